What follows belongs to an exercise in optimizing a design on an open flow for a short achievable clock period and few clock cycles; a production flow would make more cautious choices.
Only simulation tests tie the RTL to the original design; equivalence was not proved.
The runs stand in the order in which they began. Some may have run side by side, so a run need not build on the results above it, and the first need not be the original design.
The series may have gaps, and a smaller design here may also do less where the tests do not look.

==> flow/design.v <==
`default_nettype none
package isa_pkg;
    typedef logic [2:0] reg_idx_t;
    typedef enum logic [3:0] {
        OP_MISC  = 4'b0000,
        OP_ARITH = 4'b0001,   
        OP_LOGIC = 4'b0010,   
        OP_MEM   = 4'b0011,   
        OP_MOVLL = 4'b0100,
        OP_MOVLH = 4'b0101,
        OP_MOVHL = 4'b0110,
        OP_MOVHH = 4'b0111
    } opcode_e;
    typedef enum logic [4:0] {
        FN_END    = 5'b00000,
        FN_NOP    = 5'b00011,
        FN_OUT    = 5'b01100,
        FN_MOV    = 5'b10000,
        FN_NOT    = 5'b10001,
        FN_NEG    = 5'b10010,
        FN_LDRAML = 5'b11000,
        FN_LDRAMH = 5'b11001
    } misc_func_e;
    typedef enum logic [2:0] {
        CND_JMP  = 3'b001,
        CND_JEZ  = 3'b010,
        CND_JNZ  = 3'b011,
        CND_JAZ  = 3'b100,
        CND_JBZ  = 3'b101,
        CND_JAEZ = 3'b110,
        CND_JBEZ = 3'b111
    } cond_e;
    typedef struct packed {
        logic       branch;   
        opcode_e    opcode;
        reg_idx_t   dst;
        reg_idx_t   src0;
        reg_idx_t   src1;
        logic [1:0] func;
    } reg_fmt_t;
    typedef struct packed {
        logic               branch;
        cond_e              cond;
        logic [12-1:0] target;
    } br_fmt_t;
    typedef union packed {
        reg_fmt_t r;
        br_fmt_t  b;
    } instr_u;
endpackage
`default_nettype wire
`default_nettype none
package core_pkg;
    typedef struct packed {
        logic [12-1:0]  addr;
        logic [16-1:0] wdata;
        logic                we;
    } mem_req_t;
    typedef struct packed {
        logic [16-1:0] rdata;
    } mem_rsp_t;
    typedef enum logic [3:0] {
        ALU_PASS, ALU_NOT, ALU_NEG,
        ALU_ADD, ALU_SUB, ALU_MUL, ALU_SAR,
        ALU_AND, ALU_OR, ALU_XOR, ALU_ROL
    } alu_op_e;
    typedef struct packed {
        alu_op_e           alu_op;
        logic [2:0]        ra0;
        logic [2:0]        ra1;
        logic [2:0]        wa;
        logic              we_h;
        logic              we_l;
        logic              imm;     
        logic [1:0]        lane;
        logic              load;
        logic              store;
        logic              out;
        logic              jump;
        logic              halt;
        logic              hsel;    
    } dec_t;
    typedef enum logic [2:0] {
        ST_FETCH, ST_WAIT_INSTR, ST_EXEC, ST_WAIT_LOAD,
        ST_WAIT_STORE, ST_WAIT_OUT, ST_HALT
    } seq_state_e;
endpackage
`default_nettype wire
`timescale 1ns/1ps
`default_nettype none
module alu
(
    input  wire core_pkg::alu_op_e        op,
    input  wire [32-1:0]   a,
    input  wire [32-1:0]   b,
    output logic [32-1:0]  result
);
    logic [4:0]           sh;
    logic [2*32-1:0] rot;
    assign sh  = b[4:0];
    assign rot = {a, a} << sh;   
    always_comb begin
        case (op)
            core_pkg::ALU_PASS: begin
                result = a;
            end
            core_pkg::ALU_NOT: begin
                result = ~a;
            end
            core_pkg::ALU_NEG: begin
                result = -a;
            end
            core_pkg::ALU_ADD: begin
                result = a + b;
            end
            core_pkg::ALU_SUB: begin
                result = a - b;
            end
            core_pkg::ALU_MUL: begin
                result = a * b;   
            end
            core_pkg::ALU_SAR: begin
                result = $signed(a) >>> sh;
            end
            core_pkg::ALU_AND: begin
                result = a & b;
            end
            core_pkg::ALU_OR: begin
                result = a | b;
            end
            core_pkg::ALU_XOR: begin
                result = a ^ b;
            end
            core_pkg::ALU_ROL: begin
                result = rot[2*32-1:32];
            end
            default: begin
                result = a;
            end
        endcase
    end
endmodule
`default_nettype wire
`timescale 1ns/1ps
`default_nettype none
module reg_file
(
    input  wire                 CLK,
    input  wire                 rst_n,
    input  wire isa_pkg::reg_idx_t       ra0,
    input  wire isa_pkg::reg_idx_t       ra1,
    input  wire isa_pkg::reg_idx_t       wa,
    input  wire [32-1:0]   wr_data,
    input  wire                 wr_en,
    input  wire                 we_h,
    input  wire                 we_l,
    output logic [32-1:0]  rd0,
    output logic [32-1:0]  rd1
);
    localparam int HALF = 32 / 2;
    logic [32-1:0] regs [8];
    always_ff @(posedge CLK or negedge rst_n) begin
        if (!rst_n) begin
            for (int i = 0; i < 8; i++) begin
                regs[i] <= '0;
            end
        end else if (wr_en) begin
            if (we_h) begin
                regs[wa][32-1:HALF] <= wr_data[32-1:HALF];
            end
            if (we_l) begin
                regs[wa][HALF-1:0] <= wr_data[HALF-1:0];
            end
        end
    end
    assign rd0 = regs[ra0];
    assign rd1 = regs[ra1];
endmodule
`default_nettype wire
`timescale 1ns/1ps
`default_nettype none
module instr_decoder
(
    input  wire isa_pkg::instr_u instr,
    output core_pkg::dec_t        dec
);
    logic [4:0] fn;
    assign fn = {instr.r.src1, instr.r.func};
    always_comb begin
        dec        = '0;   
        dec.alu_op = core_pkg::ALU_PASS;
        dec.ra0    = instr.r.src0;
        dec.ra1    = instr.r.src1;
        dec.wa     = instr.r.dst;
        dec.lane   = instr.r.opcode[1:0];
        dec.hsel   = instr.r.func[0];
        if (instr.b.branch) begin
            dec.ra0  = 3'd5;
            dec.jump = |instr.b.cond;   
        end else begin
            case (instr.r.opcode)
                isa_pkg::OP_MISC: begin
                    case (fn)
                        isa_pkg::FN_END:    dec.halt = 1'b1;
                        isa_pkg::FN_OUT:    dec.out  = 1'b1;
                        isa_pkg::FN_MOV:    {dec.we_h, dec.we_l} = 2'b11;
                        isa_pkg::FN_NOT:    {dec.alu_op, dec.we_h, dec.we_l} = {core_pkg::ALU_NOT, 2'b11};
                        isa_pkg::FN_NEG:    {dec.alu_op, dec.we_h, dec.we_l} = {core_pkg::ALU_NEG, 2'b11};
                        isa_pkg::FN_LDRAML: {dec.load, dec.we_l} = 2'b11;
                        isa_pkg::FN_LDRAMH: {dec.load, dec.we_h} = 2'b11;
                        default:   dec.halt = 1'b0;
                    endcase
                end
                isa_pkg::OP_ARITH: begin
                    {dec.we_h, dec.we_l} = 2'b11;
                    case (instr.r.func)
                        2'd0:    dec.alu_op = core_pkg::ALU_ADD;
                        2'd1:    dec.alu_op = core_pkg::ALU_SUB;
                        2'd2:    dec.alu_op = core_pkg::ALU_MUL;
                        default: dec.alu_op = core_pkg::ALU_SAR;
                    endcase
                end
                isa_pkg::OP_LOGIC: begin
                    {dec.we_h, dec.we_l} = 2'b11;
                    case (instr.r.func)
                        2'd0:    dec.alu_op = core_pkg::ALU_AND;
                        2'd1:    dec.alu_op = core_pkg::ALU_OR;
                        2'd2:    dec.alu_op = core_pkg::ALU_XOR;
                        default: dec.alu_op = core_pkg::ALU_ROL;
                    endcase
                end
                isa_pkg::OP_MEM: dec.store = !instr.r.func[1];   
                isa_pkg::OP_MOVLL, isa_pkg::OP_MOVLH, isa_pkg::OP_MOVHL, isa_pkg::OP_MOVHH: begin
                    dec.imm              = 1'b1;
                    dec.ra0              = instr.r.dst;
                    {dec.we_h, dec.we_l} = 2'b11;
                end
                default: dec.imm = 1'b0;
            endcase
        end
    end
endmodule
`default_nettype wire
`timescale 1ns/1ps
`default_nettype none
module core_sequencer
(
    input  wire                 CLK,
    input  wire                 rst_n,
    input  wire core_pkg::dec_t           dec,
    input  wire [32-1:0]   rd0,
    input  wire [32-1:0]   rd1,
    input  wire [32-1:0]   alu_result,
    input  wire                 mem_req_ready,
    input  wire core_pkg::mem_rsp_t       mem_rsp,
    input  wire                 mem_rsp_valid,
    input  wire                 out_ready,
    output isa_pkg::instr_u              instr,
    output logic [32-1:0]  wr_data,
    output logic                wr_en,
    output core_pkg::mem_req_t            mem_req,
    output logic                mem_req_valid,
    output logic [32-1:0]  out_data,
    output logic                out_valid,
    output logic                halted
);
    core_pkg::seq_state_e          state;
    logic [12-1:0]  ip;
    logic [12-1:0]  next_ip;
    logic [16-1:0] ld_data;
    logic                ld_wb;      
    logic                take;
    logic                is_zero;
    logic                is_neg;
    logic                req_fire;
    logic                issue;      
    core_pkg::mem_req_t            issue_req;
    logic [32-1:0]  ins_data;
    assign req_fire = mem_req_valid && mem_req_ready;
    assign halted   = (state == core_pkg::ST_HALT);
    assign is_zero  = (rd0 == '0);
    assign is_neg   = rd0[32-1];
    assign next_ip  = (dec.jump && take) ? instr.b.target : ip + 1'b1;
    assign wr_en    = ld_wb || (state == core_pkg::ST_EXEC && !dec.load && (dec.we_h || dec.we_l));
    always_comb begin
        case (instr.b.cond)
            isa_pkg::CND_JMP:  take = 1'b1;
            isa_pkg::CND_JEZ:  take = is_zero;
            isa_pkg::CND_JNZ:  take = !is_zero;
            isa_pkg::CND_JAZ:  take = !is_neg && !is_zero;
            isa_pkg::CND_JBZ:  take = is_neg;
            isa_pkg::CND_JAEZ: take = !is_neg;
            isa_pkg::CND_JBEZ: take = is_neg || is_zero;
            default:  take = 1'b0;
        endcase
    end
    always_comb begin
        ins_data                      = alu_result;
        ins_data[8*dec.lane +: 8]     = instr[7:0];
        if (ld_wb) begin
            wr_data = {ld_data, ld_data};   
        end else if (dec.imm) begin
            wr_data = ins_data;
        end else begin
            wr_data = alu_result;
        end
    end
    always_comb begin
        issue     = 1'b0;
        issue_req       = '0;
        issue_req.addr  = ip;
        case (state)
            core_pkg::ST_FETCH:      issue = !mem_req_valid;   
            core_pkg::ST_EXEC: begin
                if (dec.load) begin
                    issue          = 1'b1;
                    issue_req.addr = rd0[12-1:0];
                end else if (dec.store) begin
                    issue           = 1'b1;
                    issue_req.addr  = rd1[12-1:0];
                    issue_req.wdata = dec.hsel ? rd0[32-1:16] : rd0[16-1:0];
                    issue_req.we    = 1'b1;
                end else if (!dec.halt && !dec.out) begin
                    issue          = 1'b1;
                    issue_req.addr = next_ip;
                end
            end
            core_pkg::ST_WAIT_LOAD:  issue = mem_rsp_valid;
            core_pkg::ST_WAIT_STORE: issue = req_fire;
            core_pkg::ST_WAIT_OUT:   issue = out_ready;
            default:       issue = 1'b0;
        endcase
    end
    always_ff @(posedge CLK or negedge rst_n) begin
        if (!rst_n) begin
            state         <= core_pkg::ST_FETCH;
            ip            <= 12'h008;
            mem_req_valid <= 1'b0;
            out_valid     <= 1'b0;
            ld_wb         <= 1'b0;
        end else begin
            ld_wb <= 1'b0;
            if (issue) begin
                mem_req_valid <= 1'b1;
            end else if (req_fire) begin
                mem_req_valid <= 1'b0;
            end
            case (state)
                core_pkg::ST_FETCH: begin
                    if (req_fire) begin
                        state <= core_pkg::ST_WAIT_INSTR;
                    end
                end
                core_pkg::ST_WAIT_INSTR: begin
                    if (mem_rsp_valid) begin
                        state <= core_pkg::ST_EXEC;
                    end
                end
                core_pkg::ST_EXEC: begin
                    ip <= next_ip;
                    if (dec.halt) begin
                        state <= core_pkg::ST_HALT;
                    end else if (dec.load) begin
                        state <= core_pkg::ST_WAIT_LOAD;
                    end else if (dec.store) begin
                        state <= core_pkg::ST_WAIT_STORE;
                    end else if (dec.out) begin
                        state     <= core_pkg::ST_WAIT_OUT;
                        out_valid <= 1'b1;
                    end else begin
                        state <= core_pkg::ST_FETCH;
                    end
                end
                core_pkg::ST_WAIT_LOAD: begin
                    if (mem_rsp_valid) begin
                        ld_wb <= 1'b1;
                        state <= core_pkg::ST_FETCH;
                    end
                end
                core_pkg::ST_WAIT_STORE: begin
                    if (req_fire) begin
                        state <= core_pkg::ST_FETCH;
                    end
                end
                core_pkg::ST_WAIT_OUT: begin
                    if (out_ready) begin
                        out_valid <= 1'b0;
                        state     <= core_pkg::ST_FETCH;
                    end
                end
                default: state <= core_pkg::ST_HALT;
            endcase
        end
    end
    always_ff @(posedge CLK) begin
        if (issue) begin
            mem_req <= issue_req;
        end
        if (state == core_pkg::ST_WAIT_INSTR && mem_rsp_valid) begin
            instr <= mem_rsp.rdata;
        end
        if (state == core_pkg::ST_WAIT_LOAD && mem_rsp_valid) begin
            ld_data <= mem_rsp.rdata;
        end
        if (state == core_pkg::ST_EXEC && dec.out) begin
            out_data <= alu_result;
        end
    end
endmodule
`default_nettype wire
`timescale 1ns/1ps
`default_nettype none
module core_top
(
    input  wire                 CLK,
    input  wire                 rst_n,
    input  wire                 mem_req_ready,
    input  wire core_pkg::mem_rsp_t       mem_rsp,
    input  wire                 mem_rsp_valid,
    input  wire                 out_ready,
    output core_pkg::mem_req_t            mem_req,
    output logic                mem_req_valid,
    output logic [32-1:0]  out_data,
    output logic                out_valid,
    output logic                halted
);
    isa_pkg::instr_u             instr;
    core_pkg::dec_t               dec;
    logic [32-1:0] rd0;
    logic [32-1:0] rd1;
    logic [32-1:0] alu_result;
    logic [32-1:0] wr_data;
    logic               wr_en;
    core_sequencer u_core_sequencer (
        .CLK(CLK), .rst_n(rst_n), .dec(dec), .rd0(rd0), .rd1(rd1),
        .alu_result(alu_result), .mem_req_ready(mem_req_ready), .mem_rsp(mem_rsp),
        .mem_rsp_valid(mem_rsp_valid), .out_ready(out_ready), .instr(instr),
        .wr_data(wr_data), .wr_en(wr_en), .mem_req(mem_req), .mem_req_valid(mem_req_valid),
        .out_data(out_data), .out_valid(out_valid), .halted(halted)
    );
    instr_decoder u_instr_decoder (.instr(instr), .dec(dec));
    reg_file u_reg_file (
        .CLK(CLK), .rst_n(rst_n), .ra0(dec.ra0), .ra1(dec.ra1), .wa(dec.wa),
        .wr_data(wr_data), .wr_en(wr_en), .we_h(dec.we_h), .we_l(dec.we_l),
        .rd0(rd0), .rd1(rd1)
    );
    alu u_alu (.op(dec.alu_op), .a(rd0), .b(rd1), .result(alu_result));
endmodule
`default_nettype wire
==> flow/run.sh <==
#!/bin/bash
# synth_recipe.tcl (not shown) runs the flow's synth.tcl, then flattens the netlist and writes it again
# the make line also repeats each setting of config.mk as NAME=value (left out here)
make -C /OpenROAD-flow-scripts/flow DESIGN_CONFIG=/design/flow/config.mk WORK_HOME=/design/flow/orfs CLKGATE_MAP_FILE= SYNTH_SCRIPT=/design/flow/synth_recipe.tcl finish
==> flow/config.mk <==
export PLATFORM = sky130hd
export DESIGN_NAME = core_top
export DESIGN_NICKNAME = core_top
export VERILOG_FILES = /design/flow/design.v
export SDC_FILE = /design/flow/constraint.sdc
export NUM_CORES = 4
export LEC_CHECK = 0
export CAP_MARGIN = 20
export CORE_MARGIN = 2
export CORE_UTILIZATION = 40
export SLEW_MARGIN = 20
==> flow/constraint.sdc <==
create_clock -name core_clock -period 15.0 [get_ports {CLK}]
set_input_delay 3.0000 -clock core_clock [delete_from_list [all_inputs] [get_ports {CLK}]]
set_output_delay 3.0000 -clock core_clock [all_outputs]
set_load 0.01 [all_outputs]
==> run notes, run 1 <==
* 252000 µm — Detailed Route WL
* flip-flop — element type at the critical path start
* fa_1 18%, dfrtp_1 15%, ha_1 6.4%, edfxtp_1 6.2%, nor2_1 5.3% — Synth area leaders
* 90 — maximum number of pins on one net before global-route repair
* 6093 — Post-Syn Nets
* flip-flop to flip-flop — worst hold-check path type
* 2 — number of H-tree levels
* 0 — count of final hold-check violations
* finished clean — run status
* 9.06% — fraction of layout cells with a size suffix above 1
* 40.2% — initial cell density of the core
* flip-flop — nature of the critical path endpoint
* 0 — residual overflow from global routing
* 84 — count of buffers from port buffering
* 0 — Max-cap violations
* 367 — total of flip-flops plus latches after synthesis
* 0 — number of max-slew violations in the final report
* 74.7% — fraction of registers with async set/reset
* 5432 — instance count of the mapped netlist
* 6.63 — mean number of vias per cell
* 24 — Critical Path Fanout Max
* 1.03 ns — Crit path largest cell delay
* 45000 µm² — Mapped Area
* 352000 µm — global-route wire length before repair
* false — setup repair after global routing missed its margin
* 339 µm — die height
* 13.82 ns — Min Clock Period, post-route
* flip-flop to flip-flop — Setup CP Type
* 115000 µm² — Total Die Area
* 112000 µm² — placeable core area
* 36.3 µm — wire per inst
* 8 — count of buffering cells on the critical path with inverters included
* 46 — cts bufs inserted
* dfrtp_1 — most instantiated flip-flop cell in the synthesis netlist
* 11.1% — relative slew slack
* u_reg_file.regs[5][26] — capture point of the worst reg-to-reg path
* 32200 µm² — area of combinational cells with multiple inputs
* 123 — total number of placement rows
* 339 µm — die width
* built — TritonCTS clock tree
* adder cells — top cell family by delay on the critical path
* 18.2% — area fraction of the dominant cell type after synthesis
* 48100 µm² — post-detailed-placement cell area
* u_core_sequencer.instr[11] — Reg-to-Reg Start
* 0 — number of failing setup endpoints in the final timing report
* 0.65 ns — later-pin clock latency in the skew report
* 0 — count of hold buffers inserted by post-cts repair
* 85 — Ports
* 6057 — post-layout net count
* nor4b_1 — CP max stage cell
* 18 — antenna violations before repair
* 1.18 ns — crit path setup slack, layout
* 8 — number of search-and-repair iterations in the first detailed-routing pass
* 0.0272 ns — maximum clock skew at final layout
* 49800 µm² — Design Area, Final
* 1.32 ns — Worst Tran Pin Value
* 14.35 ns — crit path DAT
* 0.06 ns — clock slew at reported path FFs
* u_reg_file.regs[4][30] — Min-Delay Endpoint
* 367 — count of clock tree sinks
* 3 — clk buf depth
* 11200 — layout filler cell count
* fa_1 — library cell appearing most often on the critical path
* u_reg_file.regs[4][30] — startpoint of the tightest hold check path
* 15.53 ns — worst path required time
* 1.18 ns — reg-to-reg setup timing slack
* fa_1 — post-synthesis cell type with the largest combined area
* 113 — Unique masters post-synth
* 43.1% — Total Routing Usage GR
* 0 — total setup buffers inserted after CTS
* 93 — number of synthesized flops with an enable pin
* 35 — R2R cell count
* 92.1% — crit share post-route
* 1.86 ns — pre-CTS setup slack
* 6440 — Iteration-0 DRC Markers
* 5 — total number of yosys warnings
* 189000 µm — detailed-placement wirelength estimate
* 0.0723 GHz — peak clock frequency supported by timing
* 2 — Hold Path Depth
* 1.10 — routability cong.
* 45200 — via count of the first global-routing pass
* 46000 — detailed-route via count
* 9650 µm² — area of all sequential standard cells
* 0 ns — Setup TNS Final
* 0 — Antenna Violating Nets Remaining
* 0 — post-cts sizing count
* 10.6% — layout-stage area growth over the synthesis result
* 0 — DR DRC count
* 21.4% — fraction of the yosys area taken by sequential cells
* clkbuf_16 — clk root buf
* 8.28 µm² — Avg Cell Area, Syn
==> layout by cell type, fill, tap and decap left out, drive strengths merged, types with 120 or more instances in the layout <==
cell type and count:
buf 220, nand3 120, fa 409, o21ai 390, dfrtp 273, nor2 643
a21oi 301, inv 497, ha 231, nand2 635
==> cells by family (layout without fill, tap and decap cells) <==
family | Yosys count | in the layout | synth area share [%]
AND/OR/NAND/NOR | 1709 | 1709 | 16.5
AO/OA/AOI/OAI | 1499 | 1499 | 22.3
buffers and inverters | 898 | 899 | 7.70
adder cells (fa/ha/maj) | 642 | 642 | 24.7
flip-flops | 367 | 367 | 21.4
multiplexers | 173 | 173 | 4.28
XOR/XNOR | 144 | 144 | 3.03
other | 0 | 8 | 0
==> sequential cells by signal, summed over array words and instances (netlist names) <==
| register | flops |
|---|---|
| u_core_sequencer.ld_wb | 1 |
| u_reg_file.regs | 256 |
| u_core_sequencer.state | 3 |
| u_core_sequencer.ld_data | 16 |
| u_core_sequencer.out_data | 32 |
| u_core_sequencer.out_valid | 1 |
| u_core_sequencer.mem_req | 29 |
| u_core_sequencer.instr | 16 |
| u_core_sequencer.mem_req_valid | 1 |
| u_core_sequencer.ip | 12 |
==> final cells by class <==
class                      count  share of cell area [%]
clock inverter                29                   0.714
tap                         1500                    3.77
multi-input combinational   4167                    64.6
antenna                        8                  0.0402
inverter                     511                    3.87
clock buffer                  56                    2.53
timing repair buffer         303                    5.05
sequential                   367                    19.4
==> metal layers <==
metal	GRT usage, %	share of wire, %	vias to the layer above	wire (µm)
met1	53.5	37	22700	93600
met3	9.88	11	1061	26600
met5	0	0.035	-	87
met2	64.6	42	3321	107000
met4	34.1	10	14	25200
li1	-	-	18900	-
==> worst min-delay path, stage by stage, from the launching register on <==
cell,delay (ns)
dfrtp_1,0.34
nand2_1,0.05
o31ai_1,0.05
==> stage by stage <==
step	utilization [%]	cells	hold slack, ns
floorplan	-	5432	0.449
global placement	42.9	6848	0.461
detailed placement	43.0	6848	0.466
CTS	44.4	6933	0.479
global route	44.4	6934	0.512
finish	44.4	6941	0.477
==> Yosys cell counts (all sizes together), types with 23 or more instances <==
cell      n
clkbuf  284
and3     30
a22o     28
dfrtp   273
ha      231
o211ai   83
fa      409
a221oi   57
edfxtp   93
nor4     29
inv     493
a211oi   55
a31oi    69
mux2     65
and2     24
nand2b   41
mux2i    99
xnor2   116
nor2b    24
nand4    27
a21oi   301
o31ai    61
nor2    643
o21a     33
nand2   635
o22ai    40
o221ai   29
nand3   120
nor3     62
a21o     57
a22oi    37
a311oi   23
buf     103
o21ai   390
==> how the worst max path moves through the flow <==
stage	depth (start not counted)	slack, ns	from	end
3_3_place_gp	37	1.57	u_core_sequencer.instr[11]	u_reg_file.regs[1][20]
4_1_cts	36	1.78	u_core_sequencer.instr[11]	u_reg_file.regs[0][15]
5_1_grt	36	0.94	u_core_sequencer.instr[11]	u_reg_file.regs[3][30]
6_report	35	1.18	u_core_sequencer.instr[11]	u_reg_file.regs[5][26]
2_1_floorplan	41	4.78	u_core_sequencer.instr[12]	u_reg_file.regs[0][28]
3_5_place_dp	36	1.86	u_core_sequencer.instr[11]	u_reg_file.regs[0][15]
Testbench counts, summed over its fixed seeds: cycles 202,317.
Power of run 1 is not shown: the default activity estimate is doubtful for this run.
==> run 2: changes to the inputs <==
==> flow/design.v (replaced) <==
`default_nettype none
package isa_pkg;
    typedef logic [2:0] reg_idx_t;
    typedef enum logic [3:0] {
        OP_MISC  = 4'b0000,
        OP_ARITH = 4'b0001,   
        OP_LOGIC = 4'b0010,   
        OP_MEM   = 4'b0011,   
        OP_MOVLL = 4'b0100,
        OP_MOVLH = 4'b0101,
        OP_MOVHL = 4'b0110,
        OP_MOVHH = 4'b0111
    } opcode_e;
    typedef enum logic [4:0] {
        FN_END    = 5'b00000,
        FN_NOP    = 5'b00011,
        FN_OUT    = 5'b01100,
        FN_MOV    = 5'b10000,
        FN_NOT    = 5'b10001,
        FN_NEG    = 5'b10010,
        FN_LDRAML = 5'b11000,
        FN_LDRAMH = 5'b11001
    } misc_func_e;
    typedef enum logic [2:0] {
        CND_JMP  = 3'b001,
        CND_JEZ  = 3'b010,
        CND_JNZ  = 3'b011,
        CND_JAZ  = 3'b100,
        CND_JBZ  = 3'b101,
        CND_JAEZ = 3'b110,
        CND_JBEZ = 3'b111
    } cond_e;
    typedef struct packed {
        logic       branch;   
        opcode_e    opcode;
        reg_idx_t   dst;
        reg_idx_t   src0;
        reg_idx_t   src1;
        logic [1:0] func;
    } reg_fmt_t;
    typedef struct packed {
        logic               branch;
        cond_e              cond;
        logic [12-1:0] target;
    } br_fmt_t;
    typedef union packed {
        reg_fmt_t r;
        br_fmt_t  b;
    } instr_u;
endpackage
`default_nettype wire
`default_nettype none
package core_pkg;
    typedef struct packed {
        logic [12-1:0]  addr;
        logic [16-1:0] wdata;
        logic                we;
    } mem_req_t;
    typedef struct packed {
        logic [16-1:0] rdata;
    } mem_rsp_t;
    typedef enum logic [3:0] {
        ALU_PASS, ALU_NOT, ALU_NEG,
        ALU_ADD, ALU_SUB, ALU_MUL, ALU_SAR,
        ALU_AND, ALU_OR, ALU_XOR, ALU_ROL
    } alu_op_e;
    typedef struct packed {
        alu_op_e           alu_op;
        logic [2:0]        ra0;
        logic [2:0]        ra1;
        logic [2:0]        wa;
        logic              we_h;
        logic              we_l;
        logic              imm;     
        logic [1:0]        lane;
        logic              load;
        logic              store;
        logic              out;
        logic              jump;
        logic              halt;
        logic              hsel;    
    } dec_t;
    typedef enum logic [2:0] {
        ST_FETCH, ST_WAIT_INSTR, ST_EXEC, ST_WAIT_LOAD,
        ST_WAIT_STORE, ST_WAIT_OUT, ST_HALT
    } seq_state_e;
endpackage
`default_nettype wire
`timescale 1ns/1ps
`default_nettype none
module ks_add32
(
    input  wire [31:0]  x,
    input  wire [31:0]  y,
    input  wire         cin,
    output logic [31:0] s
);
    wire [31:0] g [0:5];
    wire [31:0] p [0:5];
    assign g[0] = {x[31:1] & y[31:1], (x[0] & y[0]) | ((x[0] ^ y[0]) & cin)};
    assign p[0] = x ^ y;
    genvar l, i;
    generate
        for (l = 0; l < 5; l = l + 1) begin : g_lvl
            for (i = 0; i < 32; i = i + 1) begin : g_bit
                if (i >= (1 << l)) begin : g_op
                    assign g[l+1][i] = g[l][i] | (p[l][i] & g[l][i - (1 << l)]);
                    assign p[l+1][i] = p[l][i] & p[l][i - (1 << l)];
                end else begin : g_pass
                    assign g[l+1][i] = g[l][i];
                    assign p[l+1][i] = p[l][i];
                end
            end
        end
    endgenerate
    assign s = (x ^ y) ^ {g[5][30:0], cin};
endmodule
module alu
(
    input  wire [31:0]  a,
    input  wire [31:0]  b,
    input  wire         op_sub,
    input  wire         op_neg,
    input  wire         sel_sum,
    input  wire         sel_a,
    input  wire         sel_not,
    input  wire         sel_and,
    input  wire         sel_or,
    input  wire         sel_xor,
    input  wire         sel_sar,
    input  wire         sel_rol,
    output logic [31:0] result
);
    logic [31:0] x;
    logic [31:0] y;
    logic [31:0] sum;
    logic [4:0]  sh;
    logic [31:0] sar;
    logic [63:0] rot;
    assign x  = a ^ {32{op_neg}};
    assign y  = (b ^ {32{op_sub}}) & {32{!op_neg}};
    assign sh = b[4:0];
    ks_add32 u_add (.x(x), .y(y), .cin(op_sub | op_neg), .s(sum));
    assign sar = $signed(a) >>> sh;
    assign rot = {a, a} << sh;
    assign result = ({32{sel_sum}} & sum)
                  | ({32{sel_a}}   & a)
                  | ({32{sel_not}} & ~a)
                  | ({32{sel_and}} & (a & b))
                  | ({32{sel_or}}  & (a | b))
                  | ({32{sel_xor}} & (a ^ b))
                  | ({32{sel_sar}} & sar)
                  | ({32{sel_rol}} & rot[63:32]);
endmodule
module csa32
(
    input  wire [31:0]  x,
    input  wire [31:0]  y,
    input  wire [31:0]  z,
    output logic [31:0] s,
    output logic [31:0] c
);
    assign s = x ^ y ^ z;
    assign c = {((x[30:0] & y[30:0]) | (x[30:0] & z[30:0]) | (y[30:0] & z[30:0])), 1'b0};
endmodule
module mul_stage1
(
    input  wire [31:0]   a,
    input  wire [31:0]   b,
    output logic [191:0] rows
);
    wire [31:0] pp [0:16];
    wire [31:0] l1 [0:11];
    wire [31:0] l2 [0:7];
    wire [15:0] negs;
    wire [32:0] bx;
    assign bx = {b, 1'b0};
    genvar i, k;
    generate
        for (i = 0; i < 16; i = i + 1) begin : g_booth
            wire b2  = bx[2*i+2];
            wire b1  = bx[2*i+1];
            wire b0  = bx[2*i];
            wire one = b1 ^ b0;
            wire two = (b2 & !b1 & !b0) | (!b2 & b1 & b0);
            wire neg = b2 & !(b1 & b0);
            wire [31:0] mag = ({32{one}} & a) | ({32{two}} & {a[30:0], 1'b0});
            wire [31:0] row = mag ^ {32{neg}};
            if (i == 0) begin : g_r0
                assign pp[i] = row;
            end else begin : g_rn
                assign pp[i] = {row[31-2*i:0], {(2*i){1'b0}}};
            end
            assign negs[i] = neg;
        end
        for (i = 0; i < 16; i = i + 1) begin : g_negrow
            assign pp[16][2*i]   = negs[i];
            assign pp[16][2*i+1] = 1'b0;
        end
        for (k = 0; k < 5; k = k + 1) begin : g_l1
            csa32 u (.x(pp[3*k]), .y(pp[3*k+1]), .z(pp[3*k+2]), .s(l1[2*k]), .c(l1[2*k+1]));
        end
        assign l1[10] = pp[15];
        assign l1[11] = pp[16];
        for (k = 0; k < 4; k = k + 1) begin : g_l2
            csa32 u (.x(l1[3*k]), .y(l1[3*k+1]), .z(l1[3*k+2]), .s(l2[2*k]), .c(l2[2*k+1]));
        end
        for (k = 0; k < 2; k = k + 1) begin : g_l3
            csa32 u (.x(l2[3*k]), .y(l2[3*k+1]), .z(l2[3*k+2]),
                     .s(rows[64*k +: 32]), .c(rows[64*k+32 +: 32]));
        end
    endgenerate
    assign rows[128 +: 32] = l2[6];
    assign rows[160 +: 32] = l2[7];
endmodule
module mul_stage2
(
    input  wire [191:0] rows,
    output logic [31:0] p
);
    wire [31:0] l4 [0:3];
    wire [31:0] l5 [0:2];
    wire [31:0] s6;
    wire [31:0] c6;
    csa32 u_a (.x(rows[0 +: 32]),  .y(rows[32 +: 32]),  .z(rows[64 +: 32]),  .s(l4[0]), .c(l4[1]));
    csa32 u_b (.x(rows[96 +: 32]), .y(rows[128 +: 32]), .z(rows[160 +: 32]), .s(l4[2]), .c(l4[3]));
    csa32 u_c (.x(l4[0]), .y(l4[1]), .z(l4[2]), .s(l5[0]), .c(l5[1]));
    assign l5[2] = l4[3];
    csa32 u_d (.x(l5[0]), .y(l5[1]), .z(l5[2]), .s(s6), .c(c6));
    ks_add32 u_add (.x(s6), .y(c6), .cin(1'b0), .s(p));
endmodule
`default_nettype wire
`timescale 1ns/1ps
`default_nettype none
module reg_file
(
    input  wire                 CLK,
    input  wire                 rst_n,
    input  wire [2:0]           ra0,
    input  wire [2:0]           ra1,
    input  wire                 e_we,
    input  wire [3:0]           e_be,
    input  wire [2:0]           e_wa,
    input  wire [31:0]          e_wd,
    input  wire                 m_we,
    input  wire [2:0]           m_wa,
    input  wire [31:0]          m_wd,
    input  wire                 l_we,
    input  wire                 l_hi,
    input  wire [2:0]           l_wa,
    input  wire [15:0]          l_wd,
    output logic [31:0]         rd0,
    output logic [31:0]         rd1,
    output logic [31:0]         r5
);
    logic [31:0] regs [8];
    always_ff @(posedge CLK or negedge rst_n) begin
        if (!rst_n) begin
            for (int i = 0; i < 8; i++) begin
                regs[i] <= '0;
            end
        end else begin
            for (int i = 0; i < 8; i++) begin
                for (int l = 0; l < 4; l++) begin
                    if (e_we && e_wa == 3'(i) && e_be[l]) begin
                        regs[i][8*l +: 8] <= e_wd[8*l +: 8];
                    end else if (m_we && m_wa == 3'(i)) begin
                        regs[i][8*l +: 8] <= m_wd[8*l +: 8];
                    end else if (l_we && l_wa == 3'(i) && (l_hi == l[1])) begin
                        regs[i][8*l +: 8] <= l_wd[8*l[0] +: 8];
                    end
                end
            end
        end
    end
    assign rd0 = regs[ra0];
    assign rd1 = regs[ra1];
    assign r5  = regs[5];
endmodule
`default_nettype wire
`timescale 1ns/1ps
`default_nettype none
`default_nettype wire
`timescale 1ns/1ps
`default_nettype none
`default_nettype wire
`timescale 1ns/1ps
`default_nettype none
module core_top
(
    input  wire                 CLK,
    input  wire                 rst_n,
    input  wire                 mem_req_ready,
    input  wire core_pkg::mem_rsp_t       mem_rsp,
    input  wire                 mem_rsp_valid,
    input  wire                 out_ready,
    output core_pkg::mem_req_t            mem_req,
    output logic                mem_req_valid,
    output logic [32-1:0]  out_data,
    output logic                out_valid,
    output logic                halted
);
    localparam int IBD = 4;   
    localparam int TQD = 4;   
    function automatic logic br_eval(input logic [2:0] c, input logic z, input logic n);
        case (c)
            3'd0:    br_eval = 1'b0;
            3'd1:    br_eval = 1'b1;
            3'd2:    br_eval = z;
            3'd3:    br_eval = !z;
            3'd4:    br_eval = !z && !n;
            3'd5:    br_eval = n;
            3'd6:    br_eval = !n;
            default: br_eval = z || n;
        endcase
    endfunction
    function automatic logic writes_r5(input logic [15:0] i);
        logic wr;
        wr = 1'b0;
        if (!i[15]) begin
            case (i[14:11])
                4'b0000: wr = (i[4:0] == 5'b10000) || (i[4:0] == 5'b10001) || (i[4:0] == 5'b10010) ||
                              (i[4:0] == 5'b11000) || (i[4:0] == 5'b11001);
                4'b0001, 4'b0010, 4'b0100, 4'b0101, 4'b0110, 4'b0111: wr = 1'b1;
                default: wr = 1'b0;
            endcase
        end
        writes_r5 = wr && (i[10:8] == 3'd5);
    endfunction
    logic [11:0]  fpc;                
    logic         rq_fetch;           
    logic         rq_load;            
    logic         rq_store;           
    logic [2:0]   rq_dst;             
    logic         rq_hi;              
    logic [3:0]   tq_fetch;
    logic [3:0]   tq_live;
    logic [11:0]  tq_pc  [TQD];
    logic [2:0]   tq_dst [TQD];
    logic [3:0]   tq_hi;
    logic [1:0]   tq_head;
    logic [1:0]   tq_tail;
    logic [2:0]   tq_cnt;
    logic [2:0]   lf_cnt;             
    logic [15:0]  ib_ins [IBD];
    logic [11:0]  ib_pc1 [IBD];       
    logic [IBD-1:0] ib_pred;          
    logic [IBD-1:0] ib_wr5;
    logic [2:0]   ib_cnt;
    logic [7:0]   pend_ld;            
    logic         m2_v;
    logic [2:0]   m2_dst;
    logic [191:0] m2_rows;
    logic [31:0]  ra;
    logic [31:0]  rb;
    logic [31:0]  r5;
    logic         r5z;
    logic         r5n;
    logic         acc;
    logic         rq_read;
    logic         rq_data;
    assign acc     = mem_req_valid && mem_req_ready;
    assign rq_read = mem_req_valid && (rq_fetch || rq_load);
    assign rq_data = mem_req_valid && (rq_load || rq_store);
    logic         rsp_v;
    logic         rsp_ins;
    logic         rsp_ld;
    logic [15:0]  rw;
    assign rw      = mem_rsp.rdata;
    assign rsp_v   = mem_rsp_valid && (tq_cnt != 3'd0);
    assign rsp_ins = rsp_v && tq_fetch[tq_head] && tq_live[tq_head];
    assign rsp_ld  = rsp_v && !tq_fetch[tq_head];
    logic [15:0]  w;
    logic         ir_v;
    logic [3:0]   op;
    logic [2:0]   fd;
    logic [2:0]   fs0;
    logic [2:0]   fs1;
    logic [1:0]   ff;
    logic [4:0]   fn;
    logic         e_br, e_misc, e_end, e_out, e_mov, e_not, e_neg, e_ld, e_ari, e_mul, e_log, e_st, e_imm;
    logic         rd_a, rd_b, wr_alu, wr_d;
    assign w      = ib_ins[0];
    assign ir_v   = (ib_cnt != 3'd0);
    assign op     = w[14:11];
    assign fd     = w[10:8];
    assign fs0    = w[7:5];
    assign fs1    = w[4:2];
    assign ff     = w[1:0];
    assign fn     = w[4:0];
    assign e_br   = w[15];
    assign e_misc = !w[15] && (op == 4'b0000);
    assign e_end  = e_misc && (fn == 5'b00000);
    assign e_out  = e_misc && (fn == 5'b01100);
    assign e_mov  = e_misc && (fn == 5'b10000);
    assign e_not  = e_misc && (fn == 5'b10001);
    assign e_neg  = e_misc && (fn == 5'b10010);
    assign e_ld   = e_misc && (fn[4:1] == 4'b1100);
    assign e_ari  = !w[15] && (op == 4'b0001);
    assign e_mul  = e_ari && (ff == 2'd2);
    assign e_log  = !w[15] && (op == 4'b0010);
    assign e_st   = !w[15] && (op == 4'b0011) && !ff[1];
    assign e_imm  = !w[15] && (op[3:2] == 2'b01);
    assign rd_a   = e_out || e_mov || e_not || e_neg || e_ld || e_ari || e_log || e_st;
    assign rd_b   = e_ari || e_log || e_st;
    assign wr_alu = e_mov || e_not || e_neg || (e_ari && !e_mul) || e_log;
    assign wr_d   = wr_alu || e_mul || e_imm || e_ld;
    logic [7:0]   busy;
    logic         haz;
    logic         port_ok;
    logic         tq_ok;
    logic         out_ok;
    logic         st_done;
    logic         e_can;
    logic         e_fire;
    logic         e_data;
    logic         halt_now;
    assign busy     = pend_ld | (m2_v ? (8'b1 << m2_dst) : 8'b0);
    assign haz      = (rd_a && busy[fs0]) || (rd_b && busy[fs1]) || (wr_d && busy[fd]) || (e_br && busy[5]);
    assign port_ok  = !rq_data || mem_req_ready;
    assign tq_ok    = (tq_cnt + {2'b0, rq_read}) <= 3'(TQD - 1);
    assign out_ok   = !out_valid || out_ready;
    assign st_done  = !(mem_req_valid && rq_store) || mem_req_ready;
    assign e_can    = ir_v && !haz && !halted;
    assign e_fire   = e_can && (!(e_ld || e_st) || port_ok) && (!e_ld || tq_ok) &&
                      (!e_out || out_ok) && (!e_end || (st_done && out_ok));
    assign e_data   = e_fire && (e_ld || e_st);
    assign halt_now = e_fire && e_end;
    logic         e_take;
    logic         e_redir;
    logic [11:0]  e_tgt;
    logic         haz5;
    logic [7:0]   pv;
    logic         d_redir;
    logic         kill;
    assign r5z     = (r5 == 32'd0);
    assign r5n     = r5[31];
    assign e_take  = br_eval(w[14:12], r5z, r5n);
    assign e_redir = e_can && e_br && (e_take != ib_pred[0]);
    assign e_tgt   = e_take ? w[11:0] : ib_pc1[0];
    always_comb begin
        haz5 = busy[5];
        for (int i = 0; i < IBD; i++) begin
            if (3'(i) < ib_cnt && ib_wr5[i]) begin
                haz5 = 1'b1;
            end
        end
        for (int c = 0; c < 8; c++) begin
            pv[c] = (c == 1) || ((c != 0) && (haz5 || br_eval(3'(c), r5z, r5n)));
        end
    end
    assign d_redir = rsp_ins && rw[15] && pv[rw[14:12]];
    assign kill    = e_redir || d_redir;
    logic [31:0]  alu_res;
    logic [191:0] m1_rows;
    logic [31:0]  mul_res;
    logic         e_wen;
    logic [3:0]   e_be;
    logic [31:0]  e_wd;
    reg_file u_rf (
        .CLK(CLK), .rst_n(rst_n), .ra0(fs0), .ra1(fs1),
        .e_we(e_wen), .e_be(e_be), .e_wa(fd), .e_wd(e_wd),
        .m_we(m2_v), .m_wa(m2_dst), .m_wd(mul_res),
        .l_we(rsp_ld), .l_hi(tq_hi[tq_head]), .l_wa(tq_dst[tq_head]), .l_wd(rw),
        .rd0(ra), .rd1(rb), .r5(r5)
    );
    alu u_alu (
        .a(ra), .b(rb),
        .op_sub(e_ari && (ff == 2'd1)), .op_neg(e_neg),
        .sel_sum((e_ari && !ff[1]) || e_neg), .sel_a(e_mov), .sel_not(e_not),
        .sel_and(e_log && (ff == 2'd0)), .sel_or(e_log && (ff == 2'd1)),
        .sel_xor(e_log && (ff == 2'd2)), .sel_sar(e_ari && (ff == 2'd3)),
        .sel_rol(e_log && (ff == 2'd3)),
        .result(alu_res)
    );
    mul_stage1 u_mul1 (.a(ra), .b(rb), .rows(m1_rows));
    mul_stage2 u_mul2 (.rows(m2_rows), .p(mul_res));
    assign e_wen = e_can && (wr_alu || e_imm);
    assign e_be  = e_imm ? (4'b0001 << op[1:0]) : 4'b1111;
    assign e_wd  = e_imm ? {4{w[7:0]}} : alu_res;
    logic         credit_ok;
    logic         fetch_ok;
    logic [11:0]  fpc_next;
    assign credit_ok = ({1'b0, ib_cnt} + {1'b0, lf_cnt} + {3'b0, mem_req_valid && rq_fetch}) <= 4'(IBD - 1);
    assign fetch_ok  = (credit_ok || e_redir) && tq_ok;
    always_comb begin
        if (e_redir) begin
            fpc_next = e_tgt;
        end else if (d_redir) begin
            fpc_next = rw[11:0];
        end else if (acc && rq_fetch) begin
            fpc_next = fpc + 12'd1;
        end else begin
            fpc_next = fpc;
        end
    end
    always_ff @(posedge CLK or negedge rst_n) begin
        if (!rst_n) begin
            fpc           <= 12'h008;
            mem_req_valid <= 1'b1;
            mem_req       <= {12'h008, 16'h0, 1'b0};
            rq_fetch      <= 1'b1;
            rq_load       <= 1'b0;
            rq_store      <= 1'b0;
            rq_dst        <= 3'd0;
            rq_hi         <= 1'b0;
        end else begin
            fpc <= fpc_next;
            if (halted || halt_now) begin
                mem_req_valid <= 1'b0;
                rq_fetch      <= 1'b0;
                rq_load       <= 1'b0;
                rq_store      <= 1'b0;
            end else if (e_data) begin
                mem_req_valid <= 1'b1;
                rq_fetch      <= 1'b0;
                rq_load       <= e_ld;
                rq_store      <= e_st;
                rq_dst        <= fd;
                rq_hi         <= fn[0];
                if (e_ld) begin
                    mem_req <= {ra[11:0], 16'h0, 1'b0};
                end else begin
                    mem_req <= {rb[11:0], ff[0] ? ra[31:16] : ra[15:0], 1'b1};
                end
            end else if (rq_data && !mem_req_ready) begin
                mem_req_valid <= 1'b1;
            end else if (fetch_ok) begin
                mem_req_valid <= 1'b1;
                rq_fetch      <= 1'b1;
                rq_load       <= 1'b0;
                rq_store      <= 1'b0;
                mem_req       <= {fpc_next, 16'h0, 1'b0};
            end else begin
                mem_req_valid <= 1'b0;
                rq_fetch      <= 1'b0;
                rq_load       <= 1'b0;
                rq_store      <= 1'b0;
            end
        end
    end
    logic tq_push;
    logic tq_pop;
    assign tq_push = acc && (rq_fetch || rq_load);
    assign tq_pop  = rsp_v;
    always_ff @(posedge CLK or negedge rst_n) begin
        if (!rst_n) begin
            tq_head  <= 2'd0;
            tq_tail  <= 2'd0;
            tq_cnt   <= 3'd0;
            tq_live  <= 4'd0;
            tq_fetch <= 4'd0;
            lf_cnt   <= 3'd0;
        end else begin
            if (kill) begin
                tq_live <= 4'd0;
            end
            if (tq_push) begin
                tq_fetch[tq_tail] <= rq_fetch;
                tq_live[tq_tail]  <= rq_fetch && !kill;
                tq_hi[tq_tail]    <= rq_hi;
                tq_tail           <= tq_tail + 2'd1;
            end
            if (tq_pop) begin
                tq_head <= tq_head + 2'd1;
            end
            tq_cnt <= tq_cnt + {2'b0, tq_push} - {2'b0, tq_pop};
            if (kill) begin
                lf_cnt <= 3'd0;
            end else begin
                lf_cnt <= lf_cnt + {2'b0, tq_push && rq_fetch} - {2'b0, rsp_ins};
            end
        end
    end
    always_ff @(posedge CLK) begin
        if (tq_push) begin
            tq_pc[tq_tail]  <= mem_req[28:17];
            tq_dst[tq_tail] <= rq_dst;
        end
    end
    logic         ib_push;
    logic [2:0]   ib_slot;
    logic [11:0]  rsp_pc1;
    assign ib_push = rsp_ins && !e_redir;
    assign ib_slot = ib_cnt - {2'b0, e_fire};
    assign rsp_pc1 = tq_pc[tq_head] + 12'd1;
    always_ff @(posedge CLK or negedge rst_n) begin
        if (!rst_n) begin
            ib_cnt  <= 3'd0;
            ib_pred <= '0;
            ib_wr5  <= '0;
        end else begin
            if (e_redir) begin
                ib_cnt <= 3'd0;
            end else begin
                ib_cnt <= ib_cnt - {2'b0, e_fire} + {2'b0, ib_push};
            end
            for (int i = 0; i < IBD; i++) begin
                if (ib_push && ib_slot == 3'(i)) begin
                    ib_pred[i] <= rw[15] && pv[rw[14:12]];
                    ib_wr5[i]  <= writes_r5(rw);
                end else if (e_fire && i < IBD - 1) begin
                    ib_pred[i] <= ib_pred[i+1];
                    ib_wr5[i]  <= ib_wr5[i+1];
                end
            end
        end
    end
    always_ff @(posedge CLK) begin
        for (int i = 0; i < IBD; i++) begin
            if (ib_push && ib_slot == 3'(i)) begin
                ib_ins[i] <= rw;
                ib_pc1[i] <= rsp_pc1;
            end else if (e_fire && i < IBD - 1) begin
                ib_ins[i] <= ib_ins[i+1];
                ib_pc1[i] <= ib_pc1[i+1];
            end
        end
    end
    always_ff @(posedge CLK or negedge rst_n) begin
        if (!rst_n) begin
            pend_ld   <= 8'd0;
            m2_v      <= 1'b0;
            out_valid <= 1'b0;
            halted    <= 1'b0;
        end else begin
            for (int i = 0; i < 8; i++) begin
                if (e_fire && e_ld && fd == 3'(i)) begin
                    pend_ld[i] <= 1'b1;
                end else if (rsp_ld && tq_dst[tq_head] == 3'(i)) begin
                    pend_ld[i] <= 1'b0;
                end
            end
            m2_v <= e_can && e_mul;
            if (halt_now) begin
                halted <= 1'b1;
            end
            if (e_fire && e_out) begin
                out_valid <= 1'b1;
            end else if (out_ready) begin
                out_valid <= 1'b0;
            end
        end
    end
    always_ff @(posedge CLK) begin
        if (e_can && e_mul) begin
            m2_rows <= m1_rows;
            m2_dst  <= fd;
        end
        if (e_fire && e_out) begin
            out_data <= ra;
        end
    end
endmodule
`default_nettype wire
==> run notes, run 2 <==
* 323 — number of synthesized flops with an enable pin
* flip-flop — element type at the critical path start
* 1.31 ns — Worst Tran Pin Value
* 12.6% — relative slew slack
* 147000 µm² — Total Die Area
* nor4_1 — CP max stage cell
* 80 — cts bufs inserted
* 15.54 ns — worst path required time
* 0 — residual overflow from global routing
* 0.07 ns — clock slew at reported path FFs
* 6442 — post-layout net count
* 0.121 GHz — peak clock frequency supported by timing
* 11.5% — fraction of layout cells with a size suffix above 1
* 10.3% — layout-stage area growth over the synthesis result
* 0 — count of hold buffers inserted by post-cts repair
* 6097 — instance count of the mapped netlist
* 256 — number of flip-flops under the largest register name
* clkbuf_16 — clk root buf
* 273000 µm — Detailed Route WL
* flip-flop — nature of the critical path endpoint
* 40.1% — initial cell density of the core
* built — TritonCTS clock tree
* 9.42 µm² — Avg Cell Area, Syn
* 57400 µm² — Mapped Area
* nand2_1 — most repeated cell in the gate-level netlist after synthesis
* false — setup repair after global routing missed its margin
* 0 — number of failing setup endpoints in the final timing report
* 52800 — detailed-route via count
* 112 — maximum number of pins on one net before global-route repair
* 3 — clk buf depth
* 0 — DR DRC count
* u_rf.regs — most flop-heavy register
* 383 µm — die width
* flip-flop to flip-flop — worst hold-check path type
* 0 ns — Setup TNS Final
* 8.82 ns — crit path DAT
* edfxtp_1 17%, dfrtp_1 15%, fa_1 7.1%, mux2i_1 6.7%, ha_1 5.0% — Synth area leaders
* 535 x nand2_1, 387 x mux2i_1, 341 x dfrtp_1 — most instantiated cells after synthesis
* 31.9% — fraction of the yosys area taken by sequential cells
* 0.75 ns — later-pin clock latency in the skew report
* 383 µm — die height
* 6.64 — mean number of vias per cell
* 0 — total setup buffers inserted after CTS
* 1.08 — routability cong.
* u_rf.regs x256, m2_rows x112, ib_ins x64 — registers with the highest flip-flop counts
* 85 — Ports
* 143000 µm² — placeable core area
* edfxtp_1 — post-synthesis cell type with the largest combined area
* 0 — number of max-slew violations in the final report
* 34.3 µm — wire per inst
* 8.27 ns — Min Clock Period, post-route
* 6.73 ns — crit path setup slack, layout
* 16.9% — area fraction of the dominant cell type after synthesis
* 7.00 ns — pre-CTS setup slack
* 33 — Critical Path Fanout Max
* 194000 µm — detailed-placement wirelength estimate
* flip-flop to flip-flop — Setup CP Type
* 36.3% — Total Routing Usage GR
* nor3_1 -> nand2_1 -> nor4_1 -> nand2_2 -> buf_4 -> nand2_1 -> inv_1 -> a21oi_1 -> fa_1 -> inv_1 -> fa_1 -> a21o_1 -> a21oi_1 -> o21ai_0 -> a221oi_1 -> o21bai_1 -> a41o_1 -> xnor2_1 -> o211ai_1 -> nor3_2 -> o21ai_0 — critical path, cell by cell
* 7711 — Iteration-0 DRC Markers
* 8 — number of search-and-repair iterations in the first detailed-routing pass
* finished clean — run status
* 139 — total number of placement rows
* 6.73 ns — reg-to-reg setup timing slack
* 50000 — via count of the first global-routing pass
* 16 — antenna violations before repair
* 3 — number of H-tree levels
* nand2_1 — commonest non-fill, non-tap cell in the layout
* 668 — count of clock tree sinks
* 0.0617 ns — maximum clock skew at final layout
* 119 — Unique masters post-synth
* 0 — Max-cap violations
* 55.2% — crit share post-route
* 0 — count of final hold-check violations
* 668 — total of flip-flops plus latches after synthesis
* 533 x nand2_1, 386 x mux2i_1, 341 x dfrtp_1, 334 x o21ai_0, 332 x inv_1 — most frequent cells in the layout
* 84 — count of buffers from port buffering
* 51.6% — fraction of registers with async set/reset
* 13600 — layout filler cell count
* 382000 µm — global-route wire length before repair
* dfrtp_1 — most instantiated flip-flop cell in the synthesis netlist
* 0.87 ns — Crit path largest cell delay
* 0 — Antenna Violating Nets Remaining
* 6552 — Post-Syn Nets
* 14 — total number of yosys warnings
* 0 — post-cts sizing count
## run 2: changes by cell type in the layout (fill, tap and decap cells not counted), sizes merged, moves of 148 or more
| cell | previous run | this run |
|---|---|---|
| o211ai | 83 | 237 |
| xnor2 | 116 | 264 |
| nor2 | 643 | 332 |
| edfxtp | 93 | 323 |
| a22oi | 37 | 242 |
| mux2i | 99 | 387 |
| fa | 409 | 203 |
## run 2: cell families after synthesis
logic type | count (synthesis) | synth area share [%]
compound gates | 1826 | 22.0
xor+xnor | 382 | 5.85
fa+ha+maj | 434 | 12.1
buf+inv | 860 | 6.15
flops | 668 | 31.9
mux | 557 | 10.8
simple gates | 1370 | 11.1
## run 2: cell type report
type | instances | area (µm²) | area share (%)
multi-input combinational | 4569 | 36000 | 56.8
clock buffer | 117 | 2300 | 3.63
timing repair buffer | 308 | 2570 | 4.05
inverter | 360 | 1350 | 2.13
antenna | 4 | 10.0 | 0.0158
clock inverter | 32 | 389 | 0.614
tap | 1903 | 2380 | 3.76
sequential | 668 | 18300 | 28.9
## run 2: metrics by stage
step / util [%] / instances / hold WS [ns] / area (µm²)
floorplan: - / 6097 / 0.424 / 57400
global placement: 42.3 / 7804 / 0.466 / 60600
detailed placement: 42.3 / 7805 / 0.474 / 60600
CTS: 44.2 / 7954 / 0.490 / 63300
global route: 44.3 / 7958 / 0.515 / 63300
finish: 44.3 / 7961 / 0.488 / 63400
## run 2: critical path: cells and delay by family (launching register included)
family	cells	cell delay (ns)
AOI/OAI and AO/OA	9	2.71
xor gates and xnor gates	1	0.32
adders and majority gates	2	0.69
buffers and inverters	3	0.88
DFF	1	0.52
and+or+nand+nor	6	2.89
## run 2: layer usage
metal	routed length (µm)	track usage [%]
met1	106000	47.0
met2	111000	51.5
met3	34000	11.7
met4	21600	24.3
met5	34	0
## run 2: final timing paths
| kind | startpoint | end | cells after the start |
|---|---|---|---|
| worst max-delay path | ib_ins[0][15] | u_rf.regs[3][22] | 21 |
| worst min-delay path | mem_req[0] | mem_req[0] | 1 |
| worst max register to register | ib_ins[0][15] | u_rf.regs[3][22] | 21 |
| worst min register to register | mem_req[0] | mem_req[0] | 1 |
| max in group asynchronous | rst_n | u_rf.regs[4][16] | 3 |
| min in group asynchronous | rst_n | m2_v | 1 |
Testbench counts for the RTL of run 2, summed over its fixed seeds: cycles 77,667.
Power of run 2 is not shown: the default activity estimate is doubtful for this run.
==> run 3: changes to the inputs <==
--- a/flow/design.v
+++ b/flow/design.v
@@ -303,4 +303,5 @@
     localparam int IBD = 4;   
     localparam int TQD = 4;   
+    localparam int NB  = 8;   
     function automatic logic br_eval(input logic [2:0] c, input logic z, input logic n);
         case (c)
@@ -339,4 +340,5 @@
     logic [2:0]   tq_dst [TQD];
     logic [3:0]   tq_hi;
+    logic [3:0]   tq_bp;              
     logic [1:0]   tq_head;
     logic [1:0]   tq_tail;
@@ -347,4 +349,11 @@
     logic [IBD-1:0] ib_pred;          
     logic [IBD-1:0] ib_wr5;
+    logic [IBD-1:0] ib_bp;
+    logic [NB-1:0]  bt_v;
+    logic [11:0]    bt_pc  [NB];
+    logic [11:0]    bt_tgt [NB];
+    logic [2:0]     bt_ptr;
+    logic           bt_hit;
+    logic [11:0]    bt_t;
     logic [2:0]   ib_cnt;
     logic [7:0]   pend_ld;            
@@ -371,7 +380,55 @@
     assign rsp_ins = rsp_v && tq_fetch[tq_head] && tq_live[tq_head];
     assign rsp_ld  = rsp_v && !tq_fetch[tq_head];
+    localparam int C_BR = 0, C_END = 1, C_OUT = 2, C_LD = 3, C_ST = 4, C_MUL = 5, C_IMM = 6,
+                   C_RDA = 7, C_RDB = 8, C_WRALU = 9, C_WRD = 10, C_SUB = 11, C_NEG = 12,
+                   C_SUM = 13, C_A = 14, C_NOT = 15, C_AND = 16, C_OR = 17, C_XOR = 18,
+                   C_SAR = 19, C_ROL = 20, C_BE = 21, CW = 25;
+    function automatic logic [CW-1:0] decode(input logic [15:0] i);
+        logic [CW-1:0] c;
+        logic [3:0]    o;
+        logic [4:0]    f;
+        logic          misc, mov, inv, neg, ari, lgc, ld, st, mul, imm, out;
+        o    = i[14:11];
+        f    = i[4:0];
+        misc = !i[15] && (o == 4'b0000);
+        mov  = misc && (f == 5'b10000);
+        inv  = misc && (f == 5'b10001);
+        neg  = misc && (f == 5'b10010);
+        out  = misc && (f == 5'b01100);
+        ld   = misc && (f[4:1] == 4'b1100);
+        ari  = !i[15] && (o == 4'b0001);
+        lgc  = !i[15] && (o == 4'b0010);
+        st   = !i[15] && (o == 4'b0011) && !f[1];
+        mul  = ari && (f[1:0] == 2'd2);
+        imm  = !i[15] && (o[3:2] == 2'b01);
+        c           = '0;
+        c[C_BR]     = i[15];
+        c[C_END]    = misc && (f == 5'b00000);
+        c[C_OUT]    = out;
+        c[C_LD]     = ld;
+        c[C_ST]     = st;
+        c[C_MUL]    = mul;
+        c[C_IMM]    = imm;
+        c[C_RDA]    = out || mov || inv || neg || ld || ari || lgc || st;
+        c[C_RDB]    = ari || lgc || st;
+        c[C_WRALU]  = mov || inv || neg || (ari && !mul) || lgc;
+        c[C_WRD]    = mov || inv || neg || ari || lgc || imm || ld;
+        c[C_SUB]    = ari && (f[1:0] == 2'd1);
+        c[C_NEG]    = neg;
+        c[C_SUM]    = (ari && !f[1]) || neg;
+        c[C_A]      = mov;
+        c[C_NOT]    = inv;
+        c[C_AND]    = lgc && (f[1:0] == 2'd0);
+        c[C_OR]     = lgc && (f[1:0] == 2'd1);
+        c[C_XOR]    = lgc && (f[1:0] == 2'd2);
+        c[C_SAR]    = ari && (f[1:0] == 2'd3);
+        c[C_ROL]    = lgc && (f[1:0] == 2'd3);
+        c[C_BE +: 4] = imm ? (4'b0001 << o[1:0]) : 4'b1111;
+        decode = c;
+    endfunction
+    logic [CW-1:0] ib_ctl [IBD];
     logic [15:0]  w;
     logic         ir_v;
-    logic [3:0]   op;
+    logic [CW-1:0] ec;
     logic [2:0]   fd;
     logic [2:0]   fs0;
@@ -379,9 +436,9 @@
     logic [1:0]   ff;
     logic [4:0]   fn;
-    logic         e_br, e_misc, e_end, e_out, e_mov, e_not, e_neg, e_ld, e_ari, e_mul, e_log, e_st, e_imm;
+    logic         e_br, e_end, e_out, e_ld, e_mul, e_st, e_imm;
     logic         rd_a, rd_b, wr_alu, wr_d;
     assign w      = ib_ins[0];
+    assign ec     = ib_ctl[0];
     assign ir_v   = (ib_cnt != 3'd0);
-    assign op     = w[14:11];
     assign fd     = w[10:8];
     assign fs0    = w[7:5];
@@ -389,21 +446,15 @@
     assign ff     = w[1:0];
     assign fn     = w[4:0];
-    assign e_br   = w[15];
-    assign e_misc = !w[15] && (op == 4'b0000);
-    assign e_end  = e_misc && (fn == 5'b00000);
-    assign e_out  = e_misc && (fn == 5'b01100);
-    assign e_mov  = e_misc && (fn == 5'b10000);
-    assign e_not  = e_misc && (fn == 5'b10001);
-    assign e_neg  = e_misc && (fn == 5'b10010);
-    assign e_ld   = e_misc && (fn[4:1] == 4'b1100);
-    assign e_ari  = !w[15] && (op == 4'b0001);
-    assign e_mul  = e_ari && (ff == 2'd2);
-    assign e_log  = !w[15] && (op == 4'b0010);
-    assign e_st   = !w[15] && (op == 4'b0011) && !ff[1];
-    assign e_imm  = !w[15] && (op[3:2] == 2'b01);
-    assign rd_a   = e_out || e_mov || e_not || e_neg || e_ld || e_ari || e_log || e_st;
-    assign rd_b   = e_ari || e_log || e_st;
-    assign wr_alu = e_mov || e_not || e_neg || (e_ari && !e_mul) || e_log;
-    assign wr_d   = wr_alu || e_mul || e_imm || e_ld;
+    assign e_br   = ec[C_BR];
+    assign e_end  = ec[C_END];
+    assign e_out  = ec[C_OUT];
+    assign e_ld   = ec[C_LD];
+    assign e_mul  = ec[C_MUL];
+    assign e_st   = ec[C_ST];
+    assign e_imm  = ec[C_IMM];
+    assign rd_a   = ec[C_RDA];
+    assign rd_b   = ec[C_RDB];
+    assign wr_alu = ec[C_WRALU];
+    assign wr_d   = ec[C_WRD];
     logic [7:0]   busy;
     logic         haz;
@@ -450,5 +501,23 @@
         end
     end
-    assign d_redir = rsp_ins && rw[15] && pv[rw[14:12]];
+    logic         d_pt;
+    logic         bp_h;
+    logic [11:0]  d_tgt;
+    logic [11:0]  rsp_pc1;
+    assign rsp_pc1 = tq_pc[tq_head] + 12'd1;
+    assign d_pt    = rw[15] && pv[rw[14:12]];
+    assign bp_h    = tq_bp[tq_head];
+    assign d_redir = rsp_ins && (bp_h ? !d_pt : d_pt);
+    assign d_tgt   = bp_h ? rsp_pc1 : rw[11:0];
+    always_comb begin
+        bt_hit = 1'b0;
+        bt_t   = 12'd0;
+        for (int i = 0; i < NB; i++) begin
+            if (bt_v[i] && bt_pc[i] == fpc) begin
+                bt_hit = 1'b1;
+                bt_t   = bt_t | bt_tgt[i];
+            end
+        end
+    end
     assign kill    = e_redir || d_redir;
     logic [31:0]  alu_res;
@@ -467,9 +536,8 @@
     alu u_alu (
         .a(ra), .b(rb),
-        .op_sub(e_ari && (ff == 2'd1)), .op_neg(e_neg),
-        .sel_sum((e_ari && !ff[1]) || e_neg), .sel_a(e_mov), .sel_not(e_not),
-        .sel_and(e_log && (ff == 2'd0)), .sel_or(e_log && (ff == 2'd1)),
-        .sel_xor(e_log && (ff == 2'd2)), .sel_sar(e_ari && (ff == 2'd3)),
-        .sel_rol(e_log && (ff == 2'd3)),
+        .op_sub(ec[C_SUB]), .op_neg(ec[C_NEG]),
+        .sel_sum(ec[C_SUM]), .sel_a(ec[C_A]), .sel_not(ec[C_NOT]),
+        .sel_and(ec[C_AND]), .sel_or(ec[C_OR]), .sel_xor(ec[C_XOR]),
+        .sel_sar(ec[C_SAR]), .sel_rol(ec[C_ROL]),
         .result(alu_res)
     );
@@ -477,5 +545,5 @@
     mul_stage2 u_mul2 (.rows(m2_rows), .p(mul_res));
     assign e_wen = e_can && (wr_alu || e_imm);
-    assign e_be  = e_imm ? (4'b0001 << op[1:0]) : 4'b1111;
+    assign e_be  = ec[C_BE +: 4];
     assign e_wd  = e_imm ? {4{w[7:0]}} : alu_res;
     logic         credit_ok;
@@ -488,7 +556,7 @@
             fpc_next = e_tgt;
         end else if (d_redir) begin
-            fpc_next = rw[11:0];
+            fpc_next = d_tgt;
         end else if (acc && rq_fetch) begin
-            fpc_next = fpc + 12'd1;
+            fpc_next = bt_hit ? bt_t : fpc + 12'd1;
         end else begin
             fpc_next = fpc;
@@ -560,4 +628,5 @@
                 tq_live[tq_tail]  <= rq_fetch && !kill;
                 tq_hi[tq_tail]    <= rq_hi;
+                tq_bp[tq_tail]    <= bt_hit;
                 tq_tail           <= tq_tail + 2'd1;
             end
@@ -581,8 +650,6 @@
     logic         ib_push;
     logic [2:0]   ib_slot;
-    logic [11:0]  rsp_pc1;
     assign ib_push = rsp_ins && !e_redir;
     assign ib_slot = ib_cnt - {2'b0, e_fire};
-    assign rsp_pc1 = tq_pc[tq_head] + 12'd1;
     always_ff @(posedge CLK or negedge rst_n) begin
         if (!rst_n) begin
@@ -590,4 +657,5 @@
             ib_pred <= '0;
             ib_wr5  <= '0;
+            ib_bp   <= '0;
         end else begin
             if (e_redir) begin
@@ -598,9 +666,11 @@
             for (int i = 0; i < IBD; i++) begin
                 if (ib_push && ib_slot == 3'(i)) begin
-                    ib_pred[i] <= rw[15] && pv[rw[14:12]];
+                    ib_pred[i] <= d_pt;
                     ib_wr5[i]  <= writes_r5(rw);
+                    ib_bp[i]   <= bp_h;
                 end else if (e_fire && i < IBD - 1) begin
                     ib_pred[i] <= ib_pred[i+1];
                     ib_wr5[i]  <= ib_wr5[i+1];
+                    ib_bp[i]   <= ib_bp[i+1];
                 end
             end
@@ -611,11 +681,30 @@
             if (ib_push && ib_slot == 3'(i)) begin
                 ib_ins[i] <= rw;
+                ib_ctl[i] <= decode(rw);
                 ib_pc1[i] <= rsp_pc1;
             end else if (e_fire && i < IBD - 1) begin
                 ib_ins[i] <= ib_ins[i+1];
+                ib_ctl[i] <= ib_ctl[i+1];
                 ib_pc1[i] <= ib_pc1[i+1];
             end
         end
     end
+    logic bt_ins;
+    assign bt_ins = e_can && e_br && e_take && !ib_bp[0];
+    always_ff @(posedge CLK or negedge rst_n) begin
+        if (!rst_n) begin
+            bt_v   <= '0;
+            bt_ptr <= 3'd0;
+        end else if (bt_ins) begin
+            bt_v[bt_ptr] <= 1'b1;
+            bt_ptr       <= bt_ptr + 3'd1;
+        end
+    end
+    always_ff @(posedge CLK) begin
+        if (bt_ins) begin
+            bt_pc[bt_ptr]  <= ib_pc1[0] - 12'd1;
+            bt_tgt[bt_ptr] <= w[11:0];
+        end
+    end
     always_ff @(posedge CLK or negedge rst_n) begin
         if (!rst_n) begin
==> flow/flow/run.sh (new file) <==
#!/bin/bash
# Own flow: the standard layout (standard.sh), run with a larger setup
# slack margin for ORFS's repair_timing so that the resizer keeps working on
# paths well below the design's clock period. The SDC, the synthesis and
# every other step are the standard ones.
set -euo pipefail
MARGIN=${MARGIN:-10}
sed -e "s/CLKGATE_MAP_FILE= /CLKGATE_MAP_FILE= SETUP_SLACK_MARGIN=${MARGIN} /" standard.sh > standard_margin.sh
grep -q "SETUP_SLACK_MARGIN=${MARGIN}" standard_margin.sh
bash standard_margin.sh > flow_make.log 2>&1
==> flow/standard.sh (new file) <==
#!/bin/bash
# synth_recipe.tcl (not shown) runs the flow's synth.tcl, then flattens the netlist and writes it again
# the make line also repeats each setting of config.mk as NAME=value (left out here)
make -C /OpenROAD-flow-scripts/flow DESIGN_CONFIG=/design/flow/config.mk WORK_HOME=/design/flow/orfs CLKGATE_MAP_FILE= SYNTH_SCRIPT=/design/flow/synth_recipe.tcl "${@:-finish}"
--- a/flow/config.mk
+++ b/flow/config.mk
@@ -6,6 +6,8 @@
 export NUM_CORES = 4
 export LEC_CHECK = 0
+export ABC_CLOCK_PERIOD_IN_PS = 4000
 export CAP_MARGIN = 20
 export CORE_MARGIN = 2
 export CORE_UTILIZATION = 40
 export SLEW_MARGIN = 20
+export TNS_END_PERCENT = 100
removed: flow/run.sh
==> run notes, run 3 <==
* 486000 µm — global-route wire length before repair
* flip-flop to flip-flop — Setup CP Type
* 66600 — detailed-route via count
* 38.3% — Total Routing Usage GR
* 0.82 ns — later-pin clock latency in the skew report
* 88 — maximum number of pins on one net before global-route repair
* 6.75 — mean number of vias per cell
* true — setup repair after global routing missed its margin
* 975 — total of flip-flops plus latches after synthesis
* 9.66 ns — reg-to-reg setup timing slack
* 61700 — via count of the first global-routing pass
* 0.07 ns — clock slew at reported path FFs
* edfxtp_1 — most instantiated flip-flop cell in the synthesis netlist
* 18 — total number of yosys warnings
* 35.6% — crit share post-route
* 0 — DR DRC count
* flip-flop — nature of the critical path endpoint
* 42200 µm² — area of combinational cells with multiple inputs
* 5.34 ns — Min Clock Period, post-route
* 2 — Hold Path Depth
* 0.0896 ns — maximum clock skew at final layout
* 0 — Max-cap violations
* 422 µm — die height
* 13.0% — relative slew slack
* 36.4 µm — wire per inst
* 3 — number of H-tree levels
* 174000 µm² — placeable core area
* 925 x nand2_1, 615 x edfxtp_1, 422 x o21ai_0 — most instantiated cells after synthesis
* 0 — Antenna Violating Nets Remaining
* 256 — number of flip-flops under the largest register name
* 84 — count of buffers from port buffering
* 0.187 GHz — peak clock frequency supported by timing
* 1.30 ns — Worst Tran Pin Value
* 15.58 ns — worst path required time
* 0 ns — Setup TNS Final
* 36.9% — fraction of registers with async set/reset
* finished clean — run status
* compound AO/OA/AOI/OAI gates — top cell family by delay on the critical path
* 21.6% — fraction of layout cells with a size suffix above 1
* clkbuf_16 — clk root buf
* 422 µm — die width
* u_rf.regs — most flop-heavy register
* 0 — number of failing setup endpoints in the final timing report
* 11200 — Iteration-0 DRC Markers
* built — TritonCTS clock tree
* 359000 µm — Detailed Route WL
* 0 — count of final hold-check violations
* 85 — Ports
* 26.4% — area fraction of the dominant cell type after synthesis
* 9.88 µm² — Avg Cell Area, Syn
* 0.492 ns — hold slack final
* 975 — count of clock tree sinks
* 9 — count of buffering cells on the critical path with inverters included
* 7086 — instance count of the mapped netlist
* flip-flop to flip-flop — worst hold-check path type
* 153 — total number of placement rows
* 111 — cts bufs inserted
* nand2_1 — most repeated cell in the gate-level netlist after synthesis
* 41 — Critical Path Fanout Max
* 7546 — Post-Syn Nets
* 23 — R2R cell count
* 178000 µm² — Total Die Area
* u_rf.regs[6][20] — capture point of the worst reg-to-reg path
* 1.02 — routability cong.
* 27500 µm² — area of all sequential standard cells
* edfxtp_1 — post-synthesis cell type with the largest combined area
* 40.3% — initial cell density of the core
* u_rf.regs x256, m2_rows x112, ib_ctl x100 — registers with the highest flip-flop counts
* 39.3% — fraction of the yosys area taken by sequential cells
* 0 — number of max-slew violations in the final report
* 25.1% — layout-stage area growth over the synthesis result
* 117 — Unique masters post-synth
* 615 — number of synthesized flops with an enable pin
* nand2_1 — commonest non-fill, non-tap cell in the layout
* 0.41 ns — Crit path largest cell delay
* flip-flop — element type at the critical path start
* 70000 µm² — Mapped Area
* 898 x nand2_1, 615 x edfxtp_1, 401 x buf_4, 396 x xnor2_1, 388 x o21ai_0 — most frequent cells in the layout
* o41ai_4 — CP max stage cell
* 7888 — post-layout net count
* buf_12 -> buf_16 -> clkinv_2 -> buf_12 -> a22o_1 -> a221oi_2 -> nor2_4 -> buf_12 -> xnor2_4 -> fa_2 -> inv_2 -> fa_2 -> a21o_1 -> a31o_4 -> a21oi_4 -> o21ai_4 -> buf_6 -> buf_6 -> xnor2_4 -> o2111ai_2 -> o41ai_4 -> buf_6 -> o22ai_2 — critical path, cell by cell
* 0 — residual overflow from global routing
* 15600 — layout filler cell count
* 221000 µm — detailed-placement wirelength estimate
* edfxtp_1 26%, dfrtp_1 13%, fa_1 5.8%, xnor2_1 5.3%, nand2_1 5.0% — Synth area leaders
* 5.92 ns — crit path DAT
* tq_fetch[2] — startpoint of the tightest hold check path
* 3 — clk buf depth
* 8 — number of search-and-repair iterations in the first detailed-routing pass
* ib_ins[0][7] — Reg-to-Reg Start
* tq_fetch[2] — Min-Delay Endpoint
* 20 — antenna violations before repair
run 3: cell types whose count changed in the layout (fill, tap and decap cells not counted), sizes merged, moves of 45 or more:
| cell | change |
|---|---|
| o21ai | +59 |
| a22oi | +79 |
| mux2i | -126 |
| a211oi | -47 |
| edfxtp | +292 |
| xnor2 | +157 |
| buf | +402 |
| o211ai | -96 |
| nand2 | +391 |
| clkbuf | +45 |
run 3: cell families (layout without fill, tap and decap cells):
family | count (synthesis) | count (layout) | synth area share (%)
AO/OA/AOI/OAI | 1946 | 1948 | 18.9
AND/OR/NAND/NOR | 1842 | 1849 | 11.9
flip-flops | 975 | 975 | 39.3
buffers and inverters | 919 | 1350 | 5.43
XOR/XNOR | 514 | 514 | 6.45
multiplexers | 451 | 451 | 8.08
adder cells (fa/ha/maj) | 439 | 439 | 10.0
other | 0 | 11 | 0
run 3: worst max-delay path by stage:
stage                              from          endpoint  depth (start not counted)
final                      ib_ins[0][7]  u_rf.regs[6][20]                         23
after global routing       ib_ins[0][4]  u_rf.regs[5][26]                         25
after CTS                  ib_ins[0][3]  u_rf.regs[6][20]                         22
after detailed placement   ib_ins[0][4]  u_rf.regs[2][19]                         21
after global placement    mem_req_ready     ib_ctl[2][11]                         13
after floorplan           mem_req_ready          ib_bp[3]                         12
run 3: final cells by class:
class,count,share of cell area (%)
multi-input combinational,5201,48.1
sequential,975,31.4
timing repair buffer,762,10.8
clock buffer,138,3.46
tap,2325,3.32
inverter,374,1.80
clock inverter,73,0.986
antenna,11,0.0314
timing repair inverter,3,0.0243
run 3: routing by layer:
layer	wire [µm]	vias up	global-route usage, %	part of all wire, %
met1	133000	32900	49.9	37
met2	145000	5647	54.4	40
li1	-	26600	-	-
met4	29000	20	22.8	8.1
met5	477	-	0.833	0.13
met3	51700	1409	13.7	14
run 3: through the flow:
stage | setup WS, ns | utilization [%] | instance area (µm²) | instances
final | 9.66 | 50.4 | 87600 | 9862
after detailed placement | 7.40 | 42.7 | 74200 | 9193
after global placement | 7.53 | 42.7 | 74100 | 9190
after global routing | 9.74 | 50.4 | 87500 | 9854
after floorplan | 8.38 | - | 70900 | 7086
after CTS | 9.90 | 48.6 | 84400 | 9702
run 3: worst min-delay path, delay by kind of cell (launching register included):
kind	cells	cell delay (ns)
DFF	1	0.35
and+or+nand+nor	2	0.10
run 3: what timing repair did:
| action | 4_1_cts | 5_1_grt |
|---|---|---|
| gates cloned | 67 | 25 |
| pin swaps | 103 | 146 |
| hold buffers | 0 | 0 |
| setup buffers | 231 | 123 |
| setup endpoints to repair | 971 | 716 |
| hold endpoints to repair | 0 | 0 |
| resized for setup | 559 | 334 |
Testbench counts for the RTL of run 3, summed over its fixed seeds: cycles 74,108.
Power of run 3 is left out: the tool's default activity adds up to more than one toggle a clock period on the data nets, which glitch-free logic cannot reach.
==> run 4: changes to the inputs <==
--- a/flow/design.v
+++ b/flow/design.v
@@ -164,13 +164,17 @@
     assign c = {((x[30:0] & y[30:0]) | (x[30:0] & z[30:0]) | (y[30:0] & z[30:0])), 1'b0};
 endmodule
-module mul_stage1
+module mul_tree
 (
-    input  wire [31:0]   a,
-    input  wire [31:0]   b,
-    output logic [191:0] rows
+    input  wire [31:0]  a,
+    input  wire [31:0]  b,
+    output logic [31:0] s,
+    output logic [31:0] c
 );
     wire [31:0] pp [0:16];
     wire [31:0] l1 [0:11];
     wire [31:0] l2 [0:7];
+    wire [31:0] l3 [0:5];
+    wire [31:0] l4 [0:3];
+    wire [31:0] l5 [0:2];
     wire [15:0] negs;
     wire [32:0] bx;
@@ -207,26 +211,15 @@
         end
         for (k = 0; k < 2; k = k + 1) begin : g_l3
-            csa32 u (.x(l2[3*k]), .y(l2[3*k+1]), .z(l2[3*k+2]),
-                     .s(rows[64*k +: 32]), .c(rows[64*k+32 +: 32]));
+            csa32 u (.x(l2[3*k]), .y(l2[3*k+1]), .z(l2[3*k+2]), .s(l3[2*k]), .c(l3[2*k+1]));
+        end
+        assign l3[4] = l2[6];
+        assign l3[5] = l2[7];
+        for (k = 0; k < 2; k = k + 1) begin : g_l4
+            csa32 u (.x(l3[3*k]), .y(l3[3*k+1]), .z(l3[3*k+2]), .s(l4[2*k]), .c(l4[2*k+1]));
         end
     endgenerate
-    assign rows[128 +: 32] = l2[6];
-    assign rows[160 +: 32] = l2[7];
-endmodule
-module mul_stage2
-(
-    input  wire [191:0] rows,
-    output logic [31:0] p
-);
-    wire [31:0] l4 [0:3];
-    wire [31:0] l5 [0:2];
-    wire [31:0] s6;
-    wire [31:0] c6;
-    csa32 u_a (.x(rows[0 +: 32]),  .y(rows[32 +: 32]),  .z(rows[64 +: 32]),  .s(l4[0]), .c(l4[1]));
-    csa32 u_b (.x(rows[96 +: 32]), .y(rows[128 +: 32]), .z(rows[160 +: 32]), .s(l4[2]), .c(l4[3]));
-    csa32 u_c (.x(l4[0]), .y(l4[1]), .z(l4[2]), .s(l5[0]), .c(l5[1]));
+    csa32 u_l5 (.x(l4[0]), .y(l4[1]), .z(l4[2]), .s(l5[0]), .c(l5[1]));
     assign l5[2] = l4[3];
-    csa32 u_d (.x(l5[0]), .y(l5[1]), .z(l5[2]), .s(s6), .c(c6));
-    ks_add32 u_add (.x(s6), .y(c6), .cin(1'b0), .s(p));
+    csa32 u_l6 (.x(l5[0]), .y(l5[1]), .z(l5[2]), .s(s), .c(c));
 endmodule
 `default_nettype wire
@@ -237,16 +230,16 @@
     input  wire                 CLK,
     input  wire                 rst_n,
-    input  wire [2:0]           ra0,
-    input  wire [2:0]           ra1,
+    input  wire [7:0]           rs0,
+    input  wire [7:0]           rs1,
     input  wire                 e_we,
     input  wire [3:0]           e_be,
-    input  wire [2:0]           e_wa,
+    input  wire [7:0]           e_ws,
     input  wire [31:0]          e_wd,
     input  wire                 m_we,
-    input  wire [2:0]           m_wa,
+    input  wire [7:0]           m_ws,
     input  wire [31:0]          m_wd,
     input  wire                 l_we,
     input  wire                 l_hi,
-    input  wire [2:0]           l_wa,
+    input  wire [7:0]           l_ws,
     input  wire [15:0]          l_wd,
     output logic [31:0]         rd0,
@@ -263,9 +256,9 @@
             for (int i = 0; i < 8; i++) begin
                 for (int l = 0; l < 4; l++) begin
-                    if (e_we && e_wa == 3'(i) && e_be[l]) begin
+                    if (e_we && e_ws[i] && e_be[l]) begin
                         regs[i][8*l +: 8] <= e_wd[8*l +: 8];
-                    end else if (m_we && m_wa == 3'(i)) begin
+                    end else if (m_we && m_ws[i]) begin
                         regs[i][8*l +: 8] <= m_wd[8*l +: 8];
-                    end else if (l_we && l_wa == 3'(i) && (l_hi == l[1])) begin
+                    end else if (l_we && l_ws[i] && (l_hi == l[1])) begin
                         regs[i][8*l +: 8] <= l_wd[8*l[0] +: 8];
                     end
@@ -274,7 +267,13 @@
         end
     end
-    assign rd0 = regs[ra0];
-    assign rd1 = regs[ra1];
-    assign r5  = regs[5];
+    always_comb begin
+        rd0 = '0;
+        rd1 = '0;
+        for (int i = 0; i < 8; i++) begin
+            rd0 = rd0 | ({32{rs0[i]}} & regs[i]);
+            rd1 = rd1 | ({32{rs1[i]}} & regs[i]);
+        end
+    end
+    assign r5 = regs[5];
 endmodule
 `default_nettype wire
@@ -329,55 +328,7 @@
         writes_r5 = wr && (i[10:8] == 3'd5);
     endfunction
-    logic [11:0]  fpc;                
-    logic         rq_fetch;           
-    logic         rq_load;            
-    logic         rq_store;           
-    logic [2:0]   rq_dst;             
-    logic         rq_hi;              
-    logic [3:0]   tq_fetch;
-    logic [3:0]   tq_live;
-    logic [11:0]  tq_pc  [TQD];
-    logic [2:0]   tq_dst [TQD];
-    logic [3:0]   tq_hi;
-    logic [3:0]   tq_bp;              
-    logic [1:0]   tq_head;
-    logic [1:0]   tq_tail;
-    logic [2:0]   tq_cnt;
-    logic [2:0]   lf_cnt;             
-    logic [15:0]  ib_ins [IBD];
-    logic [11:0]  ib_pc1 [IBD];       
-    logic [IBD-1:0] ib_pred;          
-    logic [IBD-1:0] ib_wr5;
-    logic [IBD-1:0] ib_bp;
-    logic [NB-1:0]  bt_v;
-    logic [11:0]    bt_pc  [NB];
-    logic [11:0]    bt_tgt [NB];
-    logic [2:0]     bt_ptr;
-    logic           bt_hit;
-    logic [11:0]    bt_t;
-    logic [2:0]   ib_cnt;
-    logic [7:0]   pend_ld;            
-    logic         m2_v;
-    logic [2:0]   m2_dst;
-    logic [191:0] m2_rows;
-    logic [31:0]  ra;
-    logic [31:0]  rb;
-    logic [31:0]  r5;
-    logic         r5z;
-    logic         r5n;
-    logic         acc;
-    logic         rq_read;
-    logic         rq_data;
-    assign acc     = mem_req_valid && mem_req_ready;
-    assign rq_read = mem_req_valid && (rq_fetch || rq_load);
-    assign rq_data = mem_req_valid && (rq_load || rq_store);
-    logic         rsp_v;
-    logic         rsp_ins;
-    logic         rsp_ld;
-    logic [15:0]  rw;
-    assign rw      = mem_rsp.rdata;
-    assign rsp_v   = mem_rsp_valid && (tq_cnt != 3'd0);
-    assign rsp_ins = rsp_v && tq_fetch[tq_head] && tq_live[tq_head];
-    assign rsp_ld  = rsp_v && !tq_fetch[tq_head];
+    function automatic logic [7:0] onehot(input logic [2:0] r);
+        onehot = 8'b1 << r;
+    endfunction
     localparam int C_BR = 0, C_END = 1, C_OUT = 2, C_LD = 3, C_ST = 4, C_MUL = 5, C_IMM = 6,
                    C_RDA = 7, C_RDB = 8, C_WRALU = 9, C_WRD = 10, C_SUB = 11, C_NEG = 12,
@@ -427,11 +378,81 @@
         decode = c;
     endfunction
+    logic [11:0]  fpc;                
+    logic         rq_fetch;           
+    logic         rq_load;            
+    logic         rq_store;           
+    logic [2:0]   rq_dst;             
+    logic         rq_hi;              
+    logic         sk_v;               
+    logic [28:0]  sk_req;
+    logic         sk_load;
+    logic         sk_store;
+    logic [2:0]   sk_dst;
+    logic         sk_hi;
+    logic         osk_v;              
+    logic [31:0]  osk_data;
+    logic [3:0]   tq_fetch;
+    logic [3:0]   tq_live;
+    logic [11:0]  tq_pc  [TQD];
+    logic [2:0]   tq_dst [TQD];
+    logic [3:0]   tq_hi;
+    logic [3:0]   tq_bp;              
+    logic [1:0]   tq_head;
+    logic [1:0]   tq_tail;
+    logic [2:0]   tq_cnt;
+    logic [2:0]   lf_cnt;             
+    logic [IBD-1:0] ib_v;
+    logic [15:0]  ib_ins [IBD];
     logic [CW-1:0] ib_ctl [IBD];
+    logic [7:0]   ib_s0  [IBD];       
+    logic [7:0]   ib_s1  [IBD];
+    logic [7:0]   ib_sd  [IBD];
+    logic [11:0]  ib_pc1 [IBD];       
+    logic [IBD-1:0] ib_pred;          
+    logic [IBD-1:0] ib_wr5;
+    logic [IBD-1:0] ib_bp;
+    logic [7:0]   pend_ld;            
+    logic         m2_v;
+    logic [7:0]   m2_sd;
+    logic [31:0]  m2_a;
+    logic [31:0]  m2_b;
+    logic         m3_v;
+    logic [7:0]   m3_sd;
+    logic [31:0]  m3_s;
+    logic [31:0]  m3_c;
+    logic [NB-1:0]  bt_v;
+    logic [11:0]    bt_pc  [NB];
+    logic [11:0]    bt_tgt [NB];
+    logic [2:0]     bt_ptr;
+    logic           bt_hit;
+    logic [11:0]    bt_t;
+    logic [31:0]  ra;
+    logic [31:0]  rb;
+    logic [31:0]  r5;
+    logic         r5z;
+    logic         r5n;
+    logic         acc;
+    logic         rq_read;
+    logic         rq_data;
+    logic         cur_pend;
+    assign acc      = mem_req_valid && mem_req_ready;
+    assign rq_read  = mem_req_valid && (rq_fetch || rq_load);
+    assign rq_data  = mem_req_valid && (rq_load || rq_store);
+    assign cur_pend = rq_data && !mem_req_ready;
+    logic         rsp_v;
+    logic         rsp_ins;
+    logic         rsp_ld;
+    logic [15:0]  rw;
+    assign rw      = mem_rsp.rdata;
+    assign rsp_v   = mem_rsp_valid && (tq_cnt != 3'd0);
+    assign rsp_ins = rsp_v && tq_fetch[tq_head] && tq_live[tq_head];
+    assign rsp_ld  = rsp_v && !tq_fetch[tq_head];
     logic [15:0]  w;
     logic         ir_v;
     logic [CW-1:0] ec;
+    logic [7:0]   s0;
+    logic [7:0]   s1;
+    logic [7:0]   sd;
     logic [2:0]   fd;
-    logic [2:0]   fs0;
-    logic [2:0]   fs1;
     logic [1:0]   ff;
     logic [4:0]   fn;
@@ -440,8 +461,9 @@
     assign w      = ib_ins[0];
     assign ec     = ib_ctl[0];
-    assign ir_v   = (ib_cnt != 3'd0);
+    assign ir_v   = ib_v[0];
+    assign s0     = ib_s0[0];
+    assign s1     = ib_s1[0];
+    assign sd     = ib_sd[0];
     assign fd     = w[10:8];
-    assign fs0    = w[7:5];
-    assign fs1    = w[4:2];
     assign ff     = w[1:0];
     assign fn     = w[4:0];
@@ -459,23 +481,23 @@
     logic [7:0]   busy;
     logic         haz;
-    logic         port_ok;
     logic         tq_ok;
-    logic         out_ok;
-    logic         st_done;
     logic         e_can;
     logic         e_fire;
     logic         e_data;
+    logic         e_ofire;
+    logic         o_free;
     logic         halt_now;
-    assign busy     = pend_ld | (m2_v ? (8'b1 << m2_dst) : 8'b0);
-    assign haz      = (rd_a && busy[fs0]) || (rd_b && busy[fs1]) || (wr_d && busy[fd]) || (e_br && busy[5]);
-    assign port_ok  = !rq_data || mem_req_ready;
-    assign tq_ok    = (tq_cnt + {2'b0, rq_read}) <= 3'(TQD - 1);
-    assign out_ok   = !out_valid || out_ready;
-    assign st_done  = !(mem_req_valid && rq_store) || mem_req_ready;
+    assign busy     = pend_ld | (m2_v ? m2_sd : 8'b0) | (m3_v ? m3_sd : 8'b0);
+    assign haz      = (rd_a && |(s0 & busy)) || (rd_b && |(s1 & busy)) || (wr_d && |(sd & busy)) ||
+                      (e_br && busy[5]);
+    assign tq_ok    = (tq_cnt + {2'b0, rq_read} + {2'b0, sk_v && sk_load}) <= 3'(TQD - 1);
     assign e_can    = ir_v && !haz && !halted;
-    assign e_fire   = e_can && (!(e_ld || e_st) || port_ok) && (!e_ld || tq_ok) &&
-                      (!e_out || out_ok) && (!e_end || (st_done && out_ok));
+    assign e_fire   = e_can && !e_end && (!(e_ld || e_st) || (!sk_v && (!e_ld || tq_ok))) &&
+                      (!e_out || !osk_v);
     assign e_data   = e_fire && (e_ld || e_st);
-    assign halt_now = e_fire && e_end;
+    assign e_ofire  = e_fire && e_out;
+    assign o_free   = !out_valid || out_ready;
+    assign halt_now = ir_v && e_end && !halted && !sk_v && !osk_v && o_free &&
+                      (!(mem_req_valid && rq_store) || mem_req_ready);
     logic         e_take;
     logic         e_redir;
@@ -483,4 +505,8 @@
     logic         haz5;
     logic [7:0]   pv;
+    logic         d_pt;
+    logic         bp_h;
+    logic [11:0]  d_tgt;
+    logic [11:0]  rsp_pc1;
     logic         d_redir;
     logic         kill;
@@ -491,18 +517,9 @@
     assign e_tgt   = e_take ? w[11:0] : ib_pc1[0];
     always_comb begin
-        haz5 = busy[5];
-        for (int i = 0; i < IBD; i++) begin
-            if (3'(i) < ib_cnt && ib_wr5[i]) begin
-                haz5 = 1'b1;
-            end
-        end
+        haz5 = busy[5] || |(ib_v & ib_wr5);
         for (int c = 0; c < 8; c++) begin
             pv[c] = (c == 1) || ((c != 0) && (haz5 || br_eval(3'(c), r5z, r5n)));
         end
     end
-    logic         d_pt;
-    logic         bp_h;
-    logic [11:0]  d_tgt;
-    logic [11:0]  rsp_pc1;
     assign rsp_pc1 = tq_pc[tq_head] + 12'd1;
     assign d_pt    = rw[15] && pv[rw[14:12]];
@@ -510,4 +527,5 @@
     assign d_redir = rsp_ins && (bp_h ? !d_pt : d_pt);
     assign d_tgt   = bp_h ? rsp_pc1 : rw[11:0];
+    assign kill    = e_redir || d_redir;
     always_comb begin
         bt_hit = 1'b0;
@@ -520,16 +538,17 @@
         end
     end
-    assign kill    = e_redir || d_redir;
     logic [31:0]  alu_res;
-    logic [191:0] m1_rows;
+    logic [31:0]  mt_s;
+    logic [31:0]  mt_c;
     logic [31:0]  mul_res;
     logic         e_wen;
-    logic [3:0]   e_be;
     logic [31:0]  e_wd;
+    logic [7:0]   l_ws;
+    assign l_ws = onehot(tq_dst[tq_head]);
     reg_file u_rf (
-        .CLK(CLK), .rst_n(rst_n), .ra0(fs0), .ra1(fs1),
-        .e_we(e_wen), .e_be(e_be), .e_wa(fd), .e_wd(e_wd),
-        .m_we(m2_v), .m_wa(m2_dst), .m_wd(mul_res),
-        .l_we(rsp_ld), .l_hi(tq_hi[tq_head]), .l_wa(tq_dst[tq_head]), .l_wd(rw),
+        .CLK(CLK), .rst_n(rst_n), .rs0(s0), .rs1(s1),
+        .e_we(e_wen), .e_be(ec[C_BE +: 4]), .e_ws(sd), .e_wd(e_wd),
+        .m_we(m3_v), .m_ws(m3_sd), .m_wd(mul_res),
+        .l_we(rsp_ld), .l_hi(tq_hi[tq_head]), .l_ws(l_ws), .l_wd(rw),
         .rd0(ra), .rd1(rb), .r5(r5)
     );
@@ -542,14 +561,17 @@
         .result(alu_res)
     );
-    mul_stage1 u_mul1 (.a(ra), .b(rb), .rows(m1_rows));
-    mul_stage2 u_mul2 (.rows(m2_rows), .p(mul_res));
+    mul_tree u_mt  (.a(m2_a), .b(m2_b), .s(mt_s), .c(mt_c));
+    ks_add32 u_madd (.x(m3_s), .y(m3_c), .cin(1'b0), .s(mul_res));
     assign e_wen = e_can && (wr_alu || e_imm);
-    assign e_be  = ec[C_BE +: 4];
     assign e_wd  = e_imm ? {4{w[7:0]}} : alu_res;
     logic         credit_ok;
     logic         fetch_ok;
     logic [11:0]  fpc_next;
-    assign credit_ok = ({1'b0, ib_cnt} + {1'b0, lf_cnt} + {3'b0, mem_req_valid && rq_fetch}) <= 4'(IBD - 1);
+    logic [2:0]   ib_n;
+    logic [28:0]  e_req;
+    assign ib_n      = 3'(ib_v[0]) + 3'(ib_v[1]) + 3'(ib_v[2]) + 3'(ib_v[3]);
+    assign credit_ok = ({1'b0, ib_n} + {1'b0, lf_cnt} + {3'b0, mem_req_valid && rq_fetch}) <= 4'(IBD - 1);
     assign fetch_ok  = (credit_ok || e_redir) && tq_ok;
+    assign e_req     = e_ld ? {ra[11:0], 16'h0, 1'b0} : {rb[11:0], ff[0] ? ra[31:16] : ra[15:0], 1'b1};
     always_comb begin
         if (e_redir) begin
@@ -573,4 +595,10 @@
             rq_dst        <= 3'd0;
             rq_hi         <= 1'b0;
+            sk_v          <= 1'b0;
+            sk_req        <= '0;
+            sk_load       <= 1'b0;
+            sk_store      <= 1'b0;
+            sk_dst        <= 3'd0;
+            sk_hi         <= 1'b0;
         end else begin
             fpc <= fpc_next;
@@ -580,6 +608,33 @@
                 rq_load       <= 1'b0;
                 rq_store      <= 1'b0;
+                sk_v          <= 1'b0;
+            end else if (cur_pend) begin
+                if (e_data) begin
+                    sk_v     <= 1'b1;
+                    sk_req   <= e_req;
+                    sk_load  <= e_ld;
+                    sk_store <= e_st;
+                    sk_dst   <= fd;
+                    sk_hi    <= fn[0];
+                end
+            end else if (sk_v) begin
+                mem_req_valid <= 1'b1;
+                mem_req       <= sk_req;
+                rq_fetch      <= 1'b0;
+                rq_load       <= sk_load;
+                rq_store      <= sk_store;
+                rq_dst        <= sk_dst;
+                rq_hi         <= sk_hi;
+                sk_v          <= e_data;
+                if (e_data) begin
+                    sk_req   <= e_req;
+                    sk_load  <= e_ld;
+                    sk_store <= e_st;
+                    sk_dst   <= fd;
+                    sk_hi    <= fn[0];
+                end
             end else if (e_data) begin
                 mem_req_valid <= 1'b1;
+                mem_req       <= e_req;
                 rq_fetch      <= 1'b0;
                 rq_load       <= e_ld;
@@ -587,17 +642,10 @@
                 rq_dst        <= fd;
                 rq_hi         <= fn[0];
-                if (e_ld) begin
-                    mem_req <= {ra[11:0], 16'h0, 1'b0};
-                end else begin
-                    mem_req <= {rb[11:0], ff[0] ? ra[31:16] : ra[15:0], 1'b1};
-                end
-            end else if (rq_data && !mem_req_ready) begin
-                mem_req_valid <= 1'b1;
             end else if (fetch_ok) begin
                 mem_req_valid <= 1'b1;
+                mem_req       <= {fpc_next, 16'h0, 1'b0};
                 rq_fetch      <= 1'b1;
                 rq_load       <= 1'b0;
                 rq_store      <= 1'b0;
-                mem_req       <= {fpc_next, 16'h0, 1'b0};
             end else begin
                 mem_req_valid <= 1'b0;
@@ -619,4 +667,5 @@
             tq_live  <= 4'd0;
             tq_fetch <= 4'd0;
+            tq_bp    <= 4'd0;
             lf_cnt   <= 3'd0;
         end else begin
@@ -648,11 +697,13 @@
         end
     end
-    logic         ib_push;
-    logic [2:0]   ib_slot;
+    logic           ib_push;
+    logic [IBD-1:0] v_sh;             
+    logic [IBD-1:0] slot;             
     assign ib_push = rsp_ins && !e_redir;
-    assign ib_slot = ib_cnt - {2'b0, e_fire};
+    assign v_sh    = e_fire ? {1'b0, ib_v[IBD-1:1]} : ib_v;
+    assign slot    = ~v_sh & {v_sh[IBD-2:0], 1'b1};
     always_ff @(posedge CLK or negedge rst_n) begin
         if (!rst_n) begin
-            ib_cnt  <= 3'd0;
+            ib_v    <= '0;
             ib_pred <= '0;
             ib_wr5  <= '0;
@@ -660,10 +711,10 @@
         end else begin
             if (e_redir) begin
-                ib_cnt <= 3'd0;
+                ib_v <= '0;
             end else begin
-                ib_cnt <= ib_cnt - {2'b0, e_fire} + {2'b0, ib_push};
+                ib_v <= v_sh | (ib_push ? slot : '0);
             end
             for (int i = 0; i < IBD; i++) begin
-                if (ib_push && ib_slot == 3'(i)) begin
+                if (ib_push && slot[i]) begin
                     ib_pred[i] <= d_pt;
                     ib_wr5[i]  <= writes_r5(rw);
@@ -679,11 +730,17 @@
     always_ff @(posedge CLK) begin
         for (int i = 0; i < IBD; i++) begin
-            if (ib_push && ib_slot == 3'(i)) begin
+            if (ib_push && slot[i]) begin
                 ib_ins[i] <= rw;
                 ib_ctl[i] <= decode(rw);
+                ib_s0[i]  <= onehot(rw[7:5]);
+                ib_s1[i]  <= onehot(rw[4:2]);
+                ib_sd[i]  <= onehot(rw[10:8]);
                 ib_pc1[i] <= rsp_pc1;
             end else if (e_fire && i < IBD - 1) begin
                 ib_ins[i] <= ib_ins[i+1];
                 ib_ctl[i] <= ib_ctl[i+1];
+                ib_s0[i]  <= ib_s0[i+1];
+                ib_s1[i]  <= ib_s1[i+1];
+                ib_sd[i]  <= ib_sd[i+1];
                 ib_pc1[i] <= ib_pc1[i+1];
             end
@@ -711,22 +768,33 @@
             pend_ld   <= 8'd0;
             m2_v      <= 1'b0;
+            m3_v      <= 1'b0;
             out_valid <= 1'b0;
+            osk_v     <= 1'b0;
             halted    <= 1'b0;
         end else begin
             for (int i = 0; i < 8; i++) begin
-                if (e_fire && e_ld && fd == 3'(i)) begin
+                if (e_data && e_ld && sd[i]) begin
                     pend_ld[i] <= 1'b1;
-                end else if (rsp_ld && tq_dst[tq_head] == 3'(i)) begin
+                end else if (rsp_ld && l_ws[i]) begin
                     pend_ld[i] <= 1'b0;
                 end
             end
             m2_v <= e_can && e_mul;
+            m3_v <= m2_v;
             if (halt_now) begin
                 halted <= 1'b1;
             end
-            if (e_fire && e_out) begin
-                out_valid <= 1'b1;
-            end else if (out_ready) begin
+            if (halted || halt_now) begin
                 out_valid <= 1'b0;
+                osk_v     <= 1'b0;
+            end else if (!o_free) begin
+                if (e_ofire) begin
+                    osk_v <= 1'b1;
+                end
+            end else if (osk_v) begin
+                out_valid <= 1'b1;
+                osk_v     <= e_ofire;
+            end else begin
+                out_valid <= e_ofire;
             end
         end
@@ -734,8 +802,23 @@
     always_ff @(posedge CLK) begin
         if (e_can && e_mul) begin
-            m2_rows <= m1_rows;
-            m2_dst  <= fd;
-        end
-        if (e_fire && e_out) begin
+            m2_a  <= ra;
+            m2_b  <= rb;
+            m2_sd <= sd;
+        end
+        if (m2_v) begin
+            m3_s  <= mt_s;
+            m3_c  <= mt_c;
+            m3_sd <= m2_sd;
+        end
+        if (!o_free) begin
+            if (e_ofire) begin
+                osk_data <= ra;
+            end
+        end else if (osk_v) begin
+            out_data <= osk_data;
+            if (e_ofire) begin
+                osk_data <= ra;
+            end
+        end else if (e_ofire) begin
             out_data <= ra;
         end
==> run notes, run 4 <==
* 763 x edfxtp_1, 711 x nand2_1, 527 x a22oi_1 — most instantiated cells after synthesis
* 14 — Critical Path Fanout Max
* 194000 µm² — Total Die Area
* u_rf.regs x256, ib_ctl x100 — registers with the highest flip-flop counts
* 30.1% — area fraction of the dominant cell type after synthesis
* 0.81 ns — later-pin clock latency in the skew report
* 0.0724 ns — maximum clock skew at final layout
* edfxtp_1 — most instantiated flip-flop cell in the synthesis netlist
* 30.1 µm — wire per inst
* 17 — antenna violations before repair
* 1.30 ns — Worst Tran Pin Value
* 10.3 µm² — Avg Cell Area, Syn
* 40.2% — initial cell density of the core
* 195000 µm — detailed-placement wirelength estimate
* buf_4 -> nand2_1 -> o21ai_4 -> buf_12 -> a22oi_2 -> xnor2_2 -> fa_1 -> fa_1 -> fa_1 -> fa_1 -> inv_1 -> fa_2 -> xnor2_2 -> xnor2_2 -> xnor2_1 -> xnor2_1 -> xnor2_1 -> xnor2_1 — critical path, cell by cell
* 440 µm — die width
* 0 — count of final hold-check violations
* 7874 — Post-Syn Nets
* 9648 — number of placed instances with taps included
* 13.4% — fraction of layout cells with a size suffix above 1
* m3_sd[4] — Min-Delay Endpoint
* 428000 µm — global-route wire length before repair
* 79700 µm² — post-detailed-placement cell area
* 6.38 — mean number of vias per cell
* 5.05 ns — Min Clock Period, post-route
* 34.6% — fraction of registers with async set/reset
* 15.55 ns — worst path required time
* m3_s[31] — capture point of the worst reg-to-reg path
* built — TritonCTS clock tree
* 9558 — Iteration-0 DRC Markers
* 5.61 ns — crit path DAT
* 0 — count of hold buffers inserted by post-cts repair
* 0.60 ns — Crit path largest cell delay
* 9 — number of search-and-repair iterations in the first detailed-routing pass
* 76100 µm² — Mapped Area
* flip-flop — nature of the critical path endpoint
* 256 — number of flip-flops under the largest register name
* fa_1 — CP max stage cell
* adder cells — top cell family by delay on the critical path
* 9.95 ns — reg-to-reg setup timing slack
* 87400 µm² — Design Area, Final
* 84 — count of buffers from port buffering
* edfxtp_1 — post-synthesis cell type with the largest combined area
* 85 — Ports
* m2_sd[4] — startpoint of the tightest hold check path
* 18 — R2R cell count
* 0 — Max-cap violations
* edfxtp_1 — commonest non-fill, non-tap cell in the layout
* m2_b[3] — Reg-to-Reg Start
* 1166 — total of flip-flops plus latches after synthesis
* 160 — total number of placement rows
* 0 — DR DRC count
* flip-flop to flip-flop — Setup CP Type
* 763 x edfxtp_1, 707 x nand2_1, 504 x a22oi_1, 440 x o21ai_0, 410 x xnor2_1 — most frequent cells in the layout
* 64100 — detailed-route via count
* 106 — maximum number of pins on one net before global-route repair
* 440 µm — die height
* 0 — number of failing setup endpoints in the final timing report
* u_rf.regs — most flop-heavy register
* 14.8% — layout-stage area growth over the synthesis result
* finished clean — run status
* clkbuf_16 — clk root buf
* 0 — residual overflow from global routing
* 10100 — Non-Filler Instances
* 33.7% — crit share post-route
* 302000 µm — Detailed Route WL
* 100 — Unique masters post-synth
* 134 — cts bufs inserted
* 0.06 ns — clock slew at reported path FFs
* 43.3% — fraction of the yosys area taken by sequential cells
* edfxtp_1 — most repeated cell in the gate-level netlist after synthesis
* 1166 — count of clock tree sinks
* true — setup repair after global routing missed its margin
* 30.0% — Total Routing Usage GR
* 3 — clk buf depth
* 0.198 GHz — peak clock frequency supported by timing
* flip-flop to flip-flop — worst hold-check path type
* 0.443 ns — hold slack final
* 0 — Hold Path Depth
* 14 — total number of yosys warnings
* 763 — number of synthesized flops with an enable pin
* 7890 — post-layout net count
* edfxtp_1 30%, dfrtp_1 13%, fa_1 5.4%, a22oi_1 5.2%, xnor2_1 4.9% — Synth area leaders
* 0 ns — Setup TNS Final
* 0 — Antenna Violating Nets Remaining
* flip-flop — element type at the critical path start
* 0 — number of max-slew violations in the final report
* 3 — count of buffering cells on the critical path with inverters included
* 61700 — via count of the first global-routing pass
* 1.01 — routability cong.
* 4 — number of H-tree levels
* 12.7% — relative slew slack
* 190000 µm² — placeable core area
* 7416 — instance count of the mapped netlist
run 4: metrics by stage:
step	setup slack [ns]	util, %
floorplan	9.48	-
global placement	8.17	42.0
detailed placement	8.21	42.0
CTS	9.64	45.0
global route	9.82	46.1
finish	9.95	46.1
run 4: how the worst max path moves through the flow:
stage	startpoint	endpoint	cells after the start
finish	m2_b[3]	m3_s[31]	18
global route	m2_b[3]	m3_s[31]	18
CTS	m2_a[13]	m3_s[31]	16
detailed placement	mem_rsp_valid	u_rf.regs[0][30]	12
global placement	mem_rsp[14]	mem_req[22]	11
floorplan	mem_rsp_valid	ib_bp[3]	5
run 4: routing by layer:
metal,track usage [%],vias up,share of wire [%]
met2,44.4,4164,43
met5,0,-,0.016
met3,7.82,1069,11
met1,39.3,31800,39
li1,-,27100,-
met4,18.3,8,7.1
run 4: kinds of logic (layout without fill, tap and decap cells):
group           Yosys count  after routing  synth area share [%]
buf+inv                1010           1133                  5.34
flops                  1166           1166                  43.3
simple gates           1672           1673                  9.96
fa+ha+maj               437            437                  9.21
other cells               0              2                     0
mux                     535            535                  7.74
xor+xnor                536            536                  6.17
compound gates         2060           2060                  18.2
run 4: final cells by class:
| class | instances | area (µm²) |
|---|---|---|
| clock inverter | 70 | 863 |
| fill | 17400 | 102000 |
| antenna | 2 | 5.00 |
| tap | 2511 | 3140 |
| inverter | 424 | 1680 |
| timing repair inverter | 1 | 6.26 |
| multi-input combinational | 5241 | 40400 |
| clock buffer | 174 | 3640 |
| sequential | 1166 | 33000 |
| timing repair buffer | 464 | 4590 |
run 4: repair_timing:
action / CTS / global route
gates resized for setup: 189 / 188
setup endpoints to repair: 890 / 606
cloned: 6 / 10
setup buffers: 25 / 117
pin swaps: 7 / 82
Testbench counts for the RTL of run 4, summed over its fixed seeds: cycles 75,254.
Power of run 4 is not shown: the default activity estimate is doubtful for this run.
==> run 5: changes to the inputs <==
--- a/flow/design.v
+++ b/flow/design.v
@@ -164,10 +164,9 @@
     assign c = {((x[30:0] & y[30:0]) | (x[30:0] & z[30:0]) | (y[30:0] & z[30:0])), 1'b0};
 endmodule
-module mul_tree
+module mul_rows
 (
-    input  wire [31:0]  a,
-    input  wire [31:0]  b,
-    output logic [31:0] s,
-    output logic [31:0] c
+    input  wire [31:0]   a,
+    input  wire [31:0]   b,
+    output logic [127:0] rows
 );
     wire [31:0] pp [0:16];
@@ -175,6 +174,4 @@
     wire [31:0] l2 [0:7];
     wire [31:0] l3 [0:5];
-    wire [31:0] l4 [0:3];
-    wire [31:0] l5 [0:2];
     wire [15:0] negs;
     wire [32:0] bx;
@@ -216,10 +213,21 @@
         assign l3[5] = l2[7];
         for (k = 0; k < 2; k = k + 1) begin : g_l4
-            csa32 u (.x(l3[3*k]), .y(l3[3*k+1]), .z(l3[3*k+2]), .s(l4[2*k]), .c(l4[2*k+1]));
+            csa32 u (.x(l3[3*k]), .y(l3[3*k+1]), .z(l3[3*k+2]),
+                     .s(rows[64*k +: 32]), .c(rows[64*k+32 +: 32]));
         end
     endgenerate
-    csa32 u_l5 (.x(l4[0]), .y(l4[1]), .z(l4[2]), .s(l5[0]), .c(l5[1]));
-    assign l5[2] = l4[3];
-    csa32 u_l6 (.x(l5[0]), .y(l5[1]), .z(l5[2]), .s(s), .c(c));
+endmodule
+module mul_sum
+(
+    input  wire [127:0] rows,
+    output logic [31:0] p
+);
+    wire [31:0] s5;
+    wire [31:0] c5;
+    wire [31:0] s6;
+    wire [31:0] c6;
+    csa32 u_l5 (.x(rows[0 +: 32]), .y(rows[32 +: 32]), .z(rows[64 +: 32]), .s(s5), .c(c5));
+    csa32 u_l6 (.x(s5), .y(c5), .z(rows[96 +: 32]), .s(s6), .c(c6));
+    ks_add32 u_add (.x(s6), .y(c6), .cin(1'b0), .s(p));
 endmodule
 `default_nettype wire
@@ -237,8 +245,10 @@
     input  wire [31:0]          e_wd,
     input  wire                 m_we,
+    input  wire [3:0]           m_be,
     input  wire [7:0]           m_ws,
     input  wire [31:0]          m_wd,
     input  wire                 l_we,
     input  wire                 l_hi,
+    input  wire [1:0]           l_bm,
     input  wire [7:0]           l_ws,
     input  wire [15:0]          l_wd,
@@ -258,7 +268,7 @@
                     if (e_we && e_ws[i] && e_be[l]) begin
                         regs[i][8*l +: 8] <= e_wd[8*l +: 8];
-                    end else if (m_we && m_ws[i]) begin
+                    end else if (m_we && m_ws[i] && m_be[l]) begin
                         regs[i][8*l +: 8] <= m_wd[8*l +: 8];
-                    end else if (l_we && l_ws[i] && (l_hi == l[1])) begin
+                    end else if (l_we && l_ws[i] && (l_hi == l[1]) && l_bm[l[0]]) begin
                         regs[i][8*l +: 8] <= l_wd[8*l[0] +: 8];
                     end
@@ -384,4 +394,5 @@
     logic [2:0]   rq_dst;             
     logic         rq_hi;              
+    logic [1:0]   rq_bm;              
     logic         sk_v;               
     logic [28:0]  sk_req;
@@ -390,4 +401,5 @@
     logic [2:0]   sk_dst;
     logic         sk_hi;
+    logic [1:0]   sk_bm;
     logic         osk_v;              
     logic [31:0]  osk_data;
@@ -397,4 +409,6 @@
     logic [2:0]   tq_dst [TQD];
     logic [3:0]   tq_hi;
+    logic [3:0]   tq_val;
+    logic [1:0]   tq_bm  [TQD];
     logic [3:0]   tq_bp;              
     logic [1:0]   tq_head;
@@ -412,5 +426,4 @@
     logic [IBD-1:0] ib_wr5;
     logic [IBD-1:0] ib_bp;
-    logic [7:0]   pend_ld;            
     logic         m2_v;
     logic [7:0]   m2_sd;
@@ -419,6 +432,6 @@
     logic         m3_v;
     logic [7:0]   m3_sd;
-    logic [31:0]  m3_s;
-    logic [31:0]  m3_c;
+    logic [3:0]   m3_be;              
+    logic [127:0] m3_r;
     logic [NB-1:0]  bt_v;
     logic [11:0]    bt_pc  [NB];
@@ -488,7 +501,5 @@
     logic         o_free;
     logic         halt_now;
-    assign busy     = pend_ld | (m2_v ? m2_sd : 8'b0) | (m3_v ? m3_sd : 8'b0);
-    assign haz      = (rd_a && |(s0 & busy)) || (rd_b && |(s1 & busy)) || (wr_d && |(sd & busy)) ||
-                      (e_br && busy[5]);
+    assign haz      = (rd_a && |(s0 & busy)) || (rd_b && |(s1 & busy)) || (e_br && busy[5]);
     assign tq_ok    = (tq_cnt + {2'b0, rq_read} + {2'b0, sk_v && sk_load}) <= 3'(TQD - 1);
     assign e_can    = ir_v && !haz && !halted;
@@ -516,8 +527,24 @@
     assign e_redir = e_can && e_br && (e_take != ib_pred[0]);
     assign e_tgt   = e_take ? w[11:0] : ib_pc1[0];
+    logic         zk;                 
+    logic         zq;                 
+    assign zk = e_can && ec[C_SUB] && ib_wr5[0] && !busy[5] && !(|(ib_v[IBD-1:1] & ib_wr5[IBD-1:1]));
+    assign zq = (ra == rb);
     always_comb begin
         haz5 = busy[5] || |(ib_v & ib_wr5);
         for (int c = 0; c < 8; c++) begin
-            pv[c] = (c == 1) || ((c != 0) && (haz5 || br_eval(3'(c), r5z, r5n)));
+            if (!haz5) begin
+                pv[c] = br_eval(3'(c), r5z, r5n);
+            end else if (zk) begin
+                case (c)
+                    0:       pv[c] = 1'b0;
+                    2:       pv[c] = zq;
+                    3:       pv[c] = !zq;
+                    4, 5:    pv[c] = !zq;
+                    default: pv[c] = 1'b1;
+                endcase
+            end else begin
+                pv[c] = (c != 0);
+            end
         end
     end
@@ -539,6 +566,5 @@
     end
     logic [31:0]  alu_res;
-    logic [31:0]  mt_s;
-    logic [31:0]  mt_c;
+    logic [127:0] mt_r;
     logic [31:0]  mul_res;
     logic         e_wen;
@@ -549,6 +575,6 @@
         .CLK(CLK), .rst_n(rst_n), .rs0(s0), .rs1(s1),
         .e_we(e_wen), .e_be(ec[C_BE +: 4]), .e_ws(sd), .e_wd(e_wd),
-        .m_we(m3_v), .m_ws(m3_sd), .m_wd(mul_res),
-        .l_we(rsp_ld), .l_hi(tq_hi[tq_head]), .l_ws(l_ws), .l_wd(rw),
+        .m_we(m3_v), .m_be(m3_be), .m_ws(m3_sd), .m_wd(mul_res),
+        .l_we(rsp_ld), .l_hi(tq_hi[tq_head]), .l_bm(tq_bm[tq_head]), .l_ws(l_ws), .l_wd(rw),
         .rd0(ra), .rd1(rb), .r5(r5)
     );
@@ -561,8 +587,46 @@
         .result(alu_res)
     );
-    mul_tree u_mt  (.a(m2_a), .b(m2_b), .s(mt_s), .c(mt_c));
-    ks_add32 u_madd (.x(m3_s), .y(m3_c), .cin(1'b0), .s(mul_res));
+    mul_rows u_mrows (.a(m2_a), .b(m2_b), .rows(mt_r));
+    mul_sum  u_msum  (.rows(m3_r), .p(mul_res));
     assign e_wen = e_can && (wr_alu || e_imm);
     assign e_wd  = e_imm ? {4{w[7:0]}} : alu_res;
+    logic         ew_v;
+    logic [3:0]   ew_be;
+    assign ew_v  = e_wen || (e_can && e_mul);
+    assign ew_be = e_mul ? 4'hf : ec[C_BE +: 4];
+    function automatic logic [1:0] ld_mask(input logic [1:0] bm, input logic [2:0] dst, input logic hi);
+        ld_mask = bm;
+        if (ew_v && dst == fd) begin
+            ld_mask = bm & ~(hi ? ew_be[3:2] : ew_be[1:0]);
+        end
+    endfunction
+    logic [7:0]   busy_n;
+    logic [3:0]   m3_be_n;
+    assign m3_be_n = (ew_v && (sd == m2_sd)) ? ~ew_be : 4'hf;
+    always_comb begin
+        busy_n = ((e_can && e_mul) ? sd : 8'b0) | ((m2_v && (m3_be_n != 4'd0)) ? m2_sd : 8'b0);
+        if (e_data && e_ld) begin
+            busy_n = busy_n | sd;
+        end
+        if (mem_req_valid && rq_load && (ld_mask(rq_bm, rq_dst, rq_hi) != 2'd0)) begin
+            busy_n = busy_n | onehot(rq_dst);
+        end
+        if (sk_v && sk_load && (ld_mask(sk_bm, sk_dst, sk_hi) != 2'd0)) begin
+            busy_n = busy_n | onehot(sk_dst);
+        end
+        for (int i = 0; i < TQD; i++) begin
+            if (tq_val[i] && !tq_fetch[i] && !(tq_pop && tq_head == 2'(i)) &&
+                (ld_mask(tq_bm[i], tq_dst[i], tq_hi[i]) != 2'd0)) begin
+                busy_n = busy_n | onehot(tq_dst[i]);
+            end
+        end
+    end
+    always_ff @(posedge CLK or negedge rst_n) begin
+        if (!rst_n) begin
+            busy <= 8'd0;
+        end else begin
+            busy <= busy_n;
+        end
+    end
     logic         credit_ok;
     logic         fetch_ok;
@@ -595,4 +659,6 @@
             rq_dst        <= 3'd0;
             rq_hi         <= 1'b0;
+            rq_bm         <= 2'd0;
+            sk_bm         <= 2'd0;
             sk_v          <= 1'b0;
             sk_req        <= '0;
@@ -603,4 +669,6 @@
         end else begin
             fpc <= fpc_next;
+            rq_bm <= ld_mask(rq_bm, rq_dst, rq_hi);
+            sk_bm <= ld_mask(sk_bm, sk_dst, sk_hi);
             if (halted || halt_now) begin
                 mem_req_valid <= 1'b0;
@@ -617,4 +685,5 @@
                     sk_dst   <= fd;
                     sk_hi    <= fn[0];
+                    sk_bm    <= 2'b11;
                 end
             end else if (sk_v) begin
@@ -626,4 +695,5 @@
                 rq_dst        <= sk_dst;
                 rq_hi         <= sk_hi;
+                rq_bm         <= ld_mask(sk_bm, sk_dst, sk_hi);
                 sk_v          <= e_data;
                 if (e_data) begin
@@ -633,4 +703,5 @@
                     sk_dst   <= fd;
                     sk_hi    <= fn[0];
+                    sk_bm    <= 2'b11;
                 end
             end else if (e_data) begin
@@ -642,4 +713,5 @@
                 rq_dst        <= fd;
                 rq_hi         <= fn[0];
+                rq_bm         <= 2'b11;
             end else if (fetch_ok) begin
                 mem_req_valid <= 1'b1;
@@ -668,6 +740,10 @@
             tq_fetch <= 4'd0;
             tq_bp    <= 4'd0;
+            tq_val   <= 4'd0;
             lf_cnt   <= 3'd0;
         end else begin
+            if (tq_pop) begin
+                tq_val[tq_head] <= 1'b0;
+            end
             if (kill) begin
                 tq_live <= 4'd0;
@@ -678,4 +754,5 @@
                 tq_hi[tq_tail]    <= rq_hi;
                 tq_bp[tq_tail]    <= bt_hit;
+                tq_val[tq_tail]   <= 1'b1;
                 tq_tail           <= tq_tail + 2'd1;
             end
@@ -692,4 +769,11 @@
     end
     always_ff @(posedge CLK) begin
+        for (int i = 0; i < TQD; i++) begin
+            if (tq_push && tq_tail == 2'(i)) begin
+                tq_bm[i] <= ld_mask(rq_bm, rq_dst, rq_hi);
+            end else begin
+                tq_bm[i] <= ld_mask(tq_bm[i], tq_dst[i], tq_hi[i]);
+            end
+        end
         if (tq_push) begin
             tq_pc[tq_tail]  <= mem_req[28:17];
@@ -766,5 +850,4 @@
     always_ff @(posedge CLK or negedge rst_n) begin
         if (!rst_n) begin
-            pend_ld   <= 8'd0;
             m2_v      <= 1'b0;
             m3_v      <= 1'b0;
@@ -773,11 +856,4 @@
             halted    <= 1'b0;
         end else begin
-            for (int i = 0; i < 8; i++) begin
-                if (e_data && e_ld && sd[i]) begin
-                    pend_ld[i] <= 1'b1;
-                end else if (rsp_ld && l_ws[i]) begin
-                    pend_ld[i] <= 1'b0;
-                end
-            end
             m2_v <= e_can && e_mul;
             m3_v <= m2_v;
@@ -807,7 +883,7 @@
         end
         if (m2_v) begin
-            m3_s  <= mt_s;
-            m3_c  <= mt_c;
+            m3_r  <= mt_r;
             m3_sd <= m2_sd;
+            m3_be <= m3_be_n;
         end
         if (!o_free) begin
--- a/flow/flow/run.sh
+++ b/flow/flow/run.sh
@@ -5,5 +5,5 @@
 # every other step are the standard ones.
 set -euo pipefail
-MARGIN=${MARGIN:-10}
+MARGIN=${MARGIN:-11}
 sed -e "s/CLKGATE_MAP_FILE= /CLKGATE_MAP_FILE= SETUP_SLACK_MARGIN=${MARGIN} /" standard.sh > standard_margin.sh
 grep -q "SETUP_SLACK_MARGIN=${MARGIN}" standard_margin.sh
--- a/flow/config.mk
+++ b/flow/config.mk
@@ -9,5 +9,5 @@
 export CAP_MARGIN = 20
 export CORE_MARGIN = 2
-export CORE_UTILIZATION = 40
+export CORE_UTILIZATION = 50
 export SLEW_MARGIN = 20
 export TNS_END_PERCENT = 100
==> run notes, run 5 <==
* finished clean — run status
* 15.65 ns — worst path required time
* 30.3% — area fraction of the dominant cell type after synthesis
* 6.96 — mean number of vias per cell
* 10500 — Non-Filler Instances
* 19 — R2R cell count
* 4.97 ns — Min Clock Period, post-route
* 84 — count of buffers from port buffering
* 0.984 — routability cong.
* 156000 µm² — placeable core area
* 0 — residual overflow from global routing
* 66900 — via count of the first global-routing pass
* 371000 µm — Detailed Route WL
* flip-flop — nature of the critical path endpoint
* 0.06 ns — clock slew at reported path FFs
* true — setup repair after global routing missed its margin
* 0 — DR DRC count
* 8 — Critical Path Fanout Max
* 5.62 ns — crit path DAT
* 88 — maximum number of pins on one net before global-route repair
* edfxtp_1 — most instantiated flip-flop cell in the synthesis netlist
* 4 — number of H-tree levels
* 10.4 µm² — Avg Cell Area, Syn
* 793 x edfxtp_1, 762 x nand2_1, 507 x a22oi_1 — most instantiated cells after synthesis
* 85 — Ports
* ib_s0[0][2] — launching element of the worst setup path
* 3 — clk buf depth
* 10.03 ns — reg-to-reg setup timing slack
* edfxtp_1 30%, dfrtp_1 13%, fa_1 5.3%, a22oi_1 4.8%, mux2i_1 4.6% — Synth area leaders
* u_rf.regs — most flop-heavy register
* 33.1% — crit share post-route
* 8045 — Post-Syn Nets
* 43.6% — fraction of the yosys area taken by sequential cells
* flip-flop to flip-flop — Setup CP Type
* 0.85 ns — later-pin clock latency in the skew report
* 98 — Unique masters post-synth
* 400 µm — die width
* 50.3% — initial cell density of the core
* 25 — total number of yosys warnings
* 1.29 ns — Worst Tran Pin Value
* 31.7% — layout-stage area growth over the synthesis result
* 0 — count of hold buffers inserted by post-cts repair
* 0.0955 ns — maximum clock skew at final layout
* 42.8% — Total Routing Usage GR
* 496000 µm — global-route wire length before repair
* u_rf.regs[6][24] — capture point of the worst reg-to-reg path
* u_rf.regs[6][24] — Setup crit end
* 7578 — instance count of the mapped netlist
* edfxtp_1 — most repeated cell in the gate-level netlist after synthesis
* 207000 µm — detailed-placement wirelength estimate
* 400 µm — die height
* 29.6% — fraction of layout cells with a size suffix above 1
* 8736 — post-layout net count
* 7 — number of search-and-repair iterations in the first detailed-routing pass
* 13.9% — relative slew slack
* 72800 — detailed-route via count
* 33.9% — fraction of registers with async set/reset
* 0 ns — Setup TNS Final
* 9349 — number of placed instances with taps included
* 145 — total number of placement rows
* flip-flop — element type at the critical path start
* ib_s0[0][2] — Reg-to-Reg Start
* 11500 — Iteration-0 DRC Markers
* clkbuf_16 — clk root buf
* 793 x edfxtp_1, 657 x nand2_1, 500 x buf_4, 424 x a22oi_1, 391 x dfrtp_1 — most frequent cells in the layout
* 160000 µm² — Total Die Area
* 0.201 GHz — peak clock frequency supported by timing
* 0 — number of max-slew violations in the final report
* 78500 µm² — Mapped Area
* 20 — antenna violations before repair
* 0 — Antenna Violating Nets Remaining
* 35.5 µm — wire per inst
* 139 — cts bufs inserted
* 1212 — total of flip-flops plus latches after synthesis
* built — TritonCTS clock tree
* 0 — Max-cap violations
* edfxtp_1 — commonest non-fill, non-tap cell in the layout
* 256 — number of flip-flops under the largest register name
* 1212 — count of clock tree sinks
* 793 — number of synthesized flops with an enable pin
* edfxtp_1 — post-synthesis cell type with the largest combined area
* flip-flop to flip-flop — worst hold-check path type
* 0 — count of final hold-check violations
* 0 — number of failing setup endpoints in the final timing report
==> run 5: worst min-delay path by stage <==
stage / start / to / slack (ns) / depth (start not counted)
final: sk_req[1] / sk_req[1] / 0.48 / 2
after floorplan: ib_sd[0][0] / m2_sd[0] / 0.42 / 0
after global placement: sk_req[2] / sk_req[2] / 0.46 / 2
after detailed placement: sk_req[4] / sk_req[4] / 0.47 / 2
after global routing: bt_v[5] / bt_v[5] / 0.50 / 1
after CTS: sk_req[2] / sk_req[2] / 0.48 / 2
==> run 5: timing repair <==
| item | CTS | global route |
|---|---|---|
| setup endpoints to repair | 1442 | 1263 |
| setup buffers | 482 | 197 |
| resized for setup | 1291 | 882 |
| gates cloned | 89 | 67 |
| pin swaps | 287 | 354 |
==> run 5: kinds of logic after synthesis <==
group                      Yosys count  share of synthesized area [%]
AOI/OAI and AO/OA                 1971                           16.5
and+or+nand+nor                   1827                           10.7
adders and majority gates          446                           9.07
buffers and inverters              889                           4.42
muxes                              668                           9.33
xor gates and xnor gates           565                           6.30
DFF                               1212                           43.6
==> run 5: routing by layer <==
metal | track usage [%] | up-vias | share of wire (%)
li1 | - | 29300 | -
met3 | 13.7 | 1751 | 14
met2 | 60.8 | 5825 | 41
met1 | 55.6 | 35800 | 36
met4 | 29.1 | 22 | 9.3
met5 | 0.892 | - | 0.13
==> run 5: area by class of cell <==
cell class                 count  area (µm²)
multi-input combinational   5536       47500
timing repair buffer        1062       13100
timing repair inverter         1        8.76
tap                         2058        2570
fill                       11600       52600
inverter                     317        1280
clock buffer                 193        3790
clock inverter                64         891
sequential                  1212       34300
antenna                        8        20.0
==> run 5: critical path, stage by stage (launching register included) <==
cell and delay (ns):
edfxtp_1 0.50, buf_12 0.20, a22oi_2 0.12, nand4_1 0.19, buf_12 0.19, xor2_2 0.14
fa_2 0.36, fa_2 0.36, a211o_1 0.35, a2111oi_4 0.43, nor4b_2 0.12, o211a_1 0.30
o21ai_4 0.31, buf_6 0.15, nand2b_4 0.08, o41ai_4 0.28, xnor2_2 0.14, a211oi_4 0.26
buf_12 0.19, o31ai_1 0.09
==> run 5: stage by stage <==
step | setup WS, ns | util [%] | cell area (µm²) | hold WS, ns
after floorplan | 8.85 | - | 80000 | 0.424
after global placement | 8.63 | 52.7 | 82300 | 0.459
after detailed placement | 8.55 | 52.7 | 82300 | 0.466
after CTS | 10.28 | 62.2 | 97000 | 0.479
after global routing | 9.99 | 66.3 | 103000 | 0.498
final | 10.03 | 66.3 | 103000 | 0.483
Testbench counts for the RTL of run 5, summed over its fixed seeds: cycles 73,364.
Power of run 5 is not shown: the default activity estimate is doubtful for this run.
==> run 6: changes to the inputs <==
--- a/flow/design.v
+++ b/flow/design.v
@@ -312,5 +312,5 @@
     localparam int IBD = 4;   
     localparam int TQD = 4;   
-    localparam int NB  = 8;   
+    localparam int NB  = 4;   
     function automatic logic br_eval(input logic [2:0] c, input logic z, input logic n);
         case (c)
@@ -437,5 +437,5 @@
     logic [11:0]    bt_pc  [NB];
     logic [11:0]    bt_tgt [NB];
-    logic [2:0]     bt_ptr;
+    logic [1:0]     bt_ptr;
     logic           bt_hit;
     logic [11:0]    bt_t;
@@ -652,7 +652,6 @@
         if (!rst_n) begin
             fpc           <= 12'h008;
-            mem_req_valid <= 1'b1;
-            mem_req       <= {12'h008, 16'h0, 1'b0};
-            rq_fetch      <= 1'b1;
+            mem_req_valid <= 1'b0;
+            rq_fetch      <= 1'b0;
             rq_load       <= 1'b0;
             rq_store      <= 1'b0;
@@ -689,5 +688,4 @@
             end else if (sk_v) begin
                 mem_req_valid <= 1'b1;
-                mem_req       <= sk_req;
                 rq_fetch      <= 1'b0;
                 rq_load       <= sk_load;
@@ -707,5 +705,4 @@
             end else if (e_data) begin
                 mem_req_valid <= 1'b1;
-                mem_req       <= e_req;
                 rq_fetch      <= 1'b0;
                 rq_load       <= e_ld;
@@ -716,5 +713,4 @@
             end else if (fetch_ok) begin
                 mem_req_valid <= 1'b1;
-                mem_req       <= {fpc_next, 16'h0, 1'b0};
                 rq_fetch      <= 1'b1;
                 rq_load       <= 1'b0;
@@ -728,4 +724,15 @@
         end
     end
+    always_ff @(posedge CLK) begin
+        if (!(halted || halt_now) && !cur_pend) begin
+            if (sk_v) begin
+                mem_req <= sk_req;
+            end else if (e_data) begin
+                mem_req <= e_req;
+            end else if (fetch_ok) begin
+                mem_req <= {fpc_next, 16'h0, 1'b0};
+            end
+        end
+    end
     logic tq_push;
     logic tq_pop;
@@ -836,8 +843,8 @@
         if (!rst_n) begin
             bt_v   <= '0;
-            bt_ptr <= 3'd0;
+            bt_ptr <= 2'd0;
         end else if (bt_ins) begin
             bt_v[bt_ptr] <= 1'b1;
-            bt_ptr       <= bt_ptr + 3'd1;
+            bt_ptr       <= bt_ptr + 2'd1;
         end
     end
--- a/flow/config.mk
+++ b/flow/config.mk
@@ -9,5 +9,5 @@
 export CAP_MARGIN = 20
 export CORE_MARGIN = 2
-export CORE_UTILIZATION = 50
+export CORE_UTILIZATION = 60
 export SLEW_MARGIN = 20
 export TNS_END_PERCENT = 100
==> run notes, run 6 <==
* edfxtp_1 29%, dfrtp_1 13%, fa_1 5.5%, a22oi_1 5.3%, mux2i_1 4.7% — Synth area leaders
* 85 — Ports
* flip-flop to flip-flop — Setup CP Type
* 8529 — number of placed instances with taps included
* edfxtp_1 — most instantiated flip-flop cell in the synthesis netlist
* 19 — R2R cell count
* 357 µm — die height
* 0 ns — Setup TNS Final
* 10.08 ns — reg-to-reg setup timing slack
* 6 — count of buffering cells on the critical path with inverters included
* 0 — Antenna Violating Nets Remaining
* 0.07 ns — clock slew at reported path FFs
* or3_4 — CP max stage cell
* 42.1% — fraction of the yosys area taken by sequential cells
* 12 — number of max-slew violations in the final report
* -24.2% — relative slew slack
* 45000 µm² — area of combinational cells with multiple inputs
* 10.4 µm² — Avg Cell Area, Syn
* ib_s1[0][3] — Reg-to-Reg Start
* nand2_1 — commonest non-fill, non-tap cell in the layout
* 48.9% — Total Routing Usage GR
* u_rf.regs — most flop-heavy register
* 14 — number of search-and-repair iterations in the first detailed-routing pass
* 27.3% — fraction of layout cells with a size suffix above 1
* 15.53 ns — worst path required time
* 7167 — instance count of the mapped netlist
* 7.39 — mean number of vias per cell
* 9350 — Non-Filler Instances
* 0 — number of failing setup endpoints in the final timing report
* 84 — count of buffers from port buffering
* 22 — antenna violations before repair
* 256 — number of flip-flops under the largest register name
* 1111 — count of clock tree sinks
* 36.2 µm — wire per inst
* 119 — cts bufs inserted
* 6 — Critical Path Fanout Max
* 75 — maximum number of pins on one net before global-route repair
* 69100 — detailed-route via count
* 774 x nand2_1, 726 x edfxtp_1, 525 x a22oi_1 — most instantiated cells after synthesis
* 193000 µm — detailed-placement wirelength estimate
* 726 — number of synthesized flops with an enable pin
* 0 — count of hold buffers inserted by post-cts repair
* flip-flop — nature of the critical path endpoint
* 0.46 ns — Crit path largest cell delay
* buf_6 — library cell appearing most often on the critical path
* 29.2% — area fraction of the dominant cell type after synthesis
* 25.1% — layout-stage area growth over the synthesis result
* 0.0639 ns — maximum clock skew at final layout
* 19 — WP depth
* true — setup repair after global routing missed its margin
* u_rf.regs x256, ib_ctl x96, m3_r x89 — registers with the highest flip-flop counts
* 448000 µm — global-route wire length before repair
* 7913 — layout filler cell count
* 60.4% — initial cell density of the core
* 0.467 ns — hold slack final
* 4.92 ns — Min Clock Period, post-route
* 357 µm — die width
* 32.8% — crit share post-route
* 63200 — via count of the first global-routing pass
* 74700 µm² — Mapped Area
* 1111 — total of flip-flops plus latches after synthesis
* bt_v[3] — startpoint of the tightest hold check path
* max-capacitance violations, max-slew violations — violated checks
* 129 — total number of placement rows
* 127000 µm² — Total Die Area
* 3 — clk buf depth
* 3 — number of H-tree levels
* 31400 µm² — area of all sequential standard cells
* 124000 µm² — placeable core area
* 77600 µm² — post-detailed-placement cell area
* edfxtp_1 — post-synthesis cell type with the largest combined area
* 338000 µm — Detailed Route WL
* 0.82 ns — later-pin clock latency in the skew report
* 0 — residual overflow from global routing
* 1.84 ns — Worst Tran Pin Value
* built — TritonCTS clock tree
* 7635 — Post-Syn Nets
* 1 — Hold Path Depth
* 8066 — post-layout net count
* mem_req[21] — capture point of the worst reg-to-reg path
* 0.203 GHz — peak clock frequency supported by timing
* buf_6 -> buf_12 -> buf_4 -> buf_4 -> a22oi_1 -> nand4_1 -> buf_6 -> ha_1 -> nor4_4 -> nand2_4 -> nor3_4 -> a2111oi_4 -> or3_4 -> or3_4 -> buf_6 -> o22ai_2 -> a22o_1 -> a211oi_2 -> a211o_1 — critical path, cell by cell
* 1.01 — routability cong.
* flip-flop to flip-flop — worst hold-check path type
* 33.9% — fraction of registers with async set/reset
* 732 x nand2_1, 726 x edfxtp_1, 494 x a22oi_1, 373 x dfrtp_1, 367 x buf_4 — most frequent cells in the layout
* 0 — count of final hold-check violations
* nand2_1 — most repeated cell in the gate-level netlist after synthesis
* finished with violations — run status
* bt_v[3] — Min-Delay Endpoint
* 0 — DR DRC count
* 13000 — Iteration-0 DRC Markers
* 106 — Unique masters post-synth
* 2 — Max-cap violations
* 5.45 ns — crit path DAT
* clkbuf_16 — clk root buf
* 25 — total number of yosys warnings
* flip-flop — element type at the critical path start
* simple AND/OR/NAND/NOR gates — top cell family by delay on the critical path
* 93400 µm² — Design Area, Final
[run 6: changes by cell type in the layout (fill, tap and decap cells not counted), moves of 48 or more]
cell	before	now
o21ai_0	203	293
mux2_2	118	198
buf_12	173	125
nand2_1	657	732
nand3_1	160	105
xnor2_1	324	247
inv_1	278	230
a21oi_1	326	201
edfxtp_1	793	726
buf_4	500	367
a22oi_2	83	31
a22oi_1	424	494
[run 6: layout make-up]
class                   instances  area share, %
diodes                         15         0.0402
clock buffers                 165           3.61
clock inverters                56          0.552
inverters                     277           1.25
multi-input cells            5268           48.1
flip-flops and latches       1111           33.6
well taps                    1637           2.19
repair buffers                816           10.6
repair inverters                5         0.0469
[run 6: metal layers]
metal,vias to the layer above,track usage (%),wire (µm)
met5,-,0,416
met4,20,32.1,32000
met3,1844,20.8,58300
met2,6445,66.2,133000
met1,33500,63.7,114000
li1,27300,-,-
[run 6: timing repair]
action	CTS	global route
endpoints found under the setup margin	1373	1041
gates cloned	79	39
pin swaps	277	250
gates resized for setup	1036	664
setup buffers	310	157
[run 6: worst max-delay path by stage]
stage / from / end
CTS: mem_rsp[14] / mem_req[17]
floorplan: mem_rsp_valid / ib_bp[3]
global route: ib_s1[0][3] / u_rf.regs[4][28]
global placement: mem_rsp_valid / ib_ctl[0][15]
detailed placement: mem_rsp_valid / ib_ctl[0][17]
finish: ib_s1[0][3] / mem_req[21]
[run 6: logic make-up (layout without fill, tap and decap cells)]
| family | count (synthesis) | after routing | synth area share [%] |
|---|---|---|---|
| xor+xnor | 483 | 483 | 5.67 |
| mux | 736 | 736 | 11.0 |
| compound gates | 1883 | 1890 | 16.8 |
| other cells | 0 | 15 | 0 |
| flops | 1111 | 1111 | 42.1 |
| simple gates | 1676 | 1712 | 10.3 |
| buf+inv | 831 | 1319 | 4.58 |
| fa+ha+maj | 447 | 447 | 9.56 |
[run 6: metrics by stage]
stage	util, %	setup WS (ns)
5_1_grt	75.5	10.04
2_1_floorplan	-	9.65
3_3_place_gp	62.8	8.26
3_5_place_dp	62.8	8.21
6_report	75.6	10.08
4_1_cts	71.7	10.27
Testbench counts for the RTL of run 6, summed over its fixed seeds: cycles 73,386.
Power of run 6 is not shown: the default activity estimate is doubtful for this run.
==> run 7: changes to the inputs <==
--- a/flow/design.v
+++ b/flow/design.v
@@ -132,17 +132,19 @@
     output logic [31:0] result
 );
-    logic [31:0] x;
-    logic [31:0] y;
-    logic [31:0] sum;
+    logic [31:0] s_add;
+    logic [31:0] s_sub;
+    logic [31:0] s_neg;
     logic [4:0]  sh;
     logic [31:0] sar;
     logic [63:0] rot;
-    assign x  = a ^ {32{op_neg}};
-    assign y  = (b ^ {32{op_sub}}) & {32{!op_neg}};
     assign sh = b[4:0];
-    ks_add32 u_add (.x(x), .y(y), .cin(op_sub | op_neg), .s(sum));
+    ks_add32 u_add (.x(a),  .y(b),     .cin(1'b0), .s(s_add));
+    ks_add32 u_sub (.x(a),  .y(~b),    .cin(1'b1), .s(s_sub));
+    ks_add32 u_neg (.x(~a), .y(32'd0), .cin(1'b1), .s(s_neg));
     assign sar = $signed(a) >>> sh;
     assign rot = {a, a} << sh;
-    assign result = ({32{sel_sum}} & sum)
+    assign result = ({32{sel_sum && !op_sub && !op_neg}} & s_add)
+                  | ({32{op_sub}}  & s_sub)
+                  | ({32{op_neg}}  & s_neg)
                   | ({32{sel_a}}   & a)
                   | ({32{sel_not}} & ~a)
@@ -268,8 +270,8 @@
                     if (e_we && e_ws[i] && e_be[l]) begin
                         regs[i][8*l +: 8] <= e_wd[8*l +: 8];
-                    end else if (m_we && m_ws[i] && m_be[l]) begin
-                        regs[i][8*l +: 8] <= m_wd[8*l +: 8];
                     end else if (l_we && l_ws[i] && (l_hi == l[1]) && l_bm[l[0]]) begin
                         regs[i][8*l +: 8] <= l_wd[8*l[0] +: 8];
+                    end else if (m_we && m_ws[i] && m_be[l]) begin
+                        regs[i][8*l +: 8] <= m_wd[8*l +: 8];
                     end
                 end
@@ -531,24 +533,28 @@
     assign zk = e_can && ec[C_SUB] && ib_wr5[0] && !busy[5] && !(|(ib_v[IBD-1:1] & ib_wr5[IBD-1:1]));
     assign zq = (ra == rb);
+    logic [7:0]   pv0;
+    logic [7:0]   pv1;
     always_comb begin
         haz5 = busy[5] || |(ib_v & ib_wr5);
         for (int c = 0; c < 8; c++) begin
             if (!haz5) begin
-                pv[c] = br_eval(3'(c), r5z, r5n);
+                pv0[c] = br_eval(3'(c), r5z, r5n);
+                pv1[c] = br_eval(3'(c), r5z, r5n);
             end else if (zk) begin
                 case (c)
-                    0:       pv[c] = 1'b0;
-                    2:       pv[c] = zq;
-                    3:       pv[c] = !zq;
-                    4, 5:    pv[c] = !zq;
-                    default: pv[c] = 1'b1;
+                    0:       begin pv0[c] = 1'b0; pv1[c] = 1'b0; end
+                    2:       begin pv0[c] = 1'b0; pv1[c] = 1'b1; end
+                    3, 4, 5: begin pv0[c] = 1'b1; pv1[c] = 1'b0; end
+                    default: begin pv0[c] = 1'b1; pv1[c] = 1'b1; end
                 endcase
             end else begin
-                pv[c] = (c != 0);
+                pv0[c] = (c != 0);
+                pv1[c] = (c != 0);
             end
         end
+        pv = zq ? pv1 : pv0;
     end
     assign rsp_pc1 = tq_pc[tq_head] + 12'd1;
-    assign d_pt    = rw[15] && pv[rw[14:12]];
+    assign d_pt    = rw[15] && (zq ? pv1[rw[14:12]] : pv0[rw[14:12]]);
     assign bp_h    = tq_bp[tq_head];
     assign d_redir = rsp_ins && (bp_h ? !d_pt : d_pt);
==> run notes, run 7 <==
* 204000 µm — detailed-placement wirelength estimate
* 28.6% — area fraction of the dominant cell type after synthesis
* 361 µm — die width
* edfxtp_1 — most instantiated flip-flop cell in the synthesis netlist
* 78600 µm² — post-detailed-placement cell area
* 60.7% — initial cell density of the core
* 1111 — total of flip-flops plus latches after synthesis
* 1.04 — routability cong.
* 3 — number of H-tree levels
* 3 — clk buf depth
* 788 x nand2_1, 726 x edfxtp_1, 517 x a22oi_1 — most instantiated cells after synthesis
* 82 — residual overflow from global routing
* clkbuf_16 — clk root buf
* did not finish — run status
* 76400 µm² — Mapped Area
* 726 — number of synthesized flops with an enable pin
* nand2_1 — most repeated cell in the gate-level netlist after synthesis
* 41.1% — fraction of the yosys area taken by sequential cells
* 76 — maximum number of pins on one net before global-route repair
* 130 — total number of placement rows
* 7950 — Post-Syn Nets
* 69.0% — Total Routing Usage GR
* [ERROR GRT-0232] Routing congestion too high. Check the congestion heatmap in the GUI. — Log Error
* 33.9% — fraction of registers with async set/reset
* 122 — Unique masters post-synth
* 1111 — count of clock tree sinks
* 117 — cts bufs inserted
* 0 — count of hold buffers inserted by post-cts repair
* 25 — total number of yosys warnings
* edfxtp_1 — post-synthesis cell type with the largest combined area
* 84 — count of buffers from port buffering
* 7490 — instance count of the mapped netlist
* edfxtp_1 29%, dfrtp_1 12%, fa_1 5.4%, a22oi_1 5.1%, mux2i_1 4.2% — Synth area leaders
* 10.2 µm² — Avg Cell Area, Syn
* 361 µm — die height
* global routing — last stage the flow got to
* 85 — Ports
[run 7: cell count changes after synthesis, moves of 32 or more]
cell and delta:
o21ai_1 +50, a21oi_1 +88, mux2_1 -47, o21ai_0 -56, mux2_4 -41, xnor2_1 +32
nor2_1 -64, o211ai_1 +160, inv_1 +38
[run 7: how the worst max path moves through the flow]
| stage | depth (start not counted) | endpoint | start | slack (ns) |
|---|---|---|---|---|
| after floorplan | 4 | ib_bp[3] | mem_rsp_valid | 9.02 |
| after global placement | 8 | ib_s0[0][2] | mem_rsp_valid | 8.62 |
| after CTS | 20 | u_rf.regs[0][28] | ib_s1[0][6] | 10.30 |
| after detailed placement | 8 | ib_sd[0][7] | mem_rsp_valid | 8.56 |
[run 7: cells by family after synthesis]
logic type | synth area share, %
simple gates | 10.8
mux | 8.90
compound gates | 19.2
flops | 41.1
fa+ha+maj | 9.22
xor+xnor | 5.57
buf+inv | 5.17
[run 7: what timing repair did]
action,in CTS
setup buffers,469
gates cloned,109
pin swaps,325
setup endpoints to repair,1486
resized for setup,1444
[run 7: per-stage QoR]
step | setup slack [ns] | std cells
2_1_floorplan | 9.02 | 7490
3_3_place_gp | 8.62 | 8799
3_5_place_dp | 8.56 | 8799
4_1_cts | 10.30 | 9600
[run 7: routing by layer]
metal  overflow  global-route usage, %
met1          6                   75.5
met2         41                   82.9
met3          7                   54.1
met4         28                   56.0
met5          0                   29.7
Testbench counts for the RTL of run 7, summed over its fixed seeds: cycles 73,386.
==> run 8: changes to the inputs <==
--- a/flow/design.v
+++ b/flow/design.v
@@ -257,7 +257,31 @@
     output logic [31:0]         rd0,
     output logic [31:0]         rd1,
-    output logic [31:0]         r5
+    output logic [31:0]         r5,
+    output logic [255:0]        nxt,         
+    output logic [255:0]        nxt_em       
 );
     logic [31:0] regs [8];
+    always_comb begin
+        for (int i = 0; i < 8; i++) begin
+            for (int l = 0; l < 4; l++) begin
+                if (e_we && e_ws[i] && e_be[l]) begin
+                    nxt_em[32*i+8*l +: 8] = e_wd[8*l +: 8];
+                end else if (m_we && m_ws[i] && m_be[l]) begin
+                    nxt_em[32*i+8*l +: 8] = m_wd[8*l +: 8];
+                end else begin
+                    nxt_em[32*i+8*l +: 8] = regs[i][8*l +: 8];
+                end
+                if (e_we && e_ws[i] && e_be[l]) begin
+                    nxt[32*i+8*l +: 8] = e_wd[8*l +: 8];
+                end else if (l_we && l_ws[i] && (l_hi == l[1]) && l_bm[l[0]]) begin
+                    nxt[32*i+8*l +: 8] = l_wd[8*l[0] +: 8];
+                end else if (m_we && m_ws[i] && m_be[l]) begin
+                    nxt[32*i+8*l +: 8] = m_wd[8*l +: 8];
+                end else begin
+                    nxt[32*i+8*l +: 8] = regs[i][8*l +: 8];
+                end
+            end
+        end
+    end
     always_ff @(posedge CLK or negedge rst_n) begin
         if (!rst_n) begin
@@ -267,13 +291,5 @@
         end else begin
             for (int i = 0; i < 8; i++) begin
-                for (int l = 0; l < 4; l++) begin
-                    if (e_we && e_ws[i] && e_be[l]) begin
-                        regs[i][8*l +: 8] <= e_wd[8*l +: 8];
-                    end else if (l_we && l_ws[i] && (l_hi == l[1]) && l_bm[l[0]]) begin
-                        regs[i][8*l +: 8] <= l_wd[8*l[0] +: 8];
-                    end else if (m_we && m_ws[i] && m_be[l]) begin
-                        regs[i][8*l +: 8] <= m_wd[8*l +: 8];
-                    end
-                end
+                regs[i] <= nxt[32*i +: 32];
             end
         end
@@ -373,5 +389,5 @@
         c[C_MUL]    = mul;
         c[C_IMM]    = imm;
-        c[C_RDA]    = out || mov || inv || neg || ld || ari || lgc || st;
+        c[C_RDA]    = i[15] || out || mov || inv || neg || ld || ari || lgc || st;
         c[C_RDB]    = ari || lgc || st;
         c[C_WRALU]  = mov || inv || neg || (ari && !mul) || lgc;
@@ -428,4 +444,14 @@
     logic [IBD-1:0] ib_wr5;
     logic [IBD-1:0] ib_bp;
+    logic         ex_v;               
+    logic [15:0]  ex_w;
+    logic [CW-1:0] ex_ctl;
+    logic [7:0]   ex_sd;
+    logic [11:0]  ex_pc1;
+    logic         ex_pred;
+    logic         ex_bp;
+    logic         ex_wr5;
+    logic [31:0]  opA;                
+    logic [31:0]  opB;
     logic         m2_v;
     logic [7:0]   m2_sd;
@@ -474,10 +500,10 @@
     logic         e_br, e_end, e_out, e_ld, e_mul, e_st, e_imm;
     logic         rd_a, rd_b, wr_alu, wr_d;
-    assign w      = ib_ins[0];
-    assign ec     = ib_ctl[0];
-    assign ir_v   = ib_v[0];
+    assign w      = ex_w;
+    assign ec     = ex_ctl;
+    assign ir_v   = ex_v;
     assign s0     = ib_s0[0];
     assign s1     = ib_s1[0];
-    assign sd     = ib_sd[0];
+    assign sd     = ex_sd;
     assign fd     = w[10:8];
     assign ff     = w[1:0];
@@ -503,9 +529,15 @@
     logic         o_free;
     logic         halt_now;
-    assign haz      = (rd_a && |(s0 & busy)) || (rd_b && |(s1 & busy)) || (e_br && busy[5]);
+    logic [7:0]   busy_rr;
+    logic         rr_haz;
+    logic         rr_adv;
+    assign busy_rr  = busy | (m2_v ? m2_sd : 8'b0) | ((ex_v && (e_mul || e_ld)) ? sd : 8'b0);
+    assign rr_haz   = (ib_ctl[0][C_RDA] && |(s0 & busy_rr)) || (ib_ctl[0][C_RDB] && |(s1 & busy_rr));
+    assign haz      = 1'b0;
     assign tq_ok    = (tq_cnt + {2'b0, rq_read} + {2'b0, sk_v && sk_load}) <= 3'(TQD - 1);
-    assign e_can    = ir_v && !haz && !halted;
+    assign e_can    = ir_v && !halted;
     assign e_fire   = e_can && !e_end && (!(e_ld || e_st) || (!sk_v && (!e_ld || tq_ok))) &&
                       (!e_out || !osk_v);
+    assign rr_adv   = ib_v[0] && !halted && (!ex_v || e_fire) && !rr_haz && !e_redir;
     assign e_data   = e_fire && (e_ld || e_st);
     assign e_ofire  = e_fire && e_out;
@@ -526,35 +558,15 @@
     assign r5z     = (r5 == 32'd0);
     assign r5n     = r5[31];
-    assign e_take  = br_eval(w[14:12], r5z, r5n);
-    assign e_redir = e_can && e_br && (e_take != ib_pred[0]);
-    assign e_tgt   = e_take ? w[11:0] : ib_pc1[0];
-    logic         zk;                 
-    logic         zq;                 
-    assign zk = e_can && ec[C_SUB] && ib_wr5[0] && !busy[5] && !(|(ib_v[IBD-1:1] & ib_wr5[IBD-1:1]));
-    assign zq = (ra == rb);
-    logic [7:0]   pv0;
-    logic [7:0]   pv1;
+    assign e_take  = br_eval(w[14:12], opA == 32'd0, opA[31]);
+    assign e_redir = e_can && e_br && (e_take != ex_pred);
+    assign e_tgt   = e_take ? w[11:0] : ex_pc1;
     always_comb begin
-        haz5 = busy[5] || |(ib_v & ib_wr5);
+        haz5 = busy_rr[5] || |(ib_v & ib_wr5) || (ex_v && ex_wr5) || (m3_v && m3_sd[5] && (m3_be != 4'd0));
         for (int c = 0; c < 8; c++) begin
-            if (!haz5) begin
-                pv0[c] = br_eval(3'(c), r5z, r5n);
-                pv1[c] = br_eval(3'(c), r5z, r5n);
-            end else if (zk) begin
-                case (c)
-                    0:       begin pv0[c] = 1'b0; pv1[c] = 1'b0; end
-                    2:       begin pv0[c] = 1'b0; pv1[c] = 1'b1; end
-                    3, 4, 5: begin pv0[c] = 1'b1; pv1[c] = 1'b0; end
-                    default: begin pv0[c] = 1'b1; pv1[c] = 1'b1; end
-                endcase
-            end else begin
-                pv0[c] = (c != 0);
-                pv1[c] = (c != 0);
-            end
+            pv[c] = haz5 ? (c != 0) : br_eval(3'(c), r5z, r5n);
         end
-        pv = zq ? pv1 : pv0;
     end
     assign rsp_pc1 = tq_pc[tq_head] + 12'd1;
-    assign d_pt    = rw[15] && (zq ? pv1[rw[14:12]] : pv0[rw[14:12]]);
+    assign d_pt    = rw[15] && pv[rw[14:12]];
     assign bp_h    = tq_bp[tq_head];
     assign d_redir = rsp_ins && (bp_h ? !d_pt : d_pt);
@@ -578,4 +590,7 @@
     logic [7:0]   l_ws;
     assign l_ws = onehot(tq_dst[tq_head]);
+    logic [255:0] rf_nxt;
+    logic [31:0]  opA_n;
+    logic [31:0]  opB_n;
     reg_file u_rf (
         .CLK(CLK), .rst_n(rst_n), .rs0(s0), .rs1(s1),
@@ -583,6 +598,16 @@
         .m_we(m3_v), .m_be(m3_be), .m_ws(m3_sd), .m_wd(mul_res),
         .l_we(rsp_ld), .l_hi(tq_hi[tq_head]), .l_bm(tq_bm[tq_head]), .l_ws(l_ws), .l_wd(rw),
-        .rd0(ra), .rd1(rb), .r5(r5)
+        .rd0(), .rd1(), .r5(r5), .nxt(), .nxt_em(rf_nxt)
     );
+    always_comb begin
+        opA_n = '0;
+        opB_n = '0;
+        for (int i = 0; i < 8; i++) begin
+            opA_n = opA_n | ({32{s0[i]}} & rf_nxt[32*i +: 32]);
+            opB_n = opB_n | ({32{s1[i]}} & rf_nxt[32*i +: 32]);
+        end
+    end
+    assign ra = opA;
+    assign rb = opB;
     alu u_alu (
         .a(ra), .b(rb),
@@ -595,9 +620,9 @@
     mul_rows u_mrows (.a(m2_a), .b(m2_b), .rows(mt_r));
     mul_sum  u_msum  (.rows(m3_r), .p(mul_res));
-    assign e_wen = e_can && (wr_alu || e_imm);
+    assign e_wen = e_fire && (wr_alu || e_imm);
     assign e_wd  = e_imm ? {4{w[7:0]}} : alu_res;
     logic         ew_v;
     logic [3:0]   ew_be;
-    assign ew_v  = e_wen || (e_can && e_mul);
+    assign ew_v  = e_wen || (e_fire && e_mul);
     assign ew_be = e_mul ? 4'hf : ec[C_BE +: 4];
     function automatic logic [1:0] ld_mask(input logic [1:0] bm, input logic [2:0] dst, input logic hi);
@@ -611,5 +636,5 @@
     assign m3_be_n = (ew_v && (sd == m2_sd)) ? ~ew_be : 4'hf;
     always_comb begin
-        busy_n = ((e_can && e_mul) ? sd : 8'b0) | ((m2_v && (m3_be_n != 4'd0)) ? m2_sd : 8'b0);
+        busy_n = 8'b0;
         if (e_data && e_ld) begin
             busy_n = busy_n | sd;
@@ -798,5 +823,5 @@
     logic [IBD-1:0] slot;             
     assign ib_push = rsp_ins && !e_redir;
-    assign v_sh    = e_fire ? {1'b0, ib_v[IBD-1:1]} : ib_v;
+    assign v_sh    = rr_adv ? {1'b0, ib_v[IBD-1:1]} : ib_v;
     assign slot    = ~v_sh & {v_sh[IBD-2:0], 1'b1};
     always_ff @(posedge CLK or negedge rst_n) begin
@@ -817,5 +842,5 @@
                     ib_wr5[i]  <= writes_r5(rw);
                     ib_bp[i]   <= bp_h;
-                end else if (e_fire && i < IBD - 1) begin
+                end else if (rr_adv && i < IBD - 1) begin
                     ib_pred[i] <= ib_pred[i+1];
                     ib_wr5[i]  <= ib_wr5[i+1];
@@ -830,9 +855,9 @@
                 ib_ins[i] <= rw;
                 ib_ctl[i] <= decode(rw);
-                ib_s0[i]  <= onehot(rw[7:5]);
+                ib_s0[i]  <= rw[15] ? onehot(3'd5) : onehot(rw[7:5]);
                 ib_s1[i]  <= onehot(rw[4:2]);
                 ib_sd[i]  <= onehot(rw[10:8]);
                 ib_pc1[i] <= rsp_pc1;
-            end else if (e_fire && i < IBD - 1) begin
+            end else if (rr_adv && i < IBD - 1) begin
                 ib_ins[i] <= ib_ins[i+1];
                 ib_ctl[i] <= ib_ctl[i+1];
@@ -844,6 +869,28 @@
         end
     end
+    always_ff @(posedge CLK or negedge rst_n) begin
+        if (!rst_n) begin
+            ex_v <= 1'b0;
+        end else if (rr_adv) begin
+            ex_v <= 1'b1;
+        end else if (e_fire || e_redir) begin
+            ex_v <= 1'b0;
+        end
+    end
+    always_ff @(posedge CLK) begin
+        if (rr_adv) begin
+            ex_w    <= ib_ins[0];
+            ex_ctl  <= ib_ctl[0];
+            ex_sd   <= ib_sd[0];
+            ex_pc1  <= ib_pc1[0];
+            ex_pred <= ib_pred[0];
+            ex_bp   <= ib_bp[0];
+            ex_wr5  <= ib_wr5[0];
+            opA     <= opA_n;
+            opB     <= opB_n;
+        end
+    end
     logic bt_ins;
-    assign bt_ins = e_can && e_br && e_take && !ib_bp[0];
+    assign bt_ins = e_can && e_br && e_take && !ex_bp;
     always_ff @(posedge CLK or negedge rst_n) begin
         if (!rst_n) begin
@@ -857,5 +904,5 @@
     always_ff @(posedge CLK) begin
         if (bt_ins) begin
-            bt_pc[bt_ptr]  <= ib_pc1[0] - 12'd1;
+            bt_pc[bt_ptr]  <= ex_pc1 - 12'd1;
             bt_tgt[bt_ptr] <= w[11:0];
         end
@@ -869,5 +916,5 @@
             halted    <= 1'b0;
         end else begin
-            m2_v <= e_can && e_mul;
+            m2_v <= e_fire && e_mul;
             m3_v <= m2_v;
             if (halt_now) begin
@@ -890,5 +937,5 @@
     end
     always_ff @(posedge CLK) begin
-        if (e_can && e_mul) begin
+        if (e_fire && e_mul) begin
             m2_a  <= ra;
             m2_b  <= rb;
--- a/flow/config.mk
+++ b/flow/config.mk
@@ -9,5 +9,5 @@
 export CAP_MARGIN = 20
 export CORE_MARGIN = 2
-export CORE_UTILIZATION = 60
+export CORE_UTILIZATION = 50
 export SLEW_MARGIN = 20
 export TNS_END_PERCENT = 100
==> run notes, run 8 <==
* 942 x nand2_1, 850 x edfxtp_1, 620 x o21ai_0 — most instantiated cells after synthesis
* edfxtp_1 — post-synthesis cell type with the largest combined area
* 30 — antenna violations before repair
* 36.0 µm — wire per inst
* 12500 — layout filler cell count
* u_rf.regs — most flop-heavy register
* 5.35 ns — crit path DAT
* 410 µm — die height
* 0 ns — Setup TNS Final
* flip-flop to flip-flop — worst hold-check path type
* edfxtp_1 — commonest non-fill, non-tap cell in the layout
* 7.07 — mean number of vias per cell
* true — setup repair after global routing missed its margin
* 8704 — Post-Syn Nets
* 15.36 ns — worst path required time
* 44.7% — Total Routing Usage GR
* 543000 µm — global-route wire length before repair
* 4.98 ns — Min Clock Period, post-route
* 82500 µm² — Mapped Area
* flip-flop to flip-flop — Setup CP Type
* 25 — total number of yosys warnings
* 168000 µm² — Total Die Area
* 1.32 ns — Worst Tran Pin Value
* 1236 — count of clock tree sinks
* 0 — number of failing setup endpoints in the final timing report
* 33.2% — crit share post-route
* 145 — cts bufs inserted
* 0 — count of final hold-check violations
* 10.0 µm² — Avg Cell Area, Syn
* 30.9% — area fraction of the dominant cell type after synthesis
* 85 — Ports
* 53900 µm — met3 layer wire length in the routed design
* flip-flop — element type at the critical path start
* 0.0300 ns — maximum clock skew at final layout
* 410 µm — die width
* 141000 µm — wire length on met1
* 164000 µm² — placeable core area
* 79100 — detailed-route via count
* 0.83 ns — later-pin clock latency in the skew report
* 0.201 GHz — peak clock frequency supported by timing
* 68 — maximum number of pins on one net before global-route repair
* 850 — number of synthesized flops with an enable pin
* 4 — number of H-tree levels
* 239000 µm — detailed-placement wirelength estimate
* 850 x edfxtp_1, 784 x nand2_1, 548 x buf_4, 394 x nor2_1, 370 x dfrtp_1 — most frequent cells in the layout
* met5 — highest routed metal layer
* 1.03 — routability cong.
* 8 — number of search-and-repair iterations in the first detailed-routing pass
* 256 — number of flip-flops under the largest register name
* 12.3% — relative slew slack
* 0 — DR DRC count
* 12100 — Iteration-0 DRC Markers
* 73200 — via count of the first global-routing pass
* 95 — Unique masters post-synth
* 84 — count of buffers from port buffering
* u_rf.regs x256, ib_ctl x96, m3_r x89 — registers with the highest flip-flop counts
* 42.6% — fraction of the yosys area taken by sequential cells
* 172000 µm — routed length on met2
* finished clean — run status
* 402000 µm — Detailed Route WL
* 30.6% — fraction of registers with async set/reset
* 0 — residual overflow from global routing
* 0.06 ns — clock slew at reported path FFs
* 65.8% — final design utilization
* 1236 — total of flip-flops plus latches after synthesis
* 0 — Max-cap violations
* 29.7% — fraction of layout cells with a size suffix above 1
* 31.2% — layout-stage area growth over the synthesis result
* 0 — number of max-slew violations in the final report
* 9333 — post-layout net count
* built — TritonCTS clock tree
* clkbuf_16 — clk root buf
* 3 — clk buf depth
* edfxtp_1 31%, dfrtp_1 11%, fa_1 5.0%, nand2_1 4.3%, o21ai_0 3.8% — Synth area leaders
* edfxtp_1 — most instantiated flip-flop cell in the synthesis netlist
* 149 — total number of placement rows
* 4 — Critical Path Fanout Max
* 8234 — instance count of the mapped netlist
* 50.2% — initial cell density of the core
* 0 — Antenna Violating Nets Remaining
* flip-flop — nature of the critical path endpoint
* nand2_1 — most repeated cell in the gate-level netlist after synthesis
run 8: path summary, 6_finish.rpt:
check	start	end	slack [ns]	depth (start not counted)
setup / recovery	m3_r[21]	opB[28]	10.02	15
hold / removal	ib_sd[0][6]	ex_sd[6]	0.42	0
setup reg to reg	m3_r[21]	opB[28]	10.02	15
hold reg to reg	ib_sd[0][6]	ex_sd[6]	0.42	0
max in group asynchronous	rst_n	tq_head[0]	11.43	4
min in group asynchronous	rst_n	u_rf.regs[0][29]	2.06	1
run 8: layout make-up:
cell class	instances	area (µm²)	share of cell area (%)
Tap cell	2189	2740	2.53
Sequential cell	1236	35200	32.5
Timing Repair inverter	4	37.5	0.0347
Clock buffer	187	3900	3.60
Multi-Input combinational cell	6055	51200	47.3
Clock inverter	83	850	0.785
Antenna cell	15	37.5	0.0347
Inverter	340	1440	1.33
Timing Repair Buffer	1081	12900	11.9
run 8: kinds of logic (layout without fill, tap and decap cells):
family / after synthesis / after routing / share of synthesized area, %
simple gates: 2085 / 2148 / 11.4
compound gates: 2401 / 2401 / 18.9
fa+ha+maj: 449 / 449 / 8.69
other cells: 0 / 15 / 0
mux: 585 / 585 / 8.70
xor+xnor: 472 / 472 / 5.01
buf+inv: 1006 / 1695 / 4.68
flops: 1236 / 1236 / 42.6
run 8: stage by stage:
step | hold WS, ns | instances | setup slack (ns) | instance area [µm²]
floorplan | 0.400 | 8234 | 9.69 | 84100
global placement | 0.401 | 10100 | 8.38 | 86100
detailed placement | 0.405 | 10100 | 8.38 | 86200
CTS | 0.416 | 10800 | 10.17 | 101000
global route | 0.424 | 11200 | 10.02 | 108000
finish | 0.418 | 11200 | 10.02 | 108000
run 8: per-layer routing:
layer  vias to the layer above  GRT usage, %
met4                        32          28.8
met5                         -         0.172
met2                      6570          66.1
li1                      31800             -
met3                      1954          13.8
met1                     38700          56.8
run 8: worst max-delay path, stage by stage, from the launching register on:
cell      delay, ns
edfxtp_1       0.40
fa_1           0.51
fa_1           0.58
ha_4           0.22
a21o_1         0.17
a311o_1        0.29
a21o_1         0.19
a21o_1         0.17
a221o_1        0.37
a21oi_4        0.19
xor2_4         0.18
buf_12         0.16
o21ai_4        0.06
mux2_4         0.30
a32oi_2        0.22
nand4_1        0.50
run 8: what timing repair did:
action,in CTS,in global routing
gates resized for setup,1441,759
gates cloned,92,67
setup buffers,407,262
pin swaps,267,386
setup endpoints to repair,1628,1050
hold buffers,0,0
Testbench counts for the RTL of run 8, summed over its fixed seeds: cycles 75,937.
Power of run 8 is not shown: the default activity estimate is doubtful for this run.
==> run 9: changes to the inputs <==
==> flow/design.v: back to that of run 7 <==
==> run notes, run 9 <==
* finished clean — run status
* u_rf.regs[0][28] — Setup crit end
* 1.34 ns — Worst Tran Pin Value
* 0 — count of final hold-check violations
* 50.3% — initial cell density of the core
* 144 — maximum number of pins on one net before global-route repair
* 1111 — count of clock tree sinks
* 10300 — Non-Filler Instances
* 7490 — instance count of the mapped netlist
* 1111 — total of flip-flops plus latches after synthesis
* 726 x edfxtp_1, 675 x nand2_1, 487 x buf_4, 439 x a22oi_1, 371 x dfrtp_1 — most frequent cells in the layout
* flip-flop to flip-flop — worst hold-check path type
* 3 — clk buf depth
* 0.07 ns — clock slew at reported path FFs
* 66.3% — final design utilization
* 68100 — via count of the first global-routing pass
* flip-flop to flip-flop — Setup CP Type
* ib_s1[0][2] — Reg-to-Reg Start
* 120 — cts bufs inserted
* clkbuf_16 — clk root buf
* 9.93 ns — crit path setup slack, layout
* nand2_1 — most repeated cell in the gate-level netlist after synthesis
* 256 — number of flip-flops under the largest register name
* 10.2 µm² — Avg Cell Area, Syn
* 395 µm — die width
* 8573 — post-layout net count
* 33.8% — crit share post-route
* 15.66 ns — worst path required time
* u_rf.regs[0][28] — capture point of the worst reg-to-reg path
* 8.17 ns — pre-CTS setup slack
* 395 µm — die height
* 156000 µm² — Total Die Area
* edfxtp_1 — commonest non-fill, non-tap cell in the layout
* u_rf.regs x256, ib_ctl x96, m3_r x89 — registers with the highest flip-flop counts
* 25 — total number of yosys warnings
* 1.03 — routability cong.
* 20 — antenna violations before repair
* 7950 — Post-Syn Nets
* 76400 µm² — Mapped Area
* 1 — Hold Path Depth
* edfxtp_1 — post-synthesis cell type with the largest combined area
* 5.73 ns — crit path DAT
* 143 — total number of placement rows
* 10.4% — relative slew slack
* u_rf.regs — most flop-heavy register
* 0 — Antenna Violating Nets Remaining
* 0 — number of failing setup endpoints in the final timing report
* true — setup repair after global routing missed its margin
* 3 — number of H-tree levels
* 7.08 — mean number of vias per cell
* 11700 — Iteration-0 DRC Markers
* edfxtp_1 — most instantiated flip-flop cell in the synthesis netlist
* ib_s1[0][2] — launching element of the worst setup path
* bt_v[1] — startpoint of the tightest hold check path
* 0.197 GHz — peak clock frequency supported by timing
* 0 — Max-cap violations
* 84 — count of buffers from port buffering
* 788 x nand2_1, 726 x edfxtp_1, 517 x a22oi_1 — most instantiated cells after synthesis
* 33.9% — fraction of registers with async set/reset
* 5.07 ns — Min Clock Period, post-route
* 726 — number of synthesized flops with an enable pin
* 0 — DR DRC count
* flip-flop — element type at the critical path start
* 85 — Ports
* 13 — number of search-and-repair iterations in the first detailed-routing pass
* 203000 µm — detailed-placement wirelength estimate
* 31.8% — layout-stage area growth over the synthesis result
* 0 ns — Setup TNS Final
* flip-flop — nature of the critical path endpoint
* 9174 — number of placed instances with taps included
* 72700 — detailed-route via count
* 0.111 ns — maximum clock skew at final layout
* 122 — Unique masters post-synth
* edfxtp_1 29%, dfrtp_1 12%, fa_1 5.4%, a22oi_1 5.1%, mux2i_1 4.2% — Synth area leaders
* 17 — R2R cell count
* 41.1% — fraction of the yosys area taken by sequential cells
* 0.84 ns — later-pin clock latency in the skew report
* 31.3% — fraction of layout cells with a size suffix above 1
* 493000 µm — global-route wire length before repair
* 28.6% — area fraction of the dominant cell type after synthesis
* 17 — Critical Path Fanout Max
* 9.93 ns — reg-to-reg setup timing slack
* 43.4% — Total Routing Usage GR
* 152000 µm² — placeable core area
* 0 — residual overflow from global routing
* 362000 µm — Detailed Route WL
* 0 — number of max-slew violations in the final report
* built — TritonCTS clock tree
* 35.2 µm — wire per inst
-- run 9: repair_timing --
action	4_1_cts	5_1_grt
cloned	104	39
setup endpoints to repair	1262	1244
hold buffers	0	0
pin swaps	381	342
setup buffers	563	138
gates resized for setup	1668	661
-- run 9: critical path: stages (launching register included) --
cell      delay (ns)
edfxtp_1        0.47
buf_12          0.23
a22oi_1         0.20
and4_4          0.32
buf_12          0.20
ha_4            0.25
a21oi_4         0.15
o31ai_4         0.10
a211o_1         0.33
a31oi_4         0.27
o211ai_4        0.13
a221o_2         0.45
a222oi_1        0.49
mux2_2          0.41
a221o_1         0.44
o21ai_4         0.24
buf_6           0.14
o21ai_1         0.06
-- run 9: layer usage --
layer | GRT usage, % | wire length, µm
met1 | 55.8 | 128000
met3 | 17.5 | 56800
met4 | 27.8 | 30300
met2 | 60.2 | 147000
met5 | 1.11 | 540
-- run 9: how the worst min path moves through the flow --
stage                     slack (ns)       end
after global placement          0.45  tq_bp[0]
after floorplan                 0.42  m2_sd[0]
after CTS                       0.47   bt_v[1]
final                           0.47   bt_v[1]
after global routing            0.49   bt_v[0]
after detailed placement        0.45   bt_v[2]
-- run 9: final cells by class --
type	instances	area, µm²
clock inverters	90	1090
clock buffers	140	3190
repair buffers	1088	13600
flip-flops and latches	1111	31400
diodes	20	50.0
inverters	335	1480
repair inverters	1	16.3
multi-input cells	5456	47300
fillers	11400	51100
well taps	2030	2540
-- run 9: through the flow --
| step | cell area (µm²) | hold slack, ns |
|---|---|---|
| 6_report | 101000 | 0.471 |
| 5_1_grt | 101000 | 0.491 |
| 4_1_cts | 96100 | 0.473 |
| 3_5_place_dp | 79000 | 0.452 |
| 3_3_place_gp | 79000 | 0.448 |
| 2_1_floorplan | 77200 | 0.424 |
-- run 9: cell families (layout without fill, tap and decap cells) --
| logic type | count (synthesis) | count (layout) | share of synthesized area [%] |
|---|---|---|---|
| buffers and inverters | 946 | 1654 | 5.17 |
| AOI/OAI and AO/OA | 2165 | 2167 | 19.2 |
| adders and majority gates | 439 | 439 | 9.22 |
| muxes | 620 | 620 | 8.90 |
| other | 0 | 20 | 0 |
| DFF | 1111 | 1111 | 41.1 |
| xor gates and xnor gates | 485 | 485 | 5.57 |
| and+or+nand+nor | 1724 | 1745 | 10.8 |
Testbench counts for the RTL of run 9, summed over its fixed seeds: cycles 73,386.
Power of run 9 is not shown: the default activity estimate is doubtful for this run.
==> run 10: changes to the inputs <==
--- a/flow/design.v
+++ b/flow/design.v
@@ -257,7 +257,29 @@
     output logic [31:0]         rd0,
     output logic [31:0]         rd1,
-    output logic [31:0]         r5
+    output logic [31:0]         r5,
+    output logic [255:0]        nxt,         
+    output logic [255:0]        nxt_em       
 );
     logic [31:0] regs [8];
+    always_comb begin
+        for (int i = 0; i < 8; i++) begin
+            for (int l = 0; l < 4; l++) begin
+                if (e_we && e_ws[i] && e_be[l]) begin
+                    nxt_em[32*i+8*l +: 8] = e_wd[8*l +: 8];
+                end else begin
+                    nxt_em[32*i+8*l +: 8] = regs[i][8*l +: 8];
+                end
+                if (e_we && e_ws[i] && e_be[l]) begin
+                    nxt[32*i+8*l +: 8] = e_wd[8*l +: 8];
+                end else if (l_we && l_ws[i] && (l_hi == l[1]) && l_bm[l[0]]) begin
+                    nxt[32*i+8*l +: 8] = l_wd[8*l[0] +: 8];
+                end else if (m_we && m_ws[i] && m_be[l]) begin
+                    nxt[32*i+8*l +: 8] = m_wd[8*l +: 8];
+                end else begin
+                    nxt[32*i+8*l +: 8] = regs[i][8*l +: 8];
+                end
+            end
+        end
+    end
     always_ff @(posedge CLK or negedge rst_n) begin
         if (!rst_n) begin
@@ -267,13 +289,5 @@
         end else begin
             for (int i = 0; i < 8; i++) begin
-                for (int l = 0; l < 4; l++) begin
-                    if (e_we && e_ws[i] && e_be[l]) begin
-                        regs[i][8*l +: 8] <= e_wd[8*l +: 8];
-                    end else if (l_we && l_ws[i] && (l_hi == l[1]) && l_bm[l[0]]) begin
-                        regs[i][8*l +: 8] <= l_wd[8*l[0] +: 8];
-                    end else if (m_we && m_ws[i] && m_be[l]) begin
-                        regs[i][8*l +: 8] <= m_wd[8*l +: 8];
-                    end
-                end
+                regs[i] <= nxt[32*i +: 32];
             end
         end
@@ -373,5 +387,5 @@
         c[C_MUL]    = mul;
         c[C_IMM]    = imm;
-        c[C_RDA]    = out || mov || inv || neg || ld || ari || lgc || st;
+        c[C_RDA]    = i[15] || out || mov || inv || neg || ld || ari || lgc || st;
         c[C_RDB]    = ari || lgc || st;
         c[C_WRALU]  = mov || inv || neg || (ari && !mul) || lgc;
@@ -428,4 +442,14 @@
     logic [IBD-1:0] ib_wr5;
     logic [IBD-1:0] ib_bp;
+    logic         ex_v;               
+    logic [15:0]  ex_w;
+    logic [CW-1:0] ex_ctl;
+    logic [7:0]   ex_sd;
+    logic [11:0]  ex_pc1;
+    logic         ex_pred;
+    logic         ex_bp;
+    logic         ex_wr5;
+    logic [31:0]  opA;                
+    logic [31:0]  opB;
     logic         m2_v;
     logic [7:0]   m2_sd;
@@ -474,10 +498,10 @@
     logic         e_br, e_end, e_out, e_ld, e_mul, e_st, e_imm;
     logic         rd_a, rd_b, wr_alu, wr_d;
-    assign w      = ib_ins[0];
-    assign ec     = ib_ctl[0];
-    assign ir_v   = ib_v[0];
+    assign w      = ex_w;
+    assign ec     = ex_ctl;
+    assign ir_v   = ex_v;
     assign s0     = ib_s0[0];
     assign s1     = ib_s1[0];
-    assign sd     = ib_sd[0];
+    assign sd     = ex_sd;
     assign fd     = w[10:8];
     assign ff     = w[1:0];
@@ -503,9 +527,16 @@
     logic         o_free;
     logic         halt_now;
-    assign haz      = (rd_a && |(s0 & busy)) || (rd_b && |(s1 & busy)) || (e_br && busy[5]);
+    logic [7:0]   busy_rr;
+    logic         rr_haz;
+    logic         rr_adv;
+    assign busy_rr  = busy | (m2_v ? m2_sd : 8'b0) | ((m3_v && (m3_be != 4'd0)) ? m3_sd : 8'b0) |
+                      ((ex_v && (e_mul || e_ld)) ? sd : 8'b0);
+    assign rr_haz   = (ib_ctl[0][C_RDA] && |(s0 & busy_rr)) || (ib_ctl[0][C_RDB] && |(s1 & busy_rr));
+    assign haz      = 1'b0;
     assign tq_ok    = (tq_cnt + {2'b0, rq_read} + {2'b0, sk_v && sk_load}) <= 3'(TQD - 1);
-    assign e_can    = ir_v && !haz && !halted;
+    assign e_can    = ir_v && !halted;
     assign e_fire   = e_can && !e_end && (!(e_ld || e_st) || (!sk_v && (!e_ld || tq_ok))) &&
                       (!e_out || !osk_v);
+    assign rr_adv   = ib_v[0] && !halted && (!ex_v || e_fire) && !rr_haz && !e_redir;
     assign e_data   = e_fire && (e_ld || e_st);
     assign e_ofire  = e_fire && e_out;
@@ -526,39 +557,42 @@
     assign r5z     = (r5 == 32'd0);
     assign r5n     = r5[31];
-    assign e_take  = br_eval(w[14:12], r5z, r5n);
-    assign e_redir = e_can && e_br && (e_take != ib_pred[0]);
-    assign e_tgt   = e_take ? w[11:0] : ib_pc1[0];
-    logic         zk;                 
-    logic         zq;                 
-    assign zk = e_can && ec[C_SUB] && ib_wr5[0] && !busy[5] && !(|(ib_v[IBD-1:1] & ib_wr5[IBD-1:1]));
-    assign zq = (ra == rb);
-    logic [7:0]   pv0;
-    logic [7:0]   pv1;
+    assign e_take  = br_eval(w[14:12], opA == 32'd0, opA[31]);
+    assign e_redir = e_can && e_br && (e_take != ex_pred);
+    assign e_tgt   = e_take ? w[11:0] : ex_pc1;
     always_comb begin
-        haz5 = busy[5] || |(ib_v & ib_wr5);
+        haz5 = busy_rr[5] || |(ib_v & ib_wr5) || (ex_v && ex_wr5) || (m3_v && m3_sd[5] && (m3_be != 4'd0));
         for (int c = 0; c < 8; c++) begin
-            if (!haz5) begin
-                pv0[c] = br_eval(3'(c), r5z, r5n);
-                pv1[c] = br_eval(3'(c), r5z, r5n);
-            end else if (zk) begin
-                case (c)
-                    0:       begin pv0[c] = 1'b0; pv1[c] = 1'b0; end
-                    2:       begin pv0[c] = 1'b0; pv1[c] = 1'b1; end
-                    3, 4, 5: begin pv0[c] = 1'b1; pv1[c] = 1'b0; end
-                    default: begin pv0[c] = 1'b1; pv1[c] = 1'b1; end
-                endcase
-            end else begin
-                pv0[c] = (c != 0);
-                pv1[c] = (c != 0);
-            end
+            pv[c] = haz5 ? (c != 0) : br_eval(3'(c), r5z, r5n);
         end
-        pv = zq ? pv1 : pv0;
     end
     assign rsp_pc1 = tq_pc[tq_head] + 12'd1;
-    assign d_pt    = rw[15] && (zq ? pv1[rw[14:12]] : pv0[rw[14:12]]);
+    assign d_pt    = rw[15] && pv[rw[14:12]];
     assign bp_h    = tq_bp[tq_head];
     assign d_redir = rsp_ins && (bp_h ? !d_pt : d_pt);
     assign d_tgt   = bp_h ? rsp_pc1 : rw[11:0];
-    assign kill    = e_redir || d_redir;
+    logic         rr_chk;
+    logic         rr_z;
+    logic [2:0]   rr_c;
+    logic         rr_known;
+    logic         rr_take;
+    logic         rr_redir;
+    logic [11:0]  rr_tgt;
+    assign rr_chk = ib_v[0] && ib_ctl[0][C_BR] && e_fire && ec[C_SUB] && ex_wr5;
+    assign rr_z   = (opA == opB);
+    assign rr_c   = ib_ins[0][14:12];
+    always_comb begin
+        case (rr_c)
+            3'd0:    begin rr_known = 1'b1; rr_take = 1'b0; end
+            3'd1:    begin rr_known = 1'b1; rr_take = 1'b1; end
+            3'd2:    begin rr_known = 1'b1; rr_take = rr_z; end
+            3'd3:    begin rr_known = 1'b1; rr_take = !rr_z; end
+            3'd4:    begin rr_known = rr_z; rr_take = 1'b0; end
+            3'd5:    begin rr_known = rr_z; rr_take = 1'b0; end
+            default: begin rr_known = rr_z; rr_take = 1'b1; end
+        endcase
+    end
+    assign rr_redir = rr_chk && rr_known && (rr_take != ib_pred[0]);
+    assign rr_tgt   = rr_take ? ib_ins[0][11:0] : ib_pc1[0];
+    assign kill    = e_redir || rr_redir || d_redir;
     always_comb begin
         bt_hit = 1'b0;
@@ -578,4 +612,7 @@
     logic [7:0]   l_ws;
     assign l_ws = onehot(tq_dst[tq_head]);
+    logic [255:0] rf_nxt;
+    logic [31:0]  opA_n;
+    logic [31:0]  opB_n;
     reg_file u_rf (
         .CLK(CLK), .rst_n(rst_n), .rs0(s0), .rs1(s1),
@@ -583,6 +620,16 @@
         .m_we(m3_v), .m_be(m3_be), .m_ws(m3_sd), .m_wd(mul_res),
         .l_we(rsp_ld), .l_hi(tq_hi[tq_head]), .l_bm(tq_bm[tq_head]), .l_ws(l_ws), .l_wd(rw),
-        .rd0(ra), .rd1(rb), .r5(r5)
+        .rd0(), .rd1(), .r5(r5), .nxt(), .nxt_em(rf_nxt)
     );
+    always_comb begin
+        opA_n = '0;
+        opB_n = '0;
+        for (int i = 0; i < 8; i++) begin
+            opA_n = opA_n | ({32{s0[i]}} & rf_nxt[32*i +: 32]);
+            opB_n = opB_n | ({32{s1[i]}} & rf_nxt[32*i +: 32]);
+        end
+    end
+    assign ra = opA;
+    assign rb = opB;
     alu u_alu (
         .a(ra), .b(rb),
@@ -595,9 +642,9 @@
     mul_rows u_mrows (.a(m2_a), .b(m2_b), .rows(mt_r));
     mul_sum  u_msum  (.rows(m3_r), .p(mul_res));
-    assign e_wen = e_can && (wr_alu || e_imm);
+    assign e_wen = e_fire && (wr_alu || e_imm);
     assign e_wd  = e_imm ? {4{w[7:0]}} : alu_res;
     logic         ew_v;
     logic [3:0]   ew_be;
-    assign ew_v  = e_wen || (e_can && e_mul);
+    assign ew_v  = e_wen || (e_fire && e_mul);
     assign ew_be = e_mul ? 4'hf : ec[C_BE +: 4];
     function automatic logic [1:0] ld_mask(input logic [1:0] bm, input logic [2:0] dst, input logic hi);
@@ -611,5 +658,5 @@
     assign m3_be_n = (ew_v && (sd == m2_sd)) ? ~ew_be : 4'hf;
     always_comb begin
-        busy_n = ((e_can && e_mul) ? sd : 8'b0) | ((m2_v && (m3_be_n != 4'd0)) ? m2_sd : 8'b0);
+        busy_n = 8'b0;
         if (e_data && e_ld) begin
             busy_n = busy_n | sd;
@@ -642,17 +689,21 @@
     assign ib_n      = 3'(ib_v[0]) + 3'(ib_v[1]) + 3'(ib_v[2]) + 3'(ib_v[3]);
     assign credit_ok = ({1'b0, ib_n} + {1'b0, lf_cnt} + {3'b0, mem_req_valid && rq_fetch}) <= 4'(IBD - 1);
-    assign fetch_ok  = (credit_ok || e_redir) && tq_ok;
+    assign fetch_ok  = (credit_ok || e_redir || rr_redir) && tq_ok;
     assign e_req     = e_ld ? {ra[11:0], 16'h0, 1'b0} : {rb[11:0], ff[0] ? ra[31:16] : ra[15:0], 1'b1};
+    logic         d_take;
+    logic [11:0]  fpc_nod;            
     always_comb begin
         if (e_redir) begin
-            fpc_next = e_tgt;
-        end else if (d_redir) begin
-            fpc_next = d_tgt;
+            fpc_nod = e_tgt;
+        end else if (rr_redir) begin
+            fpc_nod = rr_tgt;
         end else if (acc && rq_fetch) begin
-            fpc_next = bt_hit ? bt_t : fpc + 12'd1;
+            fpc_nod = bt_hit ? bt_t : fpc + 12'd1;
         end else begin
-            fpc_next = fpc;
+            fpc_nod = fpc;
         end
     end
+    assign d_take   = d_redir && !e_redir && !rr_redir;
+    assign fpc_next = d_take ? d_tgt : fpc_nod;
     always_ff @(posedge CLK or negedge rst_n) begin
         if (!rst_n) begin
@@ -730,15 +781,22 @@
         end
     end
-    always_ff @(posedge CLK) begin
-        if (!(halted || halt_now) && !cur_pend) begin
+    logic [28:0]  req_nod;            
+    logic         fetch_slot;
+    always_comb begin
+        req_nod = mem_req;
+        if (!cur_pend) begin
             if (sk_v) begin
-                mem_req <= sk_req;
+                req_nod = sk_req;
             end else if (e_data) begin
-                mem_req <= e_req;
+                req_nod = e_req;
             end else if (fetch_ok) begin
-                mem_req <= {fpc_next, 16'h0, 1'b0};
+                req_nod = {fpc_nod, 16'h0, 1'b0};
             end
         end
     end
+    assign fetch_slot = !cur_pend && !sk_v && !e_data && fetch_ok;
+    always_ff @(posedge CLK) begin
+        mem_req <= (fetch_slot && d_take) ? {d_tgt, 16'h0, 1'b0} : req_nod;
+    end
     logic tq_push;
     logic tq_pop;
@@ -797,6 +855,6 @@
     logic [IBD-1:0] v_sh;             
     logic [IBD-1:0] slot;             
-    assign ib_push = rsp_ins && !e_redir;
-    assign v_sh    = e_fire ? {1'b0, ib_v[IBD-1:1]} : ib_v;
+    assign ib_push = rsp_ins && !e_redir && !rr_redir;
+    assign v_sh    = rr_adv ? {1'b0, ib_v[IBD-1:1]} : ib_v;
     assign slot    = ~v_sh & {v_sh[IBD-2:0], 1'b1};
     always_ff @(posedge CLK or negedge rst_n) begin
@@ -809,13 +867,18 @@
             if (e_redir) begin
                 ib_v <= '0;
+            end else if (rr_redir) begin
+                ib_v <= rr_adv ? '0 : {{(IBD-1){1'b0}}, 1'b1};
             end else begin
                 ib_v <= v_sh | (ib_push ? slot : '0);
             end
+            if (rr_redir && !rr_adv) begin
+                ib_pred[0] <= rr_take;
+            end
             for (int i = 0; i < IBD; i++) begin
-                if (ib_push && slot[i]) begin
+                if (slot[i]) begin
                     ib_pred[i] <= d_pt;
                     ib_wr5[i]  <= writes_r5(rw);
                     ib_bp[i]   <= bp_h;
-                end else if (e_fire && i < IBD - 1) begin
+                end else if (rr_adv && i < IBD - 1) begin
                     ib_pred[i] <= ib_pred[i+1];
                     ib_wr5[i]  <= ib_wr5[i+1];
@@ -827,12 +890,12 @@
     always_ff @(posedge CLK) begin
         for (int i = 0; i < IBD; i++) begin
-            if (ib_push && slot[i]) begin
+            if (slot[i]) begin
                 ib_ins[i] <= rw;
                 ib_ctl[i] <= decode(rw);
-                ib_s0[i]  <= onehot(rw[7:5]);
+                ib_s0[i]  <= rw[15] ? onehot(3'd5) : onehot(rw[7:5]);
                 ib_s1[i]  <= onehot(rw[4:2]);
                 ib_sd[i]  <= onehot(rw[10:8]);
                 ib_pc1[i] <= rsp_pc1;
-            end else if (e_fire && i < IBD - 1) begin
+            end else if (rr_adv && i < IBD - 1) begin
                 ib_ins[i] <= ib_ins[i+1];
                 ib_ctl[i] <= ib_ctl[i+1];
@@ -844,6 +907,28 @@
         end
     end
+    always_ff @(posedge CLK or negedge rst_n) begin
+        if (!rst_n) begin
+            ex_v <= 1'b0;
+        end else if (rr_adv) begin
+            ex_v <= 1'b1;
+        end else if (e_fire || e_redir) begin
+            ex_v <= 1'b0;
+        end
+    end
+    always_ff @(posedge CLK) begin
+        if (rr_adv) begin
+            ex_w    <= ib_ins[0];
+            ex_ctl  <= ib_ctl[0];
+            ex_sd   <= ib_sd[0];
+            ex_pc1  <= ib_pc1[0];
+            ex_pred <= rr_redir ? rr_take : ib_pred[0];
+            ex_bp   <= ib_bp[0];
+            ex_wr5  <= ib_wr5[0];
+            opA     <= opA_n;
+            opB     <= opB_n;
+        end
+    end
     logic bt_ins;
-    assign bt_ins = e_can && e_br && e_take && !ib_bp[0];
+    assign bt_ins = e_can && e_br && e_take && !ex_bp;
     always_ff @(posedge CLK or negedge rst_n) begin
         if (!rst_n) begin
@@ -857,5 +942,5 @@
     always_ff @(posedge CLK) begin
         if (bt_ins) begin
-            bt_pc[bt_ptr]  <= ib_pc1[0] - 12'd1;
+            bt_pc[bt_ptr]  <= ex_pc1 - 12'd1;
             bt_tgt[bt_ptr] <= w[11:0];
         end
@@ -869,5 +954,5 @@
             halted    <= 1'b0;
         end else begin
-            m2_v <= e_can && e_mul;
+            m2_v <= e_fire && e_mul;
             m3_v <= m2_v;
             if (halt_now) begin
@@ -890,5 +975,5 @@
     end
     always_ff @(posedge CLK) begin
-        if (e_can && e_mul) begin
+        if (e_fire && e_mul) begin
             m2_a  <= ra;
             m2_b  <= rb;
==> run notes, run 10 <==
* 0 — count of final hold-check violations
* u_rf.regs — most flop-heavy register
* 256 — number of flip-flops under the largest register name
* 0 — Max-cap violations
* 16.1% — relative slew slack
* 12900 — layout filler cell count
* 167000 µm² — Total Die Area
* flip-flop — element type at the critical path start
* 1.22 ns — Worst Tran Pin Value
* 30.5% — area fraction of the dominant cell type after synthesis
* edfxtp_1 — commonest non-fill, non-tap cell in the layout
* 0 — number of failing setup endpoints in the final timing report
* 9.90 µm² — Avg Cell Area, Syn
* u_rf.regs x256, ib_ctl x96, m3_r x89 — registers with the highest flip-flop counts
* 42.3% — Total Routing Usage GR
* 371000 µm — Detailed Route WL
* 148 — total number of placement rows
* 3 — clk buf depth
* 30.6% — crit share post-route
* 0.06 ns — clock slew at reported path FFs
* 2 — Critical Path Fanout Max
* 25 — total number of yosys warnings
* 7.01 — mean number of vias per cell
* 231000 µm — detailed-placement wirelength estimate
* buf_2 — critical path, cell by cell
* 0.85 ns — later-pin clock latency in the skew report
* 1.03 — routability cong.
* flip-flop to flip-flop — worst hold-check path type
* 833 x edfxtp_1, 824 x nand2_1, 409 x nor2_1, 374 x dfrtp_1, 363 x a21oi_1 — most frequent cells in the layout
* 0 — residual overflow from global routing
* 0 — Antenna Violating Nets Remaining
* 34.0 µm — wire per inst
* edfxtp_1 — post-synthesis cell type with the largest combined area
* clkbuf_16 — clk root buf
* 0 — DR DRC count
* 0.54 ns — Crit path largest cell delay
* 0 ns — Setup TNS Final
* 1236 — count of clock tree sinks
* 30.6% — fraction of registers with async set/reset
* 25.7% — layout-stage area growth over the synthesis result
* true — setup repair after global routing missed its margin
* edfxtp_1 — most instantiated flip-flop cell in the synthesis netlist
* 8285 — instance count of the mapped netlist
* edfxtp_1 31%, dfrtp_1 12%, fa_1 5.0%, nand2_1 4.4%, ha_1 3.7% — Synth area leaders
* 19 — antenna violations before repair
* 25.9% — fraction of layout cells with a size suffix above 1
* 144 — cts bufs inserted
* 409 µm — die width
* flip-flops — top cell family by delay on the critical path
* 163000 µm² — placeable core area
* 9080 — post-layout net count
* 409 µm — die height
* 76500 — detailed-route via count
* 100 — Unique masters post-synth
* 10 — number of search-and-repair iterations in the first detailed-routing pass
* 0.0481 ns — maximum clock skew at final layout
* 0.218 GHz — peak clock frequency supported by timing
* built — TritonCTS clock tree
* 1.59 ns — crit path DAT
* 42.7% — fraction of the yosys area taken by sequential cells
* 8755 — Post-Syn Nets
* 1236 — total of flip-flops plus latches after synthesis
* 71500 — via count of the first global-routing pass
* 125 — maximum number of pins on one net before global-route repair
* finished clean — run status
* 961 x nand2_1, 833 x edfxtp_1, 569 x o21ai_0 — most instantiated cells after synthesis
* 85 — Ports
* 82000 µm² — Mapped Area
* 833 — number of synthesized flops with an enable pin
* flip-flop to output pin — Setup CP Type
* 11900 — Iteration-0 DRC Markers
* 517000 µm — global-route wire length before repair
* 4.59 ns — Min Clock Period, post-route
* 0 — number of max-slew violations in the final report
* nand2_1 — most repeated cell in the gate-level netlist after synthesis
* 12.00 ns — worst path required time
* output pin — nature of the critical path endpoint
* edfxtp_1 — CP max stage cell
* 1 — count of buffering cells on the critical path with inverters included
* 4 — number of H-tree levels
* 50.4% — initial cell density of the core
* 84 — count of buffers from port buffering
-- run 10: cell types whose count changed in the layout (fill, tap and decap cells not counted), moves of 88 or more --
cell / change
nand3_1: +176
nand2_1: +149
nor2_1: +180
a22oi_1: -150
o21ai_2: -88
mux2_4: -97
edfxtp_1: +107
mux2i_1: -108
o211ai_1: -126
buf_4: -131
-- run 10: kinds of logic after synthesis --
kind of cell / count (synthesis) / synth area share (%)
simple gates: 2317 / 12.9
compound gates: 2307 / 18.6
flops: 1236 / 42.7
buf+inv: 1075 / 5.05
xor+xnor: 460 / 4.91
fa+ha+maj: 449 / 8.74
mux: 441 / 7.13
-- run 10: final cells by class --
type	instances	area, µm²	share of cell area [%]
tap	2175	2720	2.64
multi-input combinational	6006	49000	47.5
inverter	383	1590	1.54
sequential	1236	35000	33.9
timing repair inverter	3	35.0	0.0340
antenna	17	42.5	0.0413
clock buffer	186	3880	3.77
timing repair buffer	836	9930	9.63
clock inverter	79	888	0.862
-- run 10: worst paths after layout --
| kind | startpoint | endpoint | slack, ns | depth (start not counted) |
|---|---|---|---|---|
| worst max-delay path | mem_req[22] | mem_req[22] | 10.41 | 1 |
| worst min-delay path | ib_ctl[0][2] | ex_ctl[2] | 0.42 | 0 |
| worst max register to register | fpc[0] | mem_req[20] | 10.64 | 11 |
| worst min register to register | ib_ctl[0][2] | ex_ctl[2] | 0.42 | 0 |
| max in group asynchronous | rst_n | u_rf.regs[6][7] | 11.35 | 2 |
| min in group asynchronous | rst_n | lf_cnt[1] | 2.23 | 1 |
-- run 10: layer usage --
metal  GRT usage [%]  vias to the layer above  wire [µm]
met5               0                        -        232
met4            24.3                       22      28100
met3            14.5                     1591      50800
met2            60.7                     6057     155000
met1            55.6                    37600     137000
li1                -                    31300          -
-- run 10: repair_timing --
action | in CTS | in global routing
hold buffers | 0 | 0
pin swaps | 277 | 355
cloned | 51 | 25
endpoints found under the setup margin | 1398 | 951
setup buffers | 332 | 168
gates resized for setup | 1176 | 603
-- run 10: metrics by stage --
stage	util [%]	hold WS (ns)	area, µm²	instances	setup WS [ns]
6_report	63.3	0.418	103000	10900	10.41
5_1_grt	63.3	0.426	103000	10900	10.39
4_1_cts	60.4	0.420	98300	10700	10.40
3_5_place_dp	52.7	0.406	85800	10100	8.48
3_3_place_gp	52.7	0.402	85800	10100	8.34
2_1_floorplan	-	0.400	83800	8285	10.17
Testbench counts for the RTL of run 10, summed over its fixed seeds: cycles 76,069.
Power of run 10 is not shown: the default activity estimate is doubtful for this run.
==> run 11: changes to the inputs <==
--- a/flow/design.v
+++ b/flow/design.v
@@ -420,4 +420,6 @@
     logic         osk_v;              
     logic [31:0]  osk_data;
+    logic         out_load;           
+    logic [31:0]  out_new;
     logic [3:0]   tq_fetch;
     logic [3:0]   tq_live;
@@ -542,4 +544,6 @@
     assign e_ofire  = e_fire && e_out;
     assign o_free   = !out_valid || out_ready;
+    assign out_load = o_free && (osk_v || e_ofire);
+    assign out_new  = osk_v ? osk_data : ra;
     assign halt_now = ir_v && e_end && !halted && !sk_v && !osk_v && o_free &&
                       (!(mem_req_valid && rq_store) || mem_req_ready);
@@ -783,14 +787,19 @@
     logic [28:0]  req_nod;            
     logic         fetch_slot;
-    always_comb begin
-        req_nod = mem_req;
+    logic [28:0]  dq;
+    always_ff @(posedge CLK) begin
         if (!cur_pend) begin
-            if (sk_v) begin
-                req_nod = sk_req;
-            end else if (e_data) begin
-                req_nod = e_req;
-            end else if (fetch_ok) begin
-                req_nod = {fpc_nod, 16'h0, 1'b0};
-            end
+            dq <= sk_v ? sk_req : e_req;
+        end
+    end
+    always_comb begin
+        if (cur_pend) begin
+            req_nod = dq;
+        end else if (sk_v) begin
+            req_nod = sk_req;
+        end else if (e_data) begin
+            req_nod = e_req;
+        end else begin
+            req_nod = {fpc_nod, 16'h0, 1'b0};
         end
     end
@@ -985,15 +994,9 @@
             m3_be <= m3_be_n;
         end
-        if (!o_free) begin
-            if (e_ofire) begin
-                osk_data <= ra;
-            end
-        end else if (osk_v) begin
-            out_data <= osk_data;
-            if (e_ofire) begin
-                osk_data <= ra;
-            end
-        end else if (e_ofire) begin
-            out_data <= ra;
+        if (e_ofire && (!o_free || osk_v)) begin
+            osk_data <= ra;
+        end
+        if (out_load) begin
+            out_data <= out_new;
         end
     end
==> run notes, run 11 <==
* 1.35 ns — Worst Tran Pin Value
* 8992 — post-layout net count
* 169000 µm² — Total Die Area
* 0 — residual overflow from global routing
* 79 — maximum number of pins on one net before global-route repair
* 84 — count of buffers from port buffering
* edfxtp_1 — most instantiated flip-flop cell in the synthesis netlist
* 102 — Unique masters post-synth
* 0 — Antenna Violating Nets Remaining
* flip-flop — element type at the critical path start
* 412 µm — die height
* 10.3 µm² — Avg Cell Area, Syn
* 0 — count of final hold-check violations
* 0.06 ns — clock slew at reported path FFs
* 9.79% — relative slew slack
* 0 — number of failing setup endpoints in the final timing report
* 0 — DR DRC count
* 1.01 — routability cong.
* 233000 µm — detailed-placement wirelength estimate
* 85 — Ports
* o21a_1 — library cell appearing most often on the critical path
* 27.7% — layout-stage area growth over the synthesis result
* 149 — total number of placement rows
* 15.30 ns — worst path required time
* finished clean — run status
* u_rf.regs — most flop-heavy register
* 29.9% — fraction of registers with async set/reset
* edfxtp_1 31%, dfrtp_1 11%, fa_1 5.0%, nand2_1 3.7%, ha_1 3.7% — Synth area leaders
* flip-flop — nature of the critical path endpoint
* 850 — number of synthesized flops with an enable pin
* 0 — number of max-slew violations in the final report
* 526000 µm — global-route wire length before repair
* 4.83 ns — crit path DAT
* 25 — total number of yosys warnings
* 4.53 ns — Min Clock Period, post-route
* 50.3% — initial cell density of the core
* 382000 µm — Detailed Route WL
* 0.0579 ns — maximum clock skew at final layout
* o21a_1 -> fa_2 -> ha_4 -> xor2_4 -> o21a_1 -> buf_6 -> nor2_4 -> buf_12 -> buf_8 -> and3_4 -> and2_4 -> a222oi_1 -> nand3_1 -> a31oi_1 -> buf_4 -> nand2b_4 -> nand4_1 — critical path, cell by cell
* 144 — cts bufs inserted
* 11900 — Iteration-0 DRC Markers
* 35 — antenna violations before repair
* 10.47 ns — crit path setup slack, layout
* true — setup repair after global routing missed its margin
* 1265 — count of clock tree sinks
* 8.03 ns — pre-CTS setup slack
* built — TritonCTS clock tree
* 7 — Critical Path Fanout Max
* edfxtp_1 — commonest non-fill, non-tap cell in the layout
* 29.1% — fraction of layout cells with a size suffix above 1
* clkbuf_16 — clk root buf
* 83100 µm² — Mapped Area
* u_rf.regs x256, ib_ctl x96, m3_r x89 — registers with the highest flip-flop counts
* 30.7% — area fraction of the dominant cell type after synthesis
* 0 ns — Setup TNS Final
* edfxtp_1 — post-synthesis cell type with the largest combined area
* 3 — clk buf depth
* 8552 — Post-Syn Nets
* 256 — number of flip-flops under the largest register name
* 850 x edfxtp_1, 721 x nand2_1, 532 x buf_4, 369 x dfrtp_1, 358 x a22oi_1 — most frequent cells in the layout
* flip-flop to flip-flop — worst hold-check path type
* 30.2% — crit share post-route
* 43.0% — fraction of the yosys area taken by sequential cells
* 35.2 µm — wire per inst
* 0.221 GHz — peak clock frequency supported by timing
* 4 — number of H-tree levels
* 70500 — via count of the first global-routing pass
* 1265 — total of flip-flops plus latches after synthesis
* 0.70 ns — Crit path largest cell delay
* 850 x edfxtp_1, 821 x nand2_1, 567 x clkbuf_1 — most instantiated cells after synthesis
* 8 — number of search-and-repair iterations in the first detailed-routing pass
* 0.87 ns — later-pin clock latency in the skew report
* edfxtp_1 — most repeated cell in the gate-level netlist after synthesis
* 76100 — detailed-route via count
* 43.2% — Total Routing Usage GR
* 0 — Max-cap violations
* 412 µm — die width
* 165000 µm² — placeable core area
* 8082 — instance count of the mapped netlist
* flip-flop to flip-flop — Setup CP Type
* nand4_1 — CP max stage cell
* 7.01 — mean number of vias per cell
[run 11: cell types whose count changed in the layout (fill, tap and decap cells not counted), sizes merged, moves of 87 or more]
| cell | before | now |
|---|---|---|
| nand2 | 980 | 828 |
| a21oi | 449 | 302 |
| buf | 791 | 926 |
| mux2 | 172 | 298 |
| nand3 | 328 | 229 |
| nor2 | 466 | 379 |
[run 11: path summary, 6_finish.rpt]
path / startpoint / endpoint / slack (ns) / cells after the start
setup reg to reg: rq_fetch / opA[6] / 10.47 / 17
max in group asynchronous: rst_n / u_rf.regs[1][0] / 11.15 / 3
hold reg to reg: ib_sd[0][1] / ex_sd[1] / 0.41 / 0
setup / recovery: rq_fetch / opA[6] / 10.47 / 17
min in group asynchronous: rst_n / tq_bp[2] / 2.11 / 1
hold / removal: ib_sd[0][1] / ex_sd[1] / 0.41 / 0
[run 11: cells by family (layout without fill, tap and decap cells)]
group                      count (synthesis)  count (layout)  synth area share [%]
and+or+nand+nor                         2036            2046                  11.5
muxes                                    561             567                  8.68
xor gates and xnor gates                 422             422                  4.45
AOI/OAI and AO/OA                       2313            2315                  19.0
DFF                                     1265            1265                  43.0
buffers and inverters                   1036            1577                  4.81
adders and majority gates                449             449                  8.62
other                                      0              17                     0
[run 11: per-layer routing]
metal	wire, µm	up-vias	global-route usage [%]
met5	57	-	0
met4	25800	8	22.8
met3	55900	1404	15.5
met2	155000	6037	59.8
met1	145000	37500	59.1
li1	-	31100	-
[run 11: area by class of cell]
type	count	area (µm²)
Antenna cell	17	42.5
Clock buffer	206	4040
Clock inverter	59	774
Fill cell	12800	58900
Inverter	331	1470
Multi-Input combinational cell	5799	49800
Sequential cell	1265	35800
Tap cell	2189	2740
Timing Repair Buffer	974	11300
Timing Repair inverter	7	121
[run 11: what timing repair did]
item,CTS,global route
pin swaps,150,301
endpoints found under the setup margin,1659,1163
setup buffers,346,242
hold buffers,0,0
gates resized for setup,1197,646
hold endpoints to repair,0,0
cloned,73,26
[run 11: worst max-delay path: cells and delay by family, from the launching register on]
kind	cells	cell delay, ns
XOR/XNOR	1	0.17
AO/OA/AOI/OAI	4	0.91
AND/OR/NAND/NOR	6	1.36
buffers and inverters	4	0.54
adder cells (fa/ha/maj)	2	0.55
flip-flops	1	0.42
[run 11: stage by stage]
step,std cells,hold WS (ns),cell area (µm²),util [%]
after floorplan,8082,0.400,85500,-
after global placement,9875,0.402,87400,53.0
after detailed placement,9877,0.405,87400,53.0
after CTS,10600,0.409,101000,61.0
after global routing,10800,0.424,106000,64.3
final,10800,0.411,106000,64.3
Testbench counts for the RTL of run 11, summed over its fixed seeds: cycles 76,069.
Power of run 11 is not shown: the default activity estimate is doubtful for this run.
==> run 12: changes to the inputs <==
--- a/flow/config.mk
+++ b/flow/config.mk
@@ -9,5 +9,5 @@
 export CAP_MARGIN = 20
 export CORE_MARGIN = 2
-export CORE_UTILIZATION = 50
+export CORE_UTILIZATION = 45
 export SLEW_MARGIN = 20
 export TNS_END_PERCENT = 100
==> run notes, run 12 <==
* 85 — maximum number of pins on one net before global-route repair
* 383000 µm — Detailed Route WL
* input port — element type at the critical path start
* 146 — cts bufs inserted
* 3 — clk buf depth
* input port to flip-flop — Setup CP Type
* 0.419 ns — hold slack final
* 850 x edfxtp_1, 717 x nand2_1, 522 x buf_4, 370 x dfrtp_1, 360 x a22oi_1 — most frequent cells in the layout
* 9002 — post-layout net count
* 9 — number of search-and-repair iterations in the first detailed-routing pass
* 235000 µm — detailed-placement wirelength estimate
* 183000 µm² — placeable core area
* 0 — Antenna Violating Nets Remaining
* 28.8% — layout-stage area growth over the synthesis result
* 5.23 ns — crit path DAT
* 102 — Unique masters post-synth
* finished with violations — run status
* 29.9% — fraction of registers with async set/reset
* 256 — number of flip-flops under the largest register name
* 528000 µm — global-route wire length before repair
* 70900 — via count of the first global-routing pass
* 850 x edfxtp_1, 821 x nand2_1, 567 x clkbuf_1 — most instantiated cells after synthesis
* 0 ns — Setup TNS Final
* 25 — total number of yosys warnings
* simple AND/OR/NAND/NOR gates — top cell family by delay on the critical path
* 6.84 — mean number of vias per cell
* 0 — count of final hold-check violations
* 1.55 ns — Worst Tran Pin Value
* edfxtp_1 — post-synthesis cell type with the largest combined area
* 85 — Ports
* 4 — number of max-slew violations in the final report
* 8552 — Post-Syn Nets
* 10.55 ns — crit path setup slack, layout
* u_rf.regs x256, ib_ctl x96, m3_r x89 — registers with the highest flip-flop counts
* 0 — residual overflow from global routing
* true — setup repair after global routing missed its margin
* edfxtp_1 31%, dfrtp_1 11%, fa_1 5.0%, nand2_1 3.7%, ha_1 3.7% — Synth area leaders
* 10100 — number of placed instances with taps included
* 11100 — Non-Filler Instances
* 15000 — layout filler cell count
* 30.3% — fraction of layout cells with a size suffix above 1
* edfxtp_1 — commonest non-fill, non-tap cell in the layout
* built — TritonCTS clock tree
* 0.86 ns — later-pin clock latency in the skew report
* 1 — Max-cap violations
* 83100 µm² — Mapped Area
* 4 — number of H-tree levels
* 188000 µm² — Total Die Area
* 10.3 µm² — Avg Cell Area, Syn
* 39.1% — Total Routing Usage GR
* 1265 — total of flip-flops plus latches after synthesis
* 0 — DR DRC count
* met2 — peak-usage layer in the global routing report
* 34.4 µm — wire per inst
* 157 — total number of placement rows
* 30.7% — area fraction of the dominant cell type after synthesis
* 54.4% — met2 usage
* 4 — count of buffering cells on the critical path with inverters included
* u_rf.regs — most flop-heavy register
* 43.0% — fraction of the yosys area taken by sequential cells
* 850 — number of synthesized flops with an enable pin
* flip-flop to flip-flop — worst hold-check path type
* 4.45 ns — Min Clock Period, post-route
* 84 — count of buffers from port buffering
* 7.94 ns — pre-CTS setup slack
* 0.54 ns — Crit path largest cell delay
* 29.7% — crit share post-route
* or4_4 — CP max stage cell
* edfxtp_1 — most instantiated flip-flop cell in the synthesis netlist
* 8082 — instance count of the mapped netlist
* 76200 — detailed-route via count
* edfxtp_1 — most repeated cell in the gate-level netlist after synthesis
* clkbuf_16 — clk root buf
* 0 — number of failing setup endpoints in the final timing report
* max-capacitance violations, max-slew violations — violated checks
* 1.03 — routability cong.
* 0.0611 ns — maximum clock skew at final layout
* 15.78 ns — worst path required time
* 12400 — Iteration-0 DRC Markers
* buf_12 -> buf_12 -> or4_4 -> o311ai_4 -> o31ai_2 -> buf_4 -> nand2_4 -> xor2_4 -> nor4b_4 -> buf_6 -> or4_4 -> nand3_2 — critical path, cell by cell
* 53.6% — met1 GRT Util
* 45.3% — initial cell density of the core
* -3.48% — relative slew slack
* 13.4% — met3 capacity usage during global routing
* 434 µm — die height
* 0.225 GHz — peak clock frequency supported by timing
* 1265 — count of clock tree sinks
* flip-flop — nature of the critical path endpoint
* 0.06 ns — clock slew at reported path FFs
* 5 — Critical Path Fanout Max
* 22 — antenna violations before repair
* 434 µm — die width
## run 12: per-layer routing
| layer | part of all wire (%) | wire (µm) |
|---|---|---|
| met4 | 6.5 | 25000 |
| met3 | 14 | 53600 |
| met5 | 0.019 | 72 |
| met1 | 38 | 147000 |
| met2 | 41 | 157000 |
## run 12: per-stage QoR
| stage | area (µm²) | util, % |
|---|---|---|
| 2_1_floorplan | 85500 | - |
| 3_3_place_gp | 87600 | 47.8 |
| 3_5_place_dp | 87700 | 47.8 |
| 4_1_cts | 102000 | 55.6 |
| 5_1_grt | 107000 | 58.3 |
| 6_report | 107000 | 58.4 |
## run 12: worst reg2reg max path, stage by stage (launching register included)
cell and delay, ns:
edfxtp_1 0.33, buf_4 0.32, inv_1 0.28, ha_2 0.46
nor2_2 0.35, nand4_1 0.23, or3_4 0.43, o311a_4 0.42
nor2_2 0.17, or3_4 0.23, nand3_4 0.17, buf_12 0.20
nor3_4 0.23, buf_6 0.17, buf_16 0.13, mux2i_2 0.23
## run 12: cells by family after synthesis
logic type               count (synthesis)  share of synthesized area, %
XOR/XNOR                               422                          4.45
buffers and inverters                 1036                          4.81
adder cells (fa/ha/maj)                449                          8.62
multiplexers                           561                          8.68
flip-flops                            1265                          43.0
AND/OR/NAND/NOR                       2036                          11.5
AO/OA/AOI/OAI                         2313                          19.0
## run 12: timing repair
| action | CTS | global route |
|---|---|---|
| setup endpoints to repair | 1466 | 1105 |
| setup buffers | 369 | 231 |
| cloned | 80 | 28 |
| hold buffers | 0 | 0 |
| gates resized for setup | 1293 | 615 |
| pin swaps | 239 | 264 |
## run 12: path summary, 6_finish.rpt
check                              endpoint  slack, ns  depth (start not counted)         start
hold reg to reg                   ex_ctl[9]       0.42                          0  ib_ctl[0][9]
max in group asynchronous  u_rf.regs[7][11]      11.13                          4         rst_n
setup reg to reg                     fpc[7]      10.56                         15       opA[29]
hold / removal                    ex_ctl[9]       0.42                          0  ib_ctl[0][9]
min in group asynchronous        tq_tail[0]       2.04                          1         rst_n
setup / recovery                mem_req[22]      10.55                         12   mem_rsp[12]
## run 12: layout make-up
type / instances / area [µm²] / area share, %
clock inverters: 75 / 1000 / 0.938
flip-flops and latches: 1265 / 35800 / 33.5
well taps: 2464 / 3080 / 2.88
repair inverters: 10 / 210 / 0.196
diodes: 21 / 52.6 / 0.0491
repair buffers: 972 / 11200 / 10.5
multi-input cells: 5806 / 50100 / 46.9
clock buffers: 194 / 4050 / 3.78
inverters: 331 / 1410 / 1.31
Power of run 12 is not shown: the default activity estimate is doubtful for this run.
==> run 13: changes to the inputs <==
--- a/flow/design.v
+++ b/flow/design.v
@@ -646,9 +646,9 @@
     mul_rows u_mrows (.a(m2_a), .b(m2_b), .rows(mt_r));
     mul_sum  u_msum  (.rows(m3_r), .p(mul_res));
-    assign e_wen = e_fire && (wr_alu || e_imm);
+    assign e_wen = e_can && (wr_alu || e_imm);
     assign e_wd  = e_imm ? {4{w[7:0]}} : alu_res;
     logic         ew_v;
     logic [3:0]   ew_be;
-    assign ew_v  = e_wen || (e_fire && e_mul);
+    assign ew_v  = e_wen || (e_can && e_mul);
     assign ew_be = e_mul ? 4'hf : ec[C_BE +: 4];
     function automatic logic [1:0] ld_mask(input logic [1:0] bm, input logic [2:0] dst, input logic hi);
@@ -963,5 +963,5 @@
             halted    <= 1'b0;
         end else begin
-            m2_v <= e_fire && e_mul;
+            m2_v <= e_can && e_mul;
             m3_v <= m2_v;
             if (halt_now) begin
@@ -984,5 +984,5 @@
     end
     always_ff @(posedge CLK) begin
-        if (e_fire && e_mul) begin
+        if (e_can && e_mul) begin
             m2_a  <= ra;
             m2_b  <= rb;
--- a/flow/config.mk
+++ b/flow/config.mk
@@ -9,5 +9,5 @@
 export CAP_MARGIN = 20
 export CORE_MARGIN = 2
-export CORE_UTILIZATION = 45
+export CORE_UTILIZATION = 50
 export SLEW_MARGIN = 20
 export TNS_END_PERCENT = 100
==> run notes, run 13 <==
* 0 — Hold Path Depth
* 83200 µm² — Mapped Area
* or4_4 — CP max stage cell
* 9.91 µm² — Avg Cell Area, Syn
* 34 — antenna violations before repair
* u_rf.regs x256, ib_ctl x96, m3_r x89 — registers with the highest flip-flop counts
* 149 — total number of placement rows
* 246000 µm — detailed-placement wirelength estimate
* 0.220 GHz — peak clock frequency supported by timing
* 25 — total number of yosys warnings
* built — TritonCTS clock tree
* 36.2 µm — wire per inst
* 43.5% — Total Routing Usage GR
* 1081 x nand2_1, 850 x edfxtp_1, 583 x clkbuf_1 — most instantiated cells after synthesis
* 97 — Unique masters post-synth
* 16 — R2R cell count
* 0 — Antenna Violating Nets Remaining
* 850 — number of synthesized flops with an enable pin
* 0 — number of failing setup endpoints in the final timing report
* ib_s0[1][6] — capture point of the worst reg-to-reg path
* 1.65 ns — Worst Tran Pin Value
* 256 — number of flip-flops under the largest register name
* 85 — Ports
* clkbuf_16 — clk root buf
* flip-flop — element type at the critical path start
* 30.7% — area fraction of the dominant cell type after synthesis
* -10.0% — relative slew slack
* 50.4% — initial cell density of the core
* 0 — count of final hold-check violations
* 30.5% — fraction of layout cells with a size suffix above 1
* 0 — DR DRC count
* 8397 — instance count of the mapped netlist
* 4 — number of H-tree levels
* 408000 µm — Detailed Route WL
* 146 — cts bufs inserted
* 29.9% — fraction of registers with async set/reset
* 0.55 ns — Crit path largest cell delay
* ib_ctl[0][1] — startpoint of the tightest hold check path
* 7.08 — mean number of vias per cell
* 78 — maximum number of pins on one net before global-route repair
* ex_ctl[1] — Min-Delay Endpoint
* 0 ns — Setup TNS Final
* 1.06 — routability cong.
* flip-flop — nature of the critical path endpoint
* 532000 µm — global-route wire length before repair
* 165000 µm² — placeable core area
* 4.54 ns — Min Clock Period, post-route
* 13200 — Iteration-0 DRC Markers
* 1265 — count of clock tree sinks
* max-capacitance violations, max-slew violations — violated checks
* 9401 — post-layout net count
* 888 x nand2_1, 850 x edfxtp_1, 440 x buf_4, 371 x dfrtp_1, 370 x nor2_1 — most frequent cells in the layout
* opA[22] — Reg-to-Reg Start
* edfxtp_1 — post-synthesis cell type with the largest combined area
* edfxtp_1 31%, dfrtp_1 11%, fa_1 5.0%, nand2_1 4.9%, ha_1 3.7% — Synth area leaders
* 0 — count of hold buffers inserted by post-cts repair
* buf_12 — library cell appearing most often on the critical path
* 84 — count of buffers from port buffering
* nand2_1 — most repeated cell in the gate-level netlist after synthesis
* nand2_1 — commonest non-fill, non-tap cell in the layout
* 8867 — Post-Syn Nets
* finished with violations — run status
* 170000 µm² — Total Die Area
* flip-flop to flip-flop — worst hold-check path type
* 2 — Max-cap violations
* u_rf.regs — most flop-heavy register
* 10.46 ns — crit path setup slack, layout
* 8.22 ns — pre-CTS setup slack
* 30.2% — crit share post-route
* 10.46 ns — reg-to-reg setup timing slack
* 0 — residual overflow from global routing
* 17 — number of max-slew violations in the final report
* buf_12 -> or4_4 -> nand4b_4 -> o41a_1 -> a311o_2 -> buf_6 -> o21ai_4 -> nand3_4 -> buf_12 -> inv_16 -> nand2_8 -> o22ai_4 -> buf_12 -> buf_12 -> buf_16 -> mux2_4 — critical path, cell by cell
* 42.9% — fraction of the yosys area taken by sequential cells
* edfxtp_1 — most instantiated flip-flop cell in the synthesis netlist
* 72100 — via count of the first global-routing pass
* 412 µm — die height
* 9 — number of search-and-repair iterations in the first detailed-routing pass
* 15.58 ns — worst path required time
* 0.06 ns — clock slew at reported path FFs
* flip-flop to flip-flop — Setup CP Type
* 3 — clk buf depth
* 0.0676 ns — maximum clock skew at final layout
* 5.12 ns — crit path DAT
* 79700 — detailed-route via count
* 0.86 ns — later-pin clock latency in the skew report
* 31.4% — layout-stage area growth over the synthesis result
* 7 — count of buffering cells on the critical path with inverters included
* 1265 — total of flip-flops plus latches after synthesis
* compound AO/OA/AOI/OAI gates — top cell family by delay on the critical path
* 7 — Critical Path Fanout Max
* true — setup repair after global routing missed its margin
* 412 µm — die width
run 13: changes by cell type in the layout (fill, tap and decap cells not counted), sizes merged, moves of 66 or more:
cell and change:
a22oi -66, mux2 -104, nand2 +289, nand3 +102, nor2 +106, o211ai -164
run 13: worst register-to-register path, stage by stage (launching register included):
cell and delay (ns):
edfxtp_1 0.43, buf_12 0.16, or4_4 0.55, nand4b_4 0.24
o41a_1 0.45, a311o_2 0.49, buf_6 0.18, o21ai_4 0.19
nand3_4 0.18, buf_12 0.19, inv_16 0.06, nand2_8 0.06
o22ai_4 0.23, buf_12 0.21, buf_12 0.17, buf_16 0.19
mux2_4 0.33
run 13: stage by stage:
stage | util, % | cells | cell area [µm²] | hold slack, ns
2_1_floorplan | - | 8397 | 85300 | 0.400
3_3_place_gp | 53.1 | 10200 | 87600 | 0.403
3_5_place_dp | 53.1 | 10200 | 87700 | 0.408
4_1_cts | 61.0 | 10900 | 101000 | 0.413
5_1_grt | 66.2 | 11200 | 109000 | 0.427
6_report | 66.2 | 11300 | 109000 | 0.419
run 13: kinds of logic (layout without fill, tap and decap cells):
family          count (synthesis)  after routing  share of synthesized area, %
simple gates                 2537           2580                          14.0
compound gates               2187           2188                          17.7
flops                        1265           1265                          42.9
buf+inv                      1031           1637                          4.72
mux                           508            512                          7.62
fa+ha+maj                     449            449                          8.61
xor+xnor                      420            420                          4.42
other cells                     0             23                             0
run 13: metal layers:
layer	track usage (%)	up-vias	share of wire, %
li1	-	32100	-
met1	57.1	39100	35
met2	63.3	6659	42
met3	12.6	1856	13
met4	27.5	16	9.7
met5	0	-	0.054
run 13: final cells by class:
| cell class | instances | area (µm²) |
|---|---|---|
| Clock buffer | 203 | 4060 |
| Clock inverter | 65 | 734 |
| Antenna cell | 23 | 57.6 |
| Timing Repair Buffer | 1022 | 12600 |
| Timing Repair inverter | 6 | 75.1 |
| Sequential cell | 1265 | 35800 |
| Tap cell | 2189 | 2740 |
| Fill cell | 12500 | 55800 |
| Inverter | 341 | 1470 |
| Multi-Input combinational cell | 6149 | 51800 |
run 13: timing repair:
item	in CTS	in global routing
resized for setup	1224	1129
setup endpoints to repair	1571	1238
pin swaps	246	500
gates cloned	58	97
setup buffers	361	233
run 13: how the worst max path moves through the flow:
| stage | start | to | slack [ns] | cells past startpoint |
|---|---|---|---|---|
| 2_1_floorplan | mem_rsp[12] | mem_req[18] | 10.24 | 11 |
| 3_3_place_gp | opA[0] | ib_s0[1][6] | 8.43 | 15 |
| 3_5_place_dp | opA[10] | mem_req[28] | 8.22 | 12 |
| 4_1_cts | out_data[0] | out_data[0] | 10.48 | 1 |
| 5_1_grt | opA[22] | ib_s0[1][6] | 10.46 | 16 |
| 6_report | opA[22] | ib_s0[1][6] | 10.46 | 16 |
Testbench counts for the RTL of run 13, summed over its fixed seeds: cycles 76,069.
Power of run 13 is not shown: the default activity estimate is doubtful for this run.

-- afterwards: timing with drivers on the ports --
Ports are ideal in the flow. The routed layouts listed here were re-timed in OpenROAD.
Step 1: set_driving_cell puts a clkbuf_16 on CLK and a buf_2 on each other input, an assumption about the parent block.
Step 2 adds t to the input delays and takes it off the output delays; t is the mean of the earliest and latest rising clock arrival at the registers after step 1. Input paths then give back, and output paths get back, about the clock's delay inside the block.
Three values: ideal, step 1, step 2; two values: the first two.
| run | t (ns) | setup WS [ns] | latest minus earliest clock arrival (ns) | slew at the worst register clock pin (ns) | worst data-port slew with drivers (ns) |
|---|---|---|---|---|---|
| run 1 | 0.714 | 1.178 / 1.178 / 1.178 | 0.031 / 0.030 | 0.07 / 0.07 | 0.07 |
| run 2 | 0.801 | 6.727 / 6.727 / 6.727 | 0.062 / 0.062 | 0.07 / 0.07 | 0.06 |
| run 3 | 0.857 | 9.656 / 9.656 / 9.085 | 0.090 / 0.090 | 0.07 / 0.07 | 0.07 |
| run 4 | 0.865 | 9.946 / 9.944 / 9.229 | 0.074 / 0.075 | 0.07 / 0.07 | 0.06 |
| run 5 | 0.898 | 10.028 / 10.028 / 9.657 | 0.095 / 0.096 | 0.07 / 0.07 | 0.06 |
| run 6 | 0.865 | 10.080 / 10.080 / 9.327 | 0.067 / 0.067 | 0.07 / 0.07 | 0.08 |
| run 8 | 0.910 | 10.016 / 10.016 / 9.198 | 0.038 / 0.038 | 0.08 / 0.08 | 0.30 |
| run 9 | 0.873 | 9.931 / 9.931 / 9.456 | 0.111 / 0.111 | 0.08 / 0.08 | 0.09 |
| run 10 | 0.905 | 10.413 / 10.330 / 9.647 | 0.048 / 0.049 | 0.08 / 0.08 | 0.07 |
| run 11 | 0.924 | 10.470 / 10.442 / 9.630 | 0.058 / 0.058 | 0.07 / 0.07 | 0.07 |
| run 12 | 0.913 | 10.550 / 10.476 / 9.664 | 0.061 / 0.061 | 0.07 / 0.07 | 0.08 |
| run 13 | 0.920 | 10.463 / 10.446 / 9.805 | 0.067 / 0.068 | 0.07 / 0.07 | 0.06 |
The setup slack of run 12, which loses most, moves by -0.074 ns with the drivers and by -0.886 ns with both steps.
